This is an optimization exercise on Yosys and OpenROAD, whose aim is small area, a short achievable clock period and few clock cycles per item, not a production implementation.
At most, simulation tests tie the RTL to the original design; equivalence was not proved.
The runs stand in the order in which they began. Some may have run side by side, so a run need not build on the results above it, and the first need not be the original design.
The series may have gaps, and a smaller design here may also do less where the tests do not look.
For runs 1, 6, 8 to 12, 25 and 26, only the layout was checked, not whether the RTL still works.
Power and IR drop assume default switching activity.

## constraint.sdc

```tcl
create_clock -name core_clock -period 8.0 [get_ports {clk}]
set_input_delay 1.6000 -clock core_clock [delete_from_list [all_inputs] [get_ports {clk}]]
set_output_delay 1.6000 -clock core_clock [all_outputs]
set_load 0.01 [all_outputs]
```

## design.v

```verilog
package lsra_pkg;
  localparam int MAX_REGS_DEF = 16;
  localparam int VAR_W      = 16;
  localparam int POINT_W    = 16;
  localparam int SLOT_W     = 16;
  localparam int REG_IDX_W  = 4;
  localparam int NUM_REGS_W = 5;
  localparam int CFG_AW = 3;
  localparam int CFG_DW = 32;
  localparam logic [NUM_REGS_W-1:0] NUM_REGS_RST = NUM_REGS_W'(16);
  localparam logic [SLOT_W-1:0]     SLOT_MAX     = '1;
  typedef enum logic [CFG_AW-3:0] {
    REG_NUM_REGS = 1'b0
  } cfg_reg_t;
  typedef struct packed {
    logic [VAR_W-1:0]     out_var;
    logic                 spilled;
    logic [REG_IDX_W-1:0] reg_index;
    logic [SLOT_W-1:0]    stack_slot;
    logic                 last;
  } result_t;
endpackage
module lsra_cfg (
  input  logic                                 clk,
  input  logic                                 rst_n,
  input  logic                                 psel,
  input  logic                                 penable,
  input  logic                                 pwrite,
  input  logic [lsra_pkg::CFG_AW-1:0]          paddr,
  input  logic [lsra_pkg::CFG_DW-1:0]          pwdata,
  output logic [lsra_pkg::CFG_DW-1:0]          prdata,
  output logic                                 pready,
  output logic [lsra_pkg::NUM_REGS_W-1:0]      num_regs
);
  logic [lsra_pkg::NUM_REGS_W-1:0] num_regs_r;
  logic [lsra_pkg::NUM_REGS_W-1:0] num_regs_nxt;
  logic [lsra_pkg::CFG_AW-3:0]     word;
  logic                            wr_en;
  assign pready   = 1'b1;
  assign word     = paddr[lsra_pkg::CFG_AW-1:2];
  assign wr_en    = psel & penable & pwrite;
  assign num_regs = num_regs_r;
  always_comb begin
    num_regs_nxt = num_regs_r;
    if (wr_en && (word == lsra_pkg::REG_NUM_REGS)) begin
      num_regs_nxt = pwdata[lsra_pkg::NUM_REGS_W-1:0];
    end
  end
  always_ff @(posedge clk) begin
    if (!rst_n) begin
      num_regs_r <= lsra_pkg::NUM_REGS_RST;
    end else begin
      num_regs_r <= num_regs_nxt;
    end
  end
  always_comb begin
    unique case (word)
      lsra_pkg::REG_NUM_REGS: prdata = lsra_pkg::CFG_DW'(num_regs_r);
      default:                prdata = '0;
    endcase
  end
endmodule
module lsra_ctrl #(
  parameter int MAX_REGS = lsra_pkg::MAX_REGS_DEF
) (
  input  logic                            clk,
  input  logic                            rst_n,
  input  logic [lsra_pkg::NUM_REGS_W-1:0] num_regs,
  input  logic                            in_valid,
  output logic                            in_ready,
  input  logic [lsra_pkg::VAR_W-1:0]      in_var_id,
  input  logic [lsra_pkg::POINT_W-1:0]    in_start_point,
  input  logic [lsra_pkg::POINT_W-1:0]    in_end_point,
  output logic                            out_valid,
  input  logic                            out_ready,
  output logic [lsra_pkg::VAR_W-1:0]      out_var,
  output logic                            out_spilled,
  output logic [lsra_pkg::REG_IDX_W-1:0]  out_reg_index,
  output logic [lsra_pkg::SLOT_W-1:0]     out_stack_slot,
  output logic                            out_last
);
  localparam int PW  = (MAX_REGS > 1) ? $clog2(MAX_REGS) : 1;
  localparam int CW  = $clog2(MAX_REGS + 1);
  localparam int VW  = lsra_pkg::VAR_W;
  localparam int EPW = lsra_pkg::POINT_W;
  localparam int EW  = VW + EPW + PW;
  localparam int RIW = lsra_pkg::REG_IDX_W;
  typedef enum logic [6:0] {
    S_IDLE   = 7'b0000001,
    S_EXPIRE = 7'b0000010,
    S_FIND   = 7'b0000100,
    S_CAND   = 7'b0001000,
    S_INSERT = 7'b0010000,
    S_EMIT1  = 7'b0100000,
    S_EMIT2  = 7'b1000000
  } state_t;
  state_t                  state_r, state_nxt;
  logic [PW-1:0]           h_r, h_nxt;
  logic [PW-1:0]           t_r, t_nxt;
  logic [PW-1:0]           pos_r, pos_nxt;
  logic [CW-1:0]           n_r, n_nxt;
  logic [CW-1:0]           m_r, m_nxt;
  logic [VW-1:0]           var_r, var_nxt;
  logic [EPW-1:0]          start_r, start_nxt;
  logic [EPW-1:0]          end_r, end_nxt;
  logic [PW-1:0]           new_reg_r, new_reg_nxt;
  logic [MAX_REGS-1:0]     reg_free_r, reg_free_nxt;
  logic [lsra_pkg::SLOT_W-1:0] slot_r, slot_nxt;
  logic [lsra_pkg::SLOT_W-1:0] slot_inc;
  lsra_pkg::result_t       res1_r, res1_nxt;
  lsra_pkg::result_t       res2_r, res2_nxt;
  logic                    two_r, two_nxt;
  lsra_pkg::result_t       out_r, out_nxt;
  logic                    out_valid_r, out_valid_nxt;
  logic [EW-1:0]           mem_r [MAX_REGS];
  logic [EW-1:0]           rdata_r;
  logic                    we;
  logic [PW-1:0]           waddr;
  logic [EW-1:0]           wdata;
  logic [PW-1:0]           raddr;
  logic [VW-1:0]           rd_var;
  logic [EPW-1:0]          rd_end;
  logic [PW-1:0]           rd_reg;
  logic [EPW-1:0]          cmp_b;
  logic                    gt;
  logic                    found;
  logic [PW-1:0]           free_idx;
  logic                    load;
  lsra_pkg::result_t       load_val;
  function automatic logic [PW-1:0] ptr_inc(input logic [PW-1:0] p);
    ptr_inc = (p == PW'(MAX_REGS - 1)) ? '0 : p + 1'b1;
  endfunction
  function automatic logic [PW-1:0] ptr_dec(input logic [PW-1:0] p);
    ptr_dec = (p == '0) ? PW'(MAX_REGS - 1) : p - 1'b1;
  endfunction
  assign rd_var = rdata_r[EW-1 -: VW];
  assign rd_end = rdata_r[PW +: EPW];
  assign rd_reg = rdata_r[PW-1:0];
  assign cmp_b = (state_r == S_EXPIRE) ? start_r : end_r;
  assign gt    = rd_end > cmp_b;
  assign slot_inc = (slot_r == lsra_pkg::SLOT_MAX) ? slot_r : slot_r + 1'b1;
  always_comb begin
    found    = 1'b0;
    free_idx = '0;
    for (int i = MAX_REGS - 1; i >= 0; i--) begin
      if (reg_free_r[i] && (i < int'(num_regs))) begin
        found    = 1'b1;
        free_idx = PW'(i);
      end
    end
  end
  assign in_ready = (state_r == S_IDLE);
  always_comb begin
    state_nxt    = state_r;
    h_nxt        = h_r;
    t_nxt        = t_r;
    pos_nxt      = pos_r;
    n_nxt        = n_r;
    m_nxt        = m_r;
    var_nxt      = var_r;
    start_nxt    = start_r;
    end_nxt      = end_r;
    new_reg_nxt  = new_reg_r;
    reg_free_nxt = reg_free_r;
    slot_nxt     = slot_r;
    res1_nxt     = res1_r;
    res2_nxt     = res2_r;
    two_nxt      = two_r;
    we           = 1'b0;
    waddr        = pos_r;
    wdata        = {var_r, end_r, new_reg_r};
    raddr        = h_r;
    load         = 1'b0;
    load_val     = res1_r;
    unique case (state_r)
      S_IDLE: begin
        raddr = h_r;
        if (in_valid) begin
          var_nxt   = in_var_id;
          start_nxt = in_start_point;
          end_nxt   = in_end_point;
          state_nxt = S_EXPIRE;
        end
      end
      S_EXPIRE: begin
        if ((n_r != '0) && !gt) begin
          reg_free_nxt[rd_reg] = 1'b1;
          h_nxt                = ptr_inc(h_r);
          n_nxt                = n_r - 1'b1;
          raddr                = ptr_inc(h_r);
        end else begin
          state_nxt = S_FIND;
        end
      end
      S_FIND: begin
        raddr = ptr_dec(t_r);
        if (found && (n_r < CW'(MAX_REGS))) begin
          reg_free_nxt[free_idx] = 1'b0;
          new_reg_nxt = free_idx;
          res1_nxt    = {var_r, 1'b0,
                          RIW'(free_idx), lsra_pkg::SLOT_W'(0), 1'b1};
          two_nxt     = 1'b0;
          pos_nxt     = t_r;
          m_nxt       = n_r;
          n_nxt       = n_r + 1'b1;
          t_nxt       = ptr_inc(t_r);
          state_nxt   = S_INSERT;
        end else if (n_r != '0) begin
          state_nxt = S_CAND;
        end else begin
          res1_nxt  = {var_r, 1'b1,
                          RIW'(0), slot_r, 1'b1};
          two_nxt   = 1'b0;
          slot_nxt  = slot_inc;
          state_nxt = S_EMIT1;
        end
      end
      S_CAND: begin
        if (gt) begin
          new_reg_nxt = rd_reg;
          res1_nxt    = {var_r, 1'b0,
                          RIW'(rd_reg), lsra_pkg::SLOT_W'(0), 1'b0};
          res2_nxt    = {rd_var, 1'b1,
                          RIW'(0), slot_r, 1'b1};
          two_nxt     = 1'b1;
          slot_nxt    = slot_inc;
          pos_nxt     = ptr_dec(t_r);
          m_nxt       = n_r - 1'b1;
          raddr       = ptr_dec(ptr_dec(t_r));
          state_nxt   = S_INSERT;
        end else begin
          res1_nxt  = {var_r, 1'b1,
                          RIW'(0), slot_r, 1'b1};
          two_nxt   = 1'b0;
          slot_nxt  = slot_inc;
          state_nxt = S_EMIT1;
        end
      end
      S_INSERT: begin
        we    = 1'b1;
        waddr = pos_r;
        if ((m_r != '0) && gt) begin
          wdata   = rdata_r;
          pos_nxt = ptr_dec(pos_r);
          m_nxt   = m_r - 1'b1;
          raddr   = ptr_dec(ptr_dec(pos_r));
        end else begin
          wdata     = {var_r, end_r, new_reg_r};
          state_nxt = S_EMIT1;
        end
      end
      S_EMIT1: begin
        if (!out_valid_r || out_ready) begin
          load      = 1'b1;
          load_val  = res1_r;
          state_nxt = two_r ? S_EMIT2 : S_IDLE;
        end
      end
      S_EMIT2: begin
        if (!out_valid_r || out_ready) begin
          load      = 1'b1;
          load_val  = res2_r;
          state_nxt = S_IDLE;
        end
      end
      default: state_nxt = S_IDLE;
    endcase
  end
  always_comb begin
    out_nxt       = out_r;
    out_valid_nxt = out_valid_r;
    if (load) begin
      out_nxt       = load_val;
      out_valid_nxt = 1'b1;
    end else if (out_valid_r && out_ready) begin
      out_valid_nxt = 1'b0;
    end
  end
  assign out_valid      = out_valid_r;
  assign out_var    = out_r.out_var;
  assign out_spilled    = out_r.spilled;
  assign out_reg_index  = out_r.reg_index;
  assign out_stack_slot = out_r.stack_slot;
  assign out_last       = out_r.last;
  always_ff @(posedge clk) begin
    if (!rst_n) begin
      state_r     <= S_IDLE;
      h_r         <= '0;
      t_r         <= '0;
      n_r         <= '0;
      reg_free_r  <= '1;
      slot_r      <= '0;
      out_valid_r <= 1'b0;
    end else begin
      state_r     <= state_nxt;
      h_r         <= h_nxt;
      t_r         <= t_nxt;
      n_r         <= n_nxt;
      reg_free_r  <= reg_free_nxt;
      slot_r      <= slot_nxt;
      out_valid_r <= out_valid_nxt;
    end
  end
  always_ff @(posedge clk) begin
    pos_r     <= pos_nxt;
    m_r       <= m_nxt;
    var_r     <= var_nxt;
    start_r   <= start_nxt;
    end_r     <= end_nxt;
    new_reg_r <= new_reg_nxt;
    res1_r    <= res1_nxt;
    res2_r    <= res2_nxt;
    two_r     <= two_nxt;
    out_r     <= out_nxt;
  end
  always_ff @(posedge clk) begin
    if (we) begin
      mem_r[waddr] <= wdata;
    end
    rdata_r <= mem_r[raddr];
  end
endmodule
module linear_scan_register_allocator_unit #(
  parameter int MAX_REGS = lsra_pkg::MAX_REGS_DEF
) (
  input  logic                        clk,
  input  logic                        rst_n,
  input  logic                        in_valid,
  output logic                        in_ready,
  input  logic [lsra_pkg::VAR_W-1:0]   in_var_id,
  input  logic [lsra_pkg::POINT_W-1:0] in_start_point,
  input  logic [lsra_pkg::POINT_W-1:0] in_end_point,
  output logic                        out_valid,
  input  logic                        out_ready,
  output logic [lsra_pkg::VAR_W-1:0]   out_var,
  output logic                        out_spilled,
  output logic [lsra_pkg::REG_IDX_W-1:0] out_reg_index,
  output logic [lsra_pkg::SLOT_W-1:0]  out_stack_slot,
  output logic                        out_last,
  input  logic                        psel,
  input  logic                        penable,
  input  logic                        pwrite,
  input  logic [lsra_pkg::CFG_AW-1:0] paddr,
  input  logic [lsra_pkg::CFG_DW-1:0] pwdata,
  output logic [lsra_pkg::CFG_DW-1:0] prdata,
  output logic                        pready
);
  logic [lsra_pkg::NUM_REGS_W-1:0] num_regs;
  lsra_cfg u_cfg (
    .clk      (clk),
    .rst_n    (rst_n),
    .psel     (psel),
    .penable  (penable),
    .pwrite   (pwrite),
    .paddr    (paddr),
    .pwdata   (pwdata),
    .prdata   (prdata),
    .pready   (pready),
    .num_regs (num_regs)
  );
  lsra_ctrl #(
    .MAX_REGS (MAX_REGS)
  ) u_ctrl (
    .clk      (clk),
    .rst_n    (rst_n),
    .num_regs (num_regs),
    .in_valid       (in_valid),
    .in_ready       (in_ready),
    .in_var_id      (in_var_id),
    .in_start_point (in_start_point),
    .in_end_point   (in_end_point),
    .out_valid      (out_valid),
    .out_ready      (out_ready),
    .out_var        (out_var),
    .out_spilled    (out_spilled),
    .out_reg_index  (out_reg_index),
    .out_stack_slot (out_stack_slot),
    .out_last       (out_last)
  );
endmodule
```

## run.sh

```bash
#!/bin/bash
# synth_recipe.tcl (not shown) runs the flow's synth.tcl, then flattens the netlist and writes it again
# the make line also repeats each setting of config.mk as NAME=value (left out here)
make -C /OpenROAD-flow-scripts/flow DESIGN_CONFIG=/design/flow/config.mk WORK_HOME=/design/flow/orfs CLKGATE_MAP_FILE= SYNTH_SCRIPT=/design/flow/synth_recipe.tcl finish
```

## config.mk

```make
export PLATFORM = sky130hd
export DESIGN_NAME = linear_scan_register_allocator_unit
export DESIGN_NICKNAME = linear_scan_register_allocator_unit
export VERILOG_FILES = /design/flow/design.v
export SDC_FILE = /design/flow/constraint.sdc
export NUM_CORES = 4
export LEC_CHECK = 0
export CAP_MARGIN = 20
export CORE_MARGIN = 2
export CORE_UTILIZATION = 40
export SLEW_MARGIN = 20
```

==> results.py, run 1 <==
metrics = {
    "timing": {
        "fin_ws_ns": 1.14,
        "max_slew_margin": 0.289,
        "period_share": 0.858,
        "setup_viol": 0,
        "worst_clock_skew_ns": 0.0491,
        "holdWs_ns": 0.427,
        "setup_tns_ns": 0,
        "timing.fmax_mhz": 146,
        "worst_slew_pin_slew_ns": 1.07,
        "drv_slew": 0,
        "rsz0062_at_grt": "false",
        "hold_viol": 0,
        "min_period_ns": 6.86,
    },
    "clock_network": {
        "cts_tree": "done",
        "cts_max_path_buffers": 3,
        "cts_max_level": 3,
        "cts_made_buffers": 90,
        "post_cts_buffers": 0,
        "postCtsResizedCells": 0,
        "clock-sinks": 840,
        "clock_latency_ns": 0.68,
        "clkTransAtPathRegs_ns": 0.06,
        "clockRootBuffer": "clkbuf_16",
        "postCtsHoldBufs": 0,
    },
    "setup_path": {
        "cp_slowest_cell": "and3_1",
        "cp_top_family": "simple AND/OR/NAND/NOR gates",
        "crit_fanout": 41,
        "cp_data_required_time_ns": 8.55,
        "slowest_delay_ns": 0.79,
        "critical_path_class": "register to register",
        "cp-end-kind": "register",
        "startpoint": "u_ctrl.state_r[6]$_SDFFE_PN0P_",
        "crit_chain": "nor3_2, and3_1, buf_4, mux2i_1, ha_1, nand4_1, nor4_1, a21boi_2, o31a_1, o21ai_1, a221o_2, nand2_4, buf_4, a211oi_1, o21a_1, a211oi_1",
        "crit_buf_inv": 2,
        "r2r_start": "u_ctrl.state_r[6]$_SDFFE_PN0P_",
        "worstPathArrival_ns": 7.41,
        "critPathLaunchType": "register",
    },
    "power_and_ir_drop": {
        "switching_share": 0.231,
        "pwr-share-clk": 0.413,
        "p_leak_nw": 13.6,
        "power_density_nw_per_um2": 249,
        "p_sw_mw": 2.32,
        "seq_power_share": 0.511,
        "combPwrFrac": 0.076,
        "p_int_mw": 7.74,
        "ir_drop_uv": 179,
    },
    "logic_synthesis": {
        "synth_area_um2": 35300,
        "synth_ff_type": "edfxtp_1",
        "synth.avg_cell_area_um2": 13.6,
        "synth_area_leaders": "edfxtp_1, dfxtp_1, nand4_1",
        "synth.top_cell.area_share": 0.635,
        "synth-edff-count": 746,
        "synth-async-reset-ratio": 0,
        "synth_seq_cells": 840,
        "yosys_warnings": 2,
        "ys_types": 90,
        "ys_seq_area_frac": 0.689,
        "synth_top_area_cell": "edfxtp_1",
        "synthCells": 2584,
    },
    "final_layout": {
        "fin_util": 0.464,
        "nets": 2764,
        "fillers": 7584,
        "diodes": 0,
        "synthToLayoutAreaGrowth_pct": 14.6,
        "drive_gt1_frac": 0.112,
        "final_cell_mix": "edfxtp_1, nand4_1, o21ai_0, nand3_1, a211oi_1",
        "final_common_cell": "edfxtp_1",
    },
    "floorplanning": {
        "core_area_um2": 87000,
        "die-height_um": 301,
        "io_pins": 163,
        "die_w_um": 301,
        "num_rows": 108,
        "fp.dieArea_um2": 90600,
        "start_util": 0.405,
    },
    "drt": {
        "drt-total-wl_um": 88800,
        "vias_per_cell": 5.87,
        "antenna_left": 0,
        "drc": 0,
        "vias": 22700,
        "wire_per_inst_um": 23.0,
        "dr.pass1.iters": 8,
        "drt_iter0_markers": 2212,
    },
    "grt": {
        "antenna_found_initial": 0,
        "grt_usage": 0.193,
        "overflow": 0,
        "grt_pass1_wl_um": 134000,
        "grt_max_degree": 145,
        "grt_pass1_vias": 22100,
    },
    "outcome": {
        "status": "no timing/DRC/antenna violations",
    },
    "hold_path": {
        "hp-class": "register to register",
        "holdCritStartpoint": "u_ctrl.rdata_r[33]$_DFF_P_",
    },
    "placement": {
        "gp_congestion": 0.875,
        "pre_cts_ws_ns": 1.15,
        "hpwl_um": 48800,
        "io_buffers": 105,
    },
    "job": {
        "cap_violations": 0,
    },
}
## per-stage QoR
stage	area, um^2	total power, mW	cells
floorplan	35400	5.70	2610
global placement	37400	5.96	3695
detailed placement	37400	6.00	3696
CTS	40400	10.1	3862
global route	40400	10.4	3862
finish	40400	10.1	3862
## logic make-up after synthesis
logic type,count (synthesis),share of synthesized area
AOI/OAI and AO/OA,551,0.103
xor gates and xnor gates,25,0.00621
adders and majority gates,42,0.0148
buffers and inverters,252,0.0330
DFF,840,0.689
muxes,127,0.0385
other,2,0.000213
and+or+nand+nor,745,0.116
## state kept, by name, indices dropped and copies added, names as in the netlist
register,count
u_ctrl.mem_r,576
u_ctrl.out_r,38
u_ctrl.res1_r,38
u_ctrl.rdata_r,36
u_ctrl.res2_r,32
u_ctrl.end_r,16
u_ctrl.reg_free_r,16
u_ctrl.slot_r,16
u_ctrl.start_r,16
u_ctrl.var_r,16
u_ctrl.state_r,7
u_cfg.num_regs_r,5
u_ctrl.m_r,5
u_ctrl.n_r,5
u_ctrl.h_r,4
u_ctrl.new_reg_r,4
u_ctrl.pos_r,4
u_ctrl.t_r,4
u_ctrl.out_valid_r,1
u_ctrl.two_r,1
## worst paths after layout
check / to / slack [ns] / depth (start not counted)
hold reg to reg: u_ctrl.res2_r[35]$_DFFE_PP_ / 0.43 / 0
setup reg to reg: u_ctrl.rdata_r[29]$_DFF_P_ / 1.14 / 16
setup / recovery: u_ctrl.rdata_r[29]$_DFF_P_ / 1.14 / 16
hold / removal: u_ctrl.res2_r[35]$_DFFE_PP_ / 0.43 / 0
## cell type report
cell class / instances / area (um^2) / area share
Multi-Input combinational cell: 1518 / 10100 / 0.250
Timing Repair Buffer: 156 / 1510 / 0.0374
Sequential cell: 840 / 24300 / 0.601
Clock buffer: 122 / 2450 / 0.0607
Tap cell: 1155 / 1450 / 0.0358
Clock inverter: 44 / 515 / 0.0128
Inverter: 27 / 101 / 0.00251
## metal layers
metal,vias up,part of all wire,global-route usage
li1,10200,-,-
met2,881,0.50,0.330
met5,-,0,0
met3,157,0.057,0.0264
met4,0,0.024,0.0597
met1,11500,0.42,0.255
## power groups by stage
stage / registers, mW / logic [mW] / clock network [mW]
floorplan: 5.21 / 0.493 / 0
global placement: 5.23 / 0.731 / 0
detailed placement: 5.23 / 0.764 / 0
CTS: 5.14 / 0.768 / 4.23
global route: 5.15 / 0.843 / 4.40
finish: 5.14 / 0.766 / 4.15
## cell usage after synthesis (13+ instances only)
master and n:
a211oi_1 114, o21a_1 39, a311oi_1 14, nand2_1 105, a22o_1 39, edfxtp_1 746, ha_1 41, clkbuf_1 128
nor2_1 72, xor2_1 14, o21ai_0 182, nand2b_1 13, dfxtp_1 94, buf_2 47, nand3_1 158, nand4_1 192
buf_4 38, inv_1 26, a31oi_1 16, and2_1 25, mux2i_1 59, mux2_2 68, nor2b_1 19, a21oi_1 78
nor3_1 25, and3_1 90
==> inputs of run 2 (changes only) <==
==> design.v (replaced) <==
package lsra_pkg;
  localparam int MAX_REGS_DEF = 16;
  localparam int VAR_W      = 16;
  localparam int POINT_W    = 16;
  localparam int SLOT_W     = 16;
  localparam int REG_IDX_W  = 4;
  localparam int NUM_REGS_W = 5;
  localparam int CFG_AW = 3;
  localparam int CFG_DW = 32;
  localparam logic [NUM_REGS_W-1:0] NUM_REGS_RST = NUM_REGS_W'(16);
  localparam logic [SLOT_W-1:0]     SLOT_MAX     = '1;
  typedef enum logic [CFG_AW-3:0] {
    REG_NUM_REGS = 1'b0
  } cfg_reg_t;
  typedef struct packed {
    logic [VAR_W-1:0]     out_var;
    logic                 spilled;
    logic [REG_IDX_W-1:0] reg_index;
    logic [SLOT_W-1:0]    stack_slot;
    logic                 last;
  } result_t;
endpackage
module lsra_cfg (
  input  logic                                 clk,
  input  logic                                 rst_n,
  input  logic                                 psel,
  input  logic                                 penable,
  input  logic                                 pwrite,
  input  logic [lsra_pkg::CFG_AW-1:0]          paddr,
  input  logic [lsra_pkg::CFG_DW-1:0]          pwdata,
  output logic [lsra_pkg::CFG_DW-1:0]          prdata,
  output logic                                 pready,
  output logic [lsra_pkg::NUM_REGS_W-1:0]      num_regs
);
  logic [lsra_pkg::NUM_REGS_W-1:0] num_regs_r;
  logic [lsra_pkg::NUM_REGS_W-1:0] num_regs_nxt;
  logic [lsra_pkg::CFG_AW-3:0]     word;
  logic                            wr_en;
  assign pready   = 1'b1;
  assign word     = paddr[lsra_pkg::CFG_AW-1:2];
  assign wr_en    = psel & penable & pwrite;
  assign num_regs = num_regs_r;
  always_comb begin
    num_regs_nxt = num_regs_r;
    if (wr_en && (word == lsra_pkg::REG_NUM_REGS)) begin
      num_regs_nxt = pwdata[lsra_pkg::NUM_REGS_W-1:0];
    end
  end
  always_ff @(posedge clk) begin
    if (!rst_n) begin
      num_regs_r <= lsra_pkg::NUM_REGS_RST;
    end else begin
      num_regs_r <= num_regs_nxt;
    end
  end
  always_comb begin
    unique case (word)
      lsra_pkg::REG_NUM_REGS: prdata = lsra_pkg::CFG_DW'(num_regs_r);
      default:                prdata = '0;
    endcase
  end
endmodule
module lsra_ctrl #(
  parameter int MAX_REGS = lsra_pkg::MAX_REGS_DEF
) (
  input  logic                            clk,
  input  logic                            rst_n,
  input  logic [lsra_pkg::NUM_REGS_W-1:0] num_regs,
  input  logic                            in_valid,
  output logic                            in_ready,
  input  logic [lsra_pkg::VAR_W-1:0]      in_var_id,
  input  logic [lsra_pkg::POINT_W-1:0]    in_start_point,
  input  logic [lsra_pkg::POINT_W-1:0]    in_end_point,
  output logic                            out_valid,
  input  logic                            out_ready,
  output logic [lsra_pkg::VAR_W-1:0]      out_var,
  output logic                            out_spilled,
  output logic [lsra_pkg::REG_IDX_W-1:0]  out_reg_index,
  output logic [lsra_pkg::SLOT_W-1:0]     out_stack_slot,
  output logic                            out_last
);
  localparam int N   = 16;
  localparam int VW  = lsra_pkg::VAR_W;
  localparam int EPW = lsra_pkg::POINT_W;
  localparam int SW  = lsra_pkg::SLOT_W;
  logic           iv_r;
  logic [VW-1:0]  ivar_r;
  logic [EPW-1:0] istart_r;
  logic [EPW-1:0] iend_r;
  logic [N-1:0]   valid_r;
  logic [EPW-1:0] tend_r [N];
  logic [VW-1:0]  tvar_r [N];
  logic [3:0]     perm_r [N];
  logic [SW-1:0]  slot_r;
  logic [SW-1:0]  slot_inc;
  logic           pend2_r;
  logic           ov_r;
  logic [VW-1:0]  ovar_r;
  logic           osp_r;
  logic [3:0]     oreg_r;
  logic [SW-1:0]  oslot_r;
  logic           olast_r;
  logic           go;
  logic           emit2;
  logic           take;
  logic [N-1:0]   gts, gte, vexp, avail, below, gq, rg_oh;
  logic           grant, steal, spill;
  logic [3:0]     rg, top;
  logic [4:0]     q;
  logic [VW-1:0]  top_var;
  assign slot_inc = (slot_r == lsra_pkg::SLOT_MAX) ? slot_r : slot_r + 1'b1;
  assign go       = iv_r & ~pend2_r & (~ov_r | out_ready);
  assign emit2    = pend2_r & (~ov_r | out_ready);
  assign in_ready = ~iv_r | go;
  assign take     = in_valid & in_ready;
  assign top = perm_r[0];
  always_comb begin
    for (int r = 0; r < N; r++) begin
      gts[r]   = tend_r[r] > istart_r;
      gte[r]   = tend_r[r] > iend_r;
      below[r] = 5'(r) < num_regs;
    end
  end
  assign vexp  = valid_r & gts;
  assign avail = ~vexp & below;
  assign rg_oh = avail & (~avail + 1'b1);
  assign grant = |avail;
  assign steal = ~grant & vexp[top] & gte[top];
  assign spill = ~grant & ~steal;
  assign gq    = vexp & gte;
  always_comb begin
    rg = '0;
    for (int r = N - 1; r >= 0; r--) begin
      if (avail[r]) rg = 4'(r);
    end
  end
  always_comb begin
    q = '0;
    for (int r = 0; r < N; r++) q = q + 5'(gq[r]);
  end
  assign top_var = tvar_r[oreg_r];
  always_ff @(posedge clk) begin
    if (!rst_n) begin
      iv_r    <= 1'b0;
      valid_r <= '0;
      slot_r  <= '0;
      pend2_r <= 1'b0;
      ov_r    <= 1'b0;
    end else begin
      if (take)    iv_r <= 1'b1;
      else if (go) iv_r <= 1'b0;
      if (go) begin
        valid_r <= vexp | rg_oh;
        pend2_r <= steal;
        ov_r    <= 1'b1;
        if (spill) slot_r <= slot_inc;
      end else if (emit2) begin
        pend2_r <= 1'b0;
        ov_r    <= 1'b1;
        slot_r  <= slot_inc;
      end else if (out_ready) begin
        ov_r    <= 1'b0;
      end
    end
  end
  always_ff @(posedge clk) begin
    if (take) begin
      ivar_r   <= in_var_id;
      istart_r <= in_start_point;
      iend_r   <= in_end_point;
    end
    if (go) begin
      ovar_r <= ivar_r;
      osp_r  <= spill;
      oreg_r <= grant ? rg : (steal ? top : 4'd0);
      oslot_r <= spill ? slot_r : '0;
      olast_r <= ~steal;
    end else if (emit2) begin
      ovar_r  <= top_var;
      osp_r   <= 1'b1;
      oreg_r  <= 4'd0;
      oslot_r <= slot_r;
      olast_r <= 1'b1;
    end
  end
  always_ff @(posedge clk) begin
    for (int r = 0; r < N; r++) begin
      if (go && (rg_oh[r] || (steal && top == 4'(r)))) tend_r[r] <= iend_r;
      if (go && rg_oh[r]) tvar_r[r] <= ivar_r;
      else if (emit2 && oreg_r == 4'(r)) tvar_r[r] <= ovar_r;
    end
    if (go) begin
      for (int i = 0; i < N; i++) begin
        if (grant) begin
          if (5'(i) == q)     perm_r[i] <= rg;
          else if (5'(i) > q) perm_r[i] <= perm_r[(i + N - 1) % N];
        end else if (steal) begin
          if (5'(i) + 5'd1 == q)    perm_r[i] <= top;
          else if (5'(i) + 5'd1 < q) perm_r[i] <= perm_r[(i + 1) % N];
        end
      end
    end
  end
  assign out_valid      = ov_r;
  assign out_var        = ovar_r;
  assign out_spilled    = osp_r;
  assign out_reg_index  = oreg_r;
  assign out_stack_slot = oslot_r;
  assign out_last       = olast_r;
endmodule
module linear_scan_register_allocator_unit #(
  parameter int MAX_REGS = lsra_pkg::MAX_REGS_DEF
) (
  input  logic                        clk,
  input  logic                        rst_n,
  input  logic                        in_valid,
  output logic                        in_ready,
  input  logic [lsra_pkg::VAR_W-1:0]   in_var_id,
  input  logic [lsra_pkg::POINT_W-1:0] in_start_point,
  input  logic [lsra_pkg::POINT_W-1:0] in_end_point,
  output logic                        out_valid,
  input  logic                        out_ready,
  output logic [lsra_pkg::VAR_W-1:0]   out_var,
  output logic                        out_spilled,
  output logic [lsra_pkg::REG_IDX_W-1:0] out_reg_index,
  output logic [lsra_pkg::SLOT_W-1:0]  out_stack_slot,
  output logic                        out_last,
  input  logic                        psel,
  input  logic                        penable,
  input  logic                        pwrite,
  input  logic [lsra_pkg::CFG_AW-1:0] paddr,
  input  logic [lsra_pkg::CFG_DW-1:0] pwdata,
  output logic [lsra_pkg::CFG_DW-1:0] prdata,
  output logic                        pready
);
  logic [lsra_pkg::NUM_REGS_W-1:0] num_regs;
  lsra_cfg u_cfg (
    .clk      (clk),
    .rst_n    (rst_n),
    .psel     (psel),
    .penable  (penable),
    .pwrite   (pwrite),
    .paddr    (paddr),
    .pwdata   (pwdata),
    .prdata   (prdata),
    .pready   (pready),
    .num_regs (num_regs)
  );
  lsra_ctrl #(
    .MAX_REGS (MAX_REGS)
  ) u_ctrl (
    .clk      (clk),
    .rst_n    (rst_n),
    .num_regs (num_regs),
    .in_valid       (in_valid),
    .in_ready       (in_ready),
    .in_var_id      (in_var_id),
    .in_start_point (in_start_point),
    .in_end_point   (in_end_point),
    .out_valid      (out_valid),
    .out_ready      (out_ready),
    .out_var        (out_var),
    .out_spilled    (out_spilled),
    .out_reg_index  (out_reg_index),
    .out_stack_slot (out_stack_slot),
    .out_last       (out_last)
  );
endmodule
==> results.py, run 2 <==
metrics = {
    "logic_synthesis": {
        "synthCells": 3515,
        "synth_commonest_cells": "edfxtp_1, ha_1, nand2_1",
        "synth_ff_type": "edfxtp_1",
        "synth_area_um2": 41800,
        "synth.top_cell.area_share": 0.475,
        "ys_seq_area_frac": 0.494,
        "synth-async-reset-ratio": 0,
        "yosysMostFrequentCell": "edfxtp_1",
        "yosys_warnings": 5,
        "synth_area_leaders": "edfxtp_1, ha_1, mux2_2",
        "synth_top_area_cell": "edfxtp_1",
        "synth_seq_cells": 702,
        "synth-edff-count": 662,
        "synth.avg_cell_area_um2": 11.9,
        "ys_types": 95,
    },
    "floorplanning": {
        "io_pins": 163,
        "start_util": 0.404,
        "core_area_um2": 104000,
        "die_w_um": 327,
        "fp.dieArea_um2": 107000,
        "num_rows": 118,
        "die-height_um": 327,
    },
    "power_and_ir_drop": {
        "seq_power_share": 0.467,
        "p_sw_mw": 2.31,
        "p_int_mw": 6.74,
        "power_density_nw_per_um2": 188,
        "ir_drop_uv": 174,
        "combPwrFrac": 0.109,
        "pwr-share-clk": 0.425,
        "switching_share": 0.255,
        "p_leak_nw": 18.3,
        "fin_total_pwr_mw": 9.05,
    },
    "setup_path": {
        "r2r_end": "u_ctrl.perm_r[5][1]$_DFFE_PP_",
        "reg2reg_depth": 28,
        "critical_path_class": "register to register",
        "crit_fanout": 10,
        "r2r_slack_ns": 0.52,
        "path_common_cell": "fa_1",
        "cp_slowest_cell": "a221oi_1",
        "cp-end-kind": "register",
        "cp_data_required_time_ns": 8.40,
        "r2r_start": "u_ctrl.iend_r[6]$_DFFE_PP_",
        "critPathLaunchType": "register",
        "worstPathArrival_ns": 7.88,
        "slowest_delay_ns": 0.57,
    },
    "grt": {
        "grt_pass1_wl_um": 199000,
        "grt_usage": 0.251,
        "overflow": 0,
        "grt_max_degree": 62,
        "antenna_found_initial": 1,
        "grt_pass1_vias": 30300,
    },
    "clock_network": {
        "clkTransAtPathRegs_ns": 0.06,
        "clock-sinks": 702,
        "postCtsHoldBufs": 0,
        "clockRootBuffer": "clkbuf_16",
        "cts_max_level": 3,
        "cts_made_buffers": 80,
        "cts_tree": "done",
        "post_cts_buffers": 0,
        "cts_max_path_buffers": 3,
        "clock_latency_ns": 0.67,
        "postCtsResizedCells": 0,
    },
    "placement": {
        "pre_cts_ws_ns": 0.563,
        "hpwl_um": 90400,
        "dpl.cell_count": 5034,
        "gp_congestion": 0.923,
        "io_buffers": 105,
        "placed_area_um2": 45500,
    },
    "drt": {
        "wire_per_inst_um": 26.5,
        "antenna_left": 0,
        "drc": 0,
        "drt-total-wl_um": 137000,
        "drt_iter0_markers": 3159,
        "dr.pass1.iters": 6,
        "vias_per_cell": 6.04,
        "vias": 31300,
    },
    "hold_path": {
        "worst_hold_path.endpoint": "u_ctrl.slot_r[10]$_SDFFE_PN0P_",
        "hp-class": "register to register",
        "holdCritStartpoint": "u_ctrl.slot_r[10]$_SDFFE_PN0P_",
        "holdPathStages": 2,
    },
    "final_layout": {
        "reg_top3": "u_ctrl.tend_r x256, u_ctrl.tvar_r x256, u_ctrl.perm_r x64",
        "nets": 4354,
        "final_cells": 5183,
        "final_cell_mix": "edfxtp_1, ha_1, nand2_1, a21oi_1, mux2_2",
        "final_area_um2": 48200,
        "synthToLayoutAreaGrowth_pct": 15.2,
        "final_common_cell": "edfxtp_1",
        "fin_util": 0.465,
        "drive_gt1_frac": 0.166,
    },
    "timing": {
        "setup_viol": 0,
        "setup_tns_ns": 0,
        "drv_slew": 0,
        "period_share": 0.936,
        "max_slew_margin": 0.226,
        "rsz0062_at_grt": "false",
        "holdWs_ns": 0.485,
        "min_period_ns": 7.48,
        "fin_ws_ns": 0.516,
        "hold_viol": 0,
        "worst_slew_pin_slew_ns": 1.16,
        "timing.fmax_mhz": 134,
        "worst_clock_skew_ns": 0.0445,
    },
    "job": {
        "cap_violations": 0,
    },
    "outcome": {
        "status": "no timing/DRC/antenna violations",
    },
}
==> run 2: cell count changes after synthesis, moves of 89 or more <==
cell | before | now
nor2_1 | 72 | 181
ha_1 | 41 | 518
o21ai_0 | 182 | 93
a21oi_1 | 78 | 265
nand2_1 | 105 | 275
mux2_2 | 68 | 250
==> run 2: layer usage <==
layer,GRT usage,vias up,wire length [um]
met5,0,-,13
met4,0.108,2,6020
met3,0.0409,279,11900
met2,0.390,1527,61300
met1,0.345,15300,58000
li1,-,14200,-
==> run 2: worst max-delay path by stage <==
| stage | start | end | slack [ns] | cells past startpoint |
|---|---|---|---|---|
| 3_5_place_dp | u_ctrl.iend_r[14]$_DFFE_PP_ | u_ctrl.perm_r[12][3]$_DFFE_PP_ | 0.56 | 24 |
| 2_1_floorplan | u_ctrl.iend_r[14]$_DFFE_PP_ | u_ctrl.perm_r[5][1]$_DFFE_PP_ | 0.61 | 27 |
| 5_1_grt | u_ctrl.iend_r[6]$_DFFE_PP_ | u_ctrl.perm_r[5][1]$_DFFE_PP_ | 0.17 | 28 |
| 4_1_cts | u_ctrl.istart_r[14]$_DFFE_PP_ | u_ctrl.perm_r[12][3]$_DFFE_PP_ | 0.55 | 25 |
| 3_3_place_gp | u_ctrl.iend_r[14]$_DFFE_PP_ | u_ctrl.perm_r[5][1]$_DFFE_PP_ | 0.61 | 27 |
| 6_report | u_ctrl.iend_r[6]$_DFFE_PP_ | u_ctrl.perm_r[5][1]$_DFFE_PP_ | 0.52 | 28 |
==> run 2: logic make-up (layout without fill, tap and decap cells) <==
logic type               after synthesis  count (layout)  share of synthesized area
adder cells (fa/ha/maj)              528             528                      0.160
buffers and inverters                257             518                     0.0270
other                                  2              29                   0.000180
AND/OR/NAND/NOR                      912             912                      0.110
AO/OA/AOI/OAI                        806             806                      0.127
flip-flops                           702             702                      0.494
XOR/XNOR                              18              18                    0.00377
multiplexers                         290             290                     0.0777
==> run 2: power groups by stage <==
stage               registers [mW]  logic, mW  clock network, mW
global route                  4.23       1.07               4.04
floorplan                     4.25      0.594                  0
detailed placement            4.29      0.963                  0
global placement              4.29      0.943                  0
CTS                           4.22      0.969               3.91
finish                        4.22      0.983               3.84
==> run 2: area by class of cell <==
| cell class | count | area, um^2 |
|---|---|---|
| diodes | 1 | 2.50 |
| clock buffers | 94 | 2110 |
| clock inverters | 54 | 612 |
| fillers | 9488 | 55400 |
| inverters | 91 | 342 |
| multi-input cells | 2582 | 20300 |
| flip-flops and latches | 702 | 20700 |
| well taps | 1380 | 1730 |
| repair buffers | 279 | 2370 |
==> run 2: worst max-delay path: cells and delay by family, from the launching register on <==
kind | cells | cell delay [ns]
AOI/OAI and AO/OA | 7 | 1.59
DFF | 1 | 0.40
adders and majority gates | 8 | 3.32
and+or+nand+nor | 6 | 0.82
buffers and inverters | 7 | 1.07
Testbench counts for the RTL of run 2, summed over its fixed seeds: cycles 14,304, items 12,000.
==> inputs of run 3 (changes only) <==
--- a/config.mk
+++ b/config.mk
@@ -6,4 +6,5 @@
 export NUM_CORES = 4
 export LEC_CHECK = 0
+export ABC_CLOCK_PERIOD_IN_PS = 3000
 export CAP_MARGIN = 20
 export CORE_MARGIN = 2
==> results.py, run 3 <==
metrics = {
    "hold_path": {
        "hp-class": "register to register",
        "holdPathStages": 2,
        "holdCritStartpoint": "u_ctrl.slot_r[10]$_SDFFE_PN0P_",
        "worst_hold_path.endpoint": "u_ctrl.slot_r[10]$_SDFFE_PN0P_",
    },
    "setup_path": {
        "cp-end-kind": "register",
        "slowest_delay_ns": 0.57,
        "r2r_start": "u_ctrl.iend_r[6]$_DFFE_PP_",
        "cp_slowest_cell": "a221oi_1",
        "worstPathArrival_ns": 7.88,
        "crit_buf_inv": 7,
        "r2r_slack_ns": 0.52,
        "r2r_end": "u_ctrl.perm_r[5][1]$_DFFE_PP_",
        "reg2reg_depth": 28,
        "critical_path_class": "register to register",
        "path_common_cell": "fa_1",
        "startpoint": "u_ctrl.iend_r[6]$_DFFE_PP_",
        "cp_data_required_time_ns": 8.40,
        "critPathLaunchType": "register",
        "crit_fanout": 10,
        "cp_top_family": "adder cells",
    },
    "drt": {
        "drt_iter0_markers": 3159,
        "drt-total-wl_um": 137000,
        "dr.pass1.iters": 6,
        "vias_per_cell": 6.04,
        "antenna_left": 0,
        "wire_per_inst_um": 26.5,
        "vias": 31300,
        "drc": 0,
    },
    "clock_network": {
        "cts_max_path_buffers": 3,
        "clockRootBuffer": "clkbuf_16",
        "cts_made_buffers": 80,
        "postCtsResizedCells": 0,
        "cts_max_level": 3,
        "clkTransAtPathRegs_ns": 0.06,
        "postCtsHoldBufs": 0,
        "clock_latency_ns": 0.67,
        "post_cts_buffers": 0,
        "cts_tree": "done",
        "clock-sinks": 702,
    },
    "power_and_ir_drop": {
        "fin_total_pwr_mw": 9.05,
        "pwr-share-clk": 0.425,
        "power_density_nw_per_um2": 188,
        "seq_power_share": 0.467,
        "p_leak_nw": 18.3,
        "combPwrFrac": 0.109,
        "switching_share": 0.255,
        "ir_drop_uv": 174,
        "p_sw_mw": 2.31,
        "p_int_mw": 6.74,
    },
    "placement": {
        "dpl.cell_count": 5034,
        "gp_congestion": 0.923,
        "io_buffers": 105,
        "hpwl_um": 90400,
        "placed_area_um2": 45500,
    },
    "floorplanning": {
        "die-height_um": 327,
        "die_w_um": 327,
        "core_area_um2": 104000,
        "num_rows": 118,
        "fp.dieArea_um2": 107000,
        "start_util": 0.404,
        "io_pins": 163,
    },
    "grt": {
        "antenna_found_initial": 1,
        "grt_pass1_vias": 30300,
        "grt.met2_usage": 0.390,
        "grt_max_degree": 62,
        "met3_usage": 0.0409,
        "overflow": 0,
        "grt_pass1_wl_um": 199000,
        "gr-usage-met1": 0.345,
        "grt_usage": 0.251,
        "grt.busiest_layer": "met2",
    },
    "logic_synthesis": {
        "synth_commonest_cells": "edfxtp_1, ha_1, nand2_1",
        "synthCells": 3515,
        "yosysMostFrequentCell": "edfxtp_1",
        "synth_area_leaders": "edfxtp_1, ha_1, mux2_2",
        "synth.top_cell.area_share": 0.475,
        "synth_seq_cells": 702,
        "synth_area_um2": 41800,
        "synth_top_area_cell": "edfxtp_1",
        "synth-async-reset-ratio": 0,
        "synth.avg_cell_area_um2": 11.9,
        "synth-edff-count": 662,
        "yosys_warnings": 5,
        "synth_ff_type": "edfxtp_1",
        "ys_seq_area_frac": 0.494,
        "ys_types": 95,
    },
    "timing": {
        "timing.fmax_mhz": 134,
        "min_period_ns": 7.48,
        "max_slew_margin": 0.226,
        "worst_clock_skew_ns": 0.0445,
        "holdWs_ns": 0.485,
        "setup_viol": 0,
        "worst_slew_pin_slew_ns": 1.16,
        "setup_tns_ns": 0,
        "rsz0062_at_grt": "false",
        "period_share": 0.936,
        "hold_viol": 0,
        "drv_slew": 0,
    },
    "final_layout": {
        "final_common_cell": "edfxtp_1",
        "reg_top3": "u_ctrl.tend_r x256, u_ctrl.tvar_r x256, u_ctrl.perm_r x64",
        "final_area_um2": 48200,
        "final_cell_mix": "edfxtp_1, ha_1, nand2_1, a21oi_1, mux2_2",
        "fillers": 9488,
        "final_cells": 5183,
        "drive_gt1_frac": 0.166,
        "nets": 4354,
        "synthToLayoutAreaGrowth_pct": 15.2,
    },
    "outcome": {
        "status": "no timing/DRC/antenna violations",
    },
    "job": {
        "cap_violations": 0,
    },
}
run 3: cell counts in the layout (fill, tap and decap cells not counted):
No cell type changed its count.
run 3: through the flow:
stage | utilization | setup slack, ns
finish | 0.465 | 0.516
floorplan | - | 0.610
detailed placement | 0.439 | 0.563
global placement | 0.439 | 0.606
CTS | 0.465 | 0.552
global route | 0.465 | 0.169
run 3: kinds of logic (layout without fill, tap and decap cells):
| family | Yosys count | after routing | share of synthesized area |
|---|---|---|---|
| other | 2 | 29 | 0.000180 |
| XOR/XNOR | 18 | 18 | 0.00377 |
| flip-flops | 702 | 702 | 0.494 |
| multiplexers | 290 | 290 | 0.0777 |
| adder cells (fa/ha/maj) | 528 | 528 | 0.160 |
| AO/OA/AOI/OAI | 806 | 806 | 0.127 |
| AND/OR/NAND/NOR | 912 | 912 | 0.110 |
| buffers and inverters | 257 | 518 | 0.0270 |
run 3: worst max path at each step:
stage / end / slack (ns) / depth (start not counted)
3_3_place_gp: u_ctrl.perm_r[5][1]$_DFFE_PP_ / 0.61 / 27
2_1_floorplan: u_ctrl.perm_r[5][1]$_DFFE_PP_ / 0.61 / 27
5_1_grt: u_ctrl.perm_r[5][1]$_DFFE_PP_ / 0.17 / 28
4_1_cts: u_ctrl.perm_r[12][3]$_DFFE_PP_ / 0.55 / 25
6_report: u_ctrl.perm_r[5][1]$_DFFE_PP_ / 0.52 / 28
3_5_place_dp: u_ctrl.perm_r[12][3]$_DFFE_PP_ / 0.56 / 24
run 3: per-layer routing:
metal,part of all wire,vias up
li1,-,14200
met1,0.42,15300
met2,0.45,1527
met3,0.087,279
met4,0.044,2
met5,0.000095,-
run 3: area by class of cell:
class                   count  area (um^2)  area share
multi-input cells        2582        20300       0.422
flip-flops and latches    702        20700       0.429
repair buffers            279         2370      0.0492
clock buffers              94         2110      0.0439
well taps                1380         1730      0.0358
clock inverters            54          612      0.0127
inverters                  91          342     0.00709
diodes                      1         2.50   0.0000519
run 3: worst register-to-register path: cells and delay by family (launching register included):
| family | cells | cell delay (ns) |
|---|---|---|
| adder cells (fa/ha/maj) | 8 | 3.32 |
| AO/OA/AOI/OAI | 7 | 1.59 |
| buffers and inverters | 7 | 1.07 |
| AND/OR/NAND/NOR | 6 | 0.83 |
| flip-flops | 1 | 0.40 |
run 3: power by group through the flow:
stage	registers, mW	clock network (mW)	logic (mW)
floorplan	4.25	0	0.594
global placement	4.29	0	0.943
detailed placement	4.29	0	0.963
CTS	4.22	3.91	0.969
global route	4.23	4.04	1.07
finish	4.22	3.84	0.983
==> inputs of run 4 (changes only) <==
--- a/design.v
+++ b/design.v
@@ -84,49 +84,56 @@
   localparam int EPW = lsra_pkg::POINT_W;
   localparam int SW  = lsra_pkg::SLOT_W;
-  logic           iv_r;
-  logic [VW-1:0]  ivar_r;
-  logic [EPW-1:0] istart_r;
-  logic [EPW-1:0] iend_r;
+  localparam int QW  = VW + 2 + SW;
+  logic           va_r;
+  logic [VW-1:0]  avar_r;
+  logic [EPW-1:0] astart_r;
+  logic [EPW-1:0] aend_r;
+  logic           vb_r;
+  logic [VW-1:0]  bvar_r;
+  logic [EPW-1:0] bend_r;
+  logic [N-1:0]   bs_r;    
+  logic [N-1:0]   be_r;    
   logic [N-1:0]   valid_r;
   logic [EPW-1:0] tend_r [N];
   logic [VW-1:0]  tvar_r [N];
-  logic [3:0]     perm_r [N];
+  logic [3:0]     rank_r [N];
   logic [SW-1:0]  slot_r;
   logic [SW-1:0]  slot_inc;
   logic           pend2_r;
-  logic           ov_r;
-  logic [VW-1:0]  ovar_r;
-  logic           osp_r;
-  logic [3:0]     oreg_r;
-  logic [SW-1:0]  oslot_r;
-  logic           olast_r;
-  logic           go;
-  logic           emit2;
-  logic           take;
-  logic [N-1:0]   gts, gte, vexp, avail, below, gq, rg_oh;
-  logic           grant, steal, spill;
+  logic [VW-1:0]  r2var_r;
+  logic           hv_r, sv_r;
+  logic [QW-1:0]  head_r, skid_r;
+  logic           go, fire2, push, pop, move_ab, take;
+  logic [N-1:0]   vexp, avail, below, gq, rg_oh, top_oh, w_oh;
+  logic           grant, steal, spill, tg;
   logic [3:0]     rg, top;
-  logic [4:0]     q;
+  logic [3:0]     qnew;
   logic [VW-1:0]  top_var;
+  logic [QW-1:0]  res;
+  logic [N-1:0]   as_cmp, ae_cmp;
+  logic           byp_s, byp_e;
   assign slot_inc = (slot_r == lsra_pkg::SLOT_MAX) ? slot_r : slot_r + 1'b1;
-  assign go       = iv_r & ~pend2_r & (~ov_r | out_ready);
-  assign emit2    = pend2_r & (~ov_r | out_ready);
-  assign in_ready = ~iv_r | go;
+  assign go       = vb_r & ~pend2_r & ~sv_r;
+  assign fire2    = pend2_r & ~sv_r;
+  assign push     = go | fire2;
+  assign pop      = hv_r & out_ready;
+  assign move_ab  = va_r & (~vb_r | go);
+  assign in_ready = ~va_r | ~vb_r | (~pend2_r & ~sv_r);
   assign take     = in_valid & in_ready;
-  assign top = perm_r[0];
   always_comb begin
     for (int r = 0; r < N; r++) begin
-      gts[r]   = tend_r[r] > istart_r;
-      gte[r]   = tend_r[r] > iend_r;
-      below[r] = 5'(r) < num_regs;
+      below[r]  = 5'(r) < num_regs;
+      top_oh[r] = valid_r[r] & (rank_r[r] == 4'd0);
     end
   end
-  assign vexp  = valid_r & gts;
+  assign vexp  = valid_r & bs_r;
   assign avail = ~vexp & below;
   assign rg_oh = avail & (~avail + 1'b1);
   assign grant = |avail;
-  assign steal = ~grant & vexp[top] & gte[top];
-  assign spill = ~grant & ~steal;
-  assign gq    = vexp & gte;
+  assign gq    = vexp & be_r;
+  assign tg    = |(gq & top_oh);
+  assign steal = ~grant & tg;
+  assign spill = ~grant & ~tg;
+  assign w_oh  = grant ? rg_oh : (tg ? top_oh : '0);
   always_comb begin
     rg = '0;
@@ -136,29 +143,89 @@
   end
   always_comb begin
-    q = '0;
-    for (int r = 0; r < N; r++) q = q + 5'(gq[r]);
+    top     = '0;
+    top_var = '0;
+    for (int r = 0; r < N; r++) begin
+      top     = top | ({4{top_oh[r]}} & 4'(r));
+      top_var = top_var | ({VW{top_oh[r]}} & tvar_r[r]);
+    end
+  end
+  logic [N-1:0] cnt_t, rk_t;
+  always_comb begin
+    logic [N-1:0] x;
+    logic         a, b;
+    x = gq;
+    for (int k = 2; k <= N; k = k * 2) begin
+      for (int j = k / 2; j > 0; j = j / 2) begin
+        for (int i = 0; i < N; i++) begin
+          if (((i ^ j) > i)) begin
+            a = x[i];
+            b = x[i ^ j];
+            if ((i & k) == 0) begin
+              x[i]     = a | b;
+              x[i ^ j] = a & b;
+            end else begin
+              x[i]     = a & b;
+              x[i ^ j] = a | b;
+            end
+          end
+        end
+      end
+    end
+    cnt_t = x;
+  end
+  assign rk_t = grant ? cnt_t : {1'b0, cnt_t[N-1:1]};
+  always_comb begin
+    qnew[3] = rk_t[7];
+    qnew[2] = (rk_t[3] & ~rk_t[7]) | rk_t[11];
+    qnew[1] = (rk_t[1] & ~rk_t[3]) | (rk_t[5] & ~rk_t[7]) | (rk_t[9] & ~rk_t[11]) | rk_t[13];
+    qnew[0] = (rk_t[0] & ~rk_t[1]) | (rk_t[2] & ~rk_t[3]) | (rk_t[4] & ~rk_t[5]) |
+              (rk_t[6] & ~rk_t[7]) | (rk_t[8] & ~rk_t[9]) | (rk_t[10] & ~rk_t[11]) |
+              (rk_t[12] & ~rk_t[13]) | rk_t[14];
+  end
+  always_comb begin
+    if (grant)      res = {bvar_r, 1'b0, 1'b1, 12'd0, rg};
+    else if (steal) res = {bvar_r, 1'b0, 1'b0, 12'd0, top};
+    else            res = {bvar_r, 1'b1, 1'b1, slot_r};
+    if (!go)        res = {r2var_r, 1'b1, 1'b1, slot_r};
+  end
+  always_comb begin
+    for (int r = 0; r < N; r++) begin
+      as_cmp[r] = tend_r[r] > astart_r;
+      ae_cmp[r] = tend_r[r] > aend_r;
+    end
   end
-  assign top_var = tvar_r[oreg_r];
+  assign byp_s = bend_r > astart_r;
+  assign byp_e = bend_r > aend_r;
   always_ff @(posedge clk) begin
     if (!rst_n) begin
-      iv_r    <= 1'b0;
+      va_r    <= 1'b0;
+      vb_r    <= 1'b0;
       valid_r <= '0;
       slot_r  <= '0;
       pend2_r <= 1'b0;
-      ov_r    <= 1'b0;
+      hv_r    <= 1'b0;
+      sv_r    <= 1'b0;
     end else begin
-      if (take)    iv_r <= 1'b1;
-      else if (go) iv_r <= 1'b0;
+      if (take)         va_r <= 1'b1;
+      else if (move_ab) va_r <= 1'b0;
+      if (move_ab)      vb_r <= 1'b1;
+      else if (go)      vb_r <= 1'b0;
       if (go) begin
         valid_r <= vexp | rg_oh;
         pend2_r <= steal;
-        ov_r    <= 1'b1;
         if (spill) slot_r <= slot_inc;
-      end else if (emit2) begin
+      end else if (fire2) begin
         pend2_r <= 1'b0;
-        ov_r    <= 1'b1;
         slot_r  <= slot_inc;
-      end else if (out_ready) begin
-        ov_r    <= 1'b0;
+      end
+      if (pop) begin
+        if (sv_r) begin
+          sv_r <= 1'b0;
+        end else begin
+          hv_r <= push;
+        end
+      end else if (push) begin
+        if (hv_r) sv_r <= 1'b1;
+        else      hv_r <= 1'b1;
       end
     end
@@ -166,46 +233,44 @@
   always_ff @(posedge clk) begin
     if (take) begin
-      ivar_r   <= in_var_id;
-      istart_r <= in_start_point;
-      iend_r   <= in_end_point;
-    end
-    if (go) begin
-      ovar_r <= ivar_r;
-      osp_r  <= spill;
-      oreg_r <= grant ? rg : (steal ? top : 4'd0);
-      oslot_r <= spill ? slot_r : '0;
-      olast_r <= ~steal;
-    end else if (emit2) begin
-      ovar_r  <= top_var;
-      osp_r   <= 1'b1;
-      oreg_r  <= 4'd0;
-      oslot_r <= slot_r;
-      olast_r <= 1'b1;
+      avar_r   <= in_var_id;
+      astart_r <= in_start_point;
+      aend_r   <= in_end_point;
+    end
+    if (move_ab) begin
+      bvar_r <= avar_r;
+      bend_r <= aend_r;
+      for (int r = 0; r < N; r++) begin
+        bs_r[r] <= (go && w_oh[r]) ? byp_s : as_cmp[r];
+        be_r[r] <= (go && w_oh[r]) ? byp_e : ae_cmp[r];
+      end
+    end
+    if (go && steal) r2var_r <= top_var;
+    if (pop) begin
+      if (sv_r)      head_r <= skid_r;
+      else if (push) head_r <= res;
+    end else if (push) begin
+      if (hv_r) skid_r <= res;
+      else      head_r <= res;
     end
   end
   always_ff @(posedge clk) begin
     for (int r = 0; r < N; r++) begin
-      if (go && (rg_oh[r] || (steal && top == 4'(r)))) tend_r[r] <= iend_r;
-      if (go && rg_oh[r]) tvar_r[r] <= ivar_r;
-      else if (emit2 && oreg_r == 4'(r)) tvar_r[r] <= ovar_r;
-    end
-    if (go) begin
-      for (int i = 0; i < N; i++) begin
-        if (grant) begin
-          if (5'(i) == q)     perm_r[i] <= rg;
-          else if (5'(i) > q) perm_r[i] <= perm_r[(i + N - 1) % N];
-        end else if (steal) begin
-          if (5'(i) + 5'd1 == q)    perm_r[i] <= top;
-          else if (5'(i) + 5'd1 < q) perm_r[i] <= perm_r[(i + 1) % N];
-        end
+      if (go && w_oh[r]) begin
+        tend_r[r] <= bend_r;
+        tvar_r[r] <= bvar_r;
+        rank_r[r] <= qnew;
+      end else if (go && grant) begin
+        rank_r[r] <= rank_r[r] + {3'd0, ~be_r[r]};
+      end else if (go && steal) begin
+        rank_r[r] <= rank_r[r] - {3'd0, be_r[r]};
       end
     end
   end
-  assign out_valid      = ov_r;
-  assign out_var        = ovar_r;
-  assign out_spilled    = osp_r;
-  assign out_reg_index  = oreg_r;
-  assign out_stack_slot = oslot_r;
-  assign out_last       = olast_r;
+  assign out_valid      = hv_r;
+  assign out_var        = head_r[QW-1 -: VW];
+  assign out_spilled    = head_r[SW+1];
+  assign out_last       = head_r[SW];
+  assign out_reg_index  = head_r[SW+1] ? 4'd0 : head_r[3:0];
+  assign out_stack_slot = head_r[SW+1] ? head_r[SW-1:0] : '0;
 endmodule
 module linear_scan_register_allocator_unit #(
--- a/config.mk
+++ b/config.mk
@@ -6,5 +6,4 @@
 export NUM_CORES = 4
 export LEC_CHECK = 0
-export ABC_CLOCK_PERIOD_IN_PS = 3000
 export CAP_MARGIN = 20
 export CORE_MARGIN = 2
==> results.py, run 4 <==
metrics = {
    "clock_network": {
        "postCtsResizedCells": 0,
        "cts_made_buffers": 90,
        "clockRootBuffer": "clkbuf_16",
        "postCtsHoldBufs": 0,
        "post_cts_buffers": 0,
        "cts_max_path_buffers": 3,
        "clkTransAtPathRegs_ns": 0.06,
        "clock-sinks": 814,
        "cts_max_level": 3,
        "cts_tree": "done",
        "clock_latency_ns": 0.68,
    },
    "timing": {
        "timing.fmax_mhz": 178,
        "worst_clock_skew_ns": 0.0369,
        "hold_viol": 0,
        "worst_slew_pin_slew_ns": 1.18,
        "setup_tns_ns": 0,
        "min_period_ns": 5.62,
        "drv_slew": 0,
        "rsz0062_at_grt": "false",
        "max_slew_margin": 0.209,
        "period_share": 0.703,
        "setup_viol": 0,
    },
    "final_layout": {
        "final_cell_mix": "edfxtp_1, ha_1, a21oi_1, nand2_1, o21ai_0",
        "nets": 4448,
        "synthToLayoutAreaGrowth_pct": 13.6,
        "reg_top3": "u_ctrl.tend_r x256, u_ctrl.tvar_r x256, u_ctrl.rank_r x64",
        "drive_gt1_frac": 0.0841,
        "diodes": 0,
        "final_common_cell": "edfxtp_1",
    },
    "logic_synthesis": {
        "ys_types": 81,
        "synth.top_cell.area_share": 0.516,
        "yosys.area_share.xor_xnor": 0.0131,
        "synth_commonest_cells": "edfxtp_1, ha_1, a21oi_1",
        "yosys_warnings": 5,
        "synth_ff_type": "edfxtp_1",
        "synth_comb_area_leader": "adder cells",
        "synth_area_um2": 44900,
        "synth-async-reset-ratio": 0,
        "yosysMostFrequentCell": "edfxtp_1",
        "synth_top_area_cell": "edfxtp_1",
        "synth_area_leaders": "edfxtp_1, ha_1, o21a_1",
        "synth_mux_area_frac": 0.0200,
        "ys_seq_area_frac": 0.535,
        "synth-simple-area-share": 0.101,
        "synth-edff-count": 772,
        "synthCells": 3533,
        "synth_fa_ha_area_frac": 0.177,
        "synth_seq_cells": 814,
        "synth.avg_cell_area_um2": 12.7,
        "synth_compound_area_frac": 0.129,
    },
    "setup_path": {
        "crit_fanout": 34,
        "cp_data_required_time_ns": 8.42,
        "r2r_end": "u_ctrl.rank_r[2][0]$_DFFE_PP_",
        "cp-end-kind": "register",
        "reg2reg_depth": 11,
        "startpoint": "u_cfg.num_regs_r[2]$_SDFFE_PN0P_",
        "critical_path_class": "register to register",
        "critPathCapture": "u_ctrl.rank_r[2][0]$_DFFE_PP_",
        "worstPathArrival_ns": 6.04,
        "critPathLaunchType": "register",
        "r2r_slack_ns": 2.38,
        "r2r_start": "u_cfg.num_regs_r[2]$_SDFFE_PN0P_",
    },
    "drt": {
        "wire_per_inst_um": 24.8,
        "dr.pass1.iters": 6,
        "drt_iter0_markers": 2882,
        "vias": 30600,
        "drc": 0,
        "antenna_left": 0,
        "vias_per_cell": 5.77,
        "drt-total-wl_um": 131000,
    },
    "grt": {
        "overflow": 0,
        "grt_pass1_wl_um": 194000,
        "antenna_found_initial": 5,
        "grt_max_degree": 43,
        "grt_usage": 0.225,
        "grt_pass1_vias": 30300,
    },
    "placement": {
        "gp_congestion": 0.849,
        "hpwl_um": 82600,
        "io_buffers": 105,
    },
    "floorplanning": {
        "die-height_um": 339,
        "core_area_um2": 111000,
        "die_w_um": 339,
        "fp.dieArea_um2": 115000,
        "start_util": 0.405,
        "num_rows": 122,
        "io_pins": 163,
    },
    "power_and_ir_drop": {
        "ir_drop_uv": 166,
        "power_density_nw_per_um2": 191,
        "fin_total_pwr_mw": 9.74,
        "p_leak_nw": 19.5,
    },
    "job": {
        "cap_violations": 0,
    },
    "hold_path": {
        "holdPathStages": 0,
        "hp-class": "register to register",
    },
    "outcome": {
        "status": "no timing/DRC/antenna violations",
    },
}
## run 4: cell count changes after synthesis, moves of 50 or more
cell	change
mux2_2	-221
o21a_1	+123
nand2_1	-117
edfxtp_1	+110
a21oi_1	-102
ha_1	+91
nor2b_1	+79
a22oi_1	-64
o21ai_0	+61
a22o_1	+59
clkbuf_1	-50
## run 4: final cells by class
| cell class | instances | area (um^2) |
|---|---|---|
| multi-input cells | 2498 | 19900 |
| flip-flops and latches | 814 | 24000 |
| repair buffers | 193 | 1750 |
| inverters | 136 | 510 |
| clock inverters | 55 | 569 |
| clock buffers | 109 | 2360 |
| fillers | 9989 | 60000 |
| well taps | 1488 | 1860 |
## run 4: through the flow
stage	cells	instance area, um^2	util	hold WS [ns]	worst slack, ns
global placement	5127	48000	0.433	0.401	2.48
detailed placement	5128	48100	0.433	0.405	2.46
finish	5293	51000	0.460	0.418	2.38
global route	5293	51000	0.460	0.424	2.09
floorplan	3559	45000	-	0.400	3.38
CTS	5292	51000	0.460	0.418	2.43
## run 4: logic make-up after synthesis
kind of cell,count (synthesis)
buffers and inverters,247
XOR/XNOR,67
multiplexers,81
AO/OA/AOI/OAI,850
other,2
AND/OR/NAND/NOR,845
flip-flops,814
adder cells (fa/ha/maj),627
## run 4: worst min-delay path by stage
| stage | start | end |
|---|---|---|
| floorplan | u_ctrl.avar_r[0]$_DFFE_PP_ | u_ctrl.bvar_r[0]$_DFFE_PP_ |
| global placement | u_ctrl.avar_r[10]$_DFFE_PP_ | u_ctrl.bvar_r[10]$_DFFE_PP_ |
| detailed placement | u_ctrl.avar_r[0]$_DFFE_PP_ | u_ctrl.bvar_r[0]$_DFFE_PP_ |
| CTS | u_ctrl.avar_r[0]$_DFFE_PP_ | u_ctrl.bvar_r[0]$_DFFE_PP_ |
| global route | u_ctrl.avar_r[0]$_DFFE_PP_ | u_ctrl.bvar_r[0]$_DFFE_PP_ |
| finish | u_ctrl.avar_r[0]$_DFFE_PP_ | u_ctrl.bvar_r[0]$_DFFE_PP_ |
## run 4: critical path, stage by stage (launching register included)
cell and delay (ns):
dfxtp_1 0.71, nor3_1 0.23, a22oi_1 0.48, and4bb_1 0.33, nand2_1 0.31, nor2b_2 0.08, nor2_1 0.35, inv_1 0.66
or4_1 0.69, a21boi_1 0.25, inv_2 0.83, mux2_2 0.41
## run 4: metal layers
metal  global-route usage  up-vias  part of all wire
met2                0.361     1147              0.45
met3               0.0336      240             0.071
met4               0.0677        0             0.029
met5                    0        -                 0
met1                0.316    15100              0.45
li1                     -    14100                 -
## run 4: power breakdown
part | total (mW) | switching (mW) | leakage (nW) | internal, mW
Clock | 4.15 | 1.77 | 1.43 | 2.38
Sequential | 4.78 | 0.0525 | 7.37 | 4.73
Combinational | 0.809 | 0.482 | 10.8 | 0.327
Total | 9.74 | 2.31 | 19.5 | 7.43
Testbench counts for the RTL of run 4, summed over its fixed seeds: cycles 14,328, items 12,000.
==> inputs of run 5 (changes only) <==
--- a/config.mk
+++ b/config.mk
@@ -9,3 +9,4 @@
 export CORE_MARGIN = 2
 export CORE_UTILIZATION = 40
+export SETUP_SLACK_MARGIN = 5
 export SLEW_MARGIN = 20
==> results.py, run 5 <==
metrics = {
    "grt": {
        "met3_usage": 0.0364,
        "grt_usage": 0.248,
        "overflow": 0,
        "grt.met2_usage": 0.399,
        "grt_pass1_vias": 32400,
        "grt.busiest_layer": "met2",
        "antenna_found_initial": 3,
        "gr-usage-met1": 0.341,
        "grt_max_degree": 52,
        "grt_pass1_wl_um": 210000,
    },
    "timing": {
        "worst_slew_pin_slew_ns": 0.987,
        "holdWs_ns": 0.418,
        "worst_clock_skew_ns": 0.0483,
        "fin_ws_ns": 3.98,
        "period_share": 0.502,
        "setup_tns_ns": 0,
        "drv_slew": 0,
        "rsz0062_at_grt": "true",
        "max_slew_margin": 0.342,
        "hold_viol": 0,
        "timing.fmax_mhz": 249,
        "min_period_ns": 4.02,
        "setup_viol": 0,
    },
    "drt": {
        "drt_iter0_markers": 3541,
        "dr.pass1.iters": 8,
        "drc": 0,
        "antenna_left": 0,
        "drt-total-wl_um": 151000,
        "vias_per_cell": 5.83,
        "vias": 33200,
        "wire_per_inst_um": 26.5,
    },
    "setup_path": {
        "crit_buf_inv": 2,
        "critical_path_class": "register to register",
        "startpoint": "u_ctrl.bs_r[0]$_DFFE_PP_",
        "cp_data_required_time_ns": 8.43,
        "crit_fanout": 16,
        "crit_chain": "and3_1, nor4_4, nor3_4, buf_4, nand4_1, and3b_4, a22o_4, or2_1, o211a_1, or4_1, a221o_1, buf_12, mux2_2",
        "r2r_start": "u_ctrl.bs_r[0]$_DFFE_PP_",
        "critPathLaunchType": "register",
        "slowest_delay_ns": 0.54,
        "cp_slowest_cell": "edfxtp_1",
        "worstPathArrival_ns": 4.45,
        "cp_top_family": "simple AND/OR/NAND/NOR gates",
        "cp-end-kind": "register",
    },
    "floorplanning": {
        "fp.dieArea_um2": 115000,
        "io_pins": 163,
        "core_area_um2": 111000,
        "start_util": 0.405,
        "num_rows": 122,
        "die_w_um": 339,
        "die-height_um": 339,
    },
    "final_layout": {
        "drive_gt1_frac": 0.262,
        "fillers": 9161,
        "synthToLayoutAreaGrowth_pct": 31.4,
        "final_common_cell": "edfxtp_1",
        "reg_top3": "u_ctrl.tend_r x256, u_ctrl.tvar_r x256, u_ctrl.rank_r x64",
        "final_cell_mix": "edfxtp_1, ha_1, buf_4, nand2_1, buf_6",
        "final_cells": 5699,
        "final_area_um2": 59000,
        "fin_util": 0.532,
        "nets": 4850,
    },
    "logic_synthesis": {
        "synth_commonest_cells": "edfxtp_1, ha_1, a21oi_1",
        "yosysMostFrequentCell": "edfxtp_1",
        "synth.top_cell.area_share": 0.516,
        "synth-edff-count": 772,
        "synth_area_um2": 44900,
        "yosys_warnings": 5,
        "synth.avg_cell_area_um2": 12.7,
        "synth_top_area_cell": "edfxtp_1",
        "synth_ff_type": "edfxtp_1",
        "ys_seq_area_frac": 0.535,
        "ys_types": 81,
        "synthCells": 3533,
        "synth_area_leaders": "edfxtp_1, ha_1, o21a_1",
        "synth_seq_cells": 814,
        "synth-async-reset-ratio": 0,
    },
    "placement": {
        "io_buffers": 105,
        "hpwl_um": 85300,
        "dpl.cell_count": 5125,
        "placed_area_um2": 49200,
        "pre_cts_ws_ns": 2.84,
        "gp_congestion": 0.861,
    },
    "clock_network": {
        "clock-sinks": 814,
        "cts_max_level": 3,
        "clkTransAtPathRegs_ns": 0.06,
        "clockRootBuffer": "clkbuf_16",
        "clock_latency_ns": 0.69,
        "cts_made_buffers": 90,
        "cts_tree": "done",
        "cts_max_path_buffers": 3,
    },
    "power_and_ir_drop": {
        "power_density_nw_per_um2": 171,
        "p_leak_nw": 22.7,
        "ir_drop_uv": 165,
        "fin_total_pwr_mw": 10.1,
    },
    "job": {
        "cap_violations": 0,
    },
    "hold_path": {
        "holdCritStartpoint": "u_ctrl.avar_r[6]$_DFFE_PP_",
        "hp-class": "register to register",
    },
    "outcome": {
        "status": "no timing/DRC/antenna violations",
    },
}
-- run 5: cell types whose count changed in the layout (fill, tap and decap cells not counted), sizes merged, moves of 4 or more --
cell,delta
buf,+399
clkdlybuf4s50,-47
inv,-21
clkinv,+4
clkdlybuf4s15,+8
clkbuf,+18
dlygate4sd2,+9
clkinvlp,+30
-- run 5: report_power, final --
| group | total [mW] | switching, mW | internal, mW |
|---|---|---|---|
| clock network | 4.29 | 1.83 | 2.46 |
| registers | 4.79 | 0.0676 | 4.73 |
| logic | 0.988 | 0.550 | 0.437 |
| total | 10.1 | 2.45 | 7.62 |
-- run 5: timing repair --
action                                  CTS  global route
cloned                                   27            19
setup buffers                           255           105
pin swaps                               151            91
resized for setup                       531           268
hold buffers                              0             0
endpoints found under the setup margin  771           708
-- run 5: cells by family after synthesis --
family	synth area share
compound gates	0.129
simple gates	0.101
flops	0.535
fa+ha+maj	0.177
buf+inv	0.0246
mux	0.0200
xor+xnor	0.0131
other cells	0.000167
-- run 5: routing by layer --
layer  vias up  part of all wire
met1     16500              0.43
met4         0             0.041
met2      1476              0.45
met3       347             0.078
li1      14900                 -
met5         -                 0
-- run 5: final timing paths --
path              depth (start not counted)                             to  slack [ns]
setup / recovery                         13  u_ctrl.rank_r[4][0]$_DFFE_PP_        3.98
hold / removal                            0     u_ctrl.bvar_r[6]$_DFFE_PP_        0.42
setup reg to reg                         13  u_ctrl.rank_r[4][0]$_DFFE_PP_        3.98
hold reg to reg                           0     u_ctrl.bvar_r[6]$_DFFE_PP_        0.42
-- run 5: cell type report --
cell class | count | area [um^2] | area share
inverter | 136 | 641 | 0.0109
timing repair inverter | 10 | 92.6 | 0.00157
multi-input combinational | 2499 | 22400 | 0.380
timing repair buffer | 584 | 6860 | 0.116
antenna | 1 | 2.50 | 0.0000424
clock inverter | 60 | 689 | 0.0117
tap | 1488 | 1860 | 0.0316
sequential | 814 | 24100 | 0.408
clock buffer | 107 | 2370 | 0.0401
==> inputs of run 6 (changes only) <==
--- a/design.v
+++ b/design.v
@@ -85,8 +85,4 @@
   localparam int SW  = lsra_pkg::SLOT_W;
   localparam int QW  = VW + 2 + SW;
-  logic           va_r;
-  logic [VW-1:0]  avar_r;
-  logic [EPW-1:0] astart_r;
-  logic [EPW-1:0] aend_r;
   logic           vb_r;
   logic [VW-1:0]  bvar_r;
@@ -104,5 +100,5 @@
   logic           hv_r, sv_r;
   logic [QW-1:0]  head_r, skid_r;
-  logic           go, fire2, push, pop, move_ab, take;
+  logic           go, fire2, push, pop, take;
   logic [N-1:0]   vexp, avail, below, gq, rg_oh, top_oh, w_oh;
   logic           grant, steal, spill, tg;
@@ -118,6 +114,5 @@
   assign push     = go | fire2;
   assign pop      = hv_r & out_ready;
-  assign move_ab  = va_r & (~vb_r | go);
-  assign in_ready = ~va_r | ~vb_r | (~pend2_r & ~sv_r);
+  assign in_ready = ~vb_r | (~pend2_r & ~sv_r);
   assign take     = in_valid & in_ready;
   always_comb begin
@@ -191,13 +186,12 @@
   always_comb begin
     for (int r = 0; r < N; r++) begin
-      as_cmp[r] = tend_r[r] > astart_r;
-      ae_cmp[r] = tend_r[r] > aend_r;
+      as_cmp[r] = tend_r[r] > in_start_point;
+      ae_cmp[r] = tend_r[r] > in_end_point;
     end
   end
-  assign byp_s = bend_r > astart_r;
-  assign byp_e = bend_r > aend_r;
+  assign byp_s = bend_r > in_start_point;
+  assign byp_e = bend_r > in_end_point;
   always_ff @(posedge clk) begin
     if (!rst_n) begin
-      va_r    <= 1'b0;
       vb_r    <= 1'b0;
       valid_r <= '0;
@@ -207,7 +201,5 @@
       sv_r    <= 1'b0;
     end else begin
-      if (take)         va_r <= 1'b1;
-      else if (move_ab) va_r <= 1'b0;
-      if (move_ab)      vb_r <= 1'b1;
+      if (take)         vb_r <= 1'b1;
       else if (go)      vb_r <= 1'b0;
       if (go) begin
@@ -233,11 +225,6 @@
   always_ff @(posedge clk) begin
     if (take) begin
-      avar_r   <= in_var_id;
-      astart_r <= in_start_point;
-      aend_r   <= in_end_point;
-    end
-    if (move_ab) begin
-      bvar_r <= avar_r;
-      bend_r <= aend_r;
+      bvar_r <= in_var_id;
+      bend_r <= in_end_point;
       for (int r = 0; r < N; r++) begin
         bs_r[r] <= (go && w_oh[r]) ? byp_s : as_cmp[r];
--- a/config.mk
+++ b/config.mk
@@ -9,4 +9,4 @@
 export CORE_MARGIN = 2
 export CORE_UTILIZATION = 40
-export SETUP_SLACK_MARGIN = 5
+export SETUP_SLACK_MARGIN = 4.5
 export SLEW_MARGIN = 20
==> results.py, run 6 <==
metrics = {
    "power_and_ir_drop": {
        "ir_drop_uv": 144,
        "p_leak_nw": 21.0,
        "fin_total_pwr_mw": 9.59,
        "power_density_nw_per_um2": 178,
    },
    "outcome": {
        "status": "no timing/DRC/antenna violations",
    },
    "timing": {
        "rsz0062_at_grt": "true",
        "max_slew_margin": 0.361,
        "hold_viol": 0,
        "min_period_ns": 3.88,
        "timing.fmax_mhz": 258,
        "setup_viol": 0,
        "drv_slew": 0,
        "worst_slew_pin_slew_ns": 0.958,
        "period_share": 0.485,
        "fin_ws_ns": 4.12,
        "worst_clock_skew_ns": 0.0405,
        "setup_tns_ns": 0,
    },
    "drt": {
        "drc": 0,
        "vias_per_cell": 5.85,
        "vias": 31500,
        "antenna_left": 0,
        "drt_iter0_markers": 2728,
        "dr.pass1.iters": 5,
        "drt-total-wl_um": 138000,
        "wire_per_inst_um": 25.7,
    },
    "setup_path": {
        "critPathLaunchType": "register",
        "cp_data_required_time_ns": 8.40,
        "critical_path_class": "register to register",
        "worstPathArrival_ns": 4.29,
        "cp-end-kind": "register",
        "crit_fanout": 7,
    },
    "logic_synthesis": {
        "synth-async-reset-ratio": 0,
        "synth_commonest_cells": "edfxtp_1, ha_1, o21ai_0",
        "synth.avg_cell_area_um2": 12.4,
        "synth_seq_cells": 765,
        "synthCells": 3520,
        "yosys_warnings": 5,
        "synth_area_leaders": "edfxtp_1, ha_1, o21a_1",
        "synth_ff_type": "edfxtp_1",
        "synth.top_cell.area_share": 0.499,
        "yosysMostFrequentCell": "edfxtp_1",
        "synth_area_um2": 43600,
        "ys_seq_area_frac": 0.517,
        "ys_types": 89,
        "synth_top_area_cell": "edfxtp_1",
        "synth-edff-count": 724,
    },
    "grt": {
        "gr-usage-met1": 0.323,
        "overflow": 0,
        "met3_usage": 0.0372,
        "grt.met2_usage": 0.386,
        "antenna_found_initial": 3,
        "grt_usage": 0.240,
        "grt.busiest_layer": "met2",
        "grt_max_degree": 50,
        "grt_pass1_vias": 31000,
        "grt_pass1_wl_um": 198000,
    },
    "floorplanning": {
        "core_area_um2": 109000,
        "num_rows": 121,
        "start_util": 0.402,
        "fp.dieArea_um2": 112000,
        "io_pins": 163,
        "die_w_um": 334,
        "die-height_um": 334,
    },
    "final_layout": {
        "final_cell_mix": "edfxtp_1, ha_1, buf_4, nand2_1, o21a_1",
        "reg_top3": "u_ctrl.tend_r x256, u_ctrl.tvar_r x256, u_ctrl.rank_r x64",
        "synthToLayoutAreaGrowth_pct": 23.6,
        "diodes": 0,
        "final_common_cell": "edfxtp_1",
        "final_area_um2": 53900,
        "nets": 4617,
        "drive_gt1_frac": 0.202,
    },
    "placement": {
        "gp_congestion": 0.888,
        "hpwl_um": 86400,
        "pre_cts_ws_ns": 1.98,
        "io_buffers": 105,
        "placed_area_um2": 46900,
    },
    "clock_network": {
        "clockRootBuffer": "clkbuf_16",
        "cts_max_level": 3,
        "cts_max_path_buffers": 3,
        "clkTransAtPathRegs_ns": 0.06,
        "postCtsHoldBufs": 0,
        "cts_tree": "done",
        "clock_latency_ns": 0.69,
        "clock-sinks": 765,
        "cts_made_buffers": 86,
    },
    "hold_path": {
        "hp-class": "register to register",
    },
    "job": {
        "cap_violations": 0,
    },
}
[run 6: logic make-up after synthesis]
kind of cell / share of synthesized area
xor+xnor: 0.0127
simple gates: 0.107
flops: 0.517
fa+ha+maj: 0.183
compound gates: 0.134
buf+inv: 0.0267
mux: 0.0191
other cells: 0.000172
[run 6: worst paths after layout]
path,from,end,slack [ns],cells past startpoint
worst max-delay path,u_ctrl.be_r[0]$_DFFE_PP_,u_ctrl.rank_r[8][0]$_DFFE_PP_,4.12,12
worst max register to register,u_ctrl.be_r[0]$_DFFE_PP_,u_ctrl.rank_r[8][0]$_DFFE_PP_,4.12,12
worst min-delay path,u_ctrl.slot_r[11]$_SDFFE_PN0P_,u_ctrl.slot_r[11]$_SDFFE_PN0P_,0.49,2
worst min register to register,u_ctrl.slot_r[11]$_SDFFE_PN0P_,u_ctrl.slot_r[11]$_SDFFE_PN0P_,0.49,2
[run 6: worst max-delay path, stage by stage (launching register included)]
cell and delay, ns:
edfxtp_1 0.55, and3_4 0.27, maj3_2 0.38, o21ai_4 0.27, o21ai_2 0.16, o211ai_2 0.36
and4_4 0.30, nor4_2 0.05, or4_4 0.55, mux2i_4 0.18, buf_12 0.17, nand2_8 0.10
mux2_4 0.27
[run 6: layout make-up]
class                      instances  area (um^2)
sequential                       765        22600
fill                            9390        54700
inverter                         138          666
clock buffer                     110         2240
timing repair buffer             383         4100
clock inverter                    49          450
tap                             1414         1770
multi-input combinational       2521        22000
timing repair inverter             7         61.3
[run 6: through the flow]
stage | utilization | instances | hold WS [ns]
after detailed placement | 0.432 | 5025 | 0.486
after floorplan | - | 3546 | 0.464
after global placement | 0.432 | 5025 | 0.475
after global routing | 0.496 | 5387 | 0.515
after CTS | 0.485 | 5339 | 0.496
final | 0.496 | 5387 | 0.485
[run 6: timing repair]
| action | in CTS | in global routing |
|---|---|---|
| gates resized for setup | 433 | 184 |
| setup endpoints to repair | 657 | 489 |
| gates cloned | 14 | 7 |
| pin swaps | 113 | 107 |
| setup buffers | 141 | 41 |
[run 6: where the power goes]
group / internal [mW] / leakage [nW] / total (mW) / switching [mW]
Combinational: 0.523 / 12.7 / 1.15 / 0.631
Clock: 2.16 / 1.31 / 3.85 / 1.69
Sequential: 4.50 / 6.91 / 4.59 / 0.0876
Total: 7.18 / 21.0 / 9.59 / 2.41
[run 6: layer usage]
metal	vias up	routed length, um	part of all wire
met2	1169	63500	0.46
met5	-	0	0
met3	304	9130	0.066
met4	0	6550	0.047
met1	15600	59200	0.43
li1	14400	-	-
==> inputs of run 7 (changes only) <==
--- a/design.v
+++ b/design.v
@@ -85,4 +85,8 @@
   localparam int SW  = lsra_pkg::SLOT_W;
   localparam int QW  = VW + 2 + SW;
+  logic           va_r;
+  logic [VW-1:0]  avar_r;
+  logic [EPW-1:0] astart_r;
+  logic [EPW-1:0] aend_r;
   logic           vb_r;
   logic [VW-1:0]  bvar_r;
@@ -100,5 +104,5 @@
   logic           hv_r, sv_r;
   logic [QW-1:0]  head_r, skid_r;
-  logic           go, fire2, push, pop, take;
+  logic           go, fire2, push, pop, move_ab, take;
   logic [N-1:0]   vexp, avail, below, gq, rg_oh, top_oh, w_oh;
   logic           grant, steal, spill, tg;
@@ -114,5 +118,6 @@
   assign push     = go | fire2;
   assign pop      = hv_r & out_ready;
-  assign in_ready = ~vb_r | (~pend2_r & ~sv_r);
+  assign move_ab  = va_r & (~vb_r | go);
+  assign in_ready = ~va_r | ~vb_r | (~pend2_r & ~sv_r);
   assign take     = in_valid & in_ready;
   always_comb begin
@@ -186,12 +191,13 @@
   always_comb begin
     for (int r = 0; r < N; r++) begin
-      as_cmp[r] = tend_r[r] > in_start_point;
-      ae_cmp[r] = tend_r[r] > in_end_point;
+      as_cmp[r] = tend_r[r] > astart_r;
+      ae_cmp[r] = tend_r[r] > aend_r;
     end
   end
-  assign byp_s = bend_r > in_start_point;
-  assign byp_e = bend_r > in_end_point;
+  assign byp_s = bend_r > astart_r;
+  assign byp_e = bend_r > aend_r;
   always_ff @(posedge clk) begin
     if (!rst_n) begin
+      va_r    <= 1'b0;
       vb_r    <= 1'b0;
       valid_r <= '0;
@@ -201,5 +207,7 @@
       sv_r    <= 1'b0;
     end else begin
-      if (take)         vb_r <= 1'b1;
+      if (take)         va_r <= 1'b1;
+      else if (move_ab) va_r <= 1'b0;
+      if (move_ab)      vb_r <= 1'b1;
       else if (go)      vb_r <= 1'b0;
       if (go) begin
@@ -225,6 +233,11 @@
   always_ff @(posedge clk) begin
     if (take) begin
-      bvar_r <= in_var_id;
-      bend_r <= in_end_point;
+      avar_r   <= in_var_id;
+      astart_r <= in_start_point;
+      aend_r   <= in_end_point;
+    end
+    if (move_ab) begin
+      bvar_r <= avar_r;
+      bend_r <= aend_r;
       for (int r = 0; r < N; r++) begin
         bs_r[r] <= (go && w_oh[r]) ? byp_s : as_cmp[r];
--- a/config.mk
+++ b/config.mk
@@ -9,4 +9,4 @@
 export CORE_MARGIN = 2
 export CORE_UTILIZATION = 40
-export SETUP_SLACK_MARGIN = 4.5
+export SETUP_SLACK_MARGIN = 4
 export SLEW_MARGIN = 20
==> results.py, run 7 <==
metrics = {
    "logic_synthesis": {
        "synth_top_area_cell": "edfxtp_1",
        "synth_commonest_cells": "edfxtp_1, ha_1, a21oi_1",
        "ys_seq_area_frac": 0.535,
        "yosys_warnings": 5,
        "synth-async-reset-ratio": 0,
        "synthCells": 3533,
        "synth_area_leaders": "edfxtp_1, ha_1, o21a_1",
        "synth.avg_cell_area_um2": 12.7,
        "synth_area_um2": 44900,
        "synth.top_cell.area_share": 0.516,
        "synth-edff-count": 772,
        "yosysMostFrequentCell": "edfxtp_1",
        "synth_seq_cells": 814,
        "ys_types": 81,
        "synth_ff_type": "edfxtp_1",
    },
    "final_layout": {
        "fillers": 9806,
        "final_cell_mix": "edfxtp_1, ha_1, o21ai_0, nand2_1, a21oi_1",
        "regArea_um2": 24000,
        "final_common_cell": "edfxtp_1",
        "nets": 4524,
        "synthToLayoutAreaGrowth_pct": 17.6,
        "multiInputGateArea_um2": 20700,
        "drive_gt1_frac": 0.129,
        "reg_top3": "u_ctrl.tend_r x256, u_ctrl.tvar_r x256, u_ctrl.rank_r x64",
        "fin_util": 0.476,
    },
    "drt": {
        "vias_per_cell": 5.80,
        "drt-total-wl_um": 137000,
        "wire_per_inst_um": 25.4,
        "dr.pass1.iters": 5,
        "drt_iter0_markers": 3012,
        "antenna_left": 0,
        "drc": 0,
        "vias": 31200,
    },
    "grt": {
        "grt_pass1_vias": 30500,
        "grt_max_degree": 49,
        "grt_pass1_wl_um": 199000,
        "overflow": 0,
        "antenna_found_initial": 5,
        "grt_usage": 0.233,
    },
    "floorplanning": {
        "num_rows": 122,
        "die-height_um": 339,
        "fp.dieArea_um2": 115000,
        "io_pins": 163,
        "start_util": 0.405,
        "die_w_um": 339,
        "core_area_um2": 111000,
    },
    "placement": {
        "gp_congestion": 0.863,
        "io_buffers": 105,
        "hpwl_um": 83000,
        "pre_cts_ws_ns": 2.40,
    },
    "setup_path": {
        "cp_top_family": "simple AND/OR/NAND/NOR gates",
        "worstPathArrival_ns": 4.53,
        "critical_path_class": "register to register",
        "slowest_delay_ns": 0.57,
        "crit_chain": "nand3_1, nand3_1, or3_1, nor3_4, buf_4, a211oi_4, nor4_4, xnor2_1, nand3_1, or4_4, a221o_4, mux2_2",
        "path_common_cell": "nand3_1",
        "critPathLaunchType": "register",
        "crit_buf_inv": 1,
        "cp_data_required_time_ns": 8.43,
        "cp_slowest_cell": "or4_4",
        "cp-end-kind": "register",
        "crit_fanout": 8,
    },
    "timing": {
        "holdWs_ns": 0.399,
        "rsz0062_at_grt": "true",
        "max_slew_margin": 0.209,
        "min_period_ns": 4.10,
        "hold_viol": 0,
        "drv_slew": 0,
        "worst_slew_pin_slew_ns": 1.19,
        "worst_clock_skew_ns": 0.0460,
        "setup_tns_ns": 0,
        "timing.fmax_mhz": 244,
        "period_share": 0.512,
        "fin_ws_ns": 3.90,
        "setup_viol": 0,
    },
    "power_and_ir_drop": {
        "p_leak_nw": 20.3,
        "fin_total_pwr_mw": 10.1,
        "power_density_nw_per_um2": 192,
        "ir_drop_uv": 179,
    },
    "clock_network": {
        "clock-sinks": 814,
        "clkTransAtPathRegs_ns": 0.06,
        "cts_tree": "done",
        "cts_max_path_buffers": 3,
        "clockRootBuffer": "clkbuf_16",
        "clock_latency_ns": 0.69,
        "cts_max_level": 3,
        "cts_made_buffers": 92,
    },
    "hold_path": {
        "hp-class": "register to register",
    },
    "job": {
        "cap_violations": 0,
    },
    "outcome": {
        "status": "no timing/DRC/antenna violations",
    },
}
[run 7: final timing paths]
check	depth (start not counted)	start	slack [ns]	to
setup / recovery	12	u_ctrl.bs_r[5]$_DFFE_PP_	3.90	u_ctrl.rank_r[1][0]$_DFFE_PP_
hold / removal	0	u_ctrl.avar_r[15]$_DFFE_PP_	0.40	u_ctrl.bvar_r[15]$_DFFE_PP_
setup reg to reg	12	u_ctrl.bs_r[5]$_DFFE_PP_	3.90	u_ctrl.rank_r[1][0]$_DFFE_PP_
hold reg to reg	0	u_ctrl.avar_r[15]$_DFFE_PP_	0.40	u_ctrl.bvar_r[15]$_DFFE_PP_
[run 7: layout make-up]
class	count	area share
timing repair buffer	263	0.0443
tap	1488	0.0353
multi-input combinational	2500	0.392
inverter	136	0.0114
antenna	2	0.0000948
sequential	814	0.456
timing repair inverter	2	0.000284
clock buffer	113	0.0467
clock inverter	58	0.0145
[run 7: routing by layer]
layer | wire, um | GRT usage
met5 | 0 | 0
met4 | 4160 | 0.0730
met3 | 9880 | 0.0306
met1 | 62300 | 0.339
met2 | 60400 | 0.361
[run 7: kinds of logic after synthesis]
group,synth area share
buffers and inverters,0.0246
other,0.000167
adder cells (fa/ha/maj),0.177
XOR/XNOR,0.0131
AND/OR/NAND/NOR,0.101
flip-flops,0.535
multiplexers,0.0200
AO/OA/AOI/OAI,0.129
[run 7: report_power, final]
group / switching [mW] / internal [mW]
sequential: 0.0548 / 4.73
combinational: 0.497 / 0.334
clock: 1.84 / 2.66
total: 2.40 / 7.72
[run 7: through the flow]
step,instance area [um^2],cells
floorplan,45000,3559
global placement,48100,5132
detailed placement,48100,5132
CTS,52100,5331
global route,52800,5374
finish,52800,5376
[run 7: timing repair]
| action | in CTS | in global routing |
|---|---|---|
| hold buffers | 0 | 0 |
| setup endpoints to repair | 622 | 311 |
| setup buffers | 24 | 42 |
| pin swaps | 4 | 33 |
| hold endpoints to repair | 0 | 0 |
| gates cloned | 4 | 1 |
| resized for setup | 124 | 86 |
Testbench counts for the RTL of run 7, summed over its fixed seeds: cycles 14,328, items 12,000.
==> inputs of run 8 (changes only) <==
--- a/design.v
+++ b/design.v
@@ -92,10 +92,15 @@
   logic [VW-1:0]  bvar_r;
   logic [EPW-1:0] bend_r;
-  logic [N-1:0]   bs_r;    
-  logic [N-1:0]   be_r;    
+  logic [N-1:0]   vx_r;    
+  logic [N-1:0]   gx_r;    
   logic [N-1:0]   valid_r;
   logic [EPW-1:0] tend_r [N];
   logic [VW-1:0]  tvar_r [N];
   logic [3:0]     rank_r [N];
+  logic [N-1:0]   pw_r;
+  logic [3:0]     pq_r;
+  logic           ptop_r;
+  logic [3:0]     er [N];
+  logic [N-1:0]   valid_nx;
   logic [SW-1:0]  slot_r;
   logic [SW-1:0]  slot_inc;
@@ -124,16 +129,18 @@
     for (int r = 0; r < N; r++) begin
       below[r]  = 5'(r) < num_regs;
-      top_oh[r] = valid_r[r] & (rank_r[r] == 4'd0);
+      er[r]     = pw_r[r] ? pq_r : rank_r[r];
+      top_oh[r] = pw_r[r] ? ptop_r : (valid_r[r] & (rank_r[r] == 4'd0));
     end
   end
-  assign vexp  = valid_r & bs_r;
+  assign vexp  = vx_r;
   assign avail = ~vexp & below;
   assign rg_oh = avail & (~avail + 1'b1);
   assign grant = |avail;
-  assign gq    = vexp & be_r;
+  assign gq    = gx_r;
   assign tg    = |(gq & top_oh);
   assign steal = ~grant & tg;
   assign spill = ~grant & ~tg;
   assign w_oh  = grant ? rg_oh : (tg ? top_oh : '0);
+  assign valid_nx = go ? (vexp | rg_oh) : valid_r;
   always_comb begin
     rg = '0;
@@ -202,4 +209,5 @@
       vb_r    <= 1'b0;
       valid_r <= '0;
+      pw_r    <= '0;
       slot_r  <= '0;
       pend2_r <= 1'b0;
@@ -212,5 +220,6 @@
       else if (go)      vb_r <= 1'b0;
       if (go) begin
-        valid_r <= vexp | rg_oh;
+        pw_r    <= w_oh;
+        valid_r <= valid_nx;
         pend2_r <= steal;
         if (spill) slot_r <= slot_inc;
@@ -241,6 +250,6 @@
       bend_r <= aend_r;
       for (int r = 0; r < N; r++) begin
-        bs_r[r] <= (go && w_oh[r]) ? byp_s : as_cmp[r];
-        be_r[r] <= (go && w_oh[r]) ? byp_e : ae_cmp[r];
+        vx_r[r] <= valid_nx[r] & ((go && w_oh[r]) ? byp_s : as_cmp[r]);
+        gx_r[r] <= valid_nx[r] & ((go && w_oh[r]) ? byp_s & byp_e : as_cmp[r] & ae_cmp[r]);
       end
     end
@@ -259,10 +268,14 @@
         tend_r[r] <= bend_r;
         tvar_r[r] <= bvar_r;
-        rank_r[r] <= qnew;
-      end else if (go && grant) begin
-        rank_r[r] <= rank_r[r] + {3'd0, ~be_r[r]};
-      end else if (go && steal) begin
-        rank_r[r] <= rank_r[r] - {3'd0, be_r[r]};
       end
+      if (go) begin
+        if (grant)      rank_r[r] <= er[r] + {3'd0, ~gq[r]};
+        else if (steal) rank_r[r] <= er[r] - {3'd0, gq[r]};
+        else            rank_r[r] <= er[r];
+      end
+    end
+    if (go) begin
+      pq_r   <= qnew;
+      ptop_r <= grant ? ~cnt_t[0] : ~cnt_t[1];
     end
   end
--- a/config.mk
+++ b/config.mk
@@ -9,4 +9,4 @@
 export CORE_MARGIN = 2
 export CORE_UTILIZATION = 40
-export SETUP_SLACK_MARGIN = 4
+export SETUP_SLACK_MARGIN = 4.5
 export SLEW_MARGIN = 20
==> results.py, run 8 <==
metrics = {
    "outcome": {
        "status": "no timing/DRC/antenna violations",
    },
    "drt": {
        "met2_length_um": 65500,
        "drt_iter0_markers": 3542,
        "drt-total-wl_um": 144000,
        "wl_met1_um": 62700,
        "vias": 33100,
        "wl_met3_um": 10900,
        "vias_per_cell": 5.95,
        "top_layer": "met4",
        "antenna_left": 0,
        "drc": 0,
        "wire_per_inst_um": 26.0,
        "dr.pass1.iters": 5,
    },
    "timing": {
        "timing.fmax_mhz": 282,
        "hold_viol": 0,
        "drv_slew": 0,
        "period_share": 0.443,
        "holdWs_ns": 0.411,
        "max_slew_margin": 0.250,
        "setup_viol": 0,
        "worst_clock_skew_ns": 0.0273,
        "fin_ws_ns": 4.46,
        "rsz0062_at_grt": "true",
        "min_period_ns": 3.54,
        "setup_tns_ns": 0,
        "worst_slew_pin_slew_ns": 1.13,
    },
    "grt": {
        "overflow": 0,
        "grt_max_degree": 65,
        "grt_usage": 0.238,
        "grt_pass1_vias": 31900,
        "antenna_found_initial": 2,
        "grt_pass1_wl_um": 208000,
    },
    "clock_network": {
        "cts_made_buffers": 93,
        "cts_max_level": 3,
        "clockRootBuffer": "clkbuf_16",
        "clkTransAtPathRegs_ns": 0.06,
        "clock-sinks": 835,
        "postCtsHoldBufs": 0,
        "clock_latency_ns": 0.68,
        "cts_max_path_buffers": 3,
        "cts_tree": "done",
    },
    "setup_path": {
        "reg2reg_depth": 10,
        "critPathCapture": "prdata[2]",
        "r2r_end": "u_ctrl.gx_r[10]$_DFFE_PP_",
        "critPathLaunchType": "input port",
        "worstPathArrival_ns": 1.94,
        "critical_path_class": "input port to primary output",
        "crit_fanout": 6,
        "r2r_start": "u_ctrl.pw_r[10]$_SDFFE_PN0P_",
        "startpoint": "paddr[2]",
        "cp-end-kind": "primary output",
        "cp_data_required_time_ns": 6.40,
        "r2r_slack_ns": 4.49,
    },
    "logic_synthesis": {
        "synth_ff_type": "edfxtp_1",
        "synth.top_cell.area_share": 0.506,
        "synth.avg_cell_area_um2": 12.5,
        "synth-async-reset-ratio": 0,
        "yosysMostFrequentCell": "edfxtp_1",
        "ys_seq_area_frac": 0.531,
        "yosys_warnings": 6,
        "synth_commonest_cells": "edfxtp_1, ha_1, nand2_1",
        "synth_area_um2": 46100,
        "synth_seq_cells": 835,
        "synth_area_leaders": "edfxtp_1, ha_1, dfxtp_1",
        "synth-edff-count": 777,
        "synthCells": 3703,
        "ys_types": 89,
        "synth_top_area_cell": "edfxtp_1",
    },
    "final_layout": {
        "final_cell_mix": "edfxtp_1, ha_1, nand2_1, nand4_1, a21oi_1",
        "synthToLayoutAreaGrowth_pct": 17.4,
        "final_common_cell": "edfxtp_1",
        "reg_top3": "u_ctrl.tend_r x256, u_ctrl.tvar_r x256, u_ctrl.rank_r x64",
        "multiInputGateArea_um2": 20900,
        "drive_gt1_frac": 0.124,
        "diodes": 0,
        "regArea_um2": 24500,
        "fillers": 10100,
        "nets": 4665,
    },
    "placement": {
        "pre_cts_ws_ns": 2.83,
        "io_buffers": 105,
        "hpwl_um": 85400,
        "gp_congestion": 0.894,
    },
    "floorplanning": {
        "core_area_um2": 114000,
        "num_rows": 124,
        "die_w_um": 344,
        "die-height_um": 344,
        "fp.dieArea_um2": 118000,
        "start_util": 0.403,
        "io_pins": 163,
    },
    "hold_path": {
        "holdCritStartpoint": "u_ctrl.avar_r[2]$_DFFE_PP_",
        "hp-class": "register to register",
    },
    "power_and_ir_drop": {
        "power_density_nw_per_um2": 185,
        "p_leak_nw": 20.9,
        "ir_drop_uv": 187,
    },
    "job": {
        "cap_violations": 0,
    },
}
## run 8: cell count changes in the layout (fill, tap and decap cells not counted), moves of 22 or more
cell,delta
or3_1,+22
mux2i_1,+33
nor2b_1,-31
xnor2_1,-28
nand2_1,+72
o21ai_0,-57
o21a_1,-38
buf_12,+23
nand4_1,+36
o221ai_1,+35
a21o_1,+38
nand2b_1,-36
## run 8: how the worst min path moves through the flow
stage,depth (start not counted),to
finish,0,u_ctrl.bvar_r[2]$_DFFE_PP_
detailed placement,0,u_ctrl.bvar_r[2]$_DFFE_PP_
global placement,0,u_ctrl.bvar_r[4]$_DFFE_PP_
global route,0,u_ctrl.bvar_r[2]$_DFFE_PP_
CTS,0,u_ctrl.bvar_r[1]$_DFFE_PP_
floorplan,0,u_ctrl.bvar_r[0]$_DFFE_PP_
## run 8: metal layers
metal,track usage,vias up
met5,0,-
met4,0.0851,0
met3,0.0338,296
met2,0.378,1388
met1,0.332,16400
li1,-,15000
## run 8: cells by family after synthesis
family / count (synthesis) / synth area share
AO/OA/AOI/OAI: 896 / 0.138
XOR/XNOR: 51 / 0.00968
adder cells (fa/ha/maj): 614 / 0.166
buffers and inverters: 304 / 0.0298
flip-flops: 835 / 0.531
multiplexers: 91 / 0.0202
other: 2 / 0.000163
AND/OR/NAND/NOR: 910 / 0.105
## run 8: cell type report
cell class / instances / area share
multi-input combinational: 2595 / 0.386
timing repair inverter: 8 / 0.00116
inverter: 135 / 0.0119
timing repair buffer: 298 / 0.0571
clock inverter: 51 / 0.00869
tap: 1512 / 0.0349
clock buffer: 123 / 0.0472
sequential: 835 / 0.453
## run 8: report_power, final
| part | switching [mW] | leakage [nW] | total, mW | internal [mW] |
|---|---|---|---|---|
| Clock | 1.83 | 1.47 | 4.28 | 2.45 |
| Sequential | 0.0654 | 7.53 | 4.89 | 4.83 |
| Combinational | 0.505 | 11.9 | 0.822 | 0.317 |
## run 8: repair_timing
action | 4_1_cts | 5_1_grt
cloned | 18 | 4
endpoints found under the hold margin | 0 | 0
setup endpoints to repair | 652 | 410
resized for setup | 161 | 59
pin swaps | 18 | 12
setup buffers | 70 | 31
## run 8: stage by stage
stage | std cells | util | total power, mW | area, um^2
floorplan | 3729 | - | 5.45 | 46300
global placement | 5259 | 0.430 | 5.74 | 49100
detailed placement | 5260 | 0.430 | 5.76 | 49200
CTS | 5522 | 0.468 | 10.0 | 53500
global route | 5557 | 0.473 | 10.3 | 54100
finish | 5557 | 0.473 | 10.0 | 54100
## run 8: worst max-delay path, cell delays in order
cell     delay, ns
buf_8         0.11
nor2b_1       0.10
buf_2         0.14
==> inputs of run 9 (changes only) <==
--- a/design.v
+++ b/design.v
@@ -54,10 +54,16 @@
     end
   end
+  logic [lsra_pkg::NUM_REGS_W-1:0] rd_r;
+  logic [lsra_pkg::NUM_REGS_W-1:0] rd_nxt;
   always_comb begin
     unique case (word)
-      lsra_pkg::REG_NUM_REGS: prdata = lsra_pkg::CFG_DW'(num_regs_r);
-      default:                prdata = '0;
+      lsra_pkg::REG_NUM_REGS: rd_nxt = rst_n ? num_regs_nxt : lsra_pkg::NUM_REGS_RST;
+      default:                rd_nxt = '0;
     endcase
   end
+  always_ff @(posedge clk) begin
+    rd_r <= rd_nxt;
+  end
+  assign prdata = lsra_pkg::CFG_DW'(rd_r);
 endmodule
 module lsra_ctrl #(
==> results.py, run 9 <==
metrics = {
    "logic_synthesis": {
        "synth.top_cell.area_share": 0.503,
        "synth_top_area_cell": "edfxtp_1",
        "yosys_warnings": 6,
        "synth_ff_type": "edfxtp_1",
        "synth_commonest_cells": "edfxtp_1, ha_1, a21oi_1",
        "synth-edff-count": 777,
        "synth-async-reset-ratio": 0,
        "yosysMostFrequentCell": "edfxtp_1",
        "ys_types": 86,
        "synth.avg_cell_area_um2": 12.4,
        "synthCells": 3736,
        "synth_seq_cells": 840,
        "ys_seq_area_frac": 0.530,
        "synth_area_leaders": "edfxtp_1, ha_1, a21o_1",
        "synth_area_um2": 46400,
    },
    "job": {
        "cap_violations": 0,
    },
    "setup_path": {
        "r2r_start": "u_ctrl.ptop_r$_DFFE_PP_",
        "crit_fanout": 8,
        "critPathLaunchType": "register",
        "cp_data_required_time_ns": 8.42,
        "worstPathArrival_ns": 3.94,
        "r2r_slack_ns": 4.48,
        "critical_path_class": "register to register",
        "r2r_end": "u_ctrl.gx_r[14]$_DFFE_PP_",
        "reg2reg_depth": 14,
        "cp-end-kind": "register",
    },
    "clock_network": {
        "cts_max_level": 3,
        "clock_latency_ns": 0.70,
        "clock-sinks": 840,
        "cts_made_buffers": 96,
        "cts_max_path_buffers": 3,
        "cts_tree": "done",
        "clockRootBuffer": "clkbuf_16",
        "postCtsHoldBufs": 0,
        "clkTransAtPathRegs_ns": 0.06,
    },
    "final_layout": {
        "final_common_cell": "edfxtp_1",
        "final_cell_mix": "edfxtp_1, ha_1, a21oi_1, buf_4, nand2_1",
        "final_area_um2": 55200,
        "nets": 4759,
        "reg_top3": "u_ctrl.tend_r x256, u_ctrl.tvar_r x256, u_ctrl.rank_r x64",
        "drive_gt1_frac": 0.140,
        "synthToLayoutAreaGrowth_pct": 19.0,
    },
    "timing": {
        "max_slew_margin": 0.273,
        "setup_viol": 0,
        "rsz0062_at_grt": "true",
        "worst_slew_pin_slew_ns": 1.08,
        "timing.fmax_mhz": 284,
        "worst_clock_skew_ns": 0.0345,
        "holdWs_ns": 0.411,
        "min_period_ns": 3.52,
        "period_share": 0.440,
        "drv_slew": 0,
        "setup_tns_ns": 0,
        "hold_viol": 0,
    },
    "floorplanning": {
        "die-height_um": 345,
        "fp.dieArea_um2": 119000,
        "io_pins": 163,
        "die_w_um": 345,
        "core_area_um2": 115000,
        "start_util": 0.405,
        "num_rows": 124,
    },
    "hold_path": {
        "holdPathStages": 0,
        "worst_hold_path.endpoint": "u_ctrl.bvar_r[14]$_DFFE_PP_",
        "hp-class": "register to register",
        "holdCritStartpoint": "u_ctrl.avar_r[14]$_DFFE_PP_",
    },
    "drt": {
        "vias": 33800,
        "wire_per_inst_um": 26.5,
        "vias_per_cell": 5.98,
        "drt_iter0_markers": 3560,
        "antenna_left": 0,
        "dr.pass1.iters": 6,
        "drt-total-wl_um": 150000,
        "drc": 0,
    },
    "placement": {
        "gp_congestion": 0.885,
        "io_buffers": 105,
        "placed_area_um2": 49500,
        "hpwl_um": 88200,
    },
    "power_and_ir_drop": {
        "p_leak_nw": 21.6,
        "power_density_nw_per_um2": 186,
        "ir_drop_uv": 166,
    },
    "grt": {
        "grt_pass1_vias": 32400,
        "overflow": 0,
        "grt_max_degree": 73,
        "antenna_found_initial": 4,
        "grt_usage": 0.248,
        "grt_pass1_wl_um": 215000,
    },
    "outcome": {
        "status": "no timing/DRC/antenna violations",
    },
}
-- run 9: per-layer routing --
metal,track usage,wire length (um)
met1,0.333,63100
met3,0.0417,11800
met2,0.396,68200
met4,0.103,6880
met5,0,17
-- run 9: timing repair --
item	in CTS	in global routing
gates resized for setup	124	70
setup buffers	96	46
pin swaps	35	27
gates cloned	19	5
endpoints found under the setup margin	679	343
-- run 9: layout make-up --
class                           instances  area (um^2)
Antenna cell                            2         5.00
Clock buffer                          116         2550
Clock inverter                         60          618
Fill cell                            9963        59500
Inverter                              117          488
Multi-Input combinational cell       2647        21300
Sequential cell                       840        24600
Tap cell                             1512         1890
Timing Repair Buffer                  356         3740
Timing Repair inverter                  2         17.5
-- run 9: where the power goes --
part | total (mW) | internal, mW | switching (mW)
Combinational | 0.879 | 0.333 | 0.546
Clock | 4.45 | 2.60 | 1.86
Sequential | 4.91 | 4.85 | 0.0621
-- run 9: kinds of logic (layout without fill, tap and decap cells) --
family / Yosys count / in the layout / share of synthesized area
compound gates: 921 / 921 / 0.136
xor+xnor: 49 / 49 / 0.00925
fa+ha+maj: 615 / 615 / 0.166
buf+inv: 284 / 651 / 0.0281
flops: 840 / 840 / 0.530
mux: 112 / 112 / 0.0250
other cells: 2 / 30 / 0.000162
simple gates: 913 / 922 / 0.106
-- run 9: worst max path at each step --
| stage | from | end | slack, ns | cells past startpoint |
|---|---|---|---|---|
| after CTS | u_ctrl.astart_r[2]$_DFFE_PP_ | u_ctrl.gx_r[14]$_DFFE_PP_ | 4.46 | 14 |
| after detailed placement | u_ctrl.ptop_r$_DFFE_PP_ | u_ctrl.gx_r[14]$_DFFE_PP_ | 3.15 | 12 |
| after global placement | u_ctrl.ptop_r$_DFFE_PP_ | u_ctrl.gx_r[14]$_DFFE_PP_ | 3.19 | 12 |
| final | u_ctrl.ptop_r$_DFFE_PP_ | u_ctrl.gx_r[14]$_DFFE_PP_ | 4.48 | 14 |
| after floorplan | u_cfg.num_regs_r[3]$_DFF_P_ | u_ctrl.gx_r[13]$_DFFE_PP_ | 4.63 | 11 |
| after global routing | u_ctrl.head_r[17]$_DFFE_PP_ | out_stack_slot[0] | 4.40 | 3 |
-- run 9: critical path, stage by stage, from the launching register on --
cell and delay, ns:
edfxtp_1 0.51, buf_12 0.22, nand2_1 0.11, o31ai_4 0.09, buf_12 0.14, a22oi_2 0.20
nand4_1 0.22, or3_4 0.48, buf_12 0.17, a31oi_4 0.24, nor2_4 0.07, buf_12 0.18
buf_4 0.18, a22oi_2 0.36, nor2_1 0.08
-- run 9: through the flow --
| step | utilization | instances | setup slack (ns) | power, mW |
|---|---|---|---|---|
| floorplan | - | 3762 | 4.63 | 5.48 |
| global placement | 0.432 | 5307 | 3.19 | 5.79 |
| detailed placement | 0.432 | 5307 | 3.15 | 5.81 |
| CTS | 0.475 | 5598 | 4.46 | 10.3 |
| global route | 0.481 | 5650 | 4.40 | 10.5 |
| finish | 0.481 | 5652 | 4.48 | 10.2 |
==> inputs of run 10 (changes only) <==
--- a/config.mk
+++ b/config.mk
@@ -9,4 +9,4 @@
 export CORE_MARGIN = 2
 export CORE_UTILIZATION = 40
-export SETUP_SLACK_MARGIN = 4.5
+export SETUP_SLACK_MARGIN = 5
 export SLEW_MARGIN = 20
==> results.py, run 10 <==
metrics = {
    "setup_path": {
        "cp_slowest_cell": "or4b_4",
        "critPathLaunchType": "register",
        "worstPathArrival_ns": 3.95,
        "path_common_cell": "buf_12",
        "crit_buf_inv": 6,
        "crit_chain": "buf_6, buf_12, nand2_4, o31ai_4, buf_12, a22oi_2, nand4_1, buf_4, nor3_4, nor2_4, buf_8, a21oi_4, nor2_4, buf_12, or4b_4, a21oi_2",
        "critical_path_class": "register to register",
        "crit_fanout": 8,
        "slowest_delay_ns": 0.58,
        "cp_top_family": "simple AND/OR/NAND/NOR gates",
        "cp-end-kind": "register",
        "cp_data_required_time_ns": 8.54,
    },
    "outcome": {
        "status": "no timing/DRC/antenna violations",
    },
    "logic_synthesis": {
        "ys_seq_area_frac": 0.530,
        "synth_area_leaders": "edfxtp_1, ha_1, a21o_1",
        "yosys_warnings": 6,
        "synth-async-reset-ratio": 0,
        "synth_commonest_cells": "edfxtp_1, ha_1, a21oi_1",
        "synth_seq_cells": 840,
        "synth_top_area_cell": "edfxtp_1",
        "synth.avg_cell_area_um2": 12.4,
        "synthCells": 3736,
        "synth-edff-count": 777,
        "ys_types": 86,
        "synth_ff_type": "edfxtp_1",
        "synth.top_cell.area_share": 0.503,
        "synth_area_um2": 46400,
        "yosysMostFrequentCell": "edfxtp_1",
    },
    "timing": {
        "worst_slew_pin_slew_ns": 1.15,
        "min_period_ns": 3.41,
        "hold_viol": 0,
        "fin_ws_ns": 4.59,
        "max_slew_margin": 0.237,
        "holdWs_ns": 0.402,
        "setup_viol": 0,
        "period_share": 0.426,
        "setup_tns_ns": 0,
        "worst_clock_skew_ns": 0.0347,
        "rsz0062_at_grt": "true",
        "drv_slew": 0,
        "timing.fmax_mhz": 293,
    },
    "grt": {
        "grt_pass1_wl_um": 227000,
        "grt_max_degree": 73,
        "antenna_found_initial": 3,
        "grt_pass1_vias": 33700,
        "grt_usage": 0.263,
        "overflow": 0,
    },
    "final_layout": {
        "final_cell_mix": "edfxtp_1, ha_1, buf_4, a21o_1, nand2_1",
        "fillers": 9356,
        "synthToLayoutAreaGrowth_pct": 28.8,
        "nets": 4982,
        "drive_gt1_frac": 0.235,
        "reg_top3": "u_ctrl.tend_r x256, u_ctrl.tvar_r x256, u_ctrl.rank_r x64",
        "final_area_um2": 59700,
        "final_common_cell": "edfxtp_1",
    },
    "drt": {
        "drt_iter0_markers": 4171,
        "wire_per_inst_um": 27.5,
        "drt-total-wl_um": 162000,
        "vias": 35300,
        "drc": 0,
        "antenna_left": 0,
        "dr.pass1.iters": 6,
        "vias_per_cell": 6.00,
    },
    "floorplanning": {
        "start_util": 0.405,
        "core_area_um2": 115000,
        "die-height_um": 345,
        "num_rows": 124,
        "fp.dieArea_um2": 119000,
        "io_pins": 163,
        "die_w_um": 345,
    },
    "power_and_ir_drop": {
        "power_density_nw_per_um2": 173,
        "fin_total_pwr_mw": 10.3,
        "p_leak_nw": 23.5,
        "ir_drop_uv": 186,
    },
    "clock_network": {
        "clkTransAtPathRegs_ns": 0.06,
        "cts_max_path_buffers": 3,
        "clock-sinks": 840,
        "clock_latency_ns": 0.71,
        "cts_made_buffers": 93,
        "cts_max_level": 3,
        "cts_tree": "done",
        "clockRootBuffer": "clkbuf_16",
    },
    "placement": {
        "io_buffers": 105,
        "pre_cts_ws_ns": 3.06,
        "gp_congestion": 0.883,
        "hpwl_um": 87700,
        "placed_area_um2": 49700,
    },
    "job": {
        "cap_violations": 0,
    },
    "hold_path": {
        "hp-class": "register to register",
    },
}
==> run 10: cell types whose count changed in the layout (fill, tap and decap cells not counted), moves of 27 or more <==
| cell | previous run | this run |
|---|---|---|
| buf_6 | 8 | 105 |
| buf_12 | 36 | 90 |
| a21oi_1 | 203 | 161 |
| a21oi_2 | 8 | 44 |
| buf_8 | 1 | 36 |
| buf_4 | 191 | 223 |
| and2_1 | 58 | 28 |
| and2_4 | 1 | 30 |
| clkdlybuf4s50_1 | 88 | 59 |
| nor2_1 | 174 | 147 |
==> run 10: per-stage QoR <==
| stage | instances | util |
|---|---|---|
| 6_report | 5875 | 0.521 |
| 5_1_grt | 5874 | 0.521 |
| 4_1_cts | 5771 | 0.503 |
| 3_5_place_dp | 5307 | 0.433 |
| 3_3_place_gp | 5307 | 0.433 |
| 2_1_floorplan | 3762 | - |
==> run 10: path summary, 6_finish.rpt <==
check                           slack [ns]  cells after the start                        from                          to
worst max register to register        4.59                     16     u_ctrl.ptop_r$_DFFE_PP_   u_ctrl.gx_r[12]$_DFFE_PP_
worst min-delay path                  0.40                      0  u_ctrl.avar_r[6]$_DFFE_PP_  u_ctrl.bvar_r[6]$_DFFE_PP_
worst min register to register        0.40                      0  u_ctrl.avar_r[6]$_DFFE_PP_  u_ctrl.bvar_r[6]$_DFFE_PP_
worst max-delay path                  4.59                     16     u_ctrl.ptop_r$_DFFE_PP_   u_ctrl.gx_r[12]$_DFFE_PP_
==> run 10: area by class of cell <==
class	instances	area, um^2	share of cell area
Clock buffer	114	2480	0.0415
Sequential cell	840	24600	0.412
Timing Repair Buffer	580	7110	0.119
Antenna cell	1	2.50	0.0000419
Multi-Input combinational cell	2649	22500	0.376
Inverter	117	465	0.00779
Timing Repair inverter	2	15.0	0.000251
Clock inverter	60	654	0.0110
Tap cell	1512	1890	0.0317
==> run 10: repair_timing <==
item / in CTS / in global routing
resized for setup: 566 / 261
pin swaps: 96 / 85
gates cloned: 37 / 11
setup buffers: 253 / 91
setup endpoints to repair: 752 / 703
hold buffers: 0 / 0
==> run 10: report_power, final <==
part / switching [mW] / internal, mW
registers: 0.0614 / 4.85
logic: 0.593 / 0.383
clock network: 1.86 / 2.57
==> run 10: routing by layer <==
metal | vias up | GRT usage | wire (um)
met3 | 479 | 0.0456 | 15500
met1 | 17300 | 0.357 | 65200
met4 | 0 | 0.120 | 9170
met5 | - | 0 | 0
met2 | 1863 | 0.412 | 72000
li1 | 15600 | - | -
==> run 10: logic make-up after synthesis <==
group           synth area share
compound gates             0.136
xor+xnor                 0.00925
buf+inv                   0.0281
other cells             0.000162
simple gates               0.106
fa+ha+maj                  0.166
mux                       0.0250
flops                      0.530
==> inputs of run 11 (changes only) <==
--- a/design.v
+++ b/design.v
@@ -54,16 +54,10 @@
     end
   end
-  logic [lsra_pkg::NUM_REGS_W-1:0] rd_r;
-  logic [lsra_pkg::NUM_REGS_W-1:0] rd_nxt;
   always_comb begin
     unique case (word)
-      lsra_pkg::REG_NUM_REGS: rd_nxt = rst_n ? num_regs_nxt : lsra_pkg::NUM_REGS_RST;
-      default:                rd_nxt = '0;
+      lsra_pkg::REG_NUM_REGS: prdata = lsra_pkg::CFG_DW'(num_regs_r);
+      default:                prdata = '0;
     endcase
   end
-  always_ff @(posedge clk) begin
-    rd_r <= rd_nxt;
-  end
-  assign prdata = lsra_pkg::CFG_DW'(rd_r);
 endmodule
 module lsra_ctrl #(
--- a/config.mk
+++ b/config.mk
@@ -9,4 +9,6 @@
 export CORE_MARGIN = 2
 export CORE_UTILIZATION = 40
-export SETUP_SLACK_MARGIN = 5
+export CTS_BUF_LIST = sky130_fd_sc_hd__clkbuf_8
+export CTS_CLUSTER_SIZE = 20
+export SETUP_SLACK_MARGIN = 4.5
 export SLEW_MARGIN = 20
==> results.py, run 11 <==
metrics = {
    "outcome": {
        "status": "no timing/DRC/antenna violations",
    },
    "final_layout": {
        "final_cell_mix": "edfxtp_1, ha_1, nand2_1, a21oi_1, nand4_1",
        "reg_top3": "u_ctrl.tend_r x256, u_ctrl.tvar_r x256, u_ctrl.rank_r x64",
        "drive_gt1_frac": 0.145,
        "fin_util": 0.473,
        "fillers": 10100,
        "final_common_cell": "edfxtp_1",
        "nets": 4742,
        "multiInputGateArea_um2": 20900,
        "synthToLayoutAreaGrowth_pct": 17.3,
        "regArea_um2": 24500,
    },
    "logic_synthesis": {
        "synth_seq_cells": 835,
        "synth-async-reset-ratio": 0,
        "synth-edff-count": 777,
        "yosysMostFrequentCell": "edfxtp_1",
        "ys_types": 89,
        "synth_ff_type": "edfxtp_1",
        "synth.top_cell.area_share": 0.506,
        "synth_area_leaders": "edfxtp_1, ha_1, dfxtp_1",
        "synth_commonest_cells": "edfxtp_1, ha_1, nand2_1",
        "synth.avg_cell_area_um2": 12.5,
        "synth_top_area_cell": "edfxtp_1",
        "yosys_warnings": 6,
        "ys_seq_area_frac": 0.531,
        "synthCells": 3703,
        "synth_area_um2": 46100,
    },
    "drt": {
        "wire_per_inst_um": 25.8,
        "antenna_left": 0,
        "dr.pass1.iters": 8,
        "vias": 33400,
        "drt_iter0_markers": 3469,
        "vias_per_cell": 5.89,
        "drt-total-wl_um": 146000,
        "drc": 0,
    },
    "timing": {
        "worst_slew_pin_slew_ns": 1.09,
        "hold_viol": 0,
        "setup_viol": 0,
        "timing.fmax_mhz": 283,
        "drv_slew": 0,
        "max_slew_margin": 0.271,
        "worst_clock_skew_ns": 0.0629,
        "rsz0062_at_grt": "true",
        "min_period_ns": 3.54,
        "holdWs_ns": 0.393,
        "period_share": 0.442,
        "setup_tns_ns": 0,
    },
    "setup_path": {
        "crit_chain": "buf_8, nor2b_1, buf_2",
        "cp-end-kind": "primary output",
        "critPathLaunchType": "input port",
        "worstPathArrival_ns": 1.94,
        "cp_data_required_time_ns": 6.40,
        "cp_slowest_cell": "buf_2",
        "slowest_delay_ns": 0.14,
        "cp_top_family": "buffers and inverters",
        "crit_fanout": 6,
        "crit_buf_inv": 2,
        "critical_path_class": "input port to primary output",
    },
    "clock_network": {
        "cts_made_buffers": 147,
        "clock-sinks": 835,
        "clock_latency_ns": 0.87,
        "clkTransAtPathRegs_ns": 0.06,
        "postCtsHoldBufs": 0,
        "clockRootBuffer": "clkbuf_8",
        "cts_max_level": 4,
        "cts_tree": "done",
        "cts_max_path_buffers": 3,
    },
    "grt": {
        "grt_usage": 0.241,
        "gr-usage-met1": 0.335,
        "grt_max_degree": 65,
        "antenna_found_initial": 5,
        "grt.busiest_layer": "met2",
        "grt.met2_usage": 0.375,
        "grt_pass1_wl_um": 209000,
        "overflow": 0,
        "met3_usage": 0.0417,
        "grt_pass1_vias": 32300,
    },
    "placement": {
        "hpwl_um": 85400,
        "io_buffers": 105,
        "gp_congestion": 0.894,
    },
    "floorplanning": {
        "fp.dieArea_um2": 118000,
        "io_pins": 163,
        "die-height_um": 344,
        "core_area_um2": 114000,
        "die_w_um": 344,
        "num_rows": 124,
        "start_util": 0.403,
    },
    "power_and_ir_drop": {
        "p_leak_nw": 21.1,
        "ir_drop_uv": 134,
        "power_density_nw_per_um2": 176,
    },
    "job": {
        "cap_violations": 0,
    },
    "hold_path": {
        "hp-class": "register to register",
    },
}
[run 11: worst register-to-register path, cell delays in order, from the launching register on]
cell and delay, ns:
edfxtp_1 0.39, buf_8 0.17, buf_4 0.16, nand2_1 0.07, o21ai_2 0.06, buf_6 0.20, a221oi_1 0.31, and4_4 0.31
nor2_4 0.05, buf_12 0.15, buf_6 0.15, and2_0 0.20, o21ai_4 0.25, bufinv_16 0.21, or4b_1 0.55, o32ai_2 0.11
[run 11: logic make-up after synthesis]
family | count (synthesis) | share of synthesized area
AO/OA/AOI/OAI | 896 | 0.138
XOR/XNOR | 51 | 0.00968
adder cells (fa/ha/maj) | 614 | 0.166
buffers and inverters | 304 | 0.0298
flip-flops | 835 | 0.531
multiplexers | 91 | 0.0202
other | 2 | 0.000163
AND/OR/NAND/NOR | 910 | 0.105
[run 11: final cells by class]
class | instances | area share
clock inverters | 98 | 0.0113
clock buffers | 157 | 0.0399
repair buffers | 321 | 0.0607
repair inverters | 9 | 0.00132
multi-input cells | 2594 | 0.387
inverters | 135 | 0.0117
well taps | 1512 | 0.0350
flip-flops and latches | 835 | 0.453
diodes | 3 | 0.000139
[run 11: worst paths after layout]
kind / endpoint / start / cells after the start / slack, ns
worst max-delay path: prdata[2] / paddr[2] / 3 / 4.46
worst min-delay path: u_ctrl.bvar_r[12]$_DFFE_PP_ / u_ctrl.avar_r[12]$_DFFE_PP_ / 0 / 0.39
worst max register to register: u_ctrl.gx_r[14]$_DFFE_PP_ / u_ctrl.ptop_r$_DFFE_PP_ / 15 / 4.46
worst min register to register: u_ctrl.bvar_r[12]$_DFFE_PP_ / u_ctrl.avar_r[12]$_DFFE_PP_ / 0 / 0.39
[run 11: metrics by stage]
step / worst slack, ns / std cells / power, mW / area (um^2)
2_1_floorplan: 4.51 / 3729 / 5.45 / 46300
3_3_place_gp: 2.89 / 5259 / 5.74 / 49100
3_5_place_dp: 2.83 / 5260 / 5.76 / 49200
4_1_cts: 4.38 / 5615 / 9.58 / 53400
5_1_grt: 4.33 / 5664 / 9.87 / 54100
6_report: 4.46 / 5664 / 9.53 / 54100
[run 11: metal layers]
layer	vias to the layer above	part of all wire
li1	15200	-
met1	16500	0.43
met2	1406	0.45
met3	293	0.083
met4	2	0.040
met5	-	0.000089
[run 11: repair_timing]
action,CTS,global route
endpoints found under the setup margin,650,319
gates resized for setup,191,83
pin swaps,17,14
setup buffers,82,40
gates cloned,18,6
[run 11: where the power goes]
part	total, mW	internal [mW]	switching (mW)
Clock	3.81	1.91	1.90
Combinational	0.825	0.316	0.509
Sequential	4.89	4.83	0.0642
Total	9.53	7.05	2.47
==> inputs of run 12 (changes only) <==
--- a/design.v
+++ b/design.v
@@ -54,10 +54,16 @@
     end
   end
+  logic [lsra_pkg::NUM_REGS_W-1:0] rd_r;
+  logic [lsra_pkg::NUM_REGS_W-1:0] rd_nxt;
   always_comb begin
     unique case (word)
-      lsra_pkg::REG_NUM_REGS: prdata = lsra_pkg::CFG_DW'(num_regs_r);
-      default:                prdata = '0;
+      lsra_pkg::REG_NUM_REGS: rd_nxt = rst_n ? num_regs_nxt : lsra_pkg::NUM_REGS_RST;
+      default:                rd_nxt = '0;
     endcase
   end
+  always_ff @(posedge clk) begin
+    rd_r <= rd_nxt;
+  end
+  assign prdata = lsra_pkg::CFG_DW'(rd_r);
 endmodule
 module lsra_ctrl #(
@@ -84,5 +90,5 @@
   localparam int EPW = lsra_pkg::POINT_W;
   localparam int SW  = lsra_pkg::SLOT_W;
-  localparam int QW  = VW + 2 + SW;
+  localparam int QW  = VW + 2 + 4 + 4 + SW;
   logic           va_r;
   logic [VW-1:0]  avar_r;
@@ -102,5 +108,5 @@
   logic           ptop_r;
   logic [3:0]     er [N];
-  logic [N-1:0]   valid_nx;
+  logic [N-1:0]   valid_nx, vv;
   logic [SW-1:0]  slot_r;
   logic [SW-1:0]  slot_inc;
@@ -143,4 +149,5 @@
   assign w_oh  = grant ? rg_oh : (tg ? top_oh : '0);
   assign valid_nx = go ? (vexp | rg_oh) : valid_r;
+  assign vv       = go ? vexp : valid_r;
   always_comb begin
     rg = '0;
@@ -190,10 +197,5 @@
               (rk_t[12] & ~rk_t[13]) | rk_t[14];
   end
-  always_comb begin
-    if (grant)      res = {bvar_r, 1'b0, 1'b1, 12'd0, rg};
-    else if (steal) res = {bvar_r, 1'b0, 1'b0, 12'd0, top};
-    else            res = {bvar_r, 1'b1, 1'b1, slot_r};
-    if (!go)        res = {r2var_r, 1'b1, 1'b1, slot_r};
-  end
+  assign res = {go ? bvar_r : r2var_r, go & grant, go & tg, rg, top, slot_r};
   always_comb begin
     for (int r = 0; r < N; r++) begin
@@ -250,6 +252,6 @@
       bend_r <= aend_r;
       for (int r = 0; r < N; r++) begin
-        vx_r[r] <= valid_nx[r] & ((go && w_oh[r]) ? byp_s : as_cmp[r]);
-        gx_r[r] <= valid_nx[r] & ((go && w_oh[r]) ? byp_s & byp_e : as_cmp[r] & ae_cmp[r]);
+        vx_r[r] <= (go && w_oh[r]) ? byp_s : (vv[r] & as_cmp[r]);
+        gx_r[r] <= (go && w_oh[r]) ? (byp_s & byp_e) : (vv[r] & as_cmp[r] & ae_cmp[r]);
       end
     end
@@ -280,10 +282,14 @@
     end
   end
+  logic h_g, h_t, h_sp;
+  assign h_g  = head_r[SW+9];
+  assign h_t  = head_r[SW+8];
+  assign h_sp = ~h_g & ~h_t;
   assign out_valid      = hv_r;
   assign out_var        = head_r[QW-1 -: VW];
-  assign out_spilled    = head_r[SW+1];
-  assign out_last       = head_r[SW];
-  assign out_reg_index  = head_r[SW+1] ? 4'd0 : head_r[3:0];
-  assign out_stack_slot = head_r[SW+1] ? head_r[SW-1:0] : '0;
+  assign out_spilled    = h_sp;
+  assign out_last       = h_g | ~h_t;
+  assign out_reg_index  = h_g ? head_r[SW+7:SW+4] : (h_t ? head_r[SW+3:SW] : 4'd0);
+  assign out_stack_slot = h_sp ? head_r[SW-1:0] : '0;
 endmodule
 module linear_scan_register_allocator_unit #(
--- a/config.mk
+++ b/config.mk
@@ -9,6 +9,4 @@
 export CORE_MARGIN = 2
 export CORE_UTILIZATION = 40
-export CTS_BUF_LIST = sky130_fd_sc_hd__clkbuf_8
-export CTS_CLUSTER_SIZE = 20
-export SETUP_SLACK_MARGIN = 4.5
+export SETUP_SLACK_MARGIN = 4.75
 export SLEW_MARGIN = 20
==> results.py, run 12 <==
metrics = {
    "timing": {
        "max_slew_margin": 0.320,
        "worst_slew_pin_slew_ns": 1.01,
        "rsz0062_at_grt": "true",
        "drv_slew": 0,
        "setup_tns_ns": 0,
        "hold_viol": 0,
        "worst_clock_skew_ns": 0.0282,
        "timing.fmax_mhz": 288,
        "min_period_ns": 3.47,
        "period_share": 0.433,
        "holdWs_ns": 0.400,
        "setup_viol": 0,
    },
    "placement": {
        "hpwl_um": 90900,
        "placed_area_um2": 50100,
        "dpl.cell_count": 5387,
        "io_buffers": 105,
        "gp_congestion": 0.884,
    },
    "logic_synthesis": {
        "synth_ff_type": "edfxtp_1",
        "synth_commonest_cells": "edfxtp_1, ha_1, nand2_1",
        "yosys_warnings": 6,
        "synth_top_area_cell": "edfxtp_1",
        "synth-async-reset-ratio": 0,
        "yosysMostFrequentCell": "edfxtp_1",
        "synth_seq_cells": 856,
        "ys_types": 98,
        "synth.avg_cell_area_um2": 12.4,
        "synthCells": 3803,
        "synth_area_leaders": "edfxtp_1, ha_1, dfxtp_1",
        "synth_area_um2": 47000,
        "synth-edff-count": 793,
        "ys_seq_area_frac": 0.534,
        "synth.top_cell.area_share": 0.507,
    },
    "floorplanning": {
        "num_rows": 125,
        "core_area_um2": 116000,
        "io_pins": 163,
        "start_util": 0.404,
        "die-height_um": 347,
        "die_w_um": 347,
        "fp.dieArea_um2": 120000,
    },
    "final_layout": {
        "final_area_um2": 56300,
        "multiInputGateArea_um2": 21700,
        "fillers": 10200,
        "final_cells": 5763,
        "reg_top3": "u_ctrl.tend_r x256, u_ctrl.tvar_r x256, u_ctrl.rank_r x64",
        "drive_gt1_frac": 0.157,
        "synthToLayoutAreaGrowth_pct": 19.9,
        "nets": 4860,
        "regArea_um2": 25100,
        "final_common_cell": "edfxtp_1",
        "final_cell_mix": "edfxtp_1, ha_1, nand2_1, buf_4, o21ai_0",
    },
    "grt": {
        "grt_pass1_wl_um": 219000,
        "overflow": 0,
        "antenna_found_initial": 4,
        "grt_pass1_vias": 33100,
        "grt_max_degree": 60,
        "grt_usage": 0.248,
    },
    "power_and_ir_drop": {
        "fin_total_pwr_mw": 10.4,
        "switching_share": 0.240,
        "pwr-share-clk": 0.433,
        "power_density_nw_per_um2": 185,
        "seq_power_share": 0.480,
        "p_leak_nw": 21.7,
        "p_int_mw": 7.93,
        "combPwrFrac": 0.086,
        "ir_drop_uv": 209,
        "p_sw_mw": 2.51,
    },
    "setup_path": {
        "crit_chain": "buf_4, a22o_1, dlygate4sd2_1",
        "cp_data_required_time_ns": 6.40,
        "cp_slowest_cell": "edfxtp_1",
        "critPathLaunchType": "register",
        "crit_fanout": 5,
        "critical_path_class": "register to primary output",
        "worstPathArrival_ns": 1.87,
        "crit_buf_inv": 2,
        "cp-end-kind": "primary output",
        "cp_top_family": "flip-flops",
        "slowest_delay_ns": 0.52,
        "r2r_slack_ns": 4.74,
    },
    "hold_path": {
        "hp-class": "register to register",
    },
    "drt": {
        "wire_per_inst_um": 26.5,
        "drc": 0,
        "dr.pass1.iters": 6,
        "drt-total-wl_um": 153000,
        "drt_iter0_markers": 3287,
        "vias_per_cell": 5.87,
        "antenna_left": 0,
        "vias": 33800,
    },
    "clock_network": {
        "clkTransAtPathRegs_ns": 0.06,
        "postCtsHoldBufs": 0,
        "cts_tree": "done",
        "clock-sinks": 856,
        "cts_max_path_buffers": 3,
        "clockRootBuffer": "clkbuf_16",
        "cts_made_buffers": 92,
        "clock_latency_ns": 0.68,
        "cts_max_level": 3,
    },
    "job": {
        "cap_violations": 0,
    },
    "outcome": {
        "status": "no timing/DRC/antenna violations",
    },
}
==> run 12: worst paths after layout <==
kind              depth (start not counted)                          to                         from
hold / removal                            0  u_ctrl.bvar_r[4]$_DFFE_PP_   u_ctrl.avar_r[4]$_DFFE_PP_
setup reg to reg                         12    u_ctrl.pq_r[0]$_DFFE_PP_    u_ctrl.gx_r[15]$_DFFE_PP_
hold reg to reg                           0  u_ctrl.bvar_r[4]$_DFFE_PP_   u_ctrl.avar_r[4]$_DFFE_PP_
setup / recovery                          3            out_reg_index[3]  u_ctrl.head_r[25]$_DFFE_PP_
==> run 12: area by class of cell <==
| type | instances | area share |
|---|---|---|
| clock buffers | 107 | 0.0431 |
| clock inverters | 63 | 0.0136 |
| well taps | 1524 | 0.0338 |
| diodes | 2 | 0.0000888 |
| multi-input cells | 2703 | 0.385 |
| flip-flops and latches | 856 | 0.446 |
| repair buffers | 391 | 0.0703 |
| inverters | 117 | 0.00813 |
==> run 12: logic make-up (layout without fill, tap and decap cells) <==
family / Yosys count / in the layout / synth area share
AO/OA/AOI/OAI: 941 / 942 / 0.136
buffers and inverters: 281 / 678 / 0.0275
flip-flops: 856 / 856 / 0.534
multiplexers: 83 / 83 / 0.0180
XOR/XNOR: 46 / 46 / 0.00858
AND/OR/NAND/NOR: 980 / 990 / 0.113
other: 2 / 30 / 0.000160
adder cells (fa/ha/maj): 614 / 614 / 0.163
==> run 12: per-stage QoR <==
stage / setup slack, ns / utilization
6_report: 4.53 / 0.484
5_1_grt: 4.47 / 0.484
4_1_cts: 4.45 / 0.476
3_5_place_dp: 3.14 / 0.431
3_3_place_gp: 3.19 / 0.431
2_1_floorplan: 4.67 / -
==> run 12: layer usage <==
metal,share of wire,GRT usage
met5,0.000072,0
met4,0.057,0.122
met3,0.074,0.0351
met2,0.45,0.396
met1,0.41,0.331
==> run 12: power groups by stage <==
stage | registers (mW) | logic, mW | clock network [mW]
after global placement | 5.12 | 0.776 | 0
final | 5.01 | 0.901 | 4.52
after floorplan | 5.08 | 0.492 | 0
after global routing | 5.02 | 0.978 | 4.76
after CTS | 5.01 | 0.859 | 4.58
after detailed placement | 5.12 | 0.791 | 0
==> run 12: repair_timing <==
| action | 4_1_cts | 5_1_grt |
|---|---|---|
| setup buffers | 130 | 55 |
| setup endpoints to repair | 752 | 535 |
| pin swaps | 41 | 59 |
| gates cloned | 17 | 1 |
| gates resized for setup | 257 | 121 |
==> inputs of run 13 (changes only) <==
--- a/design.v
+++ b/design.v
@@ -54,16 +54,10 @@
     end
   end
-  logic [lsra_pkg::NUM_REGS_W-1:0] rd_r;
-  logic [lsra_pkg::NUM_REGS_W-1:0] rd_nxt;
   always_comb begin
     unique case (word)
-      lsra_pkg::REG_NUM_REGS: rd_nxt = rst_n ? num_regs_nxt : lsra_pkg::NUM_REGS_RST;
-      default:                rd_nxt = '0;
+      lsra_pkg::REG_NUM_REGS: prdata = lsra_pkg::CFG_DW'(num_regs_r);
+      default:                prdata = '0;
     endcase
   end
-  always_ff @(posedge clk) begin
-    rd_r <= rd_nxt;
-  end
-  assign prdata = lsra_pkg::CFG_DW'(rd_r);
 endmodule
 module lsra_ctrl #(
@@ -115,5 +109,5 @@
   logic           hv_r, sv_r;
   logic [QW-1:0]  head_r, skid_r;
-  logic           go, fire2, push, pop, move_ab, take;
+  logic           go, fire2, push, adv, move_ab;
   logic [N-1:0]   vexp, avail, below, gq, rg_oh, top_oh, w_oh;
   logic           grant, steal, spill, tg;
@@ -128,8 +122,7 @@
   assign fire2    = pend2_r & ~sv_r;
   assign push     = go | fire2;
-  assign pop      = hv_r & out_ready;
+  assign adv      = ~hv_r | out_ready;
   assign move_ab  = va_r & (~vb_r | go);
   assign in_ready = ~va_r | ~vb_r | (~pend2_r & ~sv_r);
-  assign take     = in_valid & in_ready;
   always_comb begin
     for (int r = 0; r < N; r++) begin
@@ -217,6 +210,5 @@
       sv_r    <= 1'b0;
     end else begin
-      if (take)         va_r <= 1'b1;
-      else if (move_ab) va_r <= 1'b0;
+      if (in_ready)     va_r <= in_valid;
       if (move_ab)      vb_r <= 1'b1;
       else if (go)      vb_r <= 1'b0;
@@ -230,18 +222,14 @@
         slot_r  <= slot_inc;
       end
-      if (pop) begin
-        if (sv_r) begin
-          sv_r <= 1'b0;
-        end else begin
-          hv_r <= push;
-        end
+      if (adv) begin
+        hv_r <= sv_r | push;
+        sv_r <= 1'b0;
       end else if (push) begin
-        if (hv_r) sv_r <= 1'b1;
-        else      hv_r <= 1'b1;
+        sv_r <= 1'b1;
       end
     end
   end
   always_ff @(posedge clk) begin
-    if (take) begin
+    if (in_ready) begin
       avar_r   <= in_var_id;
       astart_r <= in_start_point;
@@ -257,11 +245,6 @@
     end
     if (go && steal) r2var_r <= top_var;
-    if (pop) begin
-      if (sv_r)      head_r <= skid_r;
-      else if (push) head_r <= res;
-    end else if (push) begin
-      if (hv_r) skid_r <= res;
-      else      head_r <= res;
-    end
+    if (adv)  head_r <= sv_r ? skid_r : res;
+    if (push) skid_r <= res;
   end
   always_ff @(posedge clk) begin
--- a/config.mk
+++ b/config.mk
@@ -9,4 +9,4 @@
 export CORE_MARGIN = 2
 export CORE_UTILIZATION = 40
-export SETUP_SLACK_MARGIN = 4.75
+export SETUP_SLACK_MARGIN = 4.5
 export SLEW_MARGIN = 20
==> results.py, run 13 <==
metrics = {
    "timing": {
        "worst_clock_skew_ns": 0.0544,
        "setup_tns_ns": 0,
        "hold_viol": 0,
        "drv_slew": 0,
        "max_slew_margin": 0.245,
        "period_share": 0.446,
        "timing.fmax_mhz": 280,
        "rsz0062_at_grt": "true",
        "worst_slew_pin_slew_ns": 1.13,
        "setup_viol": 0,
        "min_period_ns": 3.57,
        "fin_ws_ns": 4.43,
    },
    "grt": {
        "grt_max_degree": 90,
        "grt_pass1_wl_um": 210000,
        "grt_usage": 0.237,
        "overflow": 0,
        "antenna_found_initial": 1,
        "grt_pass1_vias": 32100,
    },
    "drt": {
        "antenna_left": 0,
        "drt-total-wl_um": 144000,
        "vias_per_cell": 5.84,
        "drt_iter0_markers": 3215,
        "dr.pass1.iters": 5,
        "drc": 0,
        "vias": 32700,
        "wire_per_inst_um": 25.8,
    },
    "placement": {
        "placed_area_um2": 49900,
        "pre_cts_ws_ns": 2.77,
        "gp_congestion": 0.867,
        "hpwl_um": 89000,
        "io_buffers": 105,
    },
    "floorplanning": {
        "core_area_um2": 116000,
        "num_rows": 125,
        "start_util": 0.402,
        "io_pins": 163,
        "fp.dieArea_um2": 119000,
        "die-height_um": 345,
        "die_w_um": 345,
    },
    "logic_synthesis": {
        "synth-edff-count": 793,
        "synth_top_area_cell": "edfxtp_1",
        "synth_commonest_cells": "edfxtp_1, ha_1, nand2_1",
        "ys_seq_area_frac": 0.536,
        "synth_area_leaders": "edfxtp_1, ha_1, dfxtp_1",
        "synth_ff_type": "edfxtp_1",
        "yosysMostFrequentCell": "edfxtp_1",
        "ys_types": 88,
        "synth_area_um2": 46600,
        "synth-async-reset-ratio": 0,
        "synth_seq_cells": 851,
        "synthCells": 3711,
        "yosys_warnings": 6,
        "synth.top_cell.area_share": 0.511,
        "synth.avg_cell_area_um2": 12.6,
    },
    "clock_network": {
        "cts_max_path_buffers": 3,
        "cts_tree": "done",
        "clkTransAtPathRegs_ns": 0.06,
        "clock-sinks": 851,
        "cts_max_level": 3,
        "postCtsHoldBufs": 0,
        "clock_latency_ns": 0.70,
        "clockRootBuffer": "clkbuf_16",
        "cts_made_buffers": 95,
    },
    "final_layout": {
        "multiInputGateArea_um2": 21300,
        "nets": 4698,
        "reg_top3": "u_ctrl.tend_r x256, u_ctrl.tvar_r x256, u_ctrl.rank_r x64",
        "final_cell_mix": "edfxtp_1, ha_1, nand2_1, a21oi_1",
        "synthToLayoutAreaGrowth_pct": 17.8,
        "regArea_um2": 25000,
        "drive_gt1_frac": 0.143,
        "final_common_cell": "edfxtp_1",
        "final_area_um2": 54800,
        "diodes": 0,
        "fillers": 10200,
        "fin_util": 0.473,
    },
    "setup_path": {
        "critPathLaunchType": "register",
        "r2r_slack_ns": 4.43,
        "critical_path_class": "register to register",
        "worstPathArrival_ns": 4.02,
        "crit_fanout": 10,
        "cp-end-kind": "register",
        "cp_data_required_time_ns": 8.45,
    },
    "job": {
        "cap_violations": 0,
    },
    "power_and_ir_drop": {
        "power_density_nw_per_um2": 186,
        "ir_drop_uv": 165,
        "p_leak_nw": 21.3,
    },
    "outcome": {
        "status": "no timing/DRC/antenna violations",
    },
    "hold_path": {
        "hp-class": "register to register",
    },
}
## run 13: final cells by class
cell class,instances,area share
Sequential cell,851,0.456
Inverter,111,0.00821
Clock buffer,115,0.0458
Tap cell,1524,0.0348
Clock inverter,60,0.0117
Timing Repair inverter,3,0.000411
Timing Repair Buffer,316,0.0554
Multi-Input combinational cell,2621,0.388
## run 13: worst paths after layout
kind | startpoint | end | cells past startpoint
setup / recovery | u_cfg.num_regs_r[2]$_SDFFE_PN0P_ | u_ctrl.vx_r[12]$_DFFE_PP_ | 13
hold / removal | u_ctrl.avar_r[1]$_DFFE_PP_ | u_ctrl.bvar_r[1]$_DFFE_PP_ | 0
setup reg to reg | u_cfg.num_regs_r[2]$_SDFFE_PN0P_ | u_ctrl.vx_r[12]$_DFFE_PP_ | 13
hold reg to reg | u_ctrl.avar_r[1]$_DFFE_PP_ | u_ctrl.bvar_r[1]$_DFFE_PP_ | 0
## run 13: critical path: stages, from the launching register on
cell	delay, ns
dfxtp_4	0.39
nor3_4	0.21
buf_6	0.14
a21oi_2	0.07
or4_4	0.58
or3_4	0.48
nand2b_4	0.21
nor2_4	0.14
buf_12	0.16
buf_6	0.14
a22oi_2	0.07
nor2_4	0.25
buf_12	0.15
mux2_4	0.31
## run 13: cell families after synthesis
kind of cell               count (synthesis)  share of synthesized area
muxes                                    123                     0.0275
DFF                                      851                      0.536
and+or+nand+nor                          916                      0.105
xor gates and xnor gates                  47                    0.00884
buffers and inverters                    273                     0.0264
adders and majority gates                615                      0.165
AOI/OAI and AO/OA                        884                      0.131
other                                      2                   0.000161
## run 13: metal layers
metal | part of all wire | global-route usage
met3 | 0.078 | 0.0436
met5 | 0.000083 | 0
met2 | 0.45 | 0.379
met1 | 0.43 | 0.324
met4 | 0.036 | 0.0829
## run 13: report_power, final
part           switching [mW]  total [mW]  internal (mW)
Combinational           0.493       0.801          0.308
Sequential             0.0562        4.97           4.92
Clock                    1.87        4.45           2.57
Total                    2.42        10.2           7.80
## run 13: repair_timing
action	CTS	global route
setup buffers	99	17
pin swaps	22	13
endpoints found under the setup margin	682	306
resized for setup	149	93
cloned	11	1
## run 13: metrics by stage
step,cells,hold WS (ns),total power [mW]
floorplan,3737,0.400,5.51
global placement,5298,0.400,5.80
detailed placement,5298,0.405,5.81
CTS,5583,0.419,10.3
global route,5601,0.426,10.6
finish,5601,0.419,10.2
Testbench counts for the RTL of run 13, summed over its fixed seeds: cycles 14,328, items 12,000.
==> inputs of run 14 (changes only) <==
--- a/config.mk
+++ b/config.mk
@@ -8,5 +8,5 @@
 export CAP_MARGIN = 20
 export CORE_MARGIN = 2
-export CORE_UTILIZATION = 40
+export CORE_UTILIZATION = 55
 export SETUP_SLACK_MARGIN = 4.5
 export SLEW_MARGIN = 20
==> results.py, run 14 <==
metrics = {
    "clock_network": {
        "cts_tree": "done",
        "postCtsHoldBufs": 0,
        "clock-sinks": 851,
        "cts_max_level": 3,
        "clockRootBuffer": "clkbuf_16",
        "cts_max_path_buffers": 3,
        "cts_made_buffers": 91,
        "clock_latency_ns": 0.71,
        "clkTransAtPathRegs_ns": 0.06,
    },
    "drt": {
        "drt-total-wl_um": 155000,
        "dr.pass1.iters": 6,
        "vias_per_cell": 6.57,
        "antenna_left": 0,
        "drt_iter0_markers": 3616,
        "drc": 0,
        "wire_per_inst_um": 29.7,
        "vias": 34400,
    },
    "logic_synthesis": {
        "synth.avg_cell_area_um2": 12.6,
        "synth.top_cell.area_share": 0.511,
        "synth-edff-count": 793,
        "ys_seq_area_frac": 0.536,
        "synth_commonest_cells": "edfxtp_1, ha_1, nand2_1",
        "synth_area_um2": 46600,
        "synth_top_area_cell": "edfxtp_1",
        "synth-async-reset-ratio": 0,
        "synthCells": 3711,
        "yosysMostFrequentCell": "edfxtp_1",
        "yosys_warnings": 6,
        "ys_types": 88,
        "synth_area_leaders": "edfxtp_1, ha_1, dfxtp_1",
        "synth_seq_cells": 851,
        "synth_ff_type": "edfxtp_1",
    },
    "timing": {
        "rsz0062_at_grt": "true",
        "drv_slew": 0,
        "period_share": 0.454,
        "setup_tns_ns": 0,
        "fin_ws_ns": 4.37,
        "hold_viol": 0,
        "worst_clock_skew_ns": 0.0630,
        "max_slew_margin": 0.276,
        "min_period_ns": 3.63,
        "worst_slew_pin_slew_ns": 1.09,
        "setup_viol": 0,
        "timing.fmax_mhz": 276,
        "holdWs_ns": 0.414,
    },
    "final_layout": {
        "final_cell_mix": "edfxtp_1, ha_1, nand2_1, a21oi_1, buf_4",
        "regArea_um2": 25000,
        "reg_top3": "u_ctrl.tend_r x256, u_ctrl.tvar_r x256, u_ctrl.rank_r x64",
        "final_common_cell": "edfxtp_1",
        "multiInputGateArea_um2": 21400,
        "drive_gt1_frac": 0.150,
        "synthToLayoutAreaGrowth_pct": 17.7,
        "fillers": 6173,
        "fin_util": 0.655,
        "nets": 4724,
    },
    "floorplanning": {
        "fp.dieArea_um2": 87000,
        "die_w_um": 295,
        "core_area_um2": 83700,
        "die-height_um": 295,
        "start_util": 0.557,
        "io_pins": 163,
        "num_rows": 106,
    },
    "placement": {
        "gp_congestion": 0.936,
        "hpwl_um": 93300,
        "pre_cts_ws_ns": 2.77,
        "io_buffers": 105,
    },
    "setup_path": {
        "worstPathArrival_ns": 4.01,
        "cp_data_required_time_ns": 8.38,
        "reg2reg_depth": 15,
        "cp-end-kind": "register",
        "critical_path_class": "register to register",
        "crit_fanout": 16,
        "critPathLaunchType": "register",
    },
    "grt": {
        "antenna_found_initial": 8,
        "grt_pass1_wl_um": 223000,
        "overflow": 0,
        "grt_usage": 0.354,
        "grt_max_degree": 59,
        "grt_pass1_vias": 34300,
    },
    "power_and_ir_drop": {
        "power_density_nw_per_um2": 187,
        "p_leak_nw": 21.5,
        "ir_drop_uv": 262,
    },
    "job": {
        "cap_violations": 0,
    },
    "outcome": {
        "status": "no timing/DRC/antenna violations",
    },
    "hold_path": {
        "holdPathStages": 0,
        "hp-class": "register to register",
    },
}
[run 14: area by class of cell]
cell class	instances	share of cell area
diodes	2	0.0000913
clock buffers	118	0.0447
clock inverters	51	0.0125
inverters	111	0.00815
multi-input cells	2624	0.390
flip-flops and latches	851	0.456
well taps	1134	0.0259
repair buffers	343	0.0622
repair inverters	3	0.000411
[run 14: logic make-up (layout without fill, tap and decap cells)]
group | Yosys count | after routing | synth area share
simple gates | 916 | 927 | 0.105
compound gates | 884 | 884 | 0.131
flops | 851 | 851 | 0.536
fa+ha+maj | 615 | 615 | 0.165
buf+inv | 273 | 626 | 0.0264
mux | 123 | 123 | 0.0275
xor+xnor | 47 | 47 | 0.00884
other cells | 2 | 30 | 0.000161
[run 14: through the flow]
stage               area [um^2]  total power [mW]  instances
CTS                       54100              10.2       5192
finish                    54800              10.2       5237
floorplan                 46800              5.51       3737
detailed placement        49400              5.84       4912
global route              54800              10.5       5235
global placement          49400              5.80       4911
[run 14: final timing paths]
path,from,to,slack [ns]
max,u_cfg.num_regs_r[2]$_SDFFE_PN0P_,u_ctrl.tend_r[14][0]$_DFFE_PP_,4.37
min,u_ctrl.avar_r[7]$_DFFE_PP_,u_ctrl.bvar_r[7]$_DFFE_PP_,0.41
max reg2reg,u_cfg.num_regs_r[2]$_SDFFE_PN0P_,u_ctrl.tend_r[14][0]$_DFFE_PP_,4.37
min reg2reg,u_ctrl.avar_r[7]$_DFFE_PP_,u_ctrl.bvar_r[7]$_DFFE_PP_,0.41
[run 14: worst max-delay path: stages, from the launching register on]
cell and delay (ns):
dfxtp_4 0.38, nor3_4 0.31, a21oi_2 0.11, or4_4 0.59
or3_4 0.45, buf_4 0.16, nor3_4 0.24, buf_12 0.16
nand2_8 0.06, buf_12 0.13, nor2_4 0.10, buf_12 0.12
a21oi_4 0.05, buf_12 0.16, clkinvlp_4 0.07, buf_12 0.16
[run 14: metal layers]
layer  global-route usage  part of all wire  up-vias
li1                     -                 -    15100
met1                0.467              0.39    17000
met2                0.563              0.45     1780
met3               0.0571             0.090      470
met4                0.193             0.061        4
met5                    0           0.00015        -
[run 14: report_power, final]
part	leakage, nW	internal, mW	total [mW]	switching [mW]
registers	7.88	4.92	4.98	0.0626
clock network	1.51	2.54	4.42	1.88
logic	12.1	0.313	0.833	0.520
[run 14: what timing repair did]
item,in CTS,in global routing
gates resized for setup,182,127
cloned,15,3
pin swaps,27,24
endpoints found under the setup margin,676,390
setup buffers,96,40
==> inputs of run 15 (changes only) <==
--- a/config.mk
+++ b/config.mk
@@ -6,7 +6,8 @@
 export NUM_CORES = 4
 export LEC_CHECK = 0
+export ABC_AREA = 1
 export CAP_MARGIN = 20
 export CORE_MARGIN = 2
-export CORE_UTILIZATION = 55
+export CORE_UTILIZATION = 40
 export SETUP_SLACK_MARGIN = 4.5
 export SLEW_MARGIN = 20
==> results.py, run 15 <==
metrics = {
    "outcome": {
        "status": "no timing/DRC/antenna violations",
    },
    "logic_synthesis": {
        "yosys_warnings": 6,
        "synth-async-reset-ratio": 0,
        "synthCells": 4702,
        "synth_seq_cells": 851,
        "synth_commonest_cells": "nand2_1, edfxtp_1, ha_1",
        "synth_top_area_cell": "edfxtp_1",
        "ys_types": 64,
        "synth_area_leaders": "edfxtp_1, ha_1, nand2_1",
        "yosysMostFrequentCell": "nand2_1",
        "synth_ff_type": "edfxtp_1",
        "ys_seq_area_frac": 0.521,
        "synth.avg_cell_area_um2": 10.2,
        "synth.top_cell.area_share": 0.497,
        "synth_area_um2": 47900,
        "synth-edff-count": 793,
    },
    "timing": {
        "drv_slew": 0,
        "worst_clock_skew_ns": 0.0266,
        "hold_viol": 0,
        "max_slew_margin": 0.250,
        "timing.fmax_mhz": 283,
        "min_period_ns": 3.53,
        "holdWs_ns": 0.419,
        "fin_ws_ns": 4.47,
        "period_share": 0.441,
        "setup_tns_ns": 0,
        "worst_slew_pin_slew_ns": 1.12,
        "setup_viol": 0,
        "rsz0062_at_grt": "true",
    },
    "grt": {
        "overflow": 0,
        "grt_max_degree": 57,
        "grt_pass1_wl_um": 210000,
        "grt_pass1_vias": 34100,
        "antenna_found_initial": 2,
        "grt_usage": 0.231,
    },
    "floorplanning": {
        "io_pins": 163,
        "fp.dieArea_um2": 123000,
        "die-height_um": 350,
        "core_area_um2": 118000,
        "die_w_um": 350,
        "num_rows": 126,
        "start_util": 0.405,
    },
    "placement": {
        "gp_congestion": 0.912,
        "hpwl_um": 92200,
        "pre_cts_ws_ns": 3.35,
        "dpl.cell_count": 6384,
        "io_buffers": 105,
    },
    "setup_path": {
        "reg2reg_depth": 8,
        "crit_buf_inv": 5,
        "r2r_slack_ns": 4.58,
        "critPathCapture": "out_stack_slot[12]",
        "cp_data_required_time_ns": 6.40,
        "r2r_end": "u_ctrl.gx_r[8]$_DFFE_PP_",
        "slowest_delay_ns": 0.45,
        "cp_slowest_cell": "edfxtp_1",
        "path_common_cell": "buf_6",
        "startpoint": "u_ctrl.head_r[25]$_DFFE_PP_",
        "crit_fanout": 8,
        "crit_chain": "nor2_4, buf_6, buf_6, buf_8, clkinv_8, nor2_1, buf_2",
        "cp.depth": 7,
        "r2r_start": "u_ctrl.sv_r$_SDFFE_PP0P_",
        "cp_top_family": "buffers and inverters",
        "critPathLaunchType": "register",
        "critical_path_class": "register to primary output",
        "worstPathArrival_ns": 1.93,
        "cp-end-kind": "primary output",
    },
    "clock_network": {
        "cts_made_buffers": 94,
        "clockRootBuffer": "clkbuf_16",
        "postCtsHoldBufs": 0,
        "clock_latency_ns": 0.70,
        "cts_tree": "done",
        "cts_max_path_buffers": 3,
        "clock-sinks": 851,
        "cts_max_level": 3,
        "clkTransAtPathRegs_ns": 0.06,
    },
    "drt": {
        "antenna_left": 0,
        "drc": 0,
        "drt_iter0_markers": 3322,
        "drt-total-wl_um": 144000,
        "dr.pass1.iters": 5,
        "vias": 35700,
        "vias_per_cell": 5.42,
        "wire_per_inst_um": 21.8,
    },
    "final_layout": {
        "drive_gt1_frac": 0.0795,
        "fillers": 11000,
        "synthToLayoutAreaGrowth_pct": 14.5,
        "nets": 5610,
        "diodes": 0,
        "final_cell_mix": "nand2_1, edfxtp_1, ha_1, inv_1, nor2_1",
        "final_common_cell": "nand2_1",
        "reg_top3": "u_ctrl.tend_r x256, u_ctrl.tvar_r x256, u_ctrl.rank_r x64",
        "final_cells": 6592,
    },
    "power_and_ir_drop": {
        "seq_power_share": 0.490,
        "p_leak_nw": 22.9,
        "power_density_nw_per_um2": 185,
        "combPwrFrac": 0.078,
        "ir_drop_uv": 181,
        "pwr-share-clk": 0.433,
        "p_sw_mw": 2.46,
        "p_int_mw": 7.70,
        "switching_share": 0.242,
    },
    "job": {
        "cap_violations": 0,
    },
    "hold_path": {
        "hp-class": "register to register",
    },
}
[run 15: kinds of logic (layout without fill, tap and decap cells)]
group | after synthesis | in the layout | synth area share
multiplexers | 1 | 1 | 0.000209
buffers and inverters | 529 | 790 | 0.0464
AND/OR/NAND/NOR | 1930 | 1933 | 0.171
adder cells (fa/ha/maj) | 609 | 609 | 0.159
AO/OA/AOI/OAI | 703 | 703 | 0.0872
flip-flops | 851 | 851 | 0.521
other | 2 | 28 | 0.000157
XOR/XNOR | 77 | 77 | 0.0141
[run 15: area by class of cell]
cell class | instances | area (um^2) | share of cell area
flip-flops and latches | 851 | 25000 | 0.456
multi-input cells | 3351 | 21200 | 0.386
clock buffers | 115 | 2500 | 0.0457
repair buffers | 216 | 2020 | 0.0368
well taps | 1600 | 2000 | 0.0365
inverters | 396 | 1530 | 0.0278
clock inverters | 62 | 596 | 0.0109
repair inverters | 1 | 11.3 | 0.000205
[run 15: through the flow]
step	util	area (um^2)	total power, mW
2_1_floorplan	-	48000	5.53
3_3_place_gp	0.431	51100	5.80
3_5_place_dp	0.431	51100	5.83
4_1_cts	0.460	54400	10.2
5_1_grt	0.463	54800	10.5
6_report	0.463	54800	10.2
[run 15: routing by layer]
metal / track usage / vias to the layer above / routed length (um)
met5: 0 / - / 0
li1: - / 17100 / -
met3: 0.0365 / 280 / 10700
met1: 0.315 / 17100 / 62400
met4: 0.0834 / 0 / 5410
met2: 0.371 / 1302 / 65000
[run 15: how the worst min path moves through the flow]
stage	startpoint	endpoint	cells past startpoint
after floorplan	u_ctrl.avar_r[0]$_DFFE_PP_	u_ctrl.bvar_r[0]$_DFFE_PP_	0
after global placement	u_ctrl.avar_r[11]$_DFFE_PP_	u_ctrl.bvar_r[11]$_DFFE_PP_	0
after detailed placement	u_ctrl.avar_r[0]$_DFFE_PP_	u_ctrl.bvar_r[0]$_DFFE_PP_	0
after CTS	u_ctrl.avar_r[0]$_DFFE_PP_	u_ctrl.bvar_r[0]$_DFFE_PP_	0
after global routing	u_ctrl.avar_r[15]$_DFFE_PP_	u_ctrl.bvar_r[15]$_DFFE_PP_	0
final	u_ctrl.avar_r[0]$_DFFE_PP_	u_ctrl.bvar_r[0]$_DFFE_PP_	0
[run 15: what timing repair did]
item	4_1_cts	5_1_grt
gates resized for setup	145	76
pin swaps	17	4
cloned	4	3
endpoints found under the setup margin	659	549
setup buffers	18	6
endpoints found under the hold margin	0	0
[run 15: power groups by stage]
stage / clock network, mW / registers (mW) / logic, mW
after floorplan: 0 / 5.05 / 0.479
after global placement: 0 / 5.06 / 0.740
after detailed placement: 0 / 5.07 / 0.763
after CTS: 4.46 / 4.97 / 0.772
after global routing: 4.63 / 4.98 / 0.882
final: 4.39 / 4.97 / 0.789
==> inputs of run 16 (changes only) <==
--- a/design.v
+++ b/design.v
@@ -109,5 +109,5 @@
   logic           hv_r, sv_r;
   logic [QW-1:0]  head_r, skid_r;
-  logic           go, fire2, push, adv, move_ab;
+  logic           go, fire2, push, pop, move_ab, take;
   logic [N-1:0]   vexp, avail, below, gq, rg_oh, top_oh, w_oh;
   logic           grant, steal, spill, tg;
@@ -122,7 +122,8 @@
   assign fire2    = pend2_r & ~sv_r;
   assign push     = go | fire2;
-  assign adv      = ~hv_r | out_ready;
+  assign pop      = hv_r & out_ready;
   assign move_ab  = va_r & (~vb_r | go);
   assign in_ready = ~va_r | ~vb_r | (~pend2_r & ~sv_r);
+  assign take     = in_valid & in_ready;
   always_comb begin
     for (int r = 0; r < N; r++) begin
@@ -210,5 +211,6 @@
       sv_r    <= 1'b0;
     end else begin
-      if (in_ready)     va_r <= in_valid;
+      if (take)         va_r <= 1'b1;
+      else if (move_ab) va_r <= 1'b0;
       if (move_ab)      vb_r <= 1'b1;
       else if (go)      vb_r <= 1'b0;
@@ -222,14 +224,18 @@
         slot_r  <= slot_inc;
       end
-      if (adv) begin
-        hv_r <= sv_r | push;
-        sv_r <= 1'b0;
+      if (pop) begin
+        if (sv_r) begin
+          sv_r <= 1'b0;
+        end else begin
+          hv_r <= push;
+        end
       end else if (push) begin
-        sv_r <= 1'b1;
+        if (hv_r) sv_r <= 1'b1;
+        else      hv_r <= 1'b1;
       end
     end
   end
   always_ff @(posedge clk) begin
-    if (in_ready) begin
+    if (take) begin
       avar_r   <= in_var_id;
       astart_r <= in_start_point;
@@ -245,6 +251,11 @@
     end
     if (go && steal) r2var_r <= top_var;
-    if (adv)  head_r <= sv_r ? skid_r : res;
-    if (push) skid_r <= res;
+    if (pop) begin
+      if (sv_r)      head_r <= skid_r;
+      else if (push) head_r <= res;
+    end else if (push) begin
+      if (hv_r) skid_r <= res;
+      else      head_r <= res;
+    end
   end
   always_ff @(posedge clk) begin
--- a/config.mk
+++ b/config.mk
@@ -6,5 +6,4 @@
 export NUM_CORES = 4
 export LEC_CHECK = 0
-export ABC_AREA = 1
 export CAP_MARGIN = 20
 export CORE_MARGIN = 2
==> results.py, run 16 <==
metrics = {
    "drt": {
        "vias_per_cell": 5.91,
        "drt_iter0_markers": 3465,
        "antenna_left": 0,
        "drc": 0,
        "dr.pass1.iters": 6,
        "drt-total-wl_um": 144000,
        "vias": 33000,
        "wire_per_inst_um": 25.8,
    },
    "grt": {
        "grt_pass1_wl_um": 209000,
        "grt_max_degree": 61,
        "grt_pass1_vias": 31400,
        "grt_usage": 0.240,
        "overflow": 0,
        "antenna_found_initial": 5,
    },
    "floorplanning": {
        "core_area_um2": 115000,
        "fp.dieArea_um2": 119000,
        "die-height_um": 344,
        "io_pins": 163,
        "num_rows": 124,
        "die_w_um": 344,
        "start_util": 0.404,
    },
    "clock_network": {
        "cts_made_buffers": 92,
        "clock_latency_ns": 0.70,
        "clockRootBuffer": "clkbuf_16",
        "cts_tree": "done",
        "clkTransAtPathRegs_ns": 0.06,
        "cts_max_level": 3,
        "clock-sinks": 851,
        "cts_max_path_buffers": 3,
    },
    "power_and_ir_drop": {
        "seq_power_share": 0.502,
        "switching_share": 0.243,
        "power_density_nw_per_um2": 184,
        "fin_total_pwr_mw": 9.93,
        "p_sw_mw": 2.41,
        "p_int_mw": 7.51,
        "pwr-share-clk": 0.413,
        "combPwrFrac": 0.085,
        "ir_drop_uv": 171,
        "p_leak_nw": 21.0,
    },
    "timing": {
        "worst_clock_skew_ns": 0.0763,
        "worst_slew_pin_slew_ns": 1.15,
        "min_period_ns": 3.57,
        "setup_viol": 0,
        "timing.fmax_mhz": 280,
        "rsz0062_at_grt": "true",
        "holdWs_ns": 0.417,
        "drv_slew": 0,
        "hold_viol": 0,
        "max_slew_margin": 0.232,
        "period_share": 0.446,
        "setup_tns_ns": 0,
    },
    "setup_path": {
        "cp-end-kind": "primary output",
        "r2r_end": "u_ctrl.pq_r[0]$_DFFE_PP_",
        "cp_data_required_time_ns": 6.40,
        "critical_path_class": "register to primary output",
        "crit_fanout": 5,
        "worstPathArrival_ns": 1.97,
        "r2r_start": "u_ctrl.gx_r[12]$_DFFE_PP_",
        "r2r_slack_ns": 4.53,
        "critPathLaunchType": "register",
        "reg2reg_depth": 11,
    },
    "logic_synthesis": {
        "ys_types": 81,
        "synth_top_area_cell": "edfxtp_1",
        "synth-edff-count": 793,
        "ys_seq_area_frac": 0.539,
        "synth.avg_cell_area_um2": 12.4,
        "synth_commonest_cells": "edfxtp_1, ha_1, nand2_1",
        "synth-async-reset-ratio": 0,
        "synth.top_cell.area_share": 0.514,
        "synth_ff_type": "edfxtp_1",
        "synth_area_leaders": "edfxtp_1, ha_1, dfxtp_1",
        "synthCells": 3732,
        "synth_seq_cells": 851,
        "yosys_warnings": 6,
        "yosysMostFrequentCell": "edfxtp_1",
        "synth_area_um2": 46300,
    },
    "final_layout": {
        "final_cell_mix": "edfxtp_1, ha_1, nand2_1, a21oi_1, buf_4",
        "reg_top3": "u_ctrl.tend_r x256, u_ctrl.tvar_r x256, u_ctrl.rank_r x64",
        "nets": 4706,
        "diodes": 0,
        "drive_gt1_frac": 0.125,
        "final_common_cell": "edfxtp_1",
        "synthToLayoutAreaGrowth_pct": 16.7,
    },
    "placement": {
        "io_buffers": 105,
        "hpwl_um": 86300,
        "gp_congestion": 0.878,
    },
    "hold_path": {
        "worst_hold_path.endpoint": "u_ctrl.bvar_r[8]$_DFFE_PP_",
        "holdCritStartpoint": "u_ctrl.avar_r[8]$_DFFE_PP_",
        "holdPathStages": 0,
        "hp-class": "register to register",
    },
    "outcome": {
        "status": "no timing/DRC/antenna violations",
    },
    "job": {
        "cap_violations": 0,
    },
}
-- run 16: cell count changes after synthesis, moves of 45 or more --
cell,previous run,this run
a22o_1,12,73
a221oi_1,20,79
nand3_1,165,46
mux2i_1,1,81
nand2_1,1199,254
clkbuf_1,62,107
a21o_1,11,126
nand2b_1,0,59
nor2b_1,0,94
inv_1,384,116
a21oi_1,287,180
nor2_1,317,163
-- run 16: per-stage QoR --
stage	area [um^2]	instances	setup slack, ns	utilization
floorplan	46600	3758	4.52	-
global placement	49600	5309	2.95	0.432
detailed placement	49600	5309	2.93	0.432
CTS	53600	5566	4.41	0.467
global route	54100	5593	4.36	0.472
finish	54100	5593	4.43	0.472
-- run 16: cells by family after synthesis --
logic type	after synthesis	share of synthesized area
other cells	2	0.000162
fa+ha+maj	615	0.166
compound gates	871	0.130
simple gates	973	0.110
mux	91	0.0199
xor+xnor	46	0.00869
flops	851	0.539
buf+inv	283	0.0272
-- run 16: cell type report --
type / instances / area (um^2)
fillers: 10200 / 60600
flip-flops and latches: 851 / 25000
multi-input cells: 2630 / 20800
repair buffers: 315 / 3040
clock buffers: 123 / 2430
well taps: 1512 / 1890
inverters: 117 / 462
clock inverters: 45 / 427
-- run 16: per-layer routing --
layer,vias to the layer above,global-route usage,part of all wire
li1,15100,-,-
met1,16300,0.344,0.45
met2,1360,0.372,0.44
met3,257,0.0362,0.078
met4,4,0.0764,0.035
met5,-,0,0.00019
-- run 16: how the worst max path moves through the flow --
stage	cells past startpoint	to	slack, ns	from
final	4	out_reg_index[0]	4.43	u_ctrl.head_r[25]$_DFFE_PP_
after global routing	4	out_reg_index[0]	4.36	u_ctrl.head_r[25]$_DFFE_PP_
after CTS	5	out_stack_slot[10]	4.41	u_ctrl.head_r[25]$_DFFE_PP_
after detailed placement	11	u_ctrl.tvar_r[15][13]$_DFFE_PP_	2.93	u_ctrl.rank_r[6][0]$_DFFE_PP_
after global placement	11	u_ctrl.tvar_r[15][10]$_DFFE_PP_	2.95	u_ctrl.rank_r[6][0]$_DFFE_PP_
after floorplan	11	u_ctrl.vx_r[1]$_DFFE_PP_	4.52	u_cfg.num_regs_r[2]$_SDFFE_PN0P_
-- run 16: repair_timing --
| item | 4_1_cts | 5_1_grt |
|---|---|---|
| gates resized for setup | 159 | 77 |
| pin swaps | 16 | 19 |
| setup endpoints to repair | 672 | 447 |
| setup buffers | 82 | 24 |
| gates cloned | 7 | 3 |
| hold buffers | 0 | 0 |
-- run 16: power by group through the flow --
stage | registers [mW] | logic, mW | clock network [mW]
after floorplan | 5.05 | 0.475 | 0
after global placement | 5.08 | 0.754 | 0
after detailed placement | 5.09 | 0.766 | 0
after CTS | 4.98 | 0.812 | 4.18
after global routing | 4.98 | 0.921 | 4.33
final | 4.98 | 0.840 | 4.10
-- run 16: critical path, cell delays in order, from the launching register on --
cell and delay [ns]:
edfxtp_1 0.48, buf_4 0.18, buf_4 0.13, a22o_1 0.22, dlygate4sd2_1 0.29
Testbench counts for the RTL of run 16, summed over its fixed seeds: cycles 14,328, items 12,000.
==> inputs of run 17 (changes only) <==
--- a/config.mk
+++ b/config.mk
@@ -6,4 +6,5 @@
 export NUM_CORES = 4
 export LEC_CHECK = 0
+export ABC_AREA = 1
 export CAP_MARGIN = 20
 export CORE_MARGIN = 2
==> results.py, run 17 <==
metrics = {
    "power_and_ir_drop": {
        "ir_drop_uv": 176,
        "power_density_nw_per_um2": 193,
        "p_leak_nw": 22.8,
    },
    "setup_path": {
        "critPathLaunchType": "input port",
        "critical_path_class": "input port to primary output",
        "crit_fanout": 6,
        "worstPathArrival_ns": 1.93,
        "r2r_end": "u_ctrl.vx_r[13]$_DFFE_PP_",
        "cp_data_required_time_ns": 6.40,
        "r2r_start": "u_ctrl.pw_r[13]$_SDFFE_PN0P_",
        "r2r_slack_ns": 4.64,
        "reg2reg_depth": 13,
        "cp-end-kind": "primary output",
    },
    "logic_synthesis": {
        "ys_seq_area_frac": 0.522,
        "yosysMostFrequentCell": "nand2_1",
        "synth.top_cell.area_share": 0.498,
        "synth_area_leaders": "edfxtp_1, ha_1, nand2_1",
        "synth-async-reset-ratio": 0,
        "synth_ff_type": "edfxtp_1",
        "synth.avg_cell_area_um2": 10.2,
        "synth_area_um2": 47800,
        "synth_top_area_cell": "edfxtp_1",
        "synthCells": 4678,
        "yosys_warnings": 6,
        "ys_types": 65,
        "synth-edff-count": 793,
        "synth_commonest_cells": "nand2_1, edfxtp_1, ha_1",
        "synth_seq_cells": 851,
    },
    "placement": {
        "placed_area_um2": 50900,
        "gp_congestion": 0.964,
        "io_buffers": 105,
        "hpwl_um": 90800,
        "dpl.cell_count": 6280,
    },
    "job": {
        "cap_violations": 0,
    },
    "clock_network": {
        "cts_tree": "done",
        "clock_latency_ns": 0.71,
        "clkTransAtPathRegs_ns": 0.05,
        "cts_made_buffers": 95,
        "cts_max_path_buffers": 3,
        "clockRootBuffer": "clkbuf_16",
        "clock-sinks": 851,
        "cts_max_level": 3,
    },
    "timing": {
        "worst_slew_pin_slew_ns": 1.13,
        "drv_slew": 0,
        "worst_clock_skew_ns": 0.0433,
        "timing.fmax_mhz": 284,
        "setup_viol": 0,
        "period_share": 0.441,
        "min_period_ns": 3.53,
        "rsz0062_at_grt": "true",
        "hold_viol": 0,
        "max_slew_margin": 0.244,
        "setup_tns_ns": 0,
    },
    "final_layout": {
        "final_area_um2": 54700,
        "synthToLayoutAreaGrowth_pct": 14.4,
        "nets": 5577,
        "final_cell_mix": "nand2_1, edfxtp_1, ha_1, inv_1, a21oi_1",
        "reg_top3": "u_ctrl.tend_r x256, u_ctrl.tvar_r x256, u_ctrl.rank_r x64",
        "final_cells": 6491,
        "drive_gt1_frac": 0.0779,
        "final_common_cell": "nand2_1",
    },
    "drt": {
        "drt_iter0_markers": 3083,
        "vias_per_cell": 5.48,
        "dr.pass1.iters": 6,
        "vias": 35600,
        "wire_per_inst_um": 21.7,
        "drc": 0,
        "antenna_left": 0,
        "drt-total-wl_um": 141000,
    },
    "floorplanning": {
        "num_rows": 126,
        "die_w_um": 350,
        "io_pins": 163,
        "fp.dieArea_um2": 122000,
        "start_util": 0.404,
        "core_area_um2": 118000,
        "die-height_um": 350,
    },
    "grt": {
        "overflow": 0,
        "grt_usage": 0.228,
        "grt_max_degree": 61,
        "grt_pass1_wl_um": 208000,
        "grt_pass1_vias": 34000,
        "antenna_found_initial": 2,
    },
    "hold_path": {
        "hp-class": "register to register",
        "worst_hold_path.endpoint": "u_ctrl.bvar_r[1]$_DFFE_PP_",
        "holdCritStartpoint": "u_ctrl.avar_r[1]$_DFFE_PP_",
        "holdPathStages": 0,
    },
    "outcome": {
        "status": "no timing/DRC/antenna violations",
    },
}
[run 17: cell count changes after synthesis, sizes merged, moves of 57 or more]
cell and change:
nand2 +878, inv +317, nand3 +150, a21o -114
a21oi +112, nor2 +100, nor2b -94, mux2i -79
nand2b -57
[run 17: report_power, final]
part | total [mW] | switching [mW] | internal, mW
Sequential | 5.06 | 0.0841 | 4.98
Clock | 4.49 | 1.88 | 2.61
Combinational | 1.02 | 0.671 | 0.344
Total | 10.6 | 2.63 | 7.93
[run 17: area by class of cell]
class | instances | area (um^2)
Antenna cell | 1 | 2.50
Clock buffer | 122 | 2500
Clock inverter | 51 | 687
Fill cell | 10900 | 63500
Inverter | 436 | 1670
Multi-Input combinational cell | 3270 | 20800
Sequential cell | 851 | 25000
Tap cell | 1536 | 1920
Timing Repair Buffer | 224 | 2110
[run 17: worst max path at each step]
stage                                          start                         end  slack [ns]  depth (start not counted)
global route                                paddr[2]                   prdata[2]        4.43                          3
CTS                      u_ctrl.head_r[25]$_DFFE_PP_          out_stack_slot[11]        4.43                          5
floorplan                                  out_ready  u_ctrl.head_r[0]$_DFFE_PP_        4.57                          5
detailed placement  u_cfg.num_regs_r[2]$_SDFFE_PN0P_   u_ctrl.vx_r[10]$_DFFE_PP_        2.97                         15
global placement    u_cfg.num_regs_r[2]$_SDFFE_PN0P_   u_ctrl.vx_r[10]$_DFFE_PP_        3.00                         15
finish                                      paddr[2]                   prdata[0]        4.47                          3
[run 17: stage by stage]
stage | total power [mW] | utilization | setup WS (ns) | hold WS [ns]
after floorplan | 5.76 | - | 4.57 | 0.400
after global placement | 6.11 | 0.430 | 3.00 | 0.401
after detailed placement | 6.14 | 0.430 | 2.97 | 0.405
after CTS | 10.6 | 0.461 | 4.43 | 0.419
after global routing | 10.9 | 0.463 | 4.43 | 0.422
final | 10.6 | 0.463 | 4.47 | 0.417
[run 17: worst max-delay path, stage by stage]
cell	delay, ns
buf_12	0.11
nor2_4	0.10
buf_6	0.12
[run 17: metal layers]
| metal | share of wire | GRT usage | vias up |
|---|---|---|---|
| li1 | - | - | 17000 |
| met1 | 0.45 | 0.317 | 17200 |
| met2 | 0.45 | 0.364 | 1191 |
| met3 | 0.070 | 0.0300 | 234 |
| met4 | 0.035 | 0.0803 | 2 |
| met5 | 0.000092 | 0 | - |
[run 17: kinds of logic (layout without fill, tap and decap cells)]
group                    Yosys count  count (layout)  synth area share
AND/OR/NAND/NOR                 1804            1807             0.159
flip-flops                       851             851             0.522
AO/OA/AOI/OAI                    747             747            0.0942
adder cells (fa/ha/maj)          609             609             0.159
buffers and inverters            586             833            0.0505
XOR/XNOR                          77              77            0.0141
other                              2              29          0.000157
multiplexers                       2               2          0.000419
[run 17: what timing repair did]
item,CTS,global route
pin swaps,10,11
hold buffers,0,0
cloned,2,4
setup endpoints to repair,689,614
gates resized for setup,121,64
setup buffers,22,9
==> inputs of run 18 (changes only) <==
--- a/design.v
+++ b/design.v
@@ -109,5 +109,5 @@
   logic           hv_r, sv_r;
   logic [QW-1:0]  head_r, skid_r;
-  logic           go, fire2, push, pop, move_ab, take;
+  logic           go, fire2, push, adv, move_ab;
   logic [N-1:0]   vexp, avail, below, gq, rg_oh, top_oh, w_oh;
   logic           grant, steal, spill, tg;
@@ -122,8 +122,7 @@
   assign fire2    = pend2_r & ~sv_r;
   assign push     = go | fire2;
-  assign pop      = hv_r & out_ready;
+  assign adv      = ~hv_r | out_ready;
   assign move_ab  = va_r & (~vb_r | go);
   assign in_ready = ~va_r | ~vb_r | (~pend2_r & ~sv_r);
-  assign take     = in_valid & in_ready;
   always_comb begin
     for (int r = 0; r < N; r++) begin
@@ -211,6 +210,5 @@
       sv_r    <= 1'b0;
     end else begin
-      if (take)         va_r <= 1'b1;
-      else if (move_ab) va_r <= 1'b0;
+      if (in_ready)     va_r <= in_valid;
       if (move_ab)      vb_r <= 1'b1;
       else if (go)      vb_r <= 1'b0;
@@ -224,18 +222,14 @@
         slot_r  <= slot_inc;
       end
-      if (pop) begin
-        if (sv_r) begin
-          sv_r <= 1'b0;
-        end else begin
-          hv_r <= push;
-        end
+      if (adv) begin
+        hv_r <= sv_r | push;
+        sv_r <= 1'b0;
       end else if (push) begin
-        if (hv_r) sv_r <= 1'b1;
-        else      hv_r <= 1'b1;
+        sv_r <= 1'b1;
       end
     end
   end
   always_ff @(posedge clk) begin
-    if (take) begin
+    if (in_ready) begin
       avar_r   <= in_var_id;
       astart_r <= in_start_point;
@@ -251,11 +245,6 @@
     end
     if (go && steal) r2var_r <= top_var;
-    if (pop) begin
-      if (sv_r)      head_r <= skid_r;
-      else if (push) head_r <= res;
-    end else if (push) begin
-      if (hv_r) skid_r <= res;
-      else      head_r <= res;
-    end
+    if (adv)  head_r <= sv_r ? skid_r : res;
+    if (push) skid_r <= res;
   end
   always_ff @(posedge clk) begin
--- a/config.mk
+++ b/config.mk
@@ -10,4 +10,4 @@
 export CORE_MARGIN = 2
 export CORE_UTILIZATION = 40
-export SETUP_SLACK_MARGIN = 4.5
+export SETUP_SLACK_MARGIN = 4.75
 export SLEW_MARGIN = 20
==> results.py, run 18 <==
metrics = {
    "drt": {
        "drt_iter0_markers": 3375,
        "wire_per_inst_um": 22.2,
        "vias_per_cell": 5.44,
        "antenna_left": 0,
        "vias": 36000,
        "drt-total-wl_um": 147000,
        "drc": 0,
        "dr.pass1.iters": 6,
    },
    "timing": {
        "timing.fmax_mhz": 286,
        "worst_slew_pin_slew_ns": 1.17,
        "holdWs_ns": 0.415,
        "drv_slew": 0,
        "setup_viol": 0,
        "rsz0062_at_grt": "true",
        "period_share": 0.438,
        "worst_clock_skew_ns": 0.0331,
        "max_slew_margin": 0.218,
        "min_period_ns": 3.50,
        "setup_tns_ns": 0,
        "hold_viol": 0,
    },
    "logic_synthesis": {
        "synth.top_cell.area_share": 0.497,
        "yosys_warnings": 6,
        "synth_top_area_cell": "edfxtp_1",
        "synth_area_um2": 47900,
        "synth_ff_type": "edfxtp_1",
        "synth-async-reset-ratio": 0,
        "yosysMostFrequentCell": "nand2_1",
        "synth_seq_cells": 851,
        "synth-edff-count": 793,
        "synth_commonest_cells": "nand2_1, edfxtp_1, ha_1",
        "synth.avg_cell_area_um2": 10.2,
        "synthCells": 4702,
        "ys_seq_area_frac": 0.521,
        "ys_types": 64,
        "synth_area_leaders": "edfxtp_1, ha_1, nand2_1",
    },
    "floorplanning": {
        "die_w_um": 350,
        "io_pins": 163,
        "start_util": 0.405,
        "die-height_um": 350,
        "num_rows": 126,
        "core_area_um2": 118000,
        "fp.dieArea_um2": 123000,
    },
    "setup_path": {
        "r2r_end": "u_ctrl.gx_r[15]$_DFFE_PP_",
        "r2r_start": "u_ctrl.aend_r[13]$_DFFE_PP_",
        "cp_data_required_time_ns": 6.40,
        "critPathCapture": "prdata[0]",
        "cp-end-kind": "primary output",
        "critPathLaunchType": "input port",
        "r2r_slack_ns": 4.78,
        "reg2reg_depth": 10,
        "startpoint": "paddr[2]",
        "worstPathArrival_ns": 1.90,
        "critical_path_class": "input port to primary output",
        "crit_fanout": 6,
    },
    "final_layout": {
        "synthToLayoutAreaGrowth_pct": 15.8,
        "final_cell_mix": "nand2_1, edfxtp_1, ha_1, inv_1, nor2_1",
        "drive_gt1_frac": 0.0878,
        "reg_top3": "u_ctrl.tend_r x256, u_ctrl.tvar_r x256, u_ctrl.rank_r x64",
        "final_area_um2": 55500,
        "fin_util": 0.469,
        "diodes": 0,
        "nets": 5645,
        "final_common_cell": "nand2_1",
        "fillers": 10800,
    },
    "power_and_ir_drop": {
        "combPwrFrac": 0.080,
        "fin_total_pwr_mw": 10.0,
        "power_density_nw_per_um2": 181,
        "p_sw_mw": 2.46,
        "seq_power_share": 0.496,
        "p_int_mw": 7.57,
        "ir_drop_uv": 199,
        "switching_share": 0.245,
        "p_leak_nw": 23.1,
        "pwr-share-clk": 0.424,
    },
    "clock_network": {
        "cts_max_path_buffers": 3,
        "clkTransAtPathRegs_ns": 0.06,
        "cts_tree": "done",
        "postCtsHoldBufs": 0,
        "clockRootBuffer": "clkbuf_16",
        "clock_latency_ns": 0.71,
        "cts_max_level": 3,
        "clock-sinks": 851,
        "cts_made_buffers": 94,
    },
    "grt": {
        "grt_usage": 0.231,
        "overflow": 0,
        "grt_pass1_wl_um": 211000,
        "antenna_found_initial": 4,
        "grt_pass1_vias": 33900,
        "grt_max_degree": 77,
    },
    "placement": {
        "hpwl_um": 91800,
        "io_buffers": 105,
        "placed_area_um2": 51100,
        "gp_congestion": 0.918,
    },
    "hold_path": {
        "hp-class": "register to register",
    },
    "outcome": {
        "status": "no timing/DRC/antenna violations",
    },
    "job": {
        "cap_violations": 0,
    },
}
[run 18: cell count changes in the layout (fill, tap and decap cells not counted), sizes merged, moves of 11 or more]
cell	change
a211oi	-11
inv	-37
a22o	-24
nand2	+91
xor2	-15
buf	+36
nor2	+62
xnor2	+15
nand3	-21
[run 18: cell type report]
type	instances	area, um^2	share of cell area
Inverter	396	1570	0.0282
Tap cell	1600	2000	0.0361
Clock buffer	126	2530	0.0457
Clock inverter	49	438	0.00789
Sequential cell	851	25000	0.450
Timing Repair Buffer	244	2530	0.0456
Multi-Input combinational cell	3358	21400	0.386
Timing Repair inverter	1	16.3	0.000293
[run 18: worst min path at each step]
stage	endpoint	depth (start not counted)	start	slack (ns)
3_3_place_gp	u_ctrl.bvar_r[7]$_DFFE_PP_	0	u_ctrl.avar_r[7]$_DFFE_PP_	0.40
5_1_grt	u_ctrl.bvar_r[14]$_DFFE_PP_	0	u_ctrl.avar_r[14]$_DFFE_PP_	0.42
6_report	u_ctrl.bvar_r[14]$_DFFE_PP_	0	u_ctrl.avar_r[14]$_DFFE_PP_	0.42
3_5_place_dp	u_ctrl.bvar_r[12]$_DFFE_PP_	0	u_ctrl.avar_r[12]$_DFFE_PP_	0.40
4_1_cts	u_ctrl.bvar_r[15]$_DFFE_PP_	0	u_ctrl.avar_r[15]$_DFFE_PP_	0.41
2_1_floorplan	u_ctrl.bvar_r[0]$_DFFE_PP_	0	u_ctrl.avar_r[0]$_DFFE_PP_	0.40
[run 18: repair_timing]
| item | in CTS | in global routing |
|---|---|---|
| hold endpoints to repair | 0 | 0 |
| gates resized for setup | 191 | 109 |
| endpoints found under the setup margin | 738 | 605 |
| gates cloned | 6 | 13 |
| pin swaps | 15 | 21 |
| setup buffers | 19 | 28 |
[run 18: cells by family (layout without fill, tap and decap cells)]
| family | count (synthesis) | after routing | synth area share |
|---|---|---|---|
| flops | 851 | 851 | 0.521 |
| xor+xnor | 77 | 77 | 0.0141 |
| other cells | 2 | 28 | 0.000157 |
| mux | 1 | 1 | 0.000209 |
| fa+ha+maj | 609 | 609 | 0.159 |
| simple gates | 1930 | 1940 | 0.171 |
| buf+inv | 529 | 816 | 0.0464 |
| compound gates | 703 | 703 | 0.0872 |
[run 18: layer usage]
layer	vias up	wire length, um	GRT usage
li1	17100	-	-
met1	17300	63600	0.325
met2	1384	66600	0.371
met3	258	11600	0.0279
met4	0	5180	0.0760
met5	-	0	0
[run 18: through the flow]
step                      instances  setup WS (ns)
after floorplan                4728           4.72
after global placement         6383           3.36
after detailed placement       6384           3.43
after CTS                      6584           4.50
after global routing           6625           4.44
final                          6625           4.50
[run 18: power groups by stage]
stage | Clock (mW) | Combinational, mW | Sequential (mW)
global placement | 0 | 0.742 | 5.07
finish | 4.25 | 0.801 | 4.98
CTS | 4.31 | 0.775 | 4.97
global route | 4.48 | 0.896 | 4.98
detailed placement | 0 | 0.763 | 5.07
floorplan | 0 | 0.480 | 5.05
[run 18: worst max-delay path, cell delays in order]
cell    delay [ns]
buf_12        0.12
nor2_4        0.07
buf_6         0.10
Testbench counts for the RTL of run 18, summed over its fixed seeds: cycles 14,328, items 12,000.
==> inputs of run 19 (changes only) <==
--- a/config.mk
+++ b/config.mk
@@ -10,4 +10,6 @@
 export CORE_MARGIN = 2
 export CORE_UTILIZATION = 40
-export SETUP_SLACK_MARGIN = 4.75
+export CTS_CLUSTER_DIAMETER = 150
+export CTS_CLUSTER_SIZE = 25
+export SETUP_SLACK_MARGIN = 4.5
 export SLEW_MARGIN = 20
==> results.py, run 19 <==
metrics = {
    "outcome": {
        "status": "no timing/DRC/antenna violations",
    },
    "placement": {
        "gp_congestion": 0.912,
        "hpwl_um": 92200,
        "io_buffers": 105,
    },
    "logic_synthesis": {
        "synth-edff-count": 793,
        "synth_top_area_cell": "edfxtp_1",
        "synth.top_cell.area_share": 0.497,
        "synth.avg_cell_area_um2": 10.2,
        "synth_ff_type": "edfxtp_1",
        "synth_commonest_cells": "nand2_1, edfxtp_1, ha_1",
        "synth_area_um2": 47900,
        "synthCells": 4702,
        "yosys_warnings": 6,
        "ys_seq_area_frac": 0.521,
        "synth_area_leaders": "edfxtp_1, ha_1, nand2_1",
        "synth_seq_cells": 851,
        "ys_types": 64,
        "synth-async-reset-ratio": 0,
        "yosysMostFrequentCell": "nand2_1",
    },
    "floorplanning": {
        "die-height_um": 350,
        "fp.dieArea_um2": 123000,
        "num_rows": 126,
        "die_w_um": 350,
        "core_area_um2": 118000,
        "start_util": 0.405,
        "io_pins": 163,
    },
    "setup_path": {
        "critical_path_class": "input port to primary output",
        "cp_data_required_time_ns": 6.40,
        "worstPathArrival_ns": 1.91,
        "crit_fanout": 6,
        "r2r_slack_ns": 4.61,
        "cp-end-kind": "primary output",
        "reg2reg_depth": 8,
        "critPathLaunchType": "input port",
        "crit_chain": "buf_12, nor2_2, buf_2",
        "r2r_end": "u_ctrl.gx_r[8]$_DFFE_PP_",
        "cp_slowest_cell": "buf_2",
        "r2r_start": "u_ctrl.sv_r$_SDFFE_PP0P_",
        "slowest_delay_ns": 0.13,
    },
    "drt": {
        "drt_iter0_markers": 3209,
        "drt-total-wl_um": 141000,
        "vias_per_cell": 5.45,
        "vias": 35300,
        "drc": 0,
        "wire_per_inst_um": 21.8,
        "dr.pass1.iters": 5,
        "antenna_left": 0,
    },
    "clock_network": {
        "cts_max_level": 2,
        "cts_made_buffers": 40,
        "clockRootBuffer": "clkbuf_16",
        "clock-sinks": 851,
        "cts_tree": "done",
        "clock_latency_ns": 0.65,
        "clkTransAtPathRegs_ns": 0.09,
        "cts_max_path_buffers": 3,
    },
    "timing": {
        "min_period_ns": 3.51,
        "worst_clock_skew_ns": 0.0468,
        "hold_viol": 0,
        "period_share": 0.439,
        "timing.fmax_mhz": 285,
        "setup_viol": 0,
        "setup_tns_ns": 0,
        "drv_slew": 0,
        "max_slew_margin": 0.212,
        "worst_slew_pin_slew_ns": 1.18,
        "rsz0062_at_grt": "true",
    },
    "final_layout": {
        "reg_top3": "u_ctrl.tend_r x256, u_ctrl.tvar_r x256, u_ctrl.rank_r x64",
        "synthToLayoutAreaGrowth_pct": 10.1,
        "drive_gt1_frac": 0.0559,
        "fin_util": 0.445,
        "nets": 5553,
        "final_common_cell": "nand2_1",
        "diodes": 0,
        "final_cell_mix": "nand2_1, edfxtp_1, ha_1, inv_1, nor2_1",
        "fillers": 11100,
    },
    "grt": {
        "grt_pass1_vias": 33400,
        "grt_usage": 0.226,
        "overflow": 0,
        "grt.met2_usage": 0.369,
        "antenna_found_initial": 1,
        "grt_pass1_wl_um": 206000,
        "grt_max_degree": 57,
        "grt.busiest_layer": "met2",
        "met3_usage": 0.0279,
        "gr-usage-met1": 0.313,
    },
    "hold_path": {
        "holdCritStartpoint": "u_ctrl.avar_r[15]$_DFFE_PP_",
        "worst_hold_path.endpoint": "u_ctrl.bvar_r[15]$_DFFE_PP_",
        "hp-class": "register to register",
        "holdPathStages": 0,
    },
    "power_and_ir_drop": {
        "power_density_nw_per_um2": 155,
        "p_leak_nw": 21.9,
        "ir_drop_uv": 184,
    },
    "job": {
        "cap_violations": 0,
    },
}
==> run 19: cell counts after synthesis <==
Identical to the previous run, type by type.
==> run 19: routing by layer <==
layer  wire (um)  part of all wire  vias to the layer above
li1            -                 -                    16900
met1       62200              0.44                    17000
met2       64400              0.46                     1196
met3        9810             0.070                      230
met4        4580             0.032                        0
met5           0                 0                        -
==> run 19: logic make-up (layout without fill, tap and decap cells) <==
group                      count (synthesis)  count (layout)  synth area share
and+or+nand+nor                         1930            1932             0.171
DFF                                      851             851             0.521
buffers and inverters                    529             669            0.0464
AOI/OAI and AO/OA                        703             703            0.0872
other                                      2              28          0.000157
muxes                                      1               1          0.000209
adders and majority gates                609             609             0.159
xor gates and xnor gates                  77              77            0.0141
==> run 19: layout make-up <==
type / instances / area [um^2] / share of cell area
clock buffers: 55 / 1100 / 0.0209
clock inverters: 3 / 43.8 / 0.000831
inverters: 396 / 1510 / 0.0287
multi-input cells: 3350 / 21100 / 0.400
flip-flops and latches: 851 / 25000 / 0.474
well taps: 1600 / 2000 / 0.0380
repair buffers: 215 / 2000 / 0.0380
==> run 19: repair_timing <==
item	4_1_cts	5_1_grt
gates cloned	3	1
hold buffers	0	0
setup buffers	18	6
pin swaps	17	3
setup endpoints to repair	659	549
resized for setup	106	42
==> run 19: worst max-delay path by stage <==
stage	from	end	cells past startpoint
2_1_floorplan	u_ctrl.sv_r$_SDFFE_PP0P_	in_ready	4
3_3_place_gp	u_ctrl.ptop_r$_DFFE_PP_	u_ctrl.tvar_r[11][2]$_DFFE_PP_	11
3_5_place_dp	u_ctrl.ptop_r$_DFFE_PP_	u_ctrl.tvar_r[11][2]$_DFFE_PP_	11
4_1_cts	u_ctrl.head_r[25]$_DFFE_PP_	out_stack_slot[15]	5
5_1_grt	u_ctrl.sv_r$_SDFFE_PP0P_	u_ctrl.gx_r[8]$_DFFE_PP_	8
6_report	paddr[2]	prdata[4]	3
==> run 19: report_power, final <==
part           internal (mW)  switching [mW]  leakage, nW
Combinational          0.266           0.512         13.5
Sequential              4.91          0.0536         7.83
Clock                  0.981            1.44        0.553
==> run 19: critical path: cells and delay by family <==
family	cells	cell delay, ns
buf+inv	2	0.24
simple gates	1	0.06
==> run 19: stage by stage <==
stage,setup WS [ns],hold slack [ns],power (mW),std cells,instance area [um^2]
floorplan,4.54,0.400,5.53,4728,48000
global placement,3.35,0.404,5.80,6384,51100
detailed placement,3.35,0.405,5.83,6384,51100
CTS,4.42,0.428,8.22,6463,52500
global route,4.44,0.432,8.46,6470,52700
finish,4.49,0.422,8.16,6470,52700
==> inputs of run 20 (changes only) <==
--- a/config.mk
+++ b/config.mk
@@ -11,5 +11,5 @@
 export CORE_UTILIZATION = 40
 export CTS_CLUSTER_DIAMETER = 150
-export CTS_CLUSTER_SIZE = 25
+export CTS_CLUSTER_SIZE = 20
 export SETUP_SLACK_MARGIN = 4.5
 export SLEW_MARGIN = 20
==> results.py, run 20 <==
metrics = {
    "hold_path": {
        "hp-class": "register to register",
        "worst_hold_path.endpoint": "u_ctrl.bvar_r[11]$_DFFE_PP_",
        "holdCritStartpoint": "u_ctrl.avar_r[11]$_DFFE_PP_",
        "holdPathStages": 0,
    },
    "logic_synthesis": {
        "synthCells": 4702,
        "yosysMostFrequentCell": "nand2_1",
        "synth_commonest_cells": "nand2_1, edfxtp_1, ha_1",
        "synth_area_um2": 47900,
        "synth_top_area_cell": "edfxtp_1",
        "synth.avg_cell_area_um2": 10.2,
        "synth-simple-area-share": 0.171,
        "synth_area_leaders": "edfxtp_1, ha_1, nand2_1",
        "synth_comb_area_leader": "simple AND/OR/NAND/NOR gates",
        "yosys.area_share.xor_xnor": 0.0141,
        "synth.top_cell.area_share": 0.497,
        "ys_seq_area_frac": 0.521,
        "synth_ff_type": "edfxtp_1",
        "synth_seq_cells": 851,
        "yosys_warnings": 6,
        "synth-edff-count": 793,
        "synth_compound_area_frac": 0.0872,
        "synth_fa_ha_area_frac": 0.159,
        "synth_mux_area_frac": 0.000209,
        "ys_types": 64,
        "synth-async-reset-ratio": 0,
    },
    "final_layout": {
        "multiInputGateArea_um2": 21200,
        "final_common_cell": "nand2_1",
        "fillers": 11100,
        "reg_top3": "u_ctrl.tend_r x256, u_ctrl.tvar_r x256, u_ctrl.rank_r x64",
        "fin_util": 0.449,
        "regArea_um2": 25000,
        "diodes": 0,
        "final_cell_mix": "nand2_1, edfxtp_1, ha_1, inv_1, nor2_1",
        "synthToLayoutAreaGrowth_pct": 11.0,
        "drive_gt1_frac": 0.0642,
        "nets": 5571,
    },
    "floorplanning": {
        "die_w_um": 350,
        "core_area_um2": 118000,
        "die-height_um": 350,
        "io_pins": 163,
        "num_rows": 126,
        "start_util": 0.405,
        "fp.dieArea_um2": 123000,
    },
    "placement": {
        "gp_congestion": 0.912,
        "hpwl_um": 92200,
        "io_buffers": 105,
    },
    "setup_path": {
        "r2r_start": "u_ctrl.sv_r$_SDFFE_PP0P_",
        "critical_path_class": "register to primary output",
        "r2r_end": "u_ctrl.gx_r[8]$_DFFE_PP_",
        "cp_data_required_time_ns": 6.40,
        "crit_fanout": 8,
        "r2r_slack_ns": 4.57,
        "critPathLaunchType": "register",
        "worstPathArrival_ns": 1.93,
        "reg2reg_depth": 8,
        "cp-end-kind": "primary output",
    },
    "timing": {
        "drv_slew": 0,
        "rsz0062_at_grt": "true",
        "timing.fmax_mhz": 283,
        "min_period_ns": 3.53,
        "setup_viol": 0,
        "max_slew_margin": 0.249,
        "setup_tns_ns": 0,
        "period_share": 0.442,
        "hold_viol": 0,
        "worst_clock_skew_ns": 0.0409,
        "worst_slew_pin_slew_ns": 1.12,
    },
    "clock_network": {
        "cts_max_level": 2,
        "cts_tree": "done",
        "clkTransAtPathRegs_ns": 0.10,
        "postCtsHoldBufs": 0,
        "cts_max_path_buffers": 3,
        "clock_latency_ns": 0.69,
        "clock-sinks": 851,
        "cts_made_buffers": 48,
        "clockRootBuffer": "clkbuf_16",
    },
    "grt": {
        "antenna_found_initial": 2,
        "grt_pass1_vias": 33600,
        "overflow": 0,
        "grt_max_degree": 57,
        "grt_usage": 0.228,
        "grt_pass1_wl_um": 207000,
    },
    "drt": {
        "drt-total-wl_um": 143000,
        "antenna_left": 0,
        "drc": 0,
        "vias": 35500,
        "wire_per_inst_um": 22.0,
        "dr.pass1.iters": 5,
        "drt_iter0_markers": 3092,
        "vias_per_cell": 5.47,
    },
    "power_and_ir_drop": {
        "fin_total_pwr_mw": 8.37,
        "ir_drop_uv": 202,
        "p_leak_nw": 22.0,
        "power_density_nw_per_um2": 157,
    },
    "outcome": {
        "status": "no timing/DRC/antenna violations",
    },
    "job": {
        "cap_violations": 0,
    },
}
[run 20: cell count changes in the layout (fill, tap and decap cells not counted), sizes merged, moves of 2 or more]
cell	change
buf	+19
clkbuf	+18
clkdlybuf4s15	-10
clkinv	+2
dlygate4sd2	-8
[run 20: area by class of cell]
type                            instances  share of cell area
Sequential cell                       851               0.470
Multi-Input combinational cell       3351               0.398
Timing Repair Buffer                  223              0.0398
Tap cell                             1600              0.0377
Inverter                              396              0.0289
Clock buffer                           67              0.0239
Clock inverter                          4             0.00106
Timing Repair inverter                  1            0.000212
[run 20: critical path, stage by stage, from the launching register on]
cell	delay, ns
edfxtp_1	0.46
nor2_4	0.15
buf_6	0.11
buf_6	0.08
buf_8	0.12
clkinv_8	0.09
nor2_1	0.09
buf_2	0.14
[run 20: worst max path at each step]
stage	cells past startpoint	to	start	slack [ns]
global placement	11	u_ctrl.tvar_r[11][2]$_DFFE_PP_	u_ctrl.ptop_r$_DFFE_PP_	3.35
floorplan	4	in_ready	u_ctrl.sv_r$_SDFFE_PP0P_	4.54
finish	7	out_stack_slot[12]	u_ctrl.head_r[25]$_DFFE_PP_	4.47
detailed placement	11	u_ctrl.tvar_r[11][2]$_DFFE_PP_	u_ctrl.ptop_r$_DFFE_PP_	3.35
global route	7	out_stack_slot[11]	u_ctrl.head_r[25]$_DFFE_PP_	4.38
CTS	7	out_stack_slot[1]	u_ctrl.head_r[25]$_DFFE_PP_	4.35
[run 20: power by group]
group	internal (mW)	switching (mW)	total, mW
Sequential	4.91	0.0536	4.97
Clock	1.12	1.49	2.61
Combinational	0.270	0.517	0.787
Total	6.30	2.07	8.37
[run 20: logic make-up (layout without fill, tap and decap cells)]
| kind of cell | Yosys count | in the layout |
|---|---|---|
| AND/OR/NAND/NOR | 1930 | 1933 |
| flip-flops | 851 | 851 |
| AO/OA/AOI/OAI | 703 | 703 |
| adder cells (fa/ha/maj) | 609 | 609 |
| buffers and inverters | 529 | 691 |
| XOR/XNOR | 77 | 77 |
| other | 2 | 28 |
| multiplexers | 1 | 1 |
[run 20: metrics by stage]
step	hold slack (ns)	setup slack (ns)	cell area (um^2)	std cells
final	0.420	4.47	53100	6493
after global routing	0.413	4.38	53100	6493
after CTS	0.419	4.35	52700	6480
after detailed placement	0.405	3.35	51100	6384
after global placement	0.404	3.35	51100	6384
after floorplan	0.400	4.54	48000	4728
[run 20: what timing repair did]
action	in CTS	in global routing
gates cloned	4	4
hold endpoints to repair	0	0
setup buffers	21	9
resized for setup	145	88
setup endpoints to repair	659	593
pin swaps	17	4
[run 20: metal layers]
| layer | share of wire | wire, um | global-route usage | vias to the layer above |
|---|---|---|---|---|
| met1 | 0.43 | 62000 | 0.315 | 17200 |
| li1 | - | - | - | 16900 |
| met4 | 0.033 | 4640 | 0.0726 | 0 |
| met5 | 0 | 0 | 0 | - |
| met3 | 0.074 | 10600 | 0.0297 | 223 |
| met2 | 0.46 | 65400 | 0.371 | 1258 |
==> inputs of run 21 (changes only) <==
--- a/config.mk
+++ b/config.mk
@@ -10,6 +10,6 @@
 export CORE_MARGIN = 2
 export CORE_UTILIZATION = 40
-export CTS_CLUSTER_DIAMETER = 150
-export CTS_CLUSTER_SIZE = 20
+export CTS_CLUSTER_DIAMETER = 100
+export CTS_CLUSTER_SIZE = 25
 export SETUP_SLACK_MARGIN = 4.5
 export SLEW_MARGIN = 20
==> results.py, run 21 <==
metrics = {
    "logic_synthesis": {
        "synth_top_area_cell": "edfxtp_1",
        "synth-simple-area-share": 0.171,
        "yosys_warnings": 6,
        "synth_fa_ha_area_frac": 0.159,
        "synth_area_um2": 47900,
        "synth_seq_cells": 851,
        "yosys.area_share.xor_xnor": 0.0141,
        "synth.avg_cell_area_um2": 10.2,
        "ys_types": 64,
        "synth_commonest_cells": "nand2_1, edfxtp_1, ha_1",
        "synth_area_leaders": "edfxtp_1, ha_1, nand2_1",
        "synth_mux_area_frac": 0.000209,
        "synth.top_cell.area_share": 0.497,
        "synthCells": 4702,
        "synth_ff_type": "edfxtp_1",
        "synth_comb_area_leader": "simple AND/OR/NAND/NOR gates",
        "ys_seq_area_frac": 0.521,
        "synth-async-reset-ratio": 0,
        "synth_compound_area_frac": 0.0872,
        "synth-edff-count": 793,
        "yosysMostFrequentCell": "nand2_1",
    },
    "timing": {
        "timing.fmax_mhz": 284,
        "max_slew_margin": 0.235,
        "min_period_ns": 3.52,
        "setup_viol": 0,
        "drv_slew": 0,
        "worst_clock_skew_ns": 0.0462,
        "worst_slew_pin_slew_ns": 1.15,
        "setup_tns_ns": 0,
        "period_share": 0.440,
        "rsz0062_at_grt": "true",
        "hold_viol": 0,
    },
    "clock_network": {
        "cts_made_buffers": 43,
        "clockRootBuffer": "clkbuf_16",
        "clock_latency_ns": 0.65,
        "cts_max_level": 2,
        "clock-sinks": 851,
        "postCtsHoldBufs": 0,
        "cts_tree": "done",
        "cts_max_path_buffers": 3,
        "clkTransAtPathRegs_ns": 0.09,
    },
    "setup_path": {
        "r2r_start": "u_ctrl.sv_r$_SDFFE_PP0P_",
        "r2r_slack_ns": 4.63,
        "crit_fanout": 6,
        "cp-end-kind": "primary output",
        "worstPathArrival_ns": 1.92,
        "r2r_end": "u_ctrl.gx_r[1]$_DFFE_PP_",
        "critPathLaunchType": "input port",
        "reg2reg_depth": 10,
        "critical_path_class": "input port to primary output",
        "cp_data_required_time_ns": 6.40,
    },
    "hold_path": {
        "holdPathStages": 0,
        "worst_hold_path.endpoint": "u_ctrl.bvar_r[13]$_DFFE_PP_",
        "holdCritStartpoint": "u_ctrl.avar_r[13]$_DFFE_PP_",
        "hp-class": "register to register",
    },
    "final_layout": {
        "final_common_cell": "nand2_1",
        "final_area_um2": 52900,
        "fillers": 11100,
        "synthToLayoutAreaGrowth_pct": 10.5,
        "drive_gt1_frac": 0.0563,
        "diodes": 0,
        "final_cell_mix": "nand2_1, edfxtp_1, ha_1, inv_1, nor2_1",
        "nets": 5561,
        "final_cells": 6481,
        "reg_top3": "u_ctrl.tend_r x256, u_ctrl.tvar_r x256, u_ctrl.rank_r x64",
    },
    "drt": {
        "drt_iter0_markers": 3210,
        "drc": 0,
        "vias": 35400,
        "drt-total-wl_um": 142000,
        "vias_per_cell": 5.46,
        "wire_per_inst_um": 21.9,
        "dr.pass1.iters": 6,
        "antenna_left": 0,
    },
    "grt": {
        "grt_pass1_vias": 33400,
        "antenna_found_initial": 2,
        "grt_pass1_wl_um": 206000,
        "grt_max_degree": 57,
        "grt_usage": 0.226,
        "overflow": 0,
    },
    "floorplanning": {
        "die_w_um": 350,
        "num_rows": 126,
        "io_pins": 163,
        "start_util": 0.405,
        "core_area_um2": 118000,
        "die-height_um": 350,
        "fp.dieArea_um2": 123000,
    },
    "power_and_ir_drop": {
        "fin_total_pwr_mw": 8.29,
        "ir_drop_uv": 179,
        "p_leak_nw": 22.0,
        "power_density_nw_per_um2": 157,
    },
    "outcome": {
        "status": "no timing/DRC/antenna violations",
    },
    "job": {
        "cap_violations": 0,
    },
    "placement": {
        "placed_area_um2": 51100,
        "dpl.cell_count": 6384,
        "io_buffers": 105,
        "gp_congestion": 0.912,
        "hpwl_um": 92200,
    },
}
-- run 21: worst max path at each step --
stage | startpoint | to
final | paddr[2] | prdata[4]
after global routing | u_cfg.num_regs_r[4]$_SDFFE_PN1P_ | u_ctrl.vx_r[15]$_DFFE_PP_
after CTS | u_ctrl.ptop_r$_DFFE_PP_ | u_ctrl.vx_r[8]$_DFFE_PP_
after detailed placement | u_ctrl.ptop_r$_DFFE_PP_ | u_ctrl.tvar_r[11][2]$_DFFE_PP_
after global placement | u_ctrl.ptop_r$_DFFE_PP_ | u_ctrl.tvar_r[11][2]$_DFFE_PP_
after floorplan | u_ctrl.sv_r$_SDFFE_PP0P_ | in_ready
-- run 21: worst max-delay path: stages --
cell and delay (ns):
buf_8 0.11, nor2_1 0.08, buf_2 0.14
-- run 21: power by group --
part	switching (mW)	internal, mW
Sequential	0.0539	4.91
Clock	1.50	1.05
Combinational	0.512	0.265
Total	2.06	6.23
-- run 21: through the flow --
step	setup slack [ns]	hold WS [ns]	util
after global placement	3.35	0.404	0.431
after floorplan	4.54	0.400	-
final	4.48	0.427	0.447
after CTS	4.48	0.428	0.445
after detailed placement	3.35	0.405	0.431
after global routing	4.46	0.432	0.447
-- run 21: logic make-up (layout without fill, tap and decap cells) --
group           count (synthesis)  after routing
xor+xnor                       77             77
flops                         851            851
compound gates                703            703
other cells                     2             28
buf+inv                       529            679
simple gates                 1930           1933
mux                             1              1
fa+ha+maj                     609            609
-- run 21: repair_timing --
| action | CTS | global route |
|---|---|---|
| gates resized for setup | 95 | 33 |
| setup endpoints to repair | 658 | 604 |
| setup buffers | 16 | 12 |
| cloned | 3 | 2 |
| pin swaps | 16 | 7 |
-- run 21: cell type report --
type                    count  area, um^2  area share
clock buffers              52        1110      0.0210
flip-flops and latches    851       25000       0.472
inverters                 396        1520      0.0286
repair buffers            219        2070      0.0392
well taps                1600        2000      0.0378
multi-input cells        3351       21100       0.398
clock inverters            12         159     0.00300
-- run 21: layer usage --
metal	GRT usage	wire length (um)	vias to the layer above	share of wire
li1	-	-	16900	-
met1	0.313	62600	17000	0.44
met2	0.371	65100	1268	0.46
met3	0.0274	10300	217	0.072
met4	0.0688	4310	0	0.030
met5	0	0	-	0
==> inputs of run 22 (changes only) <==
--- a/config.mk
+++ b/config.mk
@@ -14,2 +14,3 @@
 export SETUP_SLACK_MARGIN = 4.5
 export SLEW_MARGIN = 20
+export TNS_END_PERCENT = 10
==> results.py, run 22 <==
metrics = {
    "outcome": {
        "status": "no timing/DRC/antenna violations",
    },
    "final_layout": {
        "synthToLayoutAreaGrowth_pct": 9.82,
        "final_common_cell": "nand2_1",
        "multiInputGateArea_um2": 21000,
        "fin_util": 0.444,
        "reg_top3": "u_ctrl.tend_r x256, u_ctrl.tvar_r x256, u_ctrl.rank_r x64",
        "drive_gt1_frac": 0.0530,
        "fillers": 11100,
        "regArea_um2": 25000,
        "diodes": 0,
        "final_area_um2": 52600,
        "nets": 5546,
        "final_cell_mix": "nand2_1, edfxtp_1, ha_1, inv_1, nor2_1",
    },
    "timing": {
        "min_period_ns": 3.69,
        "worst_slew_pin_slew_ns": 1.16,
        "worst_clock_skew_ns": 0.0476,
        "rsz0062_at_grt": "true",
        "drv_slew": 0,
        "max_slew_margin": 0.227,
        "fin_ws_ns": 4.31,
        "setup_viol": 0,
        "period_share": 0.462,
        "timing.fmax_mhz": 271,
        "hold_viol": 0,
        "setup_tns_ns": 0,
    },
    "setup_path": {
        "cp-end-kind": "primary output",
        "crit_fanout": 6,
        "cp_data_required_time_ns": 6.40,
        "r2r_start": "u_ctrl.ptop_r$_DFFE_PP_",
        "startpoint": "u_ctrl.head_r[25]$_DFFE_PP_",
        "critical_path_class": "register to primary output",
        "critPathLaunchType": "register",
        "crit_chain": "nor2_4, buf_4, clkdlybuf4s50_1",
        "worstPathArrival_ns": 2.09,
        "cp_top_family": "buffers and inverters",
        "crit_buf_inv": 2,
        "slowest_delay_ns": 0.55,
        "cp_slowest_cell": "edfxtp_1",
    },
    "logic_synthesis": {
        "synth_commonest_cells": "nand2_1, edfxtp_1, ha_1",
        "yosysMostFrequentCell": "nand2_1",
        "synth.avg_cell_area_um2": 10.2,
        "ys_seq_area_frac": 0.521,
        "synth_area_leaders": "edfxtp_1, ha_1, nand2_1",
        "synthCells": 4702,
        "synth_area_um2": 47900,
        "synth.top_cell.area_share": 0.497,
        "synth-async-reset-ratio": 0,
        "synth_seq_cells": 851,
        "yosys_warnings": 6,
        "synth_ff_type": "edfxtp_1",
        "synth-edff-count": 793,
        "synth_top_area_cell": "edfxtp_1",
        "ys_types": 64,
    },
    "grt": {
        "antenna_found_initial": 0,
        "grt_max_degree": 68,
        "grt_pass1_vias": 33400,
        "gr-usage-met1": 0.319,
        "grt_pass1_wl_um": 208000,
        "met3_usage": 0.0221,
        "grt.met2_usage": 0.363,
        "overflow": 0,
        "grt_usage": 0.227,
        "grt.busiest_layer": "met2",
    },
    "floorplanning": {
        "num_rows": 126,
        "core_area_um2": 118000,
        "start_util": 0.405,
        "die-height_um": 350,
        "fp.dieArea_um2": 123000,
        "io_pins": 163,
        "die_w_um": 350,
    },
    "placement": {
        "hpwl_um": 91900,
        "gp_congestion": 0.911,
        "io_buffers": 105,
        "placed_area_um2": 51100,
        "pre_cts_ws_ns": 3.44,
    },
    "drt": {
        "drc": 0,
        "vias": 34900,
        "vias_per_cell": 5.40,
        "drt-total-wl_um": 140000,
        "antenna_left": 0,
        "wire_per_inst_um": 21.6,
        "dr.pass1.iters": 5,
        "drt_iter0_markers": 3043,
    },
    "power_and_ir_drop": {
        "ir_drop_uv": 176,
        "power_density_nw_per_um2": 156,
        "p_leak_nw": 21.9,
        "fin_total_pwr_mw": 8.22,
    },
    "clock_network": {
        "cts_made_buffers": 42,
        "postCtsHoldBufs": 0,
        "clock-sinks": 851,
        "clockRootBuffer": "clkbuf_16",
        "clkTransAtPathRegs_ns": 0.10,
        "clock_latency_ns": 0.67,
        "cts_max_path_buffers": 3,
        "cts_tree": "done",
        "cts_max_level": 2,
    },
    "hold_path": {
        "hp-class": "register to register",
        "holdCritStartpoint": "u_ctrl.avar_r[2]$_DFFE_PP_",
    },
    "job": {
        "cap_violations": 0,
    },
}
## run 22: kinds of logic after synthesis
logic type                 Yosys count  synth area share
other                                2          0.000157
DFF                                851             0.521
muxes                                1          0.000209
buffers and inverters              529            0.0464
and+or+nand+nor                   1930             0.171
adders and majority gates          609             0.159
xor gates and xnor gates            77            0.0141
AOI/OAI and AO/OA                  703            0.0872
## run 22: path summary, 6_finish.rpt
| path | slack (ns) | end | depth (start not counted) |
|---|---|---|---|
| worst max-delay path | 4.31 | out_spilled | 3 |
| worst min-delay path | 0.42 | u_ctrl.bvar_r[2]$_DFFE_PP_ | 0 |
| worst max register to register | 4.52 | u_ctrl.gx_r[0]$_DFFE_PP_ | 14 |
| worst min register to register | 0.42 | u_ctrl.bvar_r[2]$_DFFE_PP_ | 0 |
## run 22: stage by stage
| step | hold WS (ns) | std cells |
|---|---|---|
| 6_report | 0.423 | 6468 |
| 5_1_grt | 0.437 | 6468 |
| 4_1_cts | 0.426 | 6457 |
| 3_5_place_dp | 0.405 | 6383 |
| 3_3_place_gp | 0.403 | 6383 |
| 2_1_floorplan | 0.400 | 4728 |
## run 22: layer usage
| layer | vias up | part of all wire |
|---|---|---|
| li1 | 16900 | - |
| met1 | 16700 | 0.45 |
| met2 | 1119 | 0.45 |
| met3 | 209 | 0.058 |
| met4 | 0 | 0.037 |
| met5 | - | 0 |
## run 22: cell type report
| cell class | count | share of cell area |
|---|---|---|
| repair buffers | 207 | 0.0361 |
| multi-input cells | 3349 | 0.399 |
| flip-flops and latches | 851 | 0.475 |
| clock buffers | 52 | 0.0209 |
| clock inverters | 13 | 0.00214 |
| inverters | 396 | 0.0286 |
| well taps | 1600 | 0.0381 |
## run 22: worst register-to-register path, delay by kind of cell (launching register included)
kind            cells  cell delay (ns)
buf+inv             4             0.98
compound gates      3             0.28
flops               1             0.44
simple gates        7             1.51
## run 22: what timing repair did
| item | CTS | global route |
|---|---|---|
| endpoints found under the hold margin | 0 | 0 |
| setup endpoints to repair | 667 | 617 |
| setup buffers | 7 | 9 |
| resized for setup | 67 | 28 |
| pin swaps | 11 | 3 |
| gates cloned | 2 | 0 |
## run 22: power by group
part           internal [mW]  leakage (nW)  total, mW  switching (mW)
clock                   1.00         0.592       2.48            1.48
sequential              4.91          7.83       4.97          0.0564
combinational          0.264          13.5      0.772           0.507
==> inputs of run 23 (changes only) <==
--- a/config.mk
+++ b/config.mk
@@ -7,5 +7,5 @@
 export LEC_CHECK = 0
 export ABC_AREA = 1
-export CAP_MARGIN = 20
+export CAP_MARGIN = 0
 export CORE_MARGIN = 2
 export CORE_UTILIZATION = 40
@@ -13,4 +13,3 @@
 export CTS_CLUSTER_SIZE = 25
 export SETUP_SLACK_MARGIN = 4.5
-export SLEW_MARGIN = 20
-export TNS_END_PERCENT = 10
+export SLEW_MARGIN = 0
==> results.py, run 23 <==
metrics = {
    "clock_network": {
        "cts_made_buffers": 43,
        "clkTransAtPathRegs_ns": 0.09,
        "cts_tree": "done",
        "clock_latency_ns": 0.65,
        "postCtsHoldBufs": 0,
        "clockRootBuffer": "clkbuf_16",
        "cts_max_path_buffers": 3,
        "cts_max_level": 2,
        "clock-sinks": 851,
    },
    "logic_synthesis": {
        "synth.avg_cell_area_um2": 10.2,
        "synth_ff_type": "edfxtp_1",
        "synthCells": 4702,
        "synth_top_area_cell": "edfxtp_1",
        "synth.top_cell.area_share": 0.497,
        "synth-edff-count": 793,
        "synth-async-reset-ratio": 0,
        "synth_commonest_cells": "nand2_1, edfxtp_1, ha_1",
        "synth_seq_cells": 851,
        "ys_seq_area_frac": 0.521,
        "yosysMostFrequentCell": "nand2_1",
        "synth_area_leaders": "edfxtp_1, ha_1, nand2_1",
        "yosys_warnings": 6,
        "ys_types": 64,
        "synth_area_um2": 47900,
    },
    "floorplanning": {
        "die-height_um": 350,
        "core_area_um2": 118000,
        "start_util": 0.405,
        "fp.dieArea_um2": 123000,
        "die_w_um": 350,
        "num_rows": 126,
        "io_pins": 163,
    },
    "grt": {
        "overflow": 0,
        "grt_max_degree": 57,
        "grt_usage": 0.226,
        "antenna_found_initial": 2,
        "grt_pass1_vias": 33400,
        "grt_pass1_wl_um": 206000,
    },
    "final_layout": {
        "reg_top3": "u_ctrl.tend_r x256, u_ctrl.tvar_r x256, u_ctrl.rank_r x64",
        "final_common_cell": "nand2_1",
        "drive_gt1_frac": 0.0563,
        "final_cell_mix": "nand2_1, edfxtp_1, ha_1, inv_1, nor2_1",
        "nets": 5561,
        "synthToLayoutAreaGrowth_pct": 10.5,
        "diodes": 0,
    },
    "setup_path": {
        "slowest_delay_ns": 0.14,
        "critical_path_class": "input port to primary output",
        "critPathLaunchType": "input port",
        "crit_buf_inv": 2,
        "cp_slowest_cell": "buf_2",
        "worstPathArrival_ns": 1.92,
        "crit_fanout": 6,
        "cp-end-kind": "primary output",
        "r2r_slack_ns": 4.63,
        "cp_data_required_time_ns": 6.40,
        "cp_top_family": "buffers and inverters",
        "crit_chain": "buf_8, nor2_1, buf_2",
    },
    "power_and_ir_drop": {
        "power_density_nw_per_um2": 157,
        "fin_total_pwr_mw": 8.29,
        "ir_drop_uv": 179,
        "p_leak_nw": 22.0,
    },
    "timing": {
        "min_period_ns": 3.52,
        "worst_clock_skew_ns": 0.0460,
        "hold_viol": 0,
        "period_share": 0.440,
        "setup_tns_ns": 0,
        "max_slew_margin": 0.235,
        "rsz0062_at_grt": "true",
        "fin_ws_ns": 4.48,
        "holdWs_ns": 0.427,
        "drv_slew": 0,
        "timing.fmax_mhz": 284,
        "setup_viol": 0,
        "worst_slew_pin_slew_ns": 1.15,
    },
    "outcome": {
        "status": "no timing/DRC/antenna violations",
    },
    "drt": {
        "vias_per_cell": 5.46,
        "antenna_left": 0,
        "vias": 35400,
        "drc": 0,
        "drt_iter0_markers": 3210,
        "drt-total-wl_um": 142000,
        "wire_per_inst_um": 21.9,
        "dr.pass1.iters": 6,
    },
    "placement": {
        "gp_congestion": 0.912,
        "hpwl_um": 92200,
        "io_buffers": 105,
        "pre_cts_ws_ns": 3.35,
    },
    "hold_path": {
        "hp-class": "register to register",
    },
    "job": {
        "cap_violations": 0,
    },
}
run 23: cell counts after synthesis:
Identical to the previous run, type by type.
run 23: per-layer routing:
layer | routed length, um | vias to the layer above | GRT usage
li1 | - | 16900 | -
met3 | 10200 | 217 | 0.0274
met1 | 62700 | 17000 | 0.313
met4 | 4310 | 0 | 0.0688
met5 | 0 | - | 0
met2 | 65000 | 1259 | 0.371
run 23: cells by family after synthesis:
logic type                 after synthesis  share of synthesized area
and+or+nand+nor                       1930                      0.171
DFF                                    851                      0.521
AOI/OAI and AO/OA                      703                     0.0872
adders and majority gates              609                      0.159
buffers and inverters                  529                     0.0464
xor gates and xnor gates                77                     0.0141
other                                    2                   0.000157
muxes                                    1                   0.000209
run 23: path summary, 6_finish.rpt:
check                                end  cells past startpoint                   startpoint
max                            prdata[4]                      3                     paddr[2]
min          u_ctrl.bvar_r[13]$_DFFE_PP_                      0  u_ctrl.avar_r[13]$_DFFE_PP_
max reg2reg     u_ctrl.gx_r[1]$_DFFE_PP_                     10     u_ctrl.sv_r$_SDFFE_PP0P_
min reg2reg  u_ctrl.bvar_r[13]$_DFFE_PP_                      0  u_ctrl.avar_r[13]$_DFFE_PP_
run 23: area by class of cell:
type,count,area (um^2)
Fill cell,11100,65500
Clock inverter,12,159
Inverter,396,1520
Multi-Input combinational cell,3351,21100
Tap cell,1600,2000
Clock buffer,52,1110
Timing Repair Buffer,219,2070
Sequential cell,851,25000
run 23: what timing repair did:
| item | 4_1_cts | 5_1_grt |
|---|---|---|
| setup buffers | 16 | 12 |
| pin swaps | 16 | 7 |
| gates resized for setup | 95 | 33 |
| endpoints found under the setup margin | 658 | 604 |
| gates cloned | 3 | 2 |
run 23: metrics by stage:
stage / instances / area (um^2) / utilization
CTS: 6467 / 52700 / 0.445
finish: 6481 / 52900 / 0.447
global route: 6481 / 52900 / 0.447
global placement: 6384 / 51100 / 0.431
floorplan: 4728 / 48000 / -
detailed placement: 6384 / 51100 / 0.431
run 23: where the power goes:
| group | switching, mW | internal, mW | total (mW) |
|---|---|---|---|
| Sequential | 0.0538 | 4.91 | 4.97 |
| Clock | 1.50 | 1.05 | 2.55 |
| Combinational | 0.512 | 0.265 | 0.777 |
| Total | 2.06 | 6.23 | 8.29 |
==> inputs of run 24 (changes only) <==
--- a/config.mk
+++ b/config.mk
@@ -7,9 +7,9 @@
 export LEC_CHECK = 0
 export ABC_AREA = 1
-export CAP_MARGIN = 0
+export CAP_MARGIN = 20
 export CORE_MARGIN = 2
 export CORE_UTILIZATION = 40
 export CTS_CLUSTER_DIAMETER = 100
 export CTS_CLUSTER_SIZE = 25
-export SETUP_SLACK_MARGIN = 4.5
-export SLEW_MARGIN = 0
+export SETUP_SLACK_MARGIN = 4.65
+export SLEW_MARGIN = 20
==> results.py, run 24 <==
metrics = {
    "logic_synthesis": {
        "yosys_warnings": 6,
        "synth_fa_ha_area_frac": 0.159,
        "yosys.area_share.xor_xnor": 0.0141,
        "synth_top_area_cell": "edfxtp_1",
        "synth_area_leaders": "edfxtp_1, ha_1, nand2_1",
        "synth_area_um2": 47900,
        "ys_types": 64,
        "synth_seq_cells": 851,
        "synth_ff_type": "edfxtp_1",
        "synth_commonest_cells": "nand2_1, edfxtp_1, ha_1",
        "synth-async-reset-ratio": 0,
        "ys_seq_area_frac": 0.521,
        "synth.top_cell.area_share": 0.497,
        "synth-simple-area-share": 0.171,
        "synth-edff-count": 793,
        "yosysMostFrequentCell": "nand2_1",
        "synth_compound_area_frac": 0.0872,
        "synthCells": 4702,
        "synth.avg_cell_area_um2": 10.2,
        "synth_mux_area_frac": 0.000209,
        "synth_comb_area_leader": "simple AND/OR/NAND/NOR gates",
    },
    "drt": {
        "wl_met1_um": 64800,
        "vias": 35800,
        "drc": 0,
        "vias_per_cell": 5.50,
        "antenna_left": 0,
        "drt_iter0_markers": 3664,
        "top_layer": "met5",
        "dr.pass1.iters": 5,
        "drt-total-wl_um": 147000,
        "wl_met3_um": 11200,
        "wire_per_inst_um": 22.5,
        "met2_length_um": 65100,
    },
    "floorplanning": {
        "io_pins": 163,
        "core_area_um2": 118000,
        "num_rows": 126,
        "start_util": 0.405,
        "die-height_um": 350,
        "fp.dieArea_um2": 123000,
        "die_w_um": 350,
    },
    "grt": {
        "overflow": 0,
        "antenna_found_initial": 1,
        "grt_usage": 0.232,
        "grt_max_degree": 71,
        "grt_pass1_wl_um": 211000,
        "grt_pass1_vias": 33500,
    },
    "clock_network": {
        "cts_max_level": 2,
        "cts_made_buffers": 42,
        "clkTransAtPathRegs_ns": 0.09,
        "clock-sinks": 851,
        "clock_latency_ns": 0.67,
        "cts_tree": "done",
        "cts_max_path_buffers": 3,
        "clockRootBuffer": "clkbuf_16",
    },
    "timing": {
        "setup_tns_ns": 0,
        "setup_viol": 0,
        "drv_slew": 0,
        "timing.fmax_mhz": 285,
        "worst_slew_pin_slew_ns": 1.16,
        "hold_viol": 0,
        "worst_clock_skew_ns": 0.0437,
        "max_slew_margin": 0.225,
        "fin_ws_ns": 4.49,
        "period_share": 0.439,
        "min_period_ns": 3.51,
        "rsz0062_at_grt": "true",
    },
    "placement": {
        "gp_congestion": 0.918,
        "hpwl_um": 93100,
        "pre_cts_ws_ns": 2.91,
        "io_buffers": 105,
    },
    "setup_path": {
        "worstPathArrival_ns": 1.91,
        "crit_chain": "buf_12, nor2_2, buf_2",
        "crit_buf_inv": 2,
        "slowest_delay_ns": 0.13,
        "cp_data_required_time_ns": 6.40,
        "crit_fanout": 6,
        "r2r_slack_ns": 4.73,
        "critPathLaunchType": "input port",
        "cp_slowest_cell": "buf_2",
        "cp_top_family": "buffers and inverters",
        "critical_path_class": "input port to primary output",
        "cp-end-kind": "primary output",
    },
    "final_layout": {
        "final_cell_mix": "nand2_1, edfxtp_1, ha_1, inv_1, nor2_1",
        "fillers": 11000,
        "drive_gt1_frac": 0.0713,
        "nets": 5589,
        "reg_top3": "u_ctrl.tend_r x256, u_ctrl.tvar_r x256, u_ctrl.rank_r x64",
        "regArea_um2": 25000,
        "synthToLayoutAreaGrowth_pct": 11.7,
        "multiInputGateArea_um2": 21400,
        "final_common_cell": "nand2_1",
    },
    "hold_path": {
        "hp-class": "register to register",
    },
    "power_and_ir_drop": {
        "p_int_mw": 6.23,
        "ir_drop_uv": 170,
        "pwr-share-clk": 0.304,
        "switching_share": 0.248,
        "combPwrFrac": 0.096,
        "fin_total_pwr_mw": 8.28,
        "p_sw_mw": 2.05,
        "seq_power_share": 0.600,
        "power_density_nw_per_um2": 155,
        "p_leak_nw": 22.2,
    },
    "outcome": {
        "status": "no timing/DRC/antenna violations",
    },
    "job": {
        "cap_violations": 0,
    },
}
## run 24: layer usage
metal	up-vias	track usage
met5	-	0
met4	2	0.0743
met3	237	0.0270
met2	1356	0.370
met1	17300	0.329
li1	17000	-
## run 24: cells by family (layout without fill, tap and decap cells)
group,count (synthesis),after routing
buffers and inverters,529,700
AND/OR/NAND/NOR,1930,1937
multiplexers,1,1
AO/OA/AOI/OAI,703,705
adder cells (fa/ha/maj),609,609
flip-flops,851,851
XOR/XNOR,77,77
other,2,29
## run 24: final timing paths
| kind | startpoint | to | cells past startpoint |
|---|---|---|---|
| setup / recovery | paddr[2] | prdata[2] | 3 |
| hold / removal | u_ctrl.avar_r[5]$_DFFE_PP_ | u_ctrl.bvar_r[5]$_DFFE_PP_ | 0 |
| hold reg to reg | u_ctrl.avar_r[5]$_DFFE_PP_ | u_ctrl.bvar_r[5]$_DFFE_PP_ | 0 |
| setup reg to reg | u_ctrl.ptop_r$_DFFE_PP_ | u_ctrl.gx_r[4]$_DFFE_PP_ | 15 |
## run 24: worst register-to-register path: stages (launching register included)
cell,delay (ns)
edfxtp_1,0.47
inv_8,0.29
o21ai_2,0.10
buf_4,0.25
inv_2,0.26
o21ai_0,0.11
nor2_1,0.24
nand2_1,0.14
nor2_4,0.22
nor2_8,0.06
buf_12,0.15
buf_4,0.17
nand3_4,0.14
nand2_8,0.23
nand2_1,0.14
o21ai_1,0.07
## run 24: repair_timing
item,in CTS,in global routing
endpoints found under the setup margin,683,632
resized for setup,188,64
setup buffers,28,24
pin swaps,19,13
cloned,9,4
hold buffers,0,0
## run 24: stage by stage
| step | hold slack, ns | std cells | util | area, um^2 |
|---|---|---|---|---|
| after global routing | 0.435 | 6508 | 0.452 | 53500 |
| after floorplan | 0.400 | 4728 | - | 48000 |
| after detailed placement | 0.405 | 6381 | 0.431 | 51100 |
| after global placement | 0.402 | 6381 | 0.431 | 51100 |
| final | 0.425 | 6509 | 0.452 | 53500 |
| after CTS | 0.427 | 6480 | 0.447 | 53000 |
## run 24: power by group through the flow
stage,clock network (mW),registers (mW),logic (mW)
2_1_floorplan,0,5.05,0.479
3_3_place_gp,0,5.07,0.739
3_5_place_dp,0,5.07,0.762
4_1_cts,2.57,4.97,0.772
5_1_grt,2.70,4.97,0.885
6_report,2.51,4.97,0.795
## run 24: area by class of cell
type | instances | share of cell area
tap | 1600 | 0.0374
antenna | 1 | 0.0000468
clock inverter | 10 | 0.00236
sequential | 851 | 0.467
timing repair buffer | 242 | 0.0448
multi-input combinational | 3357 | 0.399
inverter | 396 | 0.0286
clock buffer | 52 | 0.0207
==> inputs of run 25 (changes only) <==
--- a/design.v
+++ b/design.v
@@ -213,6 +213,6 @@
       if (move_ab)      vb_r <= 1'b1;
       else if (go)      vb_r <= 1'b0;
+      pw_r <= go ? w_oh : '0;
       if (go) begin
-        pw_r    <= w_oh;
         valid_r <= valid_nx;
         pend2_r <= steal;
@@ -254,14 +254,10 @@
         tvar_r[r] <= bvar_r;
       end
-      if (go) begin
-        if (grant)      rank_r[r] <= er[r] + {3'd0, ~gq[r]};
-        else if (steal) rank_r[r] <= er[r] - {3'd0, gq[r]};
-        else            rank_r[r] <= er[r];
-      end
-    end
-    if (go) begin
-      pq_r   <= qnew;
-      ptop_r <= grant ? ~cnt_t[0] : ~cnt_t[1];
+      if (go && grant)      rank_r[r] <= er[r] + {3'd0, ~gq[r]};
+      else if (go && steal) rank_r[r] <= er[r] - {3'd0, gq[r]};
+      else                  rank_r[r] <= er[r];
     end
+    pq_r   <= qnew;
+    ptop_r <= grant ? ~cnt_t[0] : ~cnt_t[1];
   end
   logic h_g, h_t, h_sp;
--- a/config.mk
+++ b/config.mk
@@ -12,4 +12,4 @@
 export CTS_CLUSTER_DIAMETER = 100
 export CTS_CLUSTER_SIZE = 25
-export SETUP_SLACK_MARGIN = 4.65
+export SETUP_SLACK_MARGIN = 4.5
 export SLEW_MARGIN = 20
==> results.py, run 25 <==
metrics = {
    "logic_synthesis": {
        "synth.top_cell.area_share": 0.456,
        "synth_area_um2": 47700,
        "yosys_warnings": 6,
        "synth_mux_area_frac": 0,
        "synth-simple-area-share": 0.179,
        "synth.avg_cell_area_um2": 9.80,
        "synth_area_leaders": "edfxtp_1, ha_1, nand2_1",
        "ys_types": 59,
        "synth_ff_type": "edfxtp_1",
        "synth_top_area_cell": "edfxtp_1",
        "synth_fa_ha_area_frac": 0.160,
        "synth_commonest_cells": "nand2_1, edfxtp_1, ha_1",
        "synthCells": 4867,
        "yosysMostFrequentCell": "nand2_1",
        "yosys.area_share.xor_xnor": 0.0143,
        "synth_compound_area_frac": 0.0850,
        "synth-async-reset-ratio": 0,
        "ys_seq_area_frac": 0.509,
        "synth_seq_cells": 851,
        "synth-edff-count": 724,
        "synth_comb_area_leader": "simple AND/OR/NAND/NOR gates",
    },
    "final_layout": {
        "fin_util": 0.445,
        "synthToLayoutAreaGrowth_pct": 10.2,
        "final_cell_mix": "nand2_1, edfxtp_1, ha_1, inv_1, a21oi_1",
        "final_common_cell": "nand2_1",
        "drive_gt1_frac": 0.0581,
        "final_cells": 6582,
        "nets": 5716,
        "reg_top3": "u_ctrl.tend_r x256, u_ctrl.tvar_r x256, u_ctrl.rank_r x64",
    },
    "setup_path": {
        "reg2reg_depth": 10,
        "r2r_end": "u_ctrl.gx_r[11]$_DFFE_PP_",
        "slowest_delay_ns": 0.12,
        "critPathLaunchType": "input port",
        "worstPathArrival_ns": 1.93,
        "cp_top_family": "buffers and inverters",
        "cp-end-kind": "primary output",
        "r2r_start": "u_ctrl.sv_r$_SDFFE_PP0P_",
        "crit_buf_inv": 2,
        "r2r_slack_ns": 4.54,
        "crit_fanout": 6,
        "critical_path_class": "input port to primary output",
        "cp_slowest_cell": "buf_12",
        "crit_chain": "buf_12, nor2_4, buf_6",
        "cp_data_required_time_ns": 6.40,
    },
    "drt": {
        "drt-total-wl_um": 145000,
        "wire_per_inst_um": 22.0,
        "antenna_left": 0,
        "dr.pass1.iters": 6,
        "drt_iter0_markers": 3919,
        "drc": 0,
        "vias_per_cell": 5.52,
        "vias": 36300,
    },
    "grt": {
        "overflow": 0,
        "grt_max_degree": 81,
        "grt_pass1_vias": 34200,
        "antenna_found_initial": 2,
        "grt_usage": 0.234,
        "grt_pass1_wl_um": 214000,
    },
    "timing": {
        "holdWs_ns": 0.426,
        "worst_slew_pin_slew_ns": 1.10,
        "hold_viol": 0,
        "period_share": 0.442,
        "timing.fmax_mhz": 283,
        "setup_tns_ns": 0,
        "worst_clock_skew_ns": 0.0588,
        "max_slew_margin": 0.263,
        "rsz0062_at_grt": "true",
        "setup_viol": 0,
        "drv_slew": 0,
        "min_period_ns": 3.53,
        "fin_ws_ns": 4.47,
    },
    "placement": {
        "dpl.cell_count": 6482,
        "io_buffers": 105,
        "gp_congestion": 0.891,
        "hpwl_um": 91600,
        "pre_cts_ws_ns": 2.33,
    },
    "clock_network": {
        "clock-sinks": 851,
        "cts_max_path_buffers": 3,
        "clockRootBuffer": "clkbuf_16",
        "clkTransAtPathRegs_ns": 0.10,
        "cts_max_level": 2,
        "cts_tree": "done",
        "postCtsHoldBufs": 0,
        "cts_made_buffers": 42,
        "clock_latency_ns": 0.66,
    },
    "floorplanning": {
        "io_pins": 163,
        "num_rows": 126,
        "fp.dieArea_um2": 122000,
        "core_area_um2": 118000,
        "die-height_um": 349,
        "start_util": 0.404,
        "die_w_um": 349,
    },
    "power_and_ir_drop": {
        "power_density_nw_per_um2": 179,
        "p_leak_nw": 22.2,
        "ir_drop_uv": 150,
    },
    "hold_path": {
        "hp-class": "register to register",
        "holdCritStartpoint": "u_ctrl.avar_r[9]$_DFFE_PP_",
        "holdPathStages": 0,
        "worst_hold_path.endpoint": "u_ctrl.bvar_r[9]$_DFFE_PP_",
    },
    "outcome": {
        "status": "no timing/DRC/antenna violations",
    },
    "job": {
        "cap_violations": 0,
    },
}
## run 25: cell types whose count changed after synthesis, moves of 16 or more
cell      before   now
o221ai_1      34     4
nand4_1      135   155
xor2_1        62    46
inv_1        384   445
xnor2_1       15    32
dfxtp_1       58   127
o21ai_1       27     6
edfxtp_1     793   724
a221oi_1      20    36
nand3_1      165   202
nand2_1     1199  1271
## run 25: final cells by class
cell class              count  area, um^2
fillers                 11100       65700
flip-flops and latches    851       24300
multi-input cells        3437       21400
repair buffers            223        1980
well taps                1536        1920
inverters                 462        1760
clock buffers              58        1110
clock inverters            13         148
diodes                      2        5.00
## run 25: cells by family (layout without fill, tap and decap cells)
| family | count (synthesis) | in the layout |
|---|---|---|
| AND/OR/NAND/NOR | 2036 | 2040 |
| buffers and inverters | 609 | 756 |
| adder cells (fa/ha/maj) | 609 | 609 |
| flip-flops | 851 | 851 |
| XOR/XNOR | 78 | 78 |
| AO/OA/AOI/OAI | 682 | 682 |
| other | 2 | 30 |
## run 25: per-stage QoR
step                power [mW]  cell area, um^2
CTS                       9.41            52400
global placement          6.87            50900
global route              9.83            52600
finish                    9.39            52600
detailed placement        6.91            50900
floorplan                 6.40            47800
## run 25: routing by layer
| metal | wire, um | vias to the layer above | track usage |
|---|---|---|---|
| met3 | 10600 | 224 | 0.0273 |
| met1 | 63800 | 17400 | 0.326 |
| met4 | 4790 | 0 | 0.0740 |
| li1 | - | 17300 | - |
| met2 | 65700 | 1365 | 0.379 |
| met5 | 0 | - | 0 |
## run 25: worst max-delay path by stage
stage / from / to / slack [ns] / cells after the start
6_report: paddr[2] / prdata[3] / 4.47 / 3
5_1_grt: u_cfg.num_regs_r[3]$_SDFFE_PN0P_ / u_ctrl.tvar_r[15][12]$_DFFE_PP_ / 4.44 / 12
4_1_cts: u_ctrl.ptop_r$_DFF_P_ / u_ctrl.tend_r[3][3]$_DFFE_PP_ / 4.46 / 13
3_5_place_dp: u_ctrl.ptop_r$_DFF_P_ / u_ctrl.tend_r[3][3]$_DFFE_PP_ / 2.33 / 13
3_3_place_gp: u_ctrl.ptop_r$_DFF_P_ / u_ctrl.tend_r[3][10]$_DFFE_PP_ / 2.35 / 13
2_1_floorplan: u_cfg.num_regs_r[3]$_SDFFE_PN0P_ / u_ctrl.tend_r[10][0]$_DFFE_PP_ / 4.53 / 11
## run 25: what timing repair did
action	4_1_cts	5_1_grt
setup endpoints to repair	651	223
resized for setup	95	56
pin swaps	14	3
cloned	4	1
setup buffers	12	10
## run 25: worst reg2reg max path, cell delays in order (launching register included)
cell and delay [ns]:
dfxtp_1 0.33, nor2_2 0.24, nand2_2 0.34, buf_4 0.43, o21ai_1 0.73, o21ai_0 0.22, inv_1 0.10, nand2_1 0.21
nor2_1 0.52, nand2_1 0.13, nand2_1 0.10
## run 25: where the power goes
group	switching, mW	total [mW]	leakage, nW	internal, mW
combinational	1.13	1.75	13.8	0.619
clock	1.50	2.52	0.600	1.01
sequential	0.118	5.12	7.79	5.00
==> inputs of run 26 (changes only) <==
--- a/config.mk
+++ b/config.mk
@@ -12,4 +12,4 @@
 export CTS_CLUSTER_DIAMETER = 100
 export CTS_CLUSTER_SIZE = 25
-export SETUP_SLACK_MARGIN = 4.5
+export SETUP_SLACK_MARGIN = 4.4
 export SLEW_MARGIN = 20
==> results.py, run 26 <==
metrics = {
    "final_layout": {
        "synthToLayoutAreaGrowth_pct": 9.88,
        "nets": 5708,
        "multiInputGateArea_um2": 21300,
        "drive_gt1_frac": 0.0528,
        "final_cells": 6574,
        "regArea_um2": 24300,
        "reg_top3": "u_ctrl.tend_r x256, u_ctrl.tvar_r x256, u_ctrl.rank_r x64",
        "final_cell_mix": "nand2_1, edfxtp_1, ha_1, inv_1, a21oi_1",
        "final_common_cell": "nand2_1",
        "fillers": 11100,
    },
    "hold_path": {
        "holdPathStages": 0,
        "hp-class": "register to register",
        "worst_hold_path.endpoint": "u_ctrl.bvar_r[9]$_DFFE_PP_",
        "holdCritStartpoint": "u_ctrl.avar_r[9]$_DFFE_PP_",
    },
    "power_and_ir_drop": {
        "ir_drop_uv": 149,
        "p_leak_nw": 22.2,
        "combPwrFrac": 0.186,
        "power_density_nw_per_um2": 179,
        "pwr-share-clk": 0.268,
        "switching_share": 0.293,
        "p_sw_mw": 2.75,
        "p_int_mw": 6.63,
        "seq_power_share": 0.546,
        "fin_total_pwr_mw": 9.37,
    },
    "timing": {
        "setup_tns_ns": 0,
        "fin_ws_ns": 4.40,
        "worst_slew_pin_slew_ns": 1.12,
        "hold_viol": 0,
        "min_period_ns": 3.60,
        "setup_viol": 0,
        "drv_slew": 0,
        "timing.fmax_mhz": 278,
        "rsz0062_at_grt": "true",
        "max_slew_margin": 0.250,
        "holdWs_ns": 0.427,
        "worst_clock_skew_ns": 0.0598,
        "period_share": 0.450,
    },
    "grt": {
        "grt_usage": 0.233,
        "grt_pass1_vias": 34100,
        "overflow": 0,
        "grt_pass1_wl_um": 214000,
        "antenna_found_initial": 2,
        "grt_max_degree": 81,
    },
    "drt": {
        "vias": 36200,
        "antenna_left": 0,
        "drt_iter0_markers": 3761,
        "dr.pass1.iters": 6,
        "vias_per_cell": 5.51,
        "drc": 0,
        "wire_per_inst_um": 22.0,
        "drt-total-wl_um": 144000,
    },
    "setup_path": {
        "r2r_end": "u_ctrl.tvar_r[7][12]$_DFFE_PP_",
        "path_common_cell": "nand2_2",
        "r2r_slack_ns": 4.40,
        "crit_fanout": 67,
        "cp_data_required_time_ns": 8.34,
        "r2r_start": "u_cfg.num_regs_r[2]$_SDFFE_PN0P_",
        "slowest_delay_ns": 0.38,
        "cp-end-kind": "register",
        "reg2reg_depth": 15,
        "critical_path_class": "register to register",
        "cp_slowest_cell": "dfxtp_1",
        "critPathLaunchType": "register",
        "worstPathArrival_ns": 3.93,
        "crit_chain": "inv_1, nand2_2, nor2_2, nand2_1, nand2_2, nand2_2, nor2_4, nand2_2, nor2_8, buf_16, nand3_1, nand2_1, nand2_1, inv_4, buf_6",
    },
    "logic_synthesis": {
        "synth-async-reset-ratio": 0,
        "synth-edff-count": 724,
        "yosys.area_share.xor_xnor": 0.0143,
        "synth_compound_area_frac": 0.0850,
        "synth_seq_cells": 851,
        "synth-simple-area-share": 0.179,
        "synthCells": 4867,
        "synth_commonest_cells": "nand2_1, edfxtp_1, ha_1",
        "synth.avg_cell_area_um2": 9.80,
        "yosys_warnings": 6,
        "ys_types": 59,
        "yosysMostFrequentCell": "nand2_1",
        "synth_mux_area_frac": 0,
        "synth_area_leaders": "edfxtp_1, ha_1, nand2_1",
        "synth_ff_type": "edfxtp_1",
        "ys_seq_area_frac": 0.509,
        "synth_area_um2": 47700,
        "synth_comb_area_leader": "simple AND/OR/NAND/NOR gates",
        "synth.top_cell.area_share": 0.456,
        "synth_top_area_cell": "edfxtp_1",
        "synth_fa_ha_area_frac": 0.160,
    },
    "placement": {
        "hpwl_um": 91600,
        "io_buffers": 105,
        "dpl.cell_count": 6482,
        "pre_cts_ws_ns": 2.33,
        "gp_congestion": 0.891,
    },
    "clock_network": {
        "cts_max_path_buffers": 3,
        "clock_latency_ns": 0.67,
        "cts_max_level": 2,
        "cts_made_buffers": 42,
        "clock-sinks": 851,
        "clockRootBuffer": "clkbuf_16",
        "cts_tree": "done",
        "clkTransAtPathRegs_ns": 0.10,
    },
    "outcome": {
        "status": "no timing/DRC/antenna violations",
    },
    "floorplanning": {
        "io_pins": 163,
        "die_w_um": 349,
        "die-height_um": 349,
        "num_rows": 126,
        "fp.dieArea_um2": 122000,
        "start_util": 0.404,
        "core_area_um2": 118000,
    },
    "job": {
        "cap_violations": 0,
    },
}
run 26: cell count changes in the layout (fill, tap and decap cells not counted), sizes merged:
cell,delta
dlygate4sd2,+15
clkbuf,-14
buf,-8
clkdlybuf4s15,-3
inv,+3
clkdlybuf4s50,+2
clkinv,-2
clkinvlp,-1
run 26: per-stage QoR:
stage,area (um^2),util
5_1_grt,52400,0.443
3_5_place_dp,50900,0.430
6_report,52400,0.443
3_3_place_gp,50900,0.430
4_1_cts,52300,0.442
2_1_floorplan,47800,-
run 26: routing by layer:
metal | wire length (um) | track usage | vias up
met3 | 10800 | 0.0268 | 229
li1 | - | - | 17300
met4 | 4970 | 0.0751 | 0
met5 | 0 | 0 | -
met1 | 63200 | 0.326 | 17300
met2 | 65400 | 0.378 | 1399
run 26: layout make-up:
class,count,share of cell area
clock inverters,13,0.00282
well taps,1536,0.0367
flip-flops and latches,851,0.463
inverters,462,0.0335
clock buffers,58,0.0212
repair buffers,215,0.0360
multi-input cells,3437,0.407
diodes,2,0.0000955
run 26: logic make-up after synthesis:
group / count (synthesis)
AO/OA/AOI/OAI: 682
XOR/XNOR: 78
adder cells (fa/ha/maj): 609
buffers and inverters: 609
flip-flops: 851
other: 2
AND/OR/NAND/NOR: 2036
run 26: worst max-delay path by stage:
stage | startpoint | to | slack, ns | cells after the start
global placement | u_ctrl.ptop_r$_DFF_P_ | u_ctrl.tend_r[3][10]$_DFFE_PP_ | 2.35 | 13
global route | u_cfg.num_regs_r[2]$_SDFFE_PN0P_ | u_ctrl.tvar_r[1][14]$_DFFE_PP_ | 4.32 | 15
floorplan | u_cfg.num_regs_r[3]$_SDFFE_PN0P_ | u_ctrl.tend_r[10][0]$_DFFE_PP_ | 4.53 | 11
CTS | paddr[2] | prdata[3] | 4.41 | 3
finish | u_cfg.num_regs_r[2]$_SDFFE_PN0P_ | u_ctrl.tvar_r[7][12]$_DFFE_PP_ | 4.40 | 15
detailed placement | u_ctrl.ptop_r$_DFF_P_ | u_ctrl.tend_r[3][3]$_DFFE_PP_ | 2.33 | 13
run 26: power groups by stage:
stage	Sequential, mW	Combinational [mW]	Clock [mW]
4_1_cts	5.11	1.73	2.57
5_1_grt	5.14	1.97	2.71
3_3_place_gp	5.21	1.66	0
6_report	5.12	1.74	2.51
3_5_place_dp	5.21	1.70	0
2_1_floorplan	5.18	1.22	0
run 26: worst max-delay path: cells and delay by family (launching register included):
kind	cells	cell delay (ns)
DFF	1	0.38
and+or+nand+nor	11	1.60
buffers and inverters	4	1.27
run 26: what timing repair did:
item                                   4_1_cts  5_1_grt
setup endpoints to repair                  642      198
cloned                                       4        0
hold buffers                                 0        0
resized for setup                           76       16
setup buffers                                9        6
endpoints found under the hold margin        0        0
pin swaps                                    8        5
==> inputs of run 27 (changes only) <==
--- a/design.v
+++ b/design.v
@@ -213,6 +213,6 @@
       if (move_ab)      vb_r <= 1'b1;
       else if (go)      vb_r <= 1'b0;
-      pw_r <= go ? w_oh : '0;
       if (go) begin
+        pw_r    <= w_oh;
         valid_r <= valid_nx;
         pend2_r <= steal;
@@ -254,10 +254,14 @@
         tvar_r[r] <= bvar_r;
       end
-      if (go && grant)      rank_r[r] <= er[r] + {3'd0, ~gq[r]};
-      else if (go && steal) rank_r[r] <= er[r] - {3'd0, gq[r]};
-      else                  rank_r[r] <= er[r];
+      if (go) begin
+        if (grant)      rank_r[r] <= er[r] + {3'd0, ~gq[r]};
+        else if (steal) rank_r[r] <= er[r] - {3'd0, gq[r]};
+        else            rank_r[r] <= er[r];
+      end
+    end
+    if (go) begin
+      pq_r   <= qnew;
+      ptop_r <= grant ? ~cnt_t[0] : ~cnt_t[1];
     end
-    pq_r   <= qnew;
-    ptop_r <= grant ? ~cnt_t[0] : ~cnt_t[1];
   end
   logic h_g, h_t, h_sp;
--- a/config.mk
+++ b/config.mk
@@ -12,4 +12,5 @@
 export CTS_CLUSTER_DIAMETER = 100
 export CTS_CLUSTER_SIZE = 25
-export SETUP_SLACK_MARGIN = 4.4
+export PLACE_DENSITY = 0.75
+export SETUP_SLACK_MARGIN = 4.5
 export SLEW_MARGIN = 20
==> results.py, run 27 <==
metrics = {
    "floorplanning": {
        "fp.dieArea_um2": 123000,
        "die-height_um": 350,
        "num_rows": 126,
        "start_util": 0.405,
        "io_pins": 163,
        "core_area_um2": 118000,
        "die_w_um": 350,
    },
    "drt": {
        "drt_iter0_markers": 4174,
        "dr.pass1.iters": 6,
        "drc": 0,
        "wire_per_inst_um": 21.4,
        "vias": 36400,
        "vias_per_cell": 5.63,
        "drt-total-wl_um": 139000,
        "antenna_left": 0,
    },
    "clock_network": {
        "clock_latency_ns": 0.68,
        "cts_tree": "done",
        "clockRootBuffer": "clkbuf_16",
        "postCtsHoldBufs": 0,
        "cts_max_path_buffers": 3,
        "cts_made_buffers": 44,
        "clock-sinks": 851,
        "cts_max_level": 2,
        "clkTransAtPathRegs_ns": 0.11,
    },
    "grt": {
        "grt_usage": 0.219,
        "overflow": 0,
        "antenna_found_initial": 4,
        "grt_pass1_wl_um": 204000,
        "grt_max_degree": 91,
        "grt_pass1_vias": 34800,
    },
    "timing": {
        "period_share": 0.446,
        "timing.fmax_mhz": 280,
        "worst_slew_pin_slew_ns": 1.18,
        "rsz0062_at_grt": "true",
        "setup_tns_ns": 0,
        "setup_viol": 0,
        "worst_clock_skew_ns": 0.0440,
        "max_slew_margin": 0.209,
        "drv_slew": 0,
        "min_period_ns": 3.57,
        "hold_viol": 0,
    },
    "logic_synthesis": {
        "yosys_warnings": 6,
        "synthCells": 4702,
        "synth_ff_type": "edfxtp_1",
        "synth.top_cell.area_share": 0.497,
        "ys_types": 64,
        "synth.avg_cell_area_um2": 10.2,
        "synth_area_um2": 47900,
        "yosysMostFrequentCell": "nand2_1",
        "synth_top_area_cell": "edfxtp_1",
        "synth_seq_cells": 851,
        "synth_commonest_cells": "nand2_1, edfxtp_1, ha_1",
        "ys_seq_area_frac": 0.521,
        "synth_area_leaders": "edfxtp_1, ha_1, nand2_1",
        "synth-async-reset-ratio": 0,
        "synth-edff-count": 793,
    },
    "hold_path": {
        "hp-class": "register to register",
        "holdCritStartpoint": "u_ctrl.avar_r[12]$_DFFE_PP_",
    },
    "final_layout": {
        "multiInputGateArea_um2": 21100,
        "regArea_um2": 25000,
        "drive_gt1_frac": 0.0587,
        "synthToLayoutAreaGrowth_pct": 10.5,
        "nets": 5546,
        "fillers": 10800,
        "final_cells": 6474,
        "final_common_cell": "nand2_1",
        "reg_top3": "u_ctrl.tend_r x256, u_ctrl.tvar_r x256, u_ctrl.rank_r x64",
        "final_cell_mix": "nand2_1, edfxtp_1, ha_1, inv_1, nor2_1",
    },
    "outcome": {
        "status": "no timing/DRC/antenna violations",
    },
    "placement": {
        "dpl.cell_count": 6363,
        "hpwl_um": 90200,
        "gp_congestion": 0.949,
        "io_buffers": 105,
    },
    "job": {
        "cap_violations": 0,
    },
    "setup_path": {
        "cp_slowest_cell": "inv_1",
        "crit_fanout": 17,
        "slowest_delay_ns": 0.86,
        "worstPathArrival_ns": 4.12,
        "critical_path_class": "register to register",
        "path_common_cell": "nand2_1",
        "crit_chain": "inv_1, ha_1, nand4_1, nor3_1, nand2_1, nand2_1, nand3_1, nor2_1, nand3_1, nand2_1",
        "cp_data_required_time_ns": 8.55,
        "critPathLaunchType": "register",
        "cp-end-kind": "register",
        "startpoint": "u_ctrl.astart_r[12]$_DFFE_PP_",
        "r2r_start": "u_ctrl.astart_r[12]$_DFFE_PP_",
    },
    "power_and_ir_drop": {
        "seq_power_share": 0.595,
        "p_int_mw": 6.26,
        "ir_drop_uv": 196,
        "p_sw_mw": 2.12,
        "p_leak_nw": 21.9,
        "combPwrFrac": 0.091,
        "power_density_nw_per_um2": 158,
        "switching_share": 0.253,
        "pwr-share-clk": 0.314,
    },
}
==> run 27: power groups by stage <==
| stage | combinational [mW] | clock [mW] | sequential, mW |
|---|---|---|---|
| 2_1_floorplan | 0.479 | 0 | 5.05 |
| 3_3_place_gp | 0.700 | 0 | 5.08 |
| 3_5_place_dp | 0.735 | 0 | 5.08 |
| 4_1_cts | 0.745 | 2.66 | 4.98 |
| 5_1_grt | 0.847 | 2.80 | 4.99 |
| 6_report | 0.764 | 2.63 | 4.98 |
==> run 27: worst paths after layout <==
path	to	slack, ns	cells after the start
max	u_ctrl.gx_r[5]$_DFFE_PP_	4.43	10
min	u_ctrl.bvar_r[12]$_DFFE_PP_	0.39	0
max reg2reg	u_ctrl.gx_r[5]$_DFFE_PP_	4.43	10
min reg2reg	u_ctrl.bvar_r[12]$_DFFE_PP_	0.39	0
==> run 27: repair_timing <==
| action | 4_1_cts | 5_1_grt |
|---|---|---|
| cloned | 3 | 3 |
| pin swaps | 11 | 5 |
| setup endpoints to repair | 616 | 502 |
| gates resized for setup | 105 | 68 |
| setup buffers | 16 | 16 |
==> run 27: final cells by class <==
class                           count  share of cell area
Sequential cell                   851               0.472
Multi-Input combinational cell   3350               0.398
Tap cell                         1600              0.0378
Timing Repair Buffer              204              0.0370
Inverter                          396              0.0288
Clock buffer                       58              0.0218
Clock inverter                     14             0.00430
Antenna cell                        1           0.0000473
==> run 27: cells by family after synthesis <==
logic type | count (synthesis) | synth area share
compound gates | 703 | 0.0872
xor+xnor | 77 | 0.0141
fa+ha+maj | 609 | 0.159
buf+inv | 529 | 0.0464
flops | 851 | 0.521
mux | 1 | 0.000209
other cells | 2 | 0.000157
simple gates | 1930 | 0.171
==> run 27: stage by stage <==
stage	worst slack, ns	util	hold slack [ns]	power (mW)	instance area, um^2
after floorplan	4.54	-	0.400	5.53	48000
after global placement	3.60	0.430	0.403	5.78	50900
after detailed placement	3.53	0.430	0.405	5.82	50900
after CTS	4.41	0.445	0.382	8.38	52700
after global routing	4.48	0.447	0.398	8.64	52900
final	4.43	0.447	0.393	8.38	52900
==> run 27: per-layer routing <==
metal / routed length, um / global-route usage / share of wire / vias up
met2: 62300 / 0.349 / 0.45 / 1901
met4: 6580 / 0.0981 / 0.047 / 0
met3: 14000 / 0.0338 / 0.10 / 334
met1: 55700 / 0.296 / 0.40 / 17300
li1: - / - / - / 16900
met5: 0 / 0 / 0 / -
==> run 27: worst max-delay path: cells and delay by family (launching register included) <==
kind / cells / cell delay [ns]
AND/OR/NAND/NOR: 8 / 1.99
flip-flops: 1 / 0.37
adder cells (fa/ha/maj): 1 / 0.26
buffers and inverters: 1 / 0.86
Testbench counts for the RTL of run 27, summed over its fixed seeds: cycles 14,328, items 12,000.
==> inputs of run 28 (changes only) <==
--- a/config.mk
+++ b/config.mk
@@ -9,8 +9,7 @@
 export CAP_MARGIN = 20
 export CORE_MARGIN = 2
-export CORE_UTILIZATION = 40
+export CORE_UTILIZATION = 30
 export CTS_CLUSTER_DIAMETER = 100
 export CTS_CLUSTER_SIZE = 25
-export PLACE_DENSITY = 0.75
 export SETUP_SLACK_MARGIN = 4.5
 export SLEW_MARGIN = 20
==> results.py, run 28 <==
metrics = {
    "timing": {
        "setup_tns_ns": 0,
        "hold_viol": 0,
        "worst_clock_skew_ns": 0.0552,
        "period_share": 0.438,
        "holdWs_ns": 0.415,
        "max_slew_margin": 0.179,
        "timing.fmax_mhz": 285,
        "drv_slew": 0,
        "rsz0062_at_grt": "true",
        "min_period_ns": 3.50,
        "worst_slew_pin_slew_ns": 1.22,
        "setup_viol": 0,
    },
    "floorplanning": {
        "die_w_um": 404,
        "fp.dieArea_um2": 163000,
        "core_area_um2": 158000,
        "num_rows": 146,
        "start_util": 0.302,
        "io_pins": 163,
        "die-height_um": 404,
    },
    "setup_path": {
        "crit_fanout": 6,
        "r2r_end": "u_ctrl.gx_r[5]$_DFFE_PP_",
        "cp-end-kind": "primary output",
        "slowest_delay_ns": 0.12,
        "cp_slowest_cell": "buf_12",
        "crit_chain": "buf_12, nor2_4, buf_6",
        "worstPathArrival_ns": 1.90,
        "reg2reg_depth": 10,
        "r2r_slack_ns": 4.50,
        "critical_path_class": "input port to primary output",
        "critPathLaunchType": "input port",
        "cp_data_required_time_ns": 6.40,
        "r2r_start": "u_ctrl.astart_r[8]$_DFFE_PP_",
    },
    "clock_network": {
        "cts_tree": "done",
        "clock-sinks": 851,
        "clkTransAtPathRegs_ns": 0.09,
        "cts_made_buffers": 42,
        "clock_latency_ns": 0.67,
        "cts_max_path_buffers": 3,
        "clockRootBuffer": "clkbuf_16",
        "postCtsHoldBufs": 0,
        "cts_max_level": 2,
    },
    "hold_path": {
        "worst_hold_path.endpoint": "u_ctrl.bvar_r[15]$_DFFE_PP_",
        "hp-class": "register to register",
        "holdCritStartpoint": "u_ctrl.avar_r[15]$_DFFE_PP_",
        "holdPathStages": 0,
    },
    "drt": {
        "drt-total-wl_um": 151000,
        "wire_per_inst_um": 21.6,
        "dr.pass1.iters": 5,
        "drc": 0,
        "vias_per_cell": 5.16,
        "vias": 36100,
        "antenna_left": 0,
        "drt_iter0_markers": 3643,
    },
    "placement": {
        "io_buffers": 105,
        "gp_congestion": 0.912,
        "placed_area_um2": 51600,
        "hpwl_um": 94100,
        "dpl.cell_count": 6844,
    },
    "logic_synthesis": {
        "synth-edff-count": 793,
        "yosysMostFrequentCell": "nand2_1",
        "synth_seq_cells": 851,
        "synth.avg_cell_area_um2": 10.2,
        "synth.top_cell.area_share": 0.497,
        "synth-simple-area-share": 0.171,
        "ys_types": 64,
        "synth_fa_ha_area_frac": 0.159,
        "synth_mux_area_frac": 0.000209,
        "synthCells": 4702,
        "ys_seq_area_frac": 0.521,
        "synth_area_um2": 47900,
        "synth_commonest_cells": "nand2_1, edfxtp_1, ha_1",
        "yosys.area_share.xor_xnor": 0.0141,
        "yosys_warnings": 6,
        "synth_top_area_cell": "edfxtp_1",
        "synth_compound_area_frac": 0.0872,
        "synth-async-reset-ratio": 0,
        "synth_comb_area_leader": "simple AND/OR/NAND/NOR gates",
        "synth_ff_type": "edfxtp_1",
        "synth_area_leaders": "edfxtp_1, ha_1, nand2_1",
    },
    "power_and_ir_drop": {
        "p_leak_nw": 22.3,
        "ir_drop_uv": 144,
        "power_density_nw_per_um2": 154,
    },
    "final_layout": {
        "synthToLayoutAreaGrowth_pct": 13.6,
        "final_cells": 6995,
        "regArea_um2": 25000,
        "fillers": 15700,
        "final_area_um2": 54400,
        "final_cell_mix": "nand2_1, edfxtp_1, ha_1, inv_1, nor2_1",
        "nets": 5591,
        "final_common_cell": "nand2_1",
        "multiInputGateArea_um2": 21400,
        "reg_top3": "u_ctrl.tend_r x256, u_ctrl.tvar_r x256, u_ctrl.rank_r x64",
        "drive_gt1_frac": 0.0717,
    },
    "grt": {
        "antenna_found_initial": 5,
        "grt_usage": 0.175,
        "grt_max_degree": 83,
        "grt_pass1_vias": 34400,
        "overflow": 0,
        "grt_pass1_wl_um": 215000,
    },
    "outcome": {
        "status": "no timing/DRC/antenna violations",
    },
    "job": {
        "cap_violations": 0,
    },
}
-- run 28: changes by cell type in the layout (fill, tap and decap cells not counted), sizes merged, moves of 2 or more --
cell,delta
bufinv,+2
inv,-6
dlygate4sd2,-3
buf,+36
clkinv,-2
nand2,+6
clkinvlp,+4
bufbuf,+2
clkbuf,+9
-- run 28: worst max-delay path: cells and delay by family --
family / cells / cell delay (ns)
AND/OR/NAND/NOR: 1 / 0.08
buffers and inverters: 2 / 0.22
-- run 28: through the flow --
step	utilization	worst slack, ns	total power, mW
6_report	0.344	4.50	8.39
5_1_grt	0.344	4.43	8.68
4_1_cts	0.340	4.43	8.41
3_5_place_dp	0.326	2.81	5.83
3_3_place_gp	0.326	2.88	5.80
2_1_floorplan	-	4.54	5.53
-- run 28: worst max-delay path by stage --
stage                                     startpoint                        endpoint  slack [ns]  cells past startpoint
CTS                      u_ctrl.head_r[25]$_DFFE_PP_               out_stack_slot[0]        4.43                      4
global placement    u_cfg.num_regs_r[1]$_SDFFE_PN0P_  u_ctrl.tvar_r[5][13]$_DFFE_PP_        2.88                     15
detailed placement  u_cfg.num_regs_r[1]$_SDFFE_PN0P_   u_ctrl.tvar_r[5][6]$_DFFE_PP_        2.81                     15
floorplan                   u_ctrl.sv_r$_SDFFE_PP0P_                        in_ready        4.54                      4
global route             u_ctrl.head_r[25]$_DFFE_PP_               out_stack_slot[0]        4.43                      4
finish                                      paddr[2]                       prdata[2]        4.50                      3
-- run 28: layout make-up --
cell class	count	share of cell area
diodes	2	0.0000920
repair buffers	244	0.0478
clock inverters	12	0.00368
multi-input cells	3357	0.392
flip-flops and latches	851	0.459
inverters	396	0.0287
clock buffers	61	0.0206
well taps	2072	0.0476
-- run 28: what timing repair did --
item,in CTS,in global routing
setup endpoints to repair,711,616
setup buffers,29,25
resized for setup,156,90
pin swaps,17,15
hold endpoints to repair,0,0
cloned,10,12
-- run 28: kinds of logic (layout without fill, tap and decap cells) --
| group | Yosys count | in the layout |
|---|---|---|
| buffers and inverters | 529 | 713 |
| flip-flops | 851 | 851 |
| AO/OA/AOI/OAI | 703 | 705 |
| adder cells (fa/ha/maj) | 609 | 609 |
| multiplexers | 1 | 1 |
| AND/OR/NAND/NOR | 1930 | 1937 |
| XOR/XNOR | 77 | 77 |
| other | 2 | 30 |
-- run 28: report_power, final --
| group | internal [mW] | leakage (nW) | switching [mW] |
|---|---|---|---|
| registers | 4.91 | 7.83 | 0.0605 |
| logic | 0.276 | 13.8 | 0.521 |
| clock network | 1.09 | 0.629 | 1.53 |
| total | 6.27 | 22.3 | 2.11 |
-- run 28: routing by layer --
metal	vias up	global-route usage	share of wire
li1	17000	-	-
met1	17500	0.244	0.43
met2	1379	0.280	0.45
met3	264	0.0226	0.080
met4	2	0.0610	0.041
met5	-	0	0.000086

## re-timing with driven ports
No port has a modelled driver above. Below, the same layouts with a new extraction and two added sets of constraints.
Step 1, drivers: a clkbuf_16 drives clk and a buf_2 each remaining input, both assumed.
Step 2 adds t to the input delays and takes it off the output delays; t is the mean of the earliest and latest rising clock arrival at the registers after step 1. Input paths then give back, and output paths get back, about the clock's delay inside the block.
Slacks: no drivers / after step 1 / after step 2; pairs: no drivers / after step 1.
run	shift t [ns]	slack for setup (ns)	worst setup path at the end	worst register clock-pin slew, ns	pins driven straight from the clock port
run 1	0.716	1.139 / 1.139 / 1.139	register to register	0.07 / 0.07	1
run 2	0.726	0.516 / 0.516 / 0.516	register to register	0.07 / 0.07	1
run 3	0.726	0.516 / 0.516 / 0.516	register to register	0.07 / 0.07	1
run 4	0.742	2.378 / 2.378 / 2.378	register to register	0.07 / 0.07	1
run 5	0.746	3.982 / 3.982 / 3.982	register to register	0.07 / 0.07	1
run 6	0.742	4.117 / 4.117 / 3.537	input to register	0.06 / 0.06	1
run 7	0.746	3.902 / 3.902 / 3.902	register to register	0.07 / 0.07	1
run 8	0.744	4.457 / 4.417 / 4.417	input to output	0.07 / 0.07	1
run 9	0.750	4.482 / 4.450 / 4.339	input to register	0.06 / 0.06	1
run 10	0.766	4.591 / 4.591 / 4.404	input to register	0.07 / 0.07	1
run 11	0.908	4.460 / 4.420 / 4.387	input to register	0.08 / 0.08	1
run 12	0.740	4.533 / 4.460 / 4.286	input to register	0.07 / 0.07	1
run 13	0.754	4.431 / 4.394 / 4.394	input to output	0.07 / 0.07	1
run 14	0.742	4.371 / 4.371 / 4.371	register to register	0.07 / 0.07	1
run 15	0.752	4.472 / 4.404 / 4.440	input to output	0.07 / 0.07	1
run 16	0.732	4.428 / 4.358 / 4.330	input to register	0.07 / 0.07	1
run 17	0.760	4.475 / 4.425 / 4.150	input to register	0.06 / 0.06	1
run 18	0.765	4.499 / 4.450 / 4.450	input to output	0.07 / 0.07	1
run 19	0.702	4.488 / 4.440 / 4.440	input to output	0.12 / 0.12	1
run 20	0.736	4.468 / 4.399 / 4.440	input to output	0.10 / 0.10	1
run 21	0.705	4.479 / 4.440 / 4.440	input to output	0.11 / 0.11	1
run 22	0.724	4.306 / 4.231 / 4.037	input to register	0.11 / 0.11	1
run 23	0.705	4.479 / 4.440 / 4.440	input to output	0.11 / 0.11	1
run 24	0.722	4.486 / 4.432 / 4.257	input to register	0.12 / 0.12	1
run 25	0.704	4.466 / 4.418 / 3.889	input to register	0.11 / 0.11	1
run 26	0.707	4.402 / 4.399 / 3.918	input to register	0.11 / 0.11	1
run 27	0.727	4.430 / 4.430 / 4.106	input to register	0.11 / 0.11	1
run 28	0.709	4.497 / 4.447 / 4.053	input to register	0.12 / 0.12	1
After both steps setup and hold are still met in every run listed. The setup slack of run 6, which loses most, moves by 0.000 ns with the drivers and by -0.580 ns with both steps.
